Background: an optimization exercise with open tools, aiming at small area, a short achievable clock period and few clock cycles per item. Do not read the settings as production practice.
At most, simulation tests tie the RTL to the original design; equivalence was not proved.
Runs are listed by start time; runs that overlapped did not see each other's results, and the first one shown may already differ from the original design.
Not every run is shown, and edits may drop behaviour that the tests do not exercise.
The RTL of runs 4, 9 and 11 was laid out without a check of its function.

### flow/config.mk
export PLATFORM = sky130hd
export DESIGN_NAME = argb_over_blend_unit
export DESIGN_NICKNAME = argb_over_blend_unit
export VERILOG_FILES = /design/flow/design.v
export SDC_FILE = /design/flow/constraint.sdc
export NUM_CORES = 4
export LEC_CHECK = 0
export CAP_MARGIN = 20
export CORE_MARGIN = 2
export CORE_UTILIZATION = 40
export SLEW_MARGIN = 20
### flow/constraint.sdc
create_clock -name core_clock -period 6.0 [get_ports {clk}]
set_input_delay 1.2000 -clock core_clock [delete_from_list [all_inputs] [get_ports {clk}]]
set_output_delay 1.2000 -clock core_clock [all_outputs]
set_load 0.01 [all_outputs]
### flow/design.v
package aob_pkg;
  localparam int CHAN_W = 8;               
  localparam int NUM_CHAN = 3;             
  localparam int PIX_W = 32;               
  localparam int NUM_W = 2 * CHAN_W;       
  localparam int QUO_BITS = CHAN_W;        
  localparam int PRE_STAGES = 4;           
  localparam int NUM_STAGES = PRE_STAGES + QUO_BITS;
  localparam logic [CHAN_W-1:0] ALPHA_OPAQUE = 8'hFF;
  localparam logic [CHAN_W-1:0] ALPHA_CLEAR = 8'h00;
  typedef logic [CHAN_W-1:0] chan_t;
  typedef logic [NUM_W-1:0] num_t;
  typedef logic [PIX_W-1:0] pix_t;
  typedef logic [NUM_CHAN-1:0][NUM_W-1:0] num_vec_t;
  typedef logic [NUM_CHAN-1:0][CHAN_W-1:0] quo_vec_t;
endpackage
module argb_over_blend_unit (
  input  logic                clk,
  input  logic                rst_n,
  input  logic                in_valid,
  output logic                in_stall,
  input  aob_pkg::pix_t       in_fg_argb,
  input  aob_pkg::pix_t       in_bg_argb,
  output logic                out_valid,
  input  logic                out_stall,
  output aob_pkg::pix_t       out_argb
);
  localparam int NST = aob_pkg::NUM_STAGES;
  localparam int QB = aob_pkg::QUO_BITS;
  localparam int NCH = aob_pkg::NUM_CHAN;
  localparam int CW = aob_pkg::CHAN_W;
  localparam int NW = aob_pkg::NUM_W;
  localparam int PW = aob_pkg::PIX_W;
  logic [NST-1:0] vld_r;
  logic           out_valid_r;
  logic [NST:0]   rdy;
  logic [PW-1:0]     s1_fg_r, s1_bg_r;
  logic [NW-1:0]     s1_prod_r;
  logic [PW-1:0]     s2_fg_r, s2_bg_r;
  logic [CW-1:0]     s2_a_r, s2_s_r, s2_oa_r;
  logic [NCH*NW-1:0] s3_pfa_r, s3_pbs_r;
  logic [CW-1:0]     s3_oa_r;
  logic              s3_byp_r;
  logic [PW-1:0]     s3_bg_r;
  logic [NCH*NW-1:0] s4_num_r;
  logic [CW-1:0]     s4_oa_r;
  logic              s4_byp_r;
  logic [PW-1:0]     s4_bg_r;
  logic [QB*NCH*NW-1:0] dv_rem_r;
  logic [QB*NCH*CW-1:0] dv_q_r;
  logic [QB*CW-1:0]     dv_oa_r;
  logic [QB-1:0]        dv_byp_r;
  logic [QB*PW-1:0]     dv_bg_r;
  logic [PW-1:0]     out_argb_r;
  logic [QB*NCH*NW-1:0] dv_in_rem;
  logic [QB*NCH*CW-1:0] dv_in_q;
  logic [QB*CW-1:0]     dv_in_oa;
  logic [QB-1:0]        dv_in_byp;
  logic [QB*PW-1:0]     dv_in_bg;
  logic [QB*NCH*NW-1:0] dv_rem_nxt;
  logic [QB*NCH*CW-1:0] dv_q_nxt;
  logic [CW-1:0]     in_a, in_ia;
  logic [NW:0]       div255_sum;
  logic [CW-1:0]     s2_s_nxt;
  logic [CW:0]       s2_oa_wide;
  logic [NCH*NW-1:0] s3_pfa_nxt, s3_pbs_nxt, s4_num_nxt;
  logic [PW-1:0]     out_argb_nxt;
  assign rdy[NST] = !out_valid_r || !out_stall;
  for (genvar k = NST - 1; k >= 0; k--) begin : g_rdy
    assign rdy[k] = !vld_r[k] || rdy[k+1];
  end
  assign in_stall = !rdy[0];
  assign in_a  = in_fg_argb[31:24];
  assign in_ia = aob_pkg::ALPHA_OPAQUE - in_a;
  assign div255_sum = {1'b0, s1_prod_r} + {9'd0, s1_prod_r[15:8]} + 17'd1;
  assign s2_s_nxt   = div255_sum[15:8];
  assign s2_oa_wide = {1'b0, s1_fg_r[31:24]} + {1'b0, s2_s_nxt};
  for (genvar c = 0; c < NCH; c++) begin : g_chan
    assign s3_pfa_nxt[c*NW +: NW] = s2_fg_r[c*CW +: CW] * s2_a_r;
    assign s3_pbs_nxt[c*NW +: NW] = s2_bg_r[c*CW +: CW] * s2_s_r;
    assign s4_num_nxt[c*NW +: NW] = s3_pfa_r[c*NW +: NW] + s3_pbs_r[c*NW +: NW];
  end
  assign dv_in_rem[0 +: NCH*NW] = s4_num_r;
  assign dv_in_q[0 +: NCH*CW]   = '0;
  assign dv_in_oa[0 +: CW]      = s4_oa_r;
  assign dv_in_byp[0]           = s4_byp_r;
  assign dv_in_bg[0 +: PW]      = s4_bg_r;
  for (genvar j = 1; j < QB; j++) begin : g_dv_link
    assign dv_in_rem[j*NCH*NW +: NCH*NW] = dv_rem_r[(j-1)*NCH*NW +: NCH*NW];
    assign dv_in_q[j*NCH*CW +: NCH*CW]   = dv_q_r[(j-1)*NCH*CW +: NCH*CW];
    assign dv_in_oa[j*CW +: CW]          = dv_oa_r[(j-1)*CW +: CW];
    assign dv_in_byp[j]                  = dv_byp_r[j-1];
    assign dv_in_bg[j*PW +: PW]          = dv_bg_r[(j-1)*PW +: PW];
  end
  for (genvar j = 0; j < QB; j++) begin : g_dv_stage
    for (genvar c = 0; c < NCH; c++) begin : g_dv_chan
      logic [NW-1:0] trial;
      logic [NW-1:0] rem;
      logic [CW-1:0] q;
      logic          take;
      assign trial = {{(NW-CW){1'b0}}, dv_in_oa[j*CW +: CW]} << (QB - 1 - j);
      assign rem   = dv_in_rem[(j*NCH+c)*NW +: NW];
      assign q     = dv_in_q[(j*NCH+c)*CW +: CW];
      assign take  = (rem >= trial);
      assign dv_rem_nxt[(j*NCH+c)*NW +: NW] = take ? (rem - trial) : rem;
      assign dv_q_nxt[(j*NCH+c)*CW +: CW]   = q | ({{(CW-1){1'b0}}, take} << (QB - 1 - j));
    end
  end
  assign out_argb_nxt = dv_byp_r[QB-1] ? dv_bg_r[(QB-1)*PW +: PW]
                                       : {dv_oa_r[(QB-1)*CW +: CW], dv_q_r[(QB-1)*NCH*CW +: NCH*CW]};
  always_ff @(posedge clk) begin
    if (!rst_n) begin
      vld_r       <= '0;
      out_valid_r <= 1'b0;
    end else begin
      if (rdy[0]) begin
        vld_r[0] <= in_valid;
      end
      for (int k = 1; k < NST; k++) begin
        if (rdy[k]) begin
          vld_r[k] <= vld_r[k-1];
        end
      end
      if (rdy[NST]) begin
        out_valid_r <= vld_r[NST-1];
      end
    end
  end
  always_ff @(posedge clk) begin
    if (rdy[0]) begin
      s1_fg_r   <= in_fg_argb;
      s1_bg_r   <= in_bg_argb;
      s1_prod_r <= in_bg_argb[31:24] * in_ia;
    end
    if (rdy[1]) begin
      s2_fg_r <= s1_fg_r;
      s2_bg_r <= s1_bg_r;
      s2_a_r  <= s1_fg_r[31:24];
      s2_s_r  <= s2_s_nxt;
      s2_oa_r <= s2_oa_wide[CW-1:0];
    end
    if (rdy[2]) begin
      s3_pfa_r <= s3_pfa_nxt;
      s3_pbs_r <= s3_pbs_nxt;
      s3_oa_r  <= s2_oa_r;
      s3_byp_r <= (s2_a_r == aob_pkg::ALPHA_CLEAR);
      s3_bg_r  <= s2_bg_r;
    end
    if (rdy[3]) begin
      s4_num_r <= s4_num_nxt;
      s4_oa_r  <= s3_oa_r;
      s4_byp_r <= s3_byp_r;
      s4_bg_r  <= s3_bg_r;
    end
    if (rdy[NST]) begin
      out_argb_r <= out_argb_nxt;
    end
  end
  for (genvar j = 0; j < QB; j++) begin : g_dv_reg
    always_ff @(posedge clk) begin
      if (rdy[aob_pkg::PRE_STAGES + j]) begin
        dv_rem_r[j*NCH*NW +: NCH*NW] <= dv_rem_nxt[j*NCH*NW +: NCH*NW];
        dv_q_r[j*NCH*CW +: NCH*CW]   <= dv_q_nxt[j*NCH*CW +: NCH*CW];
        dv_oa_r[j*CW +: CW]          <= dv_in_oa[j*CW +: CW];
        dv_byp_r[j]                  <= dv_in_byp[j];
        dv_bg_r[j*PW +: PW]          <= dv_in_bg[j*PW +: PW];
      end
    end
  end
  assign out_valid = out_valid_r;
  assign out_argb  = out_argb_r;
endmodule
### flow/run.sh
#!/bin/bash
# synth_recipe.tcl (not shown) runs the flow's synth.tcl, then flattens the netlist and writes it again
# the make line also repeats each setting of config.mk as NAME=value (left out here)
make -C /OpenROAD-flow-scripts/flow DESIGN_CONFIG=/design/flow/config.mk WORK_HOME=/design/flow/orfs CLKGATE_MAP_FILE= SYNTH_SCRIPT=/design/flow/synth_recipe.tcl finish
==> summary.md, run 1 <==
| Metric | Value |
|---|---|
| Setup CP Type | register to register |
| Slew Viols, Final | 0 |
| Unrepaired setup endpoints after global routing | no |
| Post-CTS Setup Bufs | 0 |
| Post-CTS Resized | 0 |
| TritonRoute pass-1 iters | 5 |
| GPL Wtd Cong | 0.879 |
| Share of cells above drive strength 1 | 0.0679 |
| Reg clk slew, reported paths | 0.06 ns |
| Clock sinks | 1203 |
| Yosys top cell by area | edfxtp_1 |
| WL final | 130 mm |
| First-pass GRT wire length | 209 mm |
| Cells after Synth | 5021 |
| Setup-failing EPs final | 0 |
| Skew final | 0.0622 ns |
| Final layout net count | 6097 |
| Syn-to-layout area delta | 12.3% |
| DR WL/cell | 17.3 um |
| R2r setup slk | 0.50 ns |
| Max_cap viols | 0 |
| Post-synth top area share | 0.547 |
| Post-route DRC | 0 |
| Status | timing/DRC/antenna clean |
| Inst Count DP | 7303 |
| Synth Flop Type | edfxtp_1 |
| CTS Root Cell | clkbuf_16 |
| Post-synth design cell area | 65300 um^2 |
| Final std cells w/o fill | 7523 |
| Number of I/O pins | 102 |
| Peak Freq | 182 MHz |
| Starting Density | 0.402 |
| Endpoint type of the worst setup path | register |
| Required time of the worst setup path | 6.46 ns |
| CTS tree | built |
| Row count | 148 |
| Yosys warning total | 1 |
| Filler Cell Count | 14.6k |
| Final worst path period share | 0.917 |
| Mapped Avg Cell Area | 13.0 um^2 |
| Clock Latency Late Sink | 0.76 ns |
| CTS Buf Count | 119 |
| Crit start category | register |
| Worst Path Arrival | 5.96 ns |
| Die Width | 408 um |
| Async S/R FF share, synth | 0 |
| H-tree depth | 3 |
| Cts hold-fix bufs | 0 |
| Number of flops mapped to enable cells by yosys | 1190 |
| DIE HEIGHT | 408 um |
| Vias in the first global route | 37.8k |
| Hpwl dp | 98.7 mm |
| Worst Hold Class | register to register |
| Seq/Total Area, Yosys | 0.551 |
| Syn nets | 5869 |
| Routed vias | 37.0k |
| GR Overflow Total | 0 |
| Min Tclk post-route | 5.50 ns |
| Final hold viol count | 0 |
| DR vias/cell | 4.92 |
| Number of DRC markers in iteration 0 | 2041 |
| Initial antenna violation count | 0 |
| Worst-path maximum fanout | 25 |
| All-layer global routing usage | 0.158 |
| Largest net degree at the start of global routing | 73 |
| Rel. slew slack | 0.334 |
| Final ANT Viol Nets | 0 |
| I/O Buffers | 101 |
| Synthesis-stage register bit count | 1203 |
| Core Area | 162000 um^2 |
| Worst slew pin tran | 1.00 ns |
| Die area | 167000 um^2 |
| Count of distinct cell types in the synthesized netlist | 80 |
| Clock tree buffer depth | 3 |
| Top cells by area, synth | edfxtp_1, ha_1, fa_1 |
## stage by stage
step                      hold WS, ns  setup slack (ns)   util  setup TNS, ns  instance area, um^2
after detailed placement        0.405           -0.0515  0.427        -0.0515                69400
final                           0.377             0.497  0.452              0                73400
after global placement          0.401          -0.00112  0.427       -0.00112                69400
after floorplan                 0.400            -0.625      -        -107.88                65300
after CTS                       0.376             0.429  0.452              0                73400
after global routing            0.380             0.114  0.452              0                73400
## final cells by class
cell class / count / area (um^2) / area share
Antenna cell: 1 / 2.50 / 0.0000341
Clock buffer: 137 / 3070 / 0.0418
Clock inverter: 82 / 867 / 0.0118
Inverter: 557 / 2100 / 0.0286
Multi-Input combinational cell: 3194 / 27000 / 0.369
Sequential cell: 1203 / 36000 / 0.491
Tap cell: 2175 / 2720 / 0.0371
Timing Repair Buffer: 174 / 1570 / 0.0214
## placed cells by master, fill, tap and decap left out, drive strengths merged, types with 14 or more instances in the layout
master | Yosys | final
a2111oi | 14 | 14
a21o | 59 | 59
o21ai | 206 | 206
nand4 | 25 | 25
mux2i | 20 | 20
buf | 13 | 73
a31oi | 22 | 22
inv | 557 | 555
or4 | 28 | 28
and2 | 321 | 321
a211oi | 26 | 26
and3 | 20 | 20
o31ai | 22 | 22
edfxtp | 1190 | 1190
fa | 277 | 277
a21boi | 31 | 31
nor2b | 122 | 122
nand2b | 51 | 51
clkdlybuf4s50 | 0 | 101
xnor2 | 187 | 187
o211ai | 23 | 23
nor4 | 30 | 30
a21oi | 219 | 219
nand3 | 49 | 49
nor2 | 211 | 211
mux2 | 71 | 71
xor2 | 87 | 87
clkbuf | 54 | 137
nand2 | 275 | 275
clkinv | 0 | 62
or3 | 30 | 30
nor3 | 77 | 77
ha | 503 | 503
o31a | 16 | 16
o21a | 62 | 62
## Yosys cell counts (all sizes together) (62+ instances only)
cell type,instances
a21oi,219
and2,321
edfxtp,1190
fa,277
ha,503
inv,557
mux2,71
nand2,275
nor2,211
nor2b,122
nor3,77
o21a,62
o21ai,206
xnor2,187
xor2,87
## flip-flops by register name, indices dropped and copies added (netlist names), 24 cells and up
| name | count |
|---|---|
| s3_bg_r | 32 |
| s1_fg_r | 32 |
| dv_q_r | 108 |
| s4_num_r | 48 |
| dv_oa_r | 64 |
| s4_bg_r | 32 |
| s2_bg_r | 32 |
| s3_pbs_r | 48 |
| s2_fg_r | 24 |
| s3_pfa_r | 48 |
| dv_in_rem | 336 |
| s1_bg_r | 32 |
| out_argb_r | 32 |
| dv_bg_r | 256 |
## per-layer routing
layer  wire (um)  GRT usage  vias up
li1            -          -    18300
met1       56900      0.202    17900
met2       64900      0.276      561
met3        4030     0.0215      215
met4        4020     0.0480        0
met5           0          0        -
## final timing paths
check | cells after the start | startpoint | endpoint
min reg2reg | 0 | s4_bg_r[11] | dv_bg_r[11]
max reg2reg | 16 | s2_a_r[2] | s3_pfa_r[47]
max | 16 | s2_a_r[2] | s3_pfa_r[47]
min | 0 | s4_bg_r[11] | dv_bg_r[11]
## worst max-delay path, cell delays in order (launching register included)
cell,delay [ns]
edfxtp_1,0.99
nand2_1,0.18
fa_1,0.54
fa_1,0.54
inv_1,0.05
fa_1,0.47
inv_1,0.04
fa_1,0.47
inv_1,0.04
ha_1,0.31
o21a_1,0.12
o31a_1,0.13
o211ai_1,0.24
a21oi_1,0.10
a2111oi_0,0.69
a21oi_1,0.18
xnor2_1,0.16
## cell families (layout without fill, tap and decap cells)
| group | count (synthesis) | in the layout | share of synthesized area |
|---|---|---|---|
| other | 0 | 1 | 0 |
| muxes | 91 | 91 | 0.0154 |
| adders and majority gates | 780 | 780 | 0.181 |
| DFF | 1203 | 1203 | 0.551 |
| buffers and inverters | 624 | 950 | 0.0362 |
| xor gates and xnor gates | 274 | 274 | 0.0367 |
| AOI/OAI and AO/OA | 751 | 751 | 0.0724 |
| and+or+nand+nor | 1298 | 1298 | 0.107 |
Testbench counts, summed over its fixed seeds: cycles 16,104, items 16,000.
Power of run 1 is not shown: the default activity estimate is doubtful for this run.
==> run 2: changes to the inputs <==
==> flow/design.v (replaced) <==
package aob_pkg;
  localparam int CHAN_W = 8;               
  localparam int NUM_CHAN = 3;             
  localparam int PIX_W = 32;               
  localparam int NUM_W = 2 * CHAN_W;       
  localparam int QUO_BITS = CHAN_W;        
  localparam int PRE_STAGES = 4;           
  localparam int NUM_STAGES = PRE_STAGES + QUO_BITS;
  localparam logic [CHAN_W-1:0] ALPHA_OPAQUE = 8'hFF;
  localparam logic [CHAN_W-1:0] ALPHA_CLEAR = 8'h00;
  typedef logic [CHAN_W-1:0] chan_t;
  typedef logic [NUM_W-1:0] num_t;
  typedef logic [PIX_W-1:0] pix_t;
  typedef logic [NUM_CHAN-1:0][NUM_W-1:0] num_vec_t;
  typedef logic [NUM_CHAN-1:0][CHAN_W-1:0] quo_vec_t;
endpackage
module argb_over_blend_unit (
  input  logic                clk,
  input  logic                rst_n,
  input  logic                in_valid,
  output logic                in_stall,
  input  aob_pkg::pix_t       in_fg_argb,
  input  aob_pkg::pix_t       in_bg_argb,
  output logic                out_valid,
  input  logic                out_stall,
  output aob_pkg::pix_t       out_argb
);
  localparam int NV = 7;   
  logic          sv;       
  logic          sv_o;     
  logic          en;       
  logic          ov;       
  logic [NV-1:0] v;
  logic          load_out;
  logic          arrive;
  assign en       = !sv;
  assign in_stall = sv_o;
  function automatic logic [15:0] mul4(input logic [7:0] m, input logic [7:0] y, input logic [9:0] y3);
    logic [15:0] acc;
    logic [9:0]  row;
    acc = '0;
    for (int k = 0; k < 4; k++) begin
      case (m[2*k +: 2])
        2'd0: row = 10'd0;
        2'd1: row = {2'd0, y};
        2'd2: row = {1'b0, y, 1'b0};
        default: row = y3;
      endcase
      acc = acc + ({6'd0, row} << (2*k));
    end
    mul4 = acc;
  endfunction
  function automatic logic [15:0] div1(input logic [15:0] n, input logic [7:0] d);
    logic [8:0] w, df;
    w  = {n[15:8], n[7]};
    df = w - {1'b0, d};
    if (!df[8]) div1 = {df[7:0], n[6:0], 1'b1};
    else        div1 = {w[7:0],  n[6:0], 1'b0};
  endfunction
  function automatic logic [15:0] div2(input logic [15:0] n, input logic [7:0] d, input logic [9:0] d3);
    logic [9:0]  w;
    logic [10:0] t1, t2, t3;
    w  = {n[15:8], n[7:6]};
    t1 = {1'b0, w} - {3'd0, d};
    t2 = {1'b0, w} - {2'd0, d, 1'b0};
    t3 = {1'b0, w} - {1'b0, d3};
    if (!t3[10])      div2 = {t3[7:0], n[5:0], 2'd3};
    else if (!t2[10]) div2 = {t2[7:0], n[5:0], 2'd2};
    else if (!t1[10]) div2 = {t1[7:0], n[5:0], 2'd1};
    else              div2 = {w[7:0],  n[5:0], 2'd0};
  endfunction
  logic [7:0]  r0_a, r0_ba;
  logic [9:0]  r0_a3, r0_ba3;
  logic [23:0] r0_dd, r0_b;
  logic [2:0]  r0_neg;
  logic        r0_z;
  logic [15:0] r1_x;
  logic [7:0]  r1_a;
  logic [47:0] r1_p;
  logic [23:0] r1_b;
  logic [2:0]  r1_neg;
  logic        r1_z;
  logic [47:0] r2_n, r3_n, r4_n, r5_n, r6_n;
  logic [7:0]  r2_d, r3_d, r4_d, r5_d, r6_d;
  logic [9:0]  r3_d3, r4_d3, r5_d3;
  logic [23:0] r2_b, r3_b, r4_b, r5_b, r6_b;
  logic [2:0]  r2_neg, r3_neg, r4_neg, r5_neg, r6_neg;
  logic        r2_z, r3_z, r4_z, r5_z, r6_z;
  logic [31:0] out_r, skid_r, res;
  logic [7:0]  in_a, in_ba;
  logic [23:0] dd_nxt;
  logic [2:0]  neg_nxt;
  assign in_a  = in_fg_argb[31:24];
  assign in_ba = in_bg_argb[31:24];
  for (genvar c = 0; c < 3; c++) begin : g_d
    logic [7:0] f, b;
    logic [8:0] fb, bf;
    assign f  = in_fg_argb[c*8 +: 8];
    assign b  = in_bg_argb[c*8 +: 8];
    assign fb = {1'b0, f} - {1'b0, b};
    assign bf = {1'b0, b} - {1'b0, f};
    assign neg_nxt[c]      = fb[8];
    assign dd_nxt[c*8 +: 8] = fb[8] ? bf[7:0] : fb[7:0];
  end
  logic [15:0] x_nxt;
  logic [47:0] p_nxt;
  assign x_nxt = mul4(~r0_a, r0_ba, r0_ba3);
  for (genvar c = 0; c < 3; c++) begin : g_p
    assign p_nxt[c*16 +: 16] = mul4(r0_dd[c*8 +: 8], r0_a, r0_a3);
  end
  logic [23:0] y_nxt;
  logic [7:0]  d_nxt;
  assign y_nxt = {r1_a, 16'd0} + {8'd0, r1_x} + {r1_x, 8'd0} + 24'd256;
  assign d_nxt = y_nxt[23:16] | {7'd0, r1_z};
  logic [47:0] n3_nxt, n4_nxt, n5_nxt, n6_nxt;
  for (genvar c = 0; c < 3; c++) begin : g_dv
    assign n3_nxt[c*16 +: 16] = div1(r2_n[c*16 +: 16], r2_d);
    assign n4_nxt[c*16 +: 16] = div2(r3_n[c*16 +: 16], r3_d, r3_d3);
    assign n5_nxt[c*16 +: 16] = div2(r4_n[c*16 +: 16], r4_d, r4_d3);
    assign n6_nxt[c*16 +: 16] = div2(r5_n[c*16 +: 16], r5_d, r5_d3);
  end
  for (genvar c = 0; c < 3; c++) begin : g_out
    logic [15:0] n;
    logic [8:0]  w, df;
    logic [7:0]  b, q1, q0;
    logic        ng, tk, cin1, cin0;
    logic [7:0]  c1, c0;
    assign n    = r6_n[c*16 +: 16];
    assign b    = r6_b[c*8 +: 8];
    assign ng   = r6_neg[c];
    assign w    = {n[15:8], n[7]};
    assign df   = w - {1'b0, r6_d};
    assign tk   = !df[8];
    assign q1   = {n[6:0], 1'b1} ^ {8{ng}};
    assign q0   = {n[6:0], 1'b0} ^ {8{ng}};
    assign cin1 = ng && (w == {1'b0, r6_d});
    assign cin0 = ng && (w == 9'd0);
    assign c1   = b + q1 + {7'd0, cin1};
    assign c0   = b + q0 + {7'd0, cin0};
    assign res[c*8 +: 8] = tk ? c1 : c0;
  end
  assign res[31:24] = {r6_d[7:1], r6_d[0] & !r6_z};
  assign load_out = !ov || !out_stall;
  assign arrive   = v[NV-1] && en;
  always_ff @(posedge clk) begin
    if (!rst_n) begin
      v    <= '0;
      ov   <= 1'b0;
      sv   <= 1'b0;
      sv_o <= 1'b0;
    end else begin
      if (en) v <= {v[NV-2:0], in_valid};
      if (load_out) ov <= sv || arrive;
      sv   <= !load_out && (sv || arrive);
      sv_o <= !load_out && (sv || arrive);
    end
  end
  always_ff @(posedge clk) begin
    if (en) begin
      r0_a   <= in_a;
      r0_ba  <= in_ba;
      r0_a3  <= {2'd0, in_a} + {1'b0, in_a, 1'b0};
      r0_ba3 <= {2'd0, in_ba} + {1'b0, in_ba, 1'b0};
      r0_dd  <= dd_nxt;
      r0_neg <= neg_nxt;
      r0_b   <= in_bg_argb[23:0];
      r0_z   <= (in_a == 8'd0) && (in_ba == 8'd0);
      r1_x   <= x_nxt;
      r1_a   <= r0_a;
      r1_p   <= p_nxt;
      r1_b   <= r0_b;
      r1_neg <= r0_neg;
      r1_z   <= r0_z;
      r2_n <= r1_p;  r2_d <= d_nxt; r2_b <= r1_b; r2_neg <= r1_neg; r2_z <= r1_z;
      r3_n <= n3_nxt; r3_d <= r2_d; r3_b <= r2_b; r3_neg <= r2_neg; r3_z <= r2_z;
      r3_d3 <= {2'd0, r2_d} + {1'b0, r2_d, 1'b0};
      r4_n <= n4_nxt; r4_d <= r3_d; r4_d3 <= r3_d3; r4_b <= r3_b; r4_neg <= r3_neg; r4_z <= r3_z;
      r5_n <= n5_nxt; r5_d <= r4_d; r5_d3 <= r4_d3; r5_b <= r4_b; r5_neg <= r4_neg; r5_z <= r4_z;
      r6_n <= n6_nxt; r6_d <= r5_d; r6_b <= r5_b; r6_neg <= r5_neg; r6_z <= r5_z;
      skid_r <= res;
    end
    if (load_out) out_r <= sv ? skid_r : res;
  end
  assign out_valid = ov;
  assign out_argb  = out_r;
endmodule
--- a/flow/config.mk
+++ b/flow/config.mk
@@ -9,3 +9,4 @@
 export CORE_MARGIN = 2
 export CORE_UTILIZATION = 40
+export SETUP_SLACK_MARGIN = 3.0
 export SLEW_MARGIN = 20
==> run 2 against run 1 <==
Against the previous run: still clean; routed wire length is 19% lower; synthesized cell count decreased by 25%; setup slack better by 1.6 ns; cell area is 25% lower; maximum frequency is 39% higher; via count decreased by 20%; critical path type unchanged; largest cell class is now multi-input gates.
==> summary.md, run 2 <==
| Metric | Value |
|---|---|
| Status | timing/DRC/antenna clean (unchanged) |
| DR WL/cell | 18.2 um (was 17.3 um) |
| Largest net degree at the start of global routing | 165 (was 73) |
| Clock tree buffer depth | 3 (unchanged) |
| Number of DRC markers in iteration 0 | 1624 (was 2041) |
| Async S/R FF share, synth | 0 (unchanged) |
| Post-synth top area share | 0.447 (was 0.547) |
| CTS Buf Count | 81 (was 119) |
| Final ANT Viol Nets | 0 (unchanged) |
| Hpwl dp | 74.2 mm (was 98.7 mm) |
| DIE HEIGHT | 338 um (was 408 um) |
| Row count | 122 (was 148) |
| Setup-failing EPs final | 0 (unchanged) |
| Top-count cell post-synth | edfxtp_1 (unchanged) |
| Seq/Total Area, Yosys | 0.465 (was 0.551) |
| Multi-input gate area | 24000 um^2 (was 27000 um^2) |
| Clock sinks | 706 (was 1203) |
| Number of flops mapped to enable cells by yosys | 665 (was 1190) |
| Share of cells above drive strength 1 | 0.220 (was 0.0679) |
| Top cells by area, synth | edfxtp_1, ha_1, fa_1 (unchanged) |
| Commonest cells post-synth | edfxtp_1, ha_1, inv_1, o21ai_0, a21oi_1 (was edfxtp_1, inv_1, ha_1, and2_1, fa_1) |
| Worst Hold Class | register to register (unchanged) |
| Core Area | 111000 um^2 (was 162000 um^2) |
| CTS Root Cell | clkbuf_16 (unchanged) |
| Reg2Reg Depth | 15 (was 16) |
| Yosys warning total | 1 (unchanged) |
| Worst slew pin tran | 0.946 ns (was 1.00 ns) |
| Worst Path Arrival | 4.35 ns (was 5.96 ns) |
| Clock Latency Late Sink | 0.66 ns (was 0.76 ns) |
| Most frequent cells in the layout | edfxtp_1, ha_1, inv_1, buf_4, nand2_1 (was edfxtp_1, inv_1, ha_1, and2_1, fa_1) |
| Reg clk slew, reported paths | 0.06 ns (about the same) |
| Unrepaired setup endpoints after global routing | yes (was no) |
| Count of distinct cell types in the synthesized netlist | 73 (was 80) |
| Reg area | 20800 um^2 (was 36000 um^2) |
| Area after DPL | 47700 um^2 (was 69400 um^2) |
| Post-layout util | 0.494 (was 0.452) |
| Die area | 114000 um^2 (was 167000 um^2) |
| Routed vias | 29.4k (was 37.0k) |
| WL final | 105 mm (was 130 mm) |
| Hold depth | 0 (unchanged) |
| Slew Viols, Final | 0 (unchanged) |
| First-pass GRT wire length | 162 mm (was 209 mm) |
| Synth Flop Type | edfxtp_1 (unchanged) |
| Post-synth design cell area | 44700 um^2 (was 65300 um^2) |
| Synthesis-stage register bit count | 706 (was 1203) |
| Setup CP Type | register to register (unchanged) |
| Final layout net count | 4845 (was 6097) |
| DR vias/cell | 5.13 (was 4.92) |
| Syn-to-layout area delta | 22.6% (was 12.3%) |
| Cells after Synth | 3768 (was 5021) |
| CTS tree | built (unchanged) |
| Vias in the first global route | 29.2k (was 37.8k) |
| Final worst path period share | 0.658 (was 0.917) |
| Max_cap viols | 0 (unchanged) |
| All-layer global routing usage | 0.177 (was 0.158) |
| Endpoint type of the worst setup path | register (unchanged) |
| Worst-path maximum fanout | 16 (was 25) |
| GPL Wtd Cong | 0.867 (was 0.879) |
| Syn nets | 4429 (was 5869) |
| TritonRoute pass-1 iters | 6 (was 5) |
| Filler Cell Count | 9834 (was 14.6k) |
| Post-route DRC | 0 (unchanged) |
| Number of I/O pins | 102 (unchanged) |
| Min Tclk post-route | 3.95 ns (was 5.50 ns) |
| Final hold viol count | 0 (unchanged) |
| GR Overflow Total | 0 (unchanged) |
| Die Width | 338 um (was 408 um) |
| Most common cell after layout, fill and taps aside | edfxtp_1 (unchanged) |
| Cts hold-fix bufs | 0 (unchanged) |
| Skew final | 0.0380 ns (was 0.0622 ns) |
| Yosys top cell by area | edfxtp_1 (unchanged) |
| Required time of the worst setup path | 6.41 ns (was 6.46 ns) |
| Mapped Avg Cell Area | 11.9 um^2 (was 13.0 um^2) |
| Starting Density | 0.403 (was 0.402) |
| Setup TNS | 0 ns (unchanged) |
| Antenna cells | 0 (was 1) |
| Initial antenna violation count | 1 (was 0) |
| Peak Freq | 253 MHz (was 182 MHz) |
| Rel. slew slack | 0.367 (was 0.334) |
| Final instance area | 54800 um^2 (was 73400 um^2) |
| I/O Buffers | 101 (unchanged) |
| H-tree depth | 3 (unchanged) |
| Crit start category | register (unchanged) |
[run 2: cell count changes in the layout (fill, tap and decap cells not counted), sizes merged, moves of 34 or more]
cell | previous run | this run
a21o | 59 | 100
o21bai | 6 | 48
mux2 | 71 | 132
a22o | 1 | 67
buf | 73 | 339
nor3 | 77 | 43
mux2i | 20 | 125
nand2 | 275 | 185
nor2 | 211 | 153
edfxtp | 1190 | 665
and2 | 321 | 12
fa | 277 | 103
xnor2 | 187 | 151
inv | 555 | 322
[run 2: kinds of logic after synthesis]
group	share of synthesized area
compound gates	0.124
xor+xnor	0.0506
fa+ha+maj	0.183
buf+inv	0.0374
flops	0.465
mux	0.0628
simple gates	0.0767
[run 2: worst paths after layout]
| path | slack (ns) | from | end |
|---|---|---|---|
| worst max register to register | 2.05 | r0_a3[0] | r1_p[31] |
| worst min-delay path | 0.40 | r2_n[6] | r3_n[7] |
| worst min register to register | 0.40 | r2_n[6] | r3_n[7] |
| worst max-delay path | 2.05 | r0_a3[0] | r1_p[31] |
[run 2: critical path, cell delays in order, from the launching register on]
cell       delay, ns
edfxtp_1        0.45
buf_4           0.24
mux2_2          0.27
a22o_1          0.20
fa_1            0.53
inv_1           0.05
fa_1            0.51
inv_2           0.05
ha_4            0.24
nor2b_1         0.13
o21a_1          0.18
o22a_1          0.18
and4_1          0.18
a2111oi_4       0.23
a21oi_1         0.13
xnor2_1         0.13
[run 2: cell type report]
| cell class | count | share of cell area |
|---|---|---|
| inverters | 326 | 0.0235 |
| flip-flops and latches | 706 | 0.379 |
| repair buffers | 439 | 0.0731 |
| multi-input cells | 2630 | 0.437 |
| clock inverters | 50 | 0.0130 |
| well taps | 1488 | 0.0340 |
| clock buffers | 98 | 0.0397 |
[run 2: repair_timing]
action	4_1_cts	5_1_grt
gates resized for setup	256	229
gates cloned	2	7
setup endpoints to repair	200	181
endpoints found under the hold margin	0	0
pin swaps	94	140
setup buffers	196	118
[run 2: stage by stage]
stage | hold WS [ns] | worst slack [ns] | cells
after floorplan | 0.400 | 2.19 | 3768
after global placement | 0.401 | 1.61 | 5266
after detailed placement | 0.405 | 1.55 | 5266
after CTS | 0.395 | 2.01 | 5612
after global routing | 0.410 | 1.84 | 5737
final | 0.401 | 2.05 | 5737
[run 2: layer usage]
metal | wire length, um | global-route usage | vias to the layer above
li1 | - | - | 14500
met4 | 3840 | 0.0640 | 0
met2 | 52300 | 0.314 | 546
met1 | 45100 | 0.222 | 14100
met5 | 0 | 0 | -
met3 | 3360 | 0.0216 | 227
Testbench counts for the RTL of run 2, summed over its fixed seeds: cycles 16,064, items 16,000.
Power of run 2 is not shown: the default activity estimate is doubtful for this run.
==> run 3: changes to the inputs <==
--- a/flow/config.mk
+++ b/flow/config.mk
@@ -9,4 +9,4 @@
 export CORE_MARGIN = 2
 export CORE_UTILIZATION = 40
-export SETUP_SLACK_MARGIN = 3.0
+export SETUP_SLACK_MARGIN = 2.5
 export SLEW_MARGIN = 20
==> run 3 against run 2 <==
Against the previous run: via count down 3.4%; clock skew down 0.019 ns; maximum frequency down 0.73%; critical endpoint unchanged; critical path depth up 1; first-iteration DRC count down 5.8%; cell area down 4.2%; highest routed layer unchanged; sequential share of layout area up 1.7 points; non-clock buffer count down 134; setup slack worse by 0.029 ns; routed wire length down 4.7%; largest cell class unchanged; die area unchanged.
==> summary.md, run 3 <==
| Metric | Value |
|---|---|
| Worst Hold Path EP | r3_b[13] (was r3_n[7]) |
| Final ANT Viol Nets | 0 (unchanged) |
| Number of I/O pins | 102 (unchanged) |
| CTS tree | built (unchanged) |
| Cts hold-fix bufs | 0 (unchanged) |
| Worst path top cell family by delay | adder cells (unchanged) |
| Final worst path period share | 0.663 (was 0.658) |
| WP buf/inv | 4 (was 3) |
| Cell Chain, Critical Path | buf_6 -> buf_12 -> mux2_4 -> a22o_1 -> fa_1 -> inv_2 -> fa_1 -> inv_2 -> ha_4 -> nor2b_4 -> o21a_1 -> o22a_1 -> and4_4 -> a2111oi_4 -> a21oi_2 -> xnor2_1 (was buf_4 -> mux2_2 -> a22o_1 -> fa_1 -> inv_1 -> fa_1 -> inv_2 -> ha_4 -> nor2b_1 -> o21a_1 -> o22a_1 -> and4_1 -> a2111oi_4 -> a21oi_1 -> xnor2_1) |
| Final hold viol count | 0 (unchanged) |
| Peak Freq | 251 MHz (was 253 MHz) |
| Most common cell after layout, fill and taps aside | edfxtp_1 (unchanged) |
| Setup TNS | 0 ns (unchanged) |
| All-layer global routing usage | 0.170 (was 0.177) |
| Async S/R FF share, synth | 0 (unchanged) |
| Adder-cell share of the synthesized area | 0.183 (unchanged) |
| Final WS setup | 2.02 ns (was 2.05 ns) |
| Share of cells above drive strength 1 | 0.152 (was 0.220) |
| Final layout net count | 4703 (was 4845) |
| Mux cell area share after synthesis | 0.0628 (unchanged) |
| Filler Cell Count | 10.0k (was 9834) |
| CTS Root Cell | clkbuf_16 (unchanged) |
| Pre-CTS WS | 1.57 ns (was 1.55 ns) |
| DR vias/cell | 5.08 (was 5.13) |
| Worst slew pin tran | 1.04 ns (was 0.946 ns) |
| Main combinational cell family by area after synthesis | adder cells (unchanged) |
| Post-route DRC | 0 (unchanged) |
| Reg clk slew, reported paths | 0.06 ns (about the same) |
| Clock Latency Late Sink | 0.65 ns (was 0.66 ns) |
| Antenna cells | 0 (unchanged) |
| Starting Density | 0.403 (unchanged) |
| R2R Path Start | r0_a3[0] (unchanged) |
| Number of DRC markers in iteration 0 | 1529 (was 1624) |
| Mapped Avg Cell Area | 11.9 um^2 (unchanged) |
| Most frequent cells in the layout | edfxtp_1, ha_1, inv_1, o21ai_0, nand2_1 (was edfxtp_1, ha_1, inv_1, buf_4, nand2_1) |
| Required time of the worst setup path | 6.38 ns (was 6.41 ns) |
| Seq/Total Area, Yosys | 0.465 (unchanged) |
| WL final | 99.7 mm (was 105 mm) |
| Worst Path Arrival | 4.36 ns (was 4.35 ns) |
| Initial antenna violation count | 1 (unchanged) |
| Simple-gate share of the synthesized area | 0.0767 (unchanged) |
| Row count | 122 (unchanged) |
| Syn nets | 4429 (unchanged) |
| Cells after Synth | 3768 (unchanged) |
| Top-count cell post-synth | edfxtp_1 (unchanged) |
| TritonRoute pass-1 iters | 8 (was 6) |
| Synth Flop Type | edfxtp_1 (unchanged) |
| Unrepaired setup endpoints after global routing | yes (unchanged) |
| First-pass GRT wire length | 155 mm (was 162 mm) |
| Min-delay src | r2_b[13] (was r2_n[6]) |
| Slew Viols, Final | 0 (unchanged) |
| Crit start category | register (unchanged) |
| Setup CP Type | register to register (unchanged) |
| Number of flops mapped to enable cells by yosys | 665 (unchanged) |
| Post-synth design cell area | 44700 um^2 (unchanged) |
| XOR/XNOR share of the synthesized area | 0.0506 (unchanged) |
| Worst Hold Class | register to register (unchanged) |
| Setup-failing EPs final | 0 (unchanged) |
| Endpoint type of the worst setup path | register (unchanged) |
| Die Width | 338 um (unchanged) |
| Max_cap viols | 0 (unchanged) |
| I/O Buffers | 101 (unchanged) |
| Clock sinks | 706 (unchanged) |
| Crit-path max cell delay | 0.55 ns (was 0.53 ns) |
| DIE HEIGHT | 338 um (unchanged) |
| Clock tree buffer depth | 3 (unchanged) |
| CTS Buf Count | 80 (was 81) |
| Core Area | 111000 um^2 (unchanged) |
| Count of distinct cell types in the synthesized netlist | 73 (unchanged) |
| Vias in the first global route | 27.8k (was 29.2k) |
| Largest net degree at the start of global routing | 176 (was 165) |
| Reg2reg end | r1_p[31] (unchanged) |
| Top cells by area, synth | edfxtp_1, ha_1, fa_1 (unchanged) |
| Syn-to-layout area delta | 17.4% (was 22.6%) |
| Hpwl dp | 71.7 mm (was 74.2 mm) |
| R2r setup slk | 2.02 ns (was 2.05 ns) |
| Commonest cells post-synth | edfxtp_1, ha_1, inv_1, o21ai_0, a21oi_1 (unchanged) |
| Worst-path maximum fanout | 7 (was 16) |
| GR Overflow Total | 0 (unchanged) |
| DR WL/cell | 17.8 um (was 18.2 um) |
| Routed vias | 28.4k (was 29.4k) |
| GPL Wtd Cong | 0.860 (was 0.867) |
| Skew final | 0.0185 ns (was 0.0380 ns) |
| H-tree depth | 3 (unchanged) |
| Yosys top cell by area | edfxtp_1 (unchanged) |
| Min Tclk post-route | 3.98 ns (was 3.95 ns) |
| Synthesis-stage register bit count | 706 (unchanged) |
| Hold depth | 0 (unchanged) |
| Post-synth top area share | 0.447 (unchanged) |
| Die area | 114000 um^2 (unchanged) |
| Status | timing/DRC/antenna clean (unchanged) |
| Rel. slew slack | 0.305 (was 0.367) |
| Post-synthesis compound-gate area fraction | 0.124 (unchanged) |
| Yosys warning total | 1 (unchanged) |
| Reg2Reg Depth | 16 (was 15) |
| Slowest-stage cell, CP | fa_1 (unchanged) |
[run 3: cell counts after synthesis]
No cell type changed its count.
[run 3: cell type report]
cell class | count | area, um^2 | share of cell area
Inverter | 326 | 1230 | 0.0235
Multi-Input combinational cell | 2623 | 22900 | 0.437
Tap cell | 1488 | 1860 | 0.0355
Clock inverter | 52 | 624 | 0.0119
Sequential cell | 706 | 20800 | 0.396
Timing Repair Buffer | 305 | 2940 | 0.0560
Clock buffer | 96 | 2090 | 0.0399
[run 3: metal layers]
metal,vias up,GRT usage,share of wire
li1,14200,-,-
met1,13600,0.221,0.45
met2,446,0.296,0.50
met3,165,0.0213,0.030
met4,0,0.0540,0.028
met5,-,0,0
[run 3: cells by family after synthesis]
logic type	Yosys count
and+or+nand+nor	685
AOI/OAI and AO/OA	835
muxes	257
xor gates and xnor gates	252
adders and majority gates	593
buffers and inverters	440
DFF	706
[run 3: how the worst max path moves through the flow]
stage | slack [ns] | to | start | depth (start not counted)
floorplan | 2.19 | r1_p[14] | r0_a[3] | 17
global placement | 1.60 | r1_p[31] | r0_a3[0] | 15
detailed placement | 1.57 | r1_p[31] | r0_a3[0] | 15
CTS | 2.07 | r1_p[31] | r0_a3[0] | 16
global route | 1.91 | r1_p[31] | r0_a3[0] | 16
finish | 2.02 | r1_p[31] | r0_a3[0] | 16
[run 3: repair_timing]
action,CTS,global route
gates resized for setup,111,68
pin swaps,35,43
endpoints found under the setup margin,93,104
hold endpoints to repair,0,0
gates cloned,4,2
setup buffers,109,71
[run 3: per-stage QoR]
step / instances / utilization / instance area, um^2 / hold WS (ns)
2_1_floorplan: 3768 / - / 45100 / 0.400
6_report: 5596 / 0.474 / 52500 / 0.404
3_5_place_dp: 5262 / 0.429 / 47500 / 0.405
3_3_place_gp: 5262 / 0.429 / 47500 / 0.401
5_1_grt: 5596 / 0.474 / 52500 / 0.414
4_1_cts: 5523 / 0.466 / 51600 / 0.409
[run 3: worst register-to-register path, cell delays in order (launching register included)]
cell and delay, ns:
edfxtp_1 0.42, buf_6 0.15, buf_12 0.13, mux2_4 0.27
a22o_1 0.20, fa_1 0.55, inv_2 0.04, fa_1 0.51
inv_2 0.05, ha_4 0.24, nor2b_4 0.12, o21a_1 0.19
o22a_1 0.19, and4_4 0.16, a2111oi_4 0.26, a21oi_2 0.11
xnor2_1 0.14
Power of run 3 is not shown: the default activity estimate is doubtful for this run.
==> run 4: changes to the inputs <==
--- a/flow/design.v
+++ b/flow/design.v
@@ -36,18 +36,17 @@
   assign en       = !sv;
   assign in_stall = sv_o;
-  function automatic logic [15:0] mul4(input logic [7:0] m, input logic [7:0] y, input logic [9:0] y3);
-    logic [15:0] acc;
-    logic [9:0]  row;
-    acc = '0;
-    for (int k = 0; k < 4; k++) begin
-      case (m[2*k +: 2])
-        2'd0: row = 10'd0;
-        2'd1: row = {2'd0, y};
-        2'd2: row = {1'b0, y, 1'b0};
-        default: row = y3;
-      endcase
-      acc = acc + ({6'd0, row} << (2*k));
-    end
-    mul4 = acc;
+  function automatic logic [9:0] pp4(input logic [1:0] m, input logic [7:0] y, input logic [9:0] y3);
+    case (m)
+      2'd0: pp4 = 10'd0;
+      2'd1: pp4 = {2'd0, y};
+      2'd2: pp4 = {1'b0, y, 1'b0};
+      default: pp4 = y3;
+    endcase
+  endfunction
+  function automatic logic [31:0] csa(input logic [15:0] p, input logic [15:0] q, input logic [15:0] r);
+    logic [15:0] sm, cy;
+    sm = p ^ q ^ r;
+    cy = (p & q) | (p & r) | (q & r);
+    csa = {cy[14:0], 1'b0, sm};
   endfunction
   function automatic logic [15:0] div1(input logic [15:0] n, input logic [7:0] d);
@@ -70,6 +69,7 @@
     else              div2 = {w[7:0],  n[5:0], 2'd0};
   endfunction
-  logic [7:0]  r0_a, r0_ba;
-  logic [9:0]  r0_a3, r0_ba3;
+  logic [7:0]  r0_a;
+  logic [9:0]  r0_a3;
+  logic [39:0] r0_xr;
   logic [23:0] r0_dd, r0_b;
   logic [2:0]  r0_neg;
@@ -77,5 +77,5 @@
   logic [15:0] r1_x;
   logic [7:0]  r1_a;
-  logic [47:0] r1_p;
+  logic [47:0] r1_ps, r1_pc;
   logic [23:0] r1_b;
   logic [2:0]  r1_neg;
@@ -103,9 +103,31 @@
     assign dd_nxt[c*8 +: 8] = fb[8] ? bf[7:0] : fb[7:0];
   end
+  logic [9:0]  in_ba3;
+  logic [7:0]  in_na;
+  logic [39:0] xr_nxt;
+  assign in_ba3 = {2'd0, in_ba} + {1'b0, in_ba, 1'b0};
+  assign in_na  = ~in_a;
+  for (genvar k = 0; k < 4; k++) begin : g_xr
+    assign xr_nxt[k*10 +: 10] = pp4(in_na[2*k +: 2], in_ba, in_ba3);
+  end
   logic [15:0] x_nxt;
+  logic [47:0] ps_nxt, pc_nxt;
+  assign x_nxt = {6'd0, r0_xr[0 +: 10]} + {4'd0, r0_xr[10 +: 10], 2'd0}
+               + {2'd0, r0_xr[20 +: 10], 4'd0} + {r0_xr[30 +: 10], 6'd0};
+  for (genvar c = 0; c < 3; c++) begin : g_p
+    logic [15:0] q0, q1, q2, q3;
+    logic [31:0] l1, l2;
+    assign q0 = {6'd0, pp4(r0_dd[c*8 + 0 +: 2], r0_a, r0_a3)};
+    assign q1 = {4'd0, pp4(r0_dd[c*8 + 2 +: 2], r0_a, r0_a3), 2'd0};
+    assign q2 = {2'd0, pp4(r0_dd[c*8 + 4 +: 2], r0_a, r0_a3), 4'd0};
+    assign q3 = {pp4(r0_dd[c*8 + 6 +: 2], r0_a, r0_a3), 6'd0};
+    assign l1 = csa(q0, q1, q2);
+    assign l2 = csa(l1[15:0], l1[31:16], q3);
+    assign ps_nxt[c*16 +: 16] = l2[15:0];
+    assign pc_nxt[c*16 +: 16] = l2[31:16];
+  end
   logic [47:0] p_nxt;
-  assign x_nxt = mul4(~r0_a, r0_ba, r0_ba3);
-  for (genvar c = 0; c < 3; c++) begin : g_p
-    assign p_nxt[c*16 +: 16] = mul4(r0_dd[c*8 +: 8], r0_a, r0_a3);
+  for (genvar c = 0; c < 3; c++) begin : g_pa
+    assign p_nxt[c*16 +: 16] = r1_ps[c*16 +: 16] + r1_pc[c*16 +: 16];
   end
   logic [23:0] y_nxt;
@@ -159,7 +181,6 @@
     if (en) begin
       r0_a   <= in_a;
-      r0_ba  <= in_ba;
       r0_a3  <= {2'd0, in_a} + {1'b0, in_a, 1'b0};
-      r0_ba3 <= {2'd0, in_ba} + {1'b0, in_ba, 1'b0};
+      r0_xr  <= xr_nxt;
       r0_dd  <= dd_nxt;
       r0_neg <= neg_nxt;
@@ -168,9 +189,10 @@
       r1_x   <= x_nxt;
       r1_a   <= r0_a;
-      r1_p   <= p_nxt;
+      r1_ps  <= ps_nxt;
+      r1_pc  <= pc_nxt;
       r1_b   <= r0_b;
       r1_neg <= r0_neg;
       r1_z   <= r0_z;
-      r2_n <= r1_p;  r2_d <= d_nxt; r2_b <= r1_b; r2_neg <= r1_neg; r2_z <= r1_z;
+      r2_n <= p_nxt; r2_d <= d_nxt; r2_b <= r1_b; r2_neg <= r1_neg; r2_z <= r1_z;
       r3_n <= n3_nxt; r3_d <= r2_d; r3_b <= r2_b; r3_neg <= r2_neg; r3_z <= r2_z;
       r3_d3 <= {2'd0, r2_d} + {1'b0, r2_d, 1'b0};
--- a/flow/config.mk
+++ b/flow/config.mk
@@ -9,4 +9,4 @@
 export CORE_MARGIN = 2
 export CORE_UTILIZATION = 40
-export SETUP_SLACK_MARGIN = 2.5
+export SETUP_SLACK_MARGIN = 2.9
 export SLEW_MARGIN = 20
==> run 4 against run 3 <==
Against the previous run: clock skew grew 0.050 ns; utilization fell by 0.12 points; sequential cell count is 56 higher; synthesized cell count grew 1.9%; sequential share of layout area grew 1.9 points; non-clock buffer count is 31 lower; first-iteration DRC count grew 7.3%; cell count is 1.4% higher; global-route usage rose by 0.15 points; routed wire length rose by 3.4%; via count grew 2.6%; highest routed layer is now met5.
==> summary.md, run 4 <==
| Metric | Value |
|---|---|
| Number of flops mapped to enable cells by yosys | 721 (was 665) |
| All-layer global routing usage | 0.172 (was 0.170) |
| Routed vias | 29.2k (was 28.4k) |
| Worst Hold Class | register to register (unchanged) |
| DR vias/cell | 5.14 (was 5.08) |
| Post-synth top area share | 0.468 (was 0.447) |
| DIE HEIGHT | 344 um (was 338 um) |
| Yosys top cell by area | edfxtp_1 (unchanged) |
| Pre-CTS WS | 2.07 ns (was 1.57 ns) |
| Simple-gate share of the synthesized area | 0.0751 (was 0.0767) |
| Share of cells above drive strength 1 | 0.150 (was 0.152) |
| Syn nets | 4501 (was 4429) |
| CTS Root Cell | clkbuf_16 (unchanged) |
| Worst slew pin tran | 1.04 ns (about the same) |
| Max_cap viols | 0 (unchanged) |
| Seq/Total Area, Yosys | 0.486 (was 0.465) |
| Largest net degree at the start of global routing | 150 (was 176) |
| Worst Path Arrival | 3.81 ns (was 4.36 ns) |
| Row count | 124 (was 122) |
| Area after DPL | 49100 um^2 (was 47500 um^2) |
| WP buf/inv | 2 (was 4) |
| Slowest-stage cell, CP | fa_1 (unchanged) |
| Most frequent cells in the layout | edfxtp_1, ha_1, inv_1, o21ai_0, a21oi_1 (was edfxtp_1, ha_1, inv_1, o21ai_0, nand2_1) |
| Final instance area | 54100 um^2 (was 52500 um^2) |
| Count of distinct cell types in the synthesized netlist | 72 (was 73) |
| Required time of the worst setup path | 6.40 ns (was 6.38 ns) |
| Starting Density | 0.404 (was 0.403) |
| H-tree depth | 3 (unchanged) |
| Adder-cell share of the synthesized area | 0.178 (was 0.183) |
| DR WL/cell | 18.2 um (was 17.8 um) |
| Final layout net count | 4753 (was 4703) |
| Synth Flop Type | edfxtp_1 (unchanged) |
| Post-synthesis compound-gate area fraction | 0.117 (was 0.124) |
| Vias in the first global route | 28.5k (was 27.8k) |
| TritonRoute pass-1 iters | 6 (was 8) |
| First-pass GRT wire length | 160 mm (was 155 mm) |
| Die Width | 344 um (was 338 um) |
| Final WS setup | 2.59 ns (was 2.02 ns) |
| Clock Latency Late Sink | 0.67 ns (was 0.65 ns) |
| Syn-to-layout area delta | 16.9% (was 17.4%) |
| GR Overflow Total | 0 (unchanged) |
| Antenna cells | 0 (unchanged) |
| Crit-path max cell delay | 0.52 ns (was 0.55 ns) |
| Clock sinks | 762 (was 706) |
| Main combinational cell family by area after synthesis | adder cells (unchanged) |
| XOR/XNOR share of the synthesized area | 0.0478 (was 0.0506) |
| Final worst path period share | 0.569 (was 0.663) |
| Die area | 118000 um^2 (was 114000 um^2) |
| I/O Buffers | 101 (unchanged) |
| Worst-path maximum fanout | 2 (was 7) |
| Clock tree buffer depth | 3 (unchanged) |
| Crit start category | register (unchanged) |
| Rel. slew slack | 0.308 (was 0.305) |
| Most common cell after layout, fill and taps aside | edfxtp_1 (unchanged) |
| Setup CP Type | register to register (unchanged) |
| Setup-failing EPs final | 0 (unchanged) |
| Top cells by area, synth | edfxtp_1, ha_1, fa_1 (unchanged) |
| GPL Wtd Cong | 0.866 (was 0.860) |
| Cell Chain, Critical Path | inv_2 -> fa_1 -> inv_1 -> fa_1 -> ha_4 -> a21oi_4 -> nand2b_4 -> a21boi_2 -> o311a_1 -> o21a_1 -> o21a_1 -> o41a_1 -> xnor2_1 (was buf_6 -> buf_12 -> mux2_4 -> a22o_1 -> fa_1 -> inv_2 -> fa_1 -> inv_2 -> ha_4 -> nor2b_4 -> o21a_1 -> o22a_1 -> and4_4 -> a2111oi_4 -> a21oi_2 -> xnor2_1) |
| Slew Viols, Final | 0 (unchanged) |
| Unrepaired setup endpoints after global routing | yes (unchanged) |
| WL final | 103 mm (was 99.7 mm) |
| Setup TNS | 0 ns (unchanged) |
| Post-synth design cell area | 46300 um^2 (was 44700 um^2) |
| Post-layout util | 0.472 (was 0.474) |
| Core Area | 115000 um^2 (was 111000 um^2) |
| Number of DRC markers in iteration 0 | 1641 (was 1529) |
| Worst path top cell family by delay | adder cells (unchanged) |
| Skew final | 0.0681 ns (was 0.0185 ns) |
| Yosys warning total | 1 (unchanged) |
| Mux cell area share after synthesis | 0.0595 (was 0.0628) |
| CTS tree | built (unchanged) |
| Reg clk slew, reported paths | 0.06 ns (about the same) |
| Initial antenna violation count | 1 (unchanged) |
| Hpwl dp | 75.9 mm (was 71.7 mm) |
| Endpoint type of the worst setup path | register (unchanged) |
| Cells after Synth | 3839 (was 3768) |
| Peak Freq | 293 MHz (was 251 MHz) |
| Post-route DRC | 0 (unchanged) |
| Number of I/O pins | 102 (unchanged) |
| Min Tclk post-route | 3.41 ns (was 3.98 ns) |
| Mapped Avg Cell Area | 12.1 um^2 (was 11.9 um^2) |
| Commonest cells post-synth | edfxtp_1, ha_1, inv_1, o21ai_0, a21oi_1 (unchanged) |
| Synthesis-stage register bit count | 762 (was 706) |
| Final hold viol count | 0 (unchanged) |
| CTS Buf Count | 85 (was 80) |
| Status | timing/DRC/antenna clean (unchanged) |
| Top-count cell post-synth | edfxtp_1 (unchanged) |
| Async S/R FF share, synth | 0 (unchanged) |
| Final ANT Viol Nets | 0 (unchanged) |
## run 4: cell count changes in the layout (fill, tap and decap cells not counted), sizes merged, moves of 12 or more
| cell | before | now |
|---|---|---|
| a211oi | 26 | 14 |
| edfxtp | 665 | 721 |
| a21o | 100 | 84 |
| nand2 | 185 | 165 |
| clkdlybuf4s50 | 101 | 80 |
| o21bai | 48 | 28 |
| dlymetal6s2s | 0 | 16 |
| inv | 331 | 343 |
| buf | 201 | 172 |
| nor2 | 153 | 168 |
## run 4: timing repair
item,4_1_cts,5_1_grt
hold buffers,0,0
cloned,1,2
setup buffers,79,67
endpoints found under the setup margin,132,147
resized for setup,80,143
pin swaps,30,74
## run 4: per-layer routing
metal	part of all wire	up-vias	global-route usage	wire length (um)
met2	0.48	464	0.286	49300
li1	-	14500	-	-
met1	0.47	14100	0.237	48300
met5	0.00013	-	0	13
met3	0.033	133	0.0211	3380
met4	0.021	2	0.0461	2140
## run 4: layout make-up
class	count	area, um^2
fillers	10200	60400
multi-input cells	2626	22900
flip-flops and latches	762	22500
repair buffers	274	2610
clock buffers	101	2220
well taps	1512	1890
inverters	342	1320
clock inverters	55	644
## run 4: kinds of logic after synthesis
logic type      after synthesis
fa+ha+maj                   594
buf+inv                     453
flops                       762
mux                         258
compound gates              830
simple gates                692
xor+xnor                    250
## run 4: path summary, 6_finish.rpt
path	slack [ns]	endpoint	start	cells after the start
hold / removal	0.40	r3_neg[0]	r2_neg[0]	0
setup reg to reg	2.59	r1_x[15]	r0_xr[6]	13
hold reg to reg	0.40	r3_neg[0]	r2_neg[0]	0
setup / recovery	2.59	r1_x[15]	r0_xr[6]	13
## run 4: worst reg2reg max path, cell delays in order, from the launching register on
cell and delay (ns):
edfxtp_1 0.34, inv_2 0.04, fa_1 0.52, inv_1 0.05, fa_1 0.52, ha_4 0.22
a21oi_4 0.14, nand2b_4 0.14, a21boi_2 0.06, o311a_1 0.31, o21a_1 0.18, o21a_1 0.19
o41a_1 0.32, xnor2_1 0.12
## run 4: through the flow
step	hold slack (ns)	std cells
3_5_place_dp	0.405	5367
2_1_floorplan	0.400	3839
3_3_place_gp	0.400	5367
4_1_cts	0.394	5603
5_1_grt	0.410	5672
6_report	0.401	5672
Power of run 4 is not shown: the default activity estimate is doubtful for this run.
==> run 5: changes to the inputs <==
--- a/flow/design.v
+++ b/flow/design.v
@@ -71,5 +71,5 @@
   logic [7:0]  r0_a;
   logic [9:0]  r0_a3;
-  logic [39:0] r0_xr;
+  logic [31:0] r0_xr;
   logic [23:0] r0_dd, r0_b;
   logic [2:0]  r0_neg;
@@ -103,16 +103,35 @@
     assign dd_nxt[c*8 +: 8] = fb[8] ? bf[7:0] : fb[7:0];
   end
-  logic [9:0]  in_ba3;
+  logic [10:0] m1, m2, m3, m4, m5, m6, m7;
   logic [7:0]  in_na;
-  logic [39:0] xr_nxt;
-  assign in_ba3 = {2'd0, in_ba} + {1'b0, in_ba, 1'b0};
-  assign in_na  = ~in_a;
-  for (genvar k = 0; k < 4; k++) begin : g_xr
-    assign xr_nxt[k*10 +: 10] = pp4(in_na[2*k +: 2], in_ba, in_ba3);
-  end
+  logic [31:0] xr_nxt;
+  assign m1 = {3'd0, in_ba};
+  assign m2 = {2'd0, in_ba, 1'b0};
+  assign m4 = {1'b0, in_ba, 2'b0};
+  assign m3 = m1 + m2;
+  assign m5 = m1 + m4;
+  assign m6 = {m3[9:0], 1'b0};
+  assign m7 = {in_ba, 3'b0} - m1;
+  assign in_na = ~in_a;
+  function automatic logic [10:0] pp8(input logic [2:0] m, input logic [10:0] y1, input logic [10:0] y2,
+                                      input logic [10:0] y3, input logic [10:0] y4, input logic [10:0] y5,
+                                      input logic [10:0] y6, input logic [10:0] y7);
+    case (m)
+      3'd0: pp8 = 11'd0;
+      3'd1: pp8 = y1;
+      3'd2: pp8 = y2;
+      3'd3: pp8 = y3;
+      3'd4: pp8 = y4;
+      3'd5: pp8 = y5;
+      3'd6: pp8 = y6;
+      default: pp8 = y7;
+    endcase
+  endfunction
+  assign xr_nxt[0 +: 11]  = pp8(in_na[2:0], m1, m2, m3, m4, m5, m6, m7);
+  assign xr_nxt[11 +: 11] = pp8(in_na[5:3], m1, m2, m3, m4, m5, m6, m7);
+  assign xr_nxt[22 +: 10] = pp4(in_na[7:6], in_ba, m3[9:0]);
   logic [15:0] x_nxt;
   logic [47:0] ps_nxt, pc_nxt;
-  assign x_nxt = {6'd0, r0_xr[0 +: 10]} + {4'd0, r0_xr[10 +: 10], 2'd0}
-               + {2'd0, r0_xr[20 +: 10], 4'd0} + {r0_xr[30 +: 10], 6'd0};
+  assign x_nxt = {5'd0, r0_xr[0 +: 11]} + {2'd0, r0_xr[11 +: 11], 3'd0} + {r0_xr[22 +: 10], 6'd0};
   for (genvar c = 0; c < 3; c++) begin : g_p
     logic [15:0] q0, q1, q2, q3;
--- a/flow/config.mk
+++ b/flow/config.mk
@@ -8,5 +8,5 @@
 export CAP_MARGIN = 20
 export CORE_MARGIN = 2
-export CORE_UTILIZATION = 40
+export CORE_UTILIZATION = 60
 export SETUP_SLACK_MARGIN = 2.9
 export SLEW_MARGIN = 20
==> run 5 against run 4 <==
Against the previous run: synthesized area grew 0.42%; die area shrank 33%; setup slack gained 0.19 ns; count of clock-buffer cells in the layout shrank 1; sequential cell count shrank 8; critical path type unchanged; largest cell class unchanged.
==> summary.md, run 5 <==
| Metric | Value |
|---|---|
| Simple-gate share of the synthesized area | 0.0808 (was 0.0751) |
| Setup CP Type | register to register (unchanged) |
| Top-count cell post-synth | edfxtp_1 (unchanged) |
| Antenna cells | 0 (unchanged) |
| Post-route DRC | 0 (unchanged) |
| DIE HEIGHT | 282 um (was 344 um) |
| Count of distinct cell types in the synthesized netlist | 75 (was 72) |
| Cells after Synth | 3918 (was 3839) |
| H-tree depth | 3 (unchanged) |
| Most frequent cells in the layout | edfxtp_1, ha_1, inv_1, nand2_1, o21ai_0 (was edfxtp_1, ha_1, inv_1, o21ai_0, a21oi_1) |
| First-pass GRT wire length | 170 mm (was 160 mm) |
| GR Overflow Total | 0 (unchanged) |
| Async S/R FF share, synth | 0 (unchanged) |
| CP most frequent cell | buf_6 |
| Yosys warning total | 1 (unchanged) |
| Number of I/O pins | 102 (unchanged) |
| Reg2Reg Depth | 21 (was 13) |
| Vias in the first global route | 31.5k (was 28.5k) |
| Die Width | 282 um (was 344 um) |
| Crit. path cell count | 21 (was 13) |
| Seq/Total Area, Yosys | 0.478 (was 0.486) |
| Syn-to-layout area delta | 14.4% (was 16.9%) |
| Number of flops mapped to enable cells by yosys | 713 (was 721) |
| Initial antenna violation count | 1 (unchanged) |
| Main combinational cell family by area after synthesis | adder cells (unchanged) |
| CTS Root Cell | clkbuf_16 (unchanged) |
| Worst path top cell family by delay | buffers and inverters (was adder cells) |
| Mapped Avg Cell Area | 11.9 um^2 (was 12.1 um^2) |
| Setup TNS | 0 ns (unchanged) |
| R2R Path Start | r4_d3[0] (was r0_xr[6]) |
| Final worst path period share | 0.538 (was 0.569) |
| Worst slew pin tran | 1.19 ns (was 1.04 ns) |
| Final hold viol count | 0 (unchanged) |
| Crit-path max cell delay | 0.41 ns (was 0.52 ns) |
| Peak Freq | 310 MHz (was 293 MHz) |
| Yosys top cell by area | edfxtp_1 (unchanged) |
| CTS tree | built (unchanged) |
| Reg2reg end | r5_n[42] (was r1_x[15]) |
| GPL Wtd Cong | 0.907 (was 0.866) |
| Most common cell after layout, fill and taps aside | edfxtp_1 (unchanged) |
| Slowest-stage cell, CP | edfxtp_1 (was fa_1) |
| Met1 Wirelength | 44.7 mm (was 48.3 mm) |
| TritonRoute pass-1 iters | 7 (was 6) |
| Rel. slew slack | 0.207 (was 0.308) |
| Final layout net count | 4784 (was 4753) |
| Met3 wire len | 5.61 mm (was 3.38 mm) |
| Top Layer Used | met5 (unchanged) |
| Starting Density | 0.603 (was 0.404) |
| WP buf/inv | 15 (was 2) |
| Skew final | 0.0633 ns (was 0.0681 ns) |
| Min Tclk post-route | 3.23 ns (was 3.41 ns) |
| DR WL/cell | 21.7 um (was 18.2 um) |
| Unrepaired setup endpoints after global routing | yes (unchanged) |
| Critical path origin | r4_d3[0] (was r0_xr[6]) |
| Largest net degree at the start of global routing | 180 (was 150) |
| I/O Buffers | 101 (unchanged) |
| Core Area | 77100 um^2 (was 115000 um^2) |
| WL final | 113 mm (was 103 mm) |
| Crit start category | register (unchanged) |
| Mux cell area share after synthesis | 0.0534 (was 0.0595) |
| Post-synthesis compound-gate area fraction | 0.129 (was 0.117) |
| Hpwl dp | 80.0 mm (was 75.9 mm) |
| Clock sinks | 754 (was 762) |
| Die area | 79700 um^2 (was 118000 um^2) |
| Final ANT Viol Nets | 0 (unchanged) |
| Cts hold-fix bufs | 0 (unchanged) |
| Crit path capture | r5_n[42] (was r1_x[15]) |
| All-layer global routing usage | 0.276 (was 0.172) |
| Syn nets | 4578 (was 4501) |
| Clock tree buffer depth | 3 (unchanged) |
| Row count | 102 (was 124) |
| Worst-path maximum fanout | 3 (was 2) |
| Share of cells above drive strength 1 | 0.145 (was 0.150) |
| R2r setup slk | 2.77 ns (was 2.59 ns) |
| Routed vias | 31.3k (was 29.2k) |
| XOR/XNOR share of the synthesized area | 0.0478 (about the same) |
| Reg clk slew, reported paths | 0.06 ns (about the same) |
| Slew Viols, Final | 0 (unchanged) |
| CTS Buf Count | 80 (was 85) |
| Max_cap viols | 0 (unchanged) |
| Endpoint type of the worst setup path | register (unchanged) |
| WL met2 | 57.7 mm (was 49.3 mm) |
| Number of DRC markers in iteration 0 | 2154 (was 1641) |
| Post-synth top area share | 0.461 (was 0.468) |
| Setup-failing EPs final | 0 (unchanged) |
| Cell Chain, Critical Path | buf_6 -> buf_6 -> ha_4 -> fa_2 -> nor2b_2 -> buf_4 -> buf_6 -> buf_6 -> buf_6 -> buf_6 -> buf_6 -> buf_6 -> buf_6 -> buf_6 -> buf_6 -> buf_6 -> buf_6 -> buf_6 -> nor3_2 -> a211oi_2 -> o22ai_1 (was inv_2 -> fa_1 -> inv_1 -> fa_1 -> ha_4 -> a21oi_4 -> nand2b_4 -> a21boi_2 -> o311a_1 -> o21a_1 -> o21a_1 -> o41a_1 -> xnor2_1) |
| Post-synth design cell area | 46500 um^2 (was 46300 um^2) |
| Commonest cells post-synth | edfxtp_1, ha_1, inv_1, o21ai_0, nand2_1 (was edfxtp_1, ha_1, inv_1, o21ai_0, a21oi_1) |
| Required time of the worst setup path | 6.38 ns (was 6.40 ns) |
| Worst Path Arrival | 3.60 ns (was 3.81 ns) |
| Top cells by area, synth | edfxtp_1, ha_1, fa_1 (unchanged) |
| Synthesis-stage register bit count | 754 (was 762) |
| Synth Flop Type | edfxtp_1 (unchanged) |
| Status | timing/DRC/antenna clean (unchanged) |
| Filler Cell Count | 5525 (was 10.2k) |
| Worst Hold Class | register to register (unchanged) |
| Clock Latency Late Sink | 0.67 ns (about the same) |
| Adder-cell share of the synthesized area | 0.176 (was 0.178) |
| DR vias/cell | 6.00 (was 5.14) |
-- run 5: cell count changes after synthesis, moves of 16 or more --
cell	previous run	this run
mux2i_1	121	94
nand2_1	165	201
a21o_1	84	101
inv_1	341	310
a21oi_1	192	176
-- run 5: worst min-delay path by stage --
stage | startpoint | end | cells past startpoint
after floorplan | r0_b[0] | r1_b[0] | 0
after global placement | r4_b[22] | r5_b[22] | 0
after detailed placement | r1_b[18] | r2_b[18] | 0
after CTS | r4_n[21] | r5_n[23] | 0
after global routing | r4_n[21] | r5_n[23] | 0
final | r4_n[21] | r5_n[23] | 0
-- run 5: kinds of logic after synthesis --
group,after synthesis
flops,754
mux,231
simple gates,757
compound gates,899
fa+ha+maj,592
xor+xnor,251
buf+inv,434
-- run 5: what timing repair did --
item	4_1_cts	5_1_grt
endpoints found under the hold margin	0	0
gates cloned	3	6
endpoints found under the setup margin	165	143
pin swaps	25	74
setup buffers	65	49
gates resized for setup	132	186
-- run 5: per-stage QoR --
stage	util	cell area (um^2)	worst slack [ns]	hold WS, ns	instances
after floorplan	-	46700	2.79	0.400	3918
after global placement	0.632	48700	1.49	0.401	4959
after detailed placement	0.632	48700	1.49	0.405	4959
after CTS	0.676	52100	2.85	0.395	5167
after global routing	0.689	53100	2.72	0.395	5222
final	0.689	53100	2.77	0.397	5222
-- run 5: area by class of cell --
class,instances,area [um^2],area share
clock buffer,100,2080,0.0391
clock inverter,40,549,0.0103
inverter,312,1220,0.0229
multi-input combinational,2738,23600,0.444
sequential,754,22200,0.418
tap,1040,1300,0.0245
timing repair buffer,238,2160,0.0406
-- run 5: layer usage --
metal	GRT usage	vias to the layer above
met1	0.336	15400
met2	0.487	937
met4	0.126	2
met5	0	-
li1	-	14700
met3	0.0372	275
Testbench counts for the RTL of run 5, summed over its fixed seeds: cycles 16,064, items 16,000.
Power of run 5 is not shown: the default activity estimate is doubtful for this run.
==> run 6: changes to the inputs <==
--- a/flow/config.mk
+++ b/flow/config.mk
@@ -8,5 +8,5 @@
 export CAP_MARGIN = 20
 export CORE_MARGIN = 2
-export CORE_UTILIZATION = 60
+export CORE_UTILIZATION = 70
 export SETUP_SLACK_MARGIN = 2.9
 export SLEW_MARGIN = 20
==> run 6 against run 5 <==
Against the previous run: first-iteration DRC count grew 68%; sequential cell count stayed put; via count rose by 4.6%; non-clock buffer count is 7 higher; worst hold slack improved by 0.0088 ns; utilization is 12 points higher; global-route usage up 6.4 points; critical path depth fell by 9; routed wire length rose by 7.2%; cell area is 0.33% lower; clock skew down 0.037 ns.
==> summary.md, run 6 <==
| Metric | Value |
|---|---|
| Largest net degree at the start of global routing | 201 (was 180) |
| Worst Path Arrival | 3.55 ns (was 3.60 ns) |
| Skew final | 0.0267 ns (was 0.0633 ns) |
| All-layer global routing usage | 0.340 (was 0.276) |
| CTS tree | built (unchanged) |
| DIE HEIGHT | 262 um (was 282 um) |
| Starting Density | 0.707 (was 0.603) |
| Initial antenna violation count | 6 (was 1) |
| Most common cell after layout, fill and taps aside | edfxtp_1 (unchanged) |
| Critical path origin | r6_d[7] (was r4_d3[0]) |
| Top cells by area, synth | edfxtp_1, ha_1, fa_1 (unchanged) |
| Synthesis-stage register bit count | 754 (unchanged) |
| Required time of the worst setup path | 6.31 ns (was 6.38 ns) |
| Post-route DRC | 0 (unchanged) |
| Hpwl dp | 79.8 mm (was 80.0 mm) |
| R2R Path Start | r6_d[7] (was r4_d3[0]) |
| Cts hold-fix bufs | 0 (unchanged) |
| WL final | 121 mm (was 113 mm) |
| Clock Latency Late Sink | 0.64 ns (was 0.67 ns) |
| Multi-input gate area | 23600 um^2 (about the same) |
| Setup-failing EPs final | 0 (unchanged) |
| Number of DRC markers in iteration 0 | 3610 (was 2154) |
| Simple-gate share of the synthesized area | 0.0808 (unchanged) |
| Seq/Total Area, Yosys | 0.478 (unchanged) |
| H-tree depth | 3 (unchanged) |
| First-pass GRT wire length | 179 mm (was 170 mm) |
| Min Tclk post-route | 3.24 ns (was 3.23 ns) |
| Max_cap viols | 0 (unchanged) |
| Peak Freq | 309 MHz (was 310 MHz) |
| CTS Root Cell | clkbuf_16 (unchanged) |
| Post-synth design cell area | 46500 um^2 (unchanged) |
| Clock tree buffer depth | 3 (unchanged) |
| Setup CP Type | register to register (unchanged) |
| Status | timing/DRC/antenna clean (unchanged) |
| DR vias/cell | 6.48 (was 6.00) |
| Worst Hold Class | register to register (unchanged) |
| Reg area | 22200 um^2 (about the same) |
| Setup TNS | 0 ns (unchanged) |
| Endpoint type of the worst setup path | register (unchanged) |
| Number of I/O pins | 102 (unchanged) |
| Crit start category | register (unchanged) |
| Count of distinct cell types in the synthesized netlist | 75 (unchanged) |
| Final hold viol count | 0 (unchanged) |
| Core Area | 65700 um^2 (was 77100 um^2) |
| Vias in the first global route | 32.6k (was 31.5k) |
| GR Overflow Total | 0 (unchanged) |
| Final worst path period share | 0.540 (was 0.538) |
| Synth Flop Type | edfxtp_1 (unchanged) |
| I/O Buffers | 101 (unchanged) |
| DR WL/cell | 24.0 um (was 21.7 um) |
| Row count | 94 (was 102) |
| Mux cell area share after synthesis | 0.0534 (unchanged) |
| Top-count cell post-synth | edfxtp_1 (unchanged) |
| Final ANT Viol Nets | 0 (unchanged) |
| Filler Cell Count | 3554 (was 5525) |
| Worst-path maximum fanout | 4 (was 3) |
| Die area | 68500 um^2 (was 79700 um^2) |
| Number of flops mapped to enable cells by yosys | 713 (unchanged) |
| Main combinational cell family by area after synthesis | adder cells (unchanged) |
| Min-delay src | r3_n[4] (was r4_n[21]) |
| Most frequent cells in the layout | edfxtp_1, ha_1, inv_1, nand2_1, o21ai_0 (unchanged) |
| Routed vias | 32.8k (was 31.3k) |
| Mapped Avg Cell Area | 11.9 um^2 (unchanged) |
| Unrepaired setup endpoints after global routing | yes (unchanged) |
| Commonest cells post-synth | edfxtp_1, ha_1, inv_1, o21ai_0, nand2_1 (unchanged) |
| TritonRoute pass-1 iters | 9 (was 7) |
| Die Width | 262 um (was 282 um) |
| Post-synthesis compound-gate area fraction | 0.129 (unchanged) |
| Yosys top cell by area | edfxtp_1 (unchanged) |
| Syn nets | 4578 (unchanged) |
| CTS Buf Count | 78 (was 80) |
| XOR/XNOR share of the synthesized area | 0.0478 (unchanged) |
| Adder-cell share of the synthesized area | 0.176 (unchanged) |
| Syn-to-layout area delta | 14.0% (was 14.4%) |
| Cells after Synth | 3918 (unchanged) |
| Reg clk slew, reported paths | 0.08 ns (was 0.06 ns) |
| Yosys warning total | 1 (unchanged) |
| Slew Viols, Final | 0 (unchanged) |
| Clock sinks | 754 (unchanged) |
| Share of cells above drive strength 1 | 0.149 (was 0.145) |
| Worst slew pin tran | 1.12 ns (was 1.19 ns) |
| Final layout net count | 4786 (was 4784) |
| Async S/R FF share, synth | 0 (unchanged) |
| Rel. slew slack | 0.255 (was 0.207) |
| GPL Wtd Cong | 0.944 (was 0.907) |
| Post-synth top area share | 0.461 (unchanged) |
| Antenna cells | 0 (unchanged) |
==> run 6: cell counts after synthesis <==
Identical to the previous run, type by type.
==> run 6: what timing repair did <==
item,in CTS,in global routing
setup buffers,61,61
cloned,4,3
pin swaps,32,66
gates resized for setup,158,170
setup endpoints to repair,171,148
==> run 6: path summary, 6_finish.rpt <==
check	slack, ns	depth (start not counted)	to
setup / recovery	2.76	12	out_r[13]
hold / removal	0.41	0	r4_n[6]
setup reg to reg	2.76	12	out_r[13]
hold reg to reg	0.41	0	r4_n[6]
==> run 6: layout make-up <==
cell class,instances,area share
sequential,754,0.420
multi-input combinational,2735,0.446
timing repair buffer,245,0.0420
clock inverter,40,0.00916
tap,864,0.0204
inverter,312,0.0231
clock buffer,102,0.0401
==> run 6: per-stage QoR <==
step	worst slack (ns)	util	cell area (um^2)	cells	hold slack (ns)
6_report	2.76	0.806	53000	5052	0.406
5_1_grt	2.73	0.806	53000	5052	0.416
4_1_cts	2.82	0.791	52000	4988	0.409
3_5_place_dp	1.49	0.738	48500	4781	0.405
3_3_place_gp	1.53	0.738	48500	4781	0.401
2_1_floorplan	2.79	-	46700	3918	0.400
==> run 6: metal layers <==
metal | GRT usage | vias to the layer above | part of all wire
li1 | - | 14800 | -
met1 | 0.406 | 15900 | 0.36
met2 | 0.597 | 1608 | 0.51
met3 | 0.0505 | 513 | 0.064
met4 | 0.182 | 6 | 0.065
met5 | 0 | - | 0.00033
==> run 6: critical path: stages (launching register included) <==
cell and delay (ns):
edfxtp_1 0.47, inv_4 0.11, ha_4 0.29, nand2_2 0.05, nor2_2 0.14, nand4_1 0.18
fa_2 0.42, buf_4 0.16, mux2i_1 0.16, a21o_1 0.25, a31o_1 0.26, a2111oi_2 0.09
nand3b_1 0.35
==> run 6: cell families (layout without fill, tap and decap cells) <==
| logic type | Yosys count | after routing |
|---|---|---|
| xor+xnor | 251 | 251 |
| simple gates | 757 | 758 |
| buf+inv | 434 | 699 |
| mux | 231 | 231 |
| fa+ha+maj | 592 | 592 |
| compound gates | 899 | 903 |
| flops | 754 | 754 |
Power of run 6 is not shown: the default activity estimate is doubtful for this run.
==> run 7: changes to the inputs <==
--- a/flow/config.mk
+++ b/flow/config.mk
@@ -8,5 +8,6 @@
 export CAP_MARGIN = 20
 export CORE_MARGIN = 2
-export CORE_UTILIZATION = 70
+export CORE_UTILIZATION = 60
+export CTS_BUF_LIST = sky130_fd_sc_hd__clkbuf_4 sky130_fd_sc_hd__clkbuf_8
 export SETUP_SLACK_MARGIN = 2.9
 export SLEW_MARGIN = 20
==> run 7 against run 6 <==
Against the previous run: worst hold slack lost 0.043 ns; synthesized area is the same; setup slack gained 0.14 ns; global-route usage shrank 6.8 points; synthesized cell count is the same; utilization shrank 12 points; non-clock buffer count shrank 41; highest routed layer unchanged; count of clock-buffer cells in the layout grew 58.
==> summary.md, run 7 <==
| Metric | Value |
|---|---|
| Clock tree buffer depth | 3 (unchanged) |
| First-pass GRT wire length | 168 mm (was 179 mm) |
| Multi-input gate area | 23400 um^2 (was 23600 um^2) |
| Crit-path max cell delay | 0.46 ns (was 0.47 ns) |
| Number of DRC markers in iteration 0 | 2096 (was 3610) |
| Setup-failing EPs final | 0 (unchanged) |
| Syn nets | 4578 (unchanged) |
| Peak Freq | 322 MHz (was 309 MHz) |
| Core Area | 77100 um^2 (was 65700 um^2) |
| Clock Latency Late Sink | 0.78 ns (was 0.64 ns) |
| CP most frequent cell | fa_2 |
| Routed vias | 31.1k (was 32.8k) |
| Worst-path maximum fanout | 4 (unchanged) |
| Die Width | 282 um (was 262 um) |
| Adder-cell share of the synthesized area | 0.176 (unchanged) |
| Initial antenna violation count | 3 (was 6) |
| Most frequent cells in the layout | edfxtp_1, ha_1, inv_1, nand2_1, o21ai_0 (unchanged) |
| Largest net degree at the start of global routing | 180 (was 201) |
| Setup CP Type | register to register (unchanged) |
| Post-route DRC | 0 (unchanged) |
| DR WL/cell | 21.0 um (was 24.0 um) |
| Reg clk slew, reported paths | 0.06 ns (was 0.08 ns) |
| Hpwl dp | 80.0 mm (was 79.8 mm) |
| Crit start category | register (unchanged) |
| Count of distinct cell types in the synthesized netlist | 75 (unchanged) |
| Clock sinks | 754 (unchanged) |
| Filler Cell Count | 5621 (was 3554) |
| Starting Density | 0.603 (was 0.707) |
| Seq/Total Area, Yosys | 0.478 (unchanged) |
| Synthesis-stage register bit count | 754 (unchanged) |
| Post-synth top area share | 0.461 (unchanged) |
| CTS tree | built (unchanged) |
| Yosys warning total | 1 (unchanged) |
| Status | timing/DRC/antenna clean (unchanged) |
| Reg area | 22200 um^2 (about the same) |
| Final hold viol count | 0 (unchanged) |
| Max_cap viols | 0 (unchanged) |
| All-layer global routing usage | 0.272 (was 0.340) |
| Number of I/O pins | 102 (unchanged) |
| Number of flops mapped to enable cells by yosys | 713 (unchanged) |
| I/O Buffers | 101 (unchanged) |
| Most common cell after layout, fill and taps aside | edfxtp_1 (unchanged) |
| Async S/R FF share, synth | 0 (unchanged) |
| Rel. slew slack | 0.297 (was 0.255) |
| Die area | 79700 um^2 (was 68500 um^2) |
| Cells after Synth | 3918 (unchanged) |
| WHS | 0.363 ns (was 0.406 ns) |
| Yosys top cell by area | edfxtp_1 (unchanged) |
| Row count | 102 (was 94) |
| Unrepaired setup endpoints after global routing | yes (unchanged) |
| Simple-gate share of the synthesized area | 0.0808 (unchanged) |
| Required time of the worst setup path | 6.51 ns (was 6.31 ns) |
| CTS Root Cell | clkbuf_8 (was clkbuf_16) |
| GPL Wtd Cong | 0.907 (was 0.944) |
| Final worst path period share | 0.517 (was 0.540) |
| Post-synthesis compound-gate area fraction | 0.129 (unchanged) |
| Skew final | 0.0914 ns (was 0.0267 ns) |
| DR vias/cell | 5.91 (was 6.48) |
| Mapped Avg Cell Area | 11.9 um^2 (unchanged) |
| Share of cells above drive strength 1 | 0.147 (was 0.149) |
| TritonRoute pass-1 iters | 6 (was 9) |
| Setup TNS | 0 ns (unchanged) |
| DIE HEIGHT | 282 um (was 262 um) |
| Endpoint type of the worst setup path | register (unchanged) |
| Final layout net count | 4788 (was 4786) |
| Slew Viols, Final | 0 (unchanged) |
| Top-count cell post-synth | edfxtp_1 (unchanged) |
| Vias in the first global route | 31.3k (was 32.6k) |
| Final ANT Viol Nets | 0 (unchanged) |
| Top cells by area, synth | edfxtp_1, ha_1, fa_1 (unchanged) |
| Mux cell area share after synthesis | 0.0534 (unchanged) |
| Post-synth design cell area | 46500 um^2 (unchanged) |
| CTS Buf Count | 120 (was 78) |
| Commonest cells post-synth | edfxtp_1, ha_1, inv_1, o21ai_0, nand2_1 (unchanged) |
| Worst slew pin tran | 1.05 ns (was 1.12 ns) |
| GR Overflow Total | 0 (unchanged) |
| Syn-to-layout area delta | 13.4% (was 14.0%) |
| XOR/XNOR share of the synthesized area | 0.0478 (unchanged) |
| H-tree depth | 3 (unchanged) |
| Min Tclk post-route | 3.10 ns (was 3.24 ns) |
| Main combinational cell family by area after synthesis | adder cells (unchanged) |
| Cell Chain, Critical Path | inv_2 -> buf_6 -> ha_4 -> nand2_4 -> nor2_4 -> nand4_1 -> fa_2 -> fa_2 -> mux2i_4 -> a31oi_2 -> nor2b_1 -> or4_1 -> nand3_2 (was inv_4 -> ha_4 -> nand2_2 -> nor2_2 -> nand4_1 -> fa_2 -> buf_4 -> mux2i_1 -> a21o_1 -> a31o_1 -> a2111oi_2 -> nand3b_1) |
| WL final | 111 mm (was 121 mm) |
| Slowest-stage cell, CP | fa_2 (was edfxtp_1) |
| Worst Path Arrival | 3.61 ns (was 3.55 ns) |
| Worst Hold Class | register to register (unchanged) |
| Synth Flop Type | edfxtp_1 (unchanged) |
run 7: cells by family after synthesis:
family                   after synthesis
buffers and inverters                434
adder cells (fa/ha/maj)              592
flip-flops                           754
AND/OR/NAND/NOR                      757
AO/OA/AOI/OAI                        899
XOR/XNOR                             251
multiplexers                         231
run 7: area by class of cell:
class | instances | area share
inverter | 312 | 0.0231
sequential | 754 | 0.422
multi-input combinational | 2736 | 0.445
clock buffer | 160 | 0.0375
tap | 1040 | 0.0247
clock inverter | 65 | 0.0122
antenna | 1 | 0.0000475
timing repair buffer | 204 | 0.0359
run 7: through the flow:
step,worst slack (ns),cells,instance area [um^2],utilization
floorplan,2.79,3918,46700,-
CTS,2.85,5214,51800,0.672
global placement,1.49,4959,48700,0.632
finish,2.90,5272,52700,0.683
detailed placement,1.49,4959,48700,0.632
global route,2.74,5272,52700,0.683
run 7: worst paths after layout:
| path | startpoint | end | slack, ns | cells past startpoint |
|---|---|---|---|---|
| max reg2reg | r6_d[7] | out_r[14] | 2.90 | 13 |
| max | r6_d[7] | out_r[14] | 2.90 | 13 |
| min reg2reg | r2_n[36] | r3_n[37] | 0.36 | 0 |
| min | r2_n[36] | r3_n[37] | 0.36 | 0 |
run 7: worst max-delay path, delay by kind of cell, from the launching register on:
family / cells / cell delay, ns
AOI/OAI and AO/OA: 1 / 0.13
adders and majority gates: 3 / 1.11
buffers and inverters: 2 / 0.26
DFF: 1 / 0.43
muxes: 1 / 0.19
and+or+nand+nor: 6 / 0.74
run 7: what timing repair did:
| item | CTS | global route |
|---|---|---|
| setup buffers | 28 | 52 |
| hold buffers | 0 | 0 |
| pin swaps | 10 | 54 |
| cloned | 2 | 4 |
| endpoints found under the setup margin | 146 | 133 |
| resized for setup | 101 | 141 |
run 7: per-layer routing:
metal | GRT usage | vias up | wire [um]
li1 | - | 14800 | -
met1 | 0.333 | 15200 | 44700
met2 | 0.484 | 870 | 56600
met3 | 0.0410 | 241 | 5370
met4 | 0.108 | 4 | 3960
met5 | 0 | - | 32
Power of run 7 is not shown: the default activity estimate is doubtful for this run.
==> run 8: changes to the inputs <==
--- a/flow/config.mk
+++ b/flow/config.mk
@@ -10,4 +10,4 @@
 export CORE_UTILIZATION = 60
 export CTS_BUF_LIST = sky130_fd_sc_hd__clkbuf_4 sky130_fd_sc_hd__clkbuf_8
-export SETUP_SLACK_MARGIN = 2.9
+export SETUP_SLACK_MARGIN = 3.1
 export SLEW_MARGIN = 20
==> run 8 against run 7 <==
Against the previous run: still clean on timing, DRC and antenna; sequential share of layout area decreased by 1.9 points; setup slack improved by 0.081 ns; die area did not move; synthesized cell count stayed put; synthesized area unchanged; cell area increased by 4.6%.
==> summary.md, run 8 <==
| Metric | Value |
|---|---|
| Final ANT Viol Nets | 0 (unchanged) |
| Rel. slew slack | 0.312 (was 0.297) |
| Mapped Avg Cell Area | 11.9 um^2 (unchanged) |
| Count of distinct cell types in the synthesized netlist | 75 (unchanged) |
| Clock sinks | 754 (unchanged) |
| Skew final | 0.0948 ns (was 0.0914 ns) |
| I/O Buffers | 101 (unchanged) |
| Synthesis-stage register bit count | 754 (unchanged) |
| Commonest cells post-synth | edfxtp_1, ha_1, inv_1, o21ai_0, nand2_1 (unchanged) |
| Post-synth top area share | 0.461 (unchanged) |
| Status | timing/DRC/antenna clean (unchanged) |
| H-tree depth | 3 (unchanged) |
| Required time of the worst setup path | 6.52 ns (was 6.51 ns) |
| Reg area | 22200 um^2 (unchanged) |
| Final worst path period share | 0.504 (was 0.517) |
| Top-count cell post-synth | edfxtp_1 (unchanged) |
| Row count | 102 (unchanged) |
| Worst-path maximum fanout | 4 (unchanged) |
| DR WL/cell | 21.6 um (was 21.0 um) |
| Setup-failing EPs final | 0 (unchanged) |
| Worst Hold Class | register to register (unchanged) |
| Global route hottest layer | met2 (unchanged) |
| Die Width | 282 um (unchanged) |
| Share of cells above drive strength 1 | 0.214 (was 0.147) |
| Multi-input gate area | 24500 um^2 (was 23400 um^2) |
| Die area | 79700 um^2 (unchanged) |
| Cts hold-fix bufs | 0 (unchanged) |
| Reg clk slew, reported paths | 0.06 ns (about the same) |
| Seq/Total Area, Yosys | 0.478 (unchanged) |
| Post-route DRC | 0 (unchanged) |
| Vias in the first global route | 32.2k (was 31.3k) |
| Most common cell after layout, fill and taps aside | edfxtp_1 (unchanged) |
| Syn-to-layout area delta | 18.6% (was 13.4%) |
| Crit start category | register (unchanged) |
| Endpoint type of the worst setup path | register (unchanged) |
| Number of DRC markers in iteration 0 | 2216 (was 2096) |
| DR vias/cell | 5.94 (was 5.91) |
| Initial antenna violation count | 1 (was 3) |
| Filler Cell Count | 5323 (was 5621) |
| Yosys warning total | 1 (unchanged) |
| Final layout net count | 4926 (was 4788) |
| Routed vias | 32.1k (was 31.1k) |
| Clock tree buffer depth | 3 (unchanged) |
| Hpwl dp | 80.9 mm (was 80.0 mm) |
| Post-synth design cell area | 46500 um^2 (unchanged) |
| M1 GR Usage | 0.350 (was 0.333) |
| Core Area | 77100 um^2 (unchanged) |
| WL final | 117 mm (was 111 mm) |
| Peak Freq | 331 MHz (was 322 MHz) |
| First-pass GRT wire length | 174 mm (was 168 mm) |
| GRT met2 Usage | 0.491 (was 0.484) |
| WHS | 0.384 ns (was 0.363 ns) |
| Setup CP Type | register to register (unchanged) |
| Worst Path Arrival | 3.55 ns (was 3.61 ns) |
| Most frequent cells in the layout | edfxtp_1, ha_1, inv_1, nand2_1, buf_4 (was edfxtp_1, ha_1, inv_1, nand2_1, o21ai_0) |
| Min Tclk post-route | 3.02 ns (was 3.10 ns) |
| CTS Buf Count | 119 (was 120) |
| Final hold viol count | 0 (unchanged) |
| Worst slew pin tran | 1.03 ns (was 1.05 ns) |
| Largest net degree at the start of global routing | 192 (was 180) |
| DIE HEIGHT | 282 um (unchanged) |
| Cells after Synth | 3918 (unchanged) |
| GR Overflow Total | 0 (unchanged) |
| Setup TNS | 0 ns (unchanged) |
| Starting Density | 0.603 (unchanged) |
| TritonRoute pass-1 iters | 8 (was 6) |
| Yosys top cell by area | edfxtp_1 (unchanged) |
| Async S/R FF share, synth | 0 (unchanged) |
| Met3 Use GR | 0.0365 (was 0.0410) |
| Max_cap viols | 0 (unchanged) |
| Unrepaired setup endpoints after global routing | yes (unchanged) |
| Top cells by area, synth | edfxtp_1, ha_1, fa_1 (unchanged) |
| CTS Root Cell | clkbuf_8 (unchanged) |
| Number of flops mapped to enable cells by yosys | 713 (unchanged) |
| Number of I/O pins | 102 (unchanged) |
| CTS tree | built (unchanged) |
| Synth Flop Type | edfxtp_1 (unchanged) |
| Slew Viols, Final | 0 (unchanged) |
| Post-layout util | 0.715 (was 0.683) |
| Clock Latency Late Sink | 0.80 ns (was 0.78 ns) |
| All-layer global routing usage | 0.283 (was 0.272) |
| Syn nets | 4578 (unchanged) |
| GPL Wtd Cong | 0.933 (was 0.907) |
-- run 8: final cells by class --
| type | instances | share of cell area |
|---|---|---|
| diodes | 1 | 0.0000454 |
| clock buffers | 158 | 0.0363 |
| clock inverters | 67 | 0.0151 |
| inverters | 312 | 0.0227 |
| multi-input cells | 2740 | 0.444 |
| flip-flops and latches | 754 | 0.403 |
| well taps | 1040 | 0.0236 |
| repair buffers | 339 | 0.0551 |
-- run 8: kinds of logic after synthesis --
kind of cell,synth area share
XOR/XNOR,0.0478
multiplexers,0.0534
adder cells (fa/ha/maj),0.176
AO/OA/AOI/OAI,0.129
buffers and inverters,0.0354
flip-flops,0.478
AND/OR/NAND/NOR,0.0808
-- run 8: routing by layer --
metal	wire length [um]	part of all wire	up-vias
li1	-	-	15100
met1	46600	0.40	15700
met2	59000	0.50	1002
met3	5600	0.048	311
met4	5870	0.050	0
met5	0	0	-
-- run 8: final timing paths --
check	startpoint	endpoint	slack [ns]	cells after the start
worst max-delay path	r6_d[7]	out_r[14]	2.98	13
worst min register to register	r3_b[9]	r4_b[9]	0.38	0
worst min-delay path	r3_b[9]	r4_b[9]	0.38	0
worst max register to register	r6_d[7]	out_r[14]	2.98	13
-- run 8: through the flow --
step	cells	area, um^2	worst slack (ns)
after detailed placement	4960	48800	1.49
after global placement	4960	48800	1.48
after CTS	5284	53100	3.00
after floorplan	3918	46800	2.79
final	5411	55100	2.98
after global routing	5411	55100	2.91
-- run 8: timing repair --
| item | in CTS | in global routing |
|---|---|---|
| endpoints found under the setup margin | 221 | 299 |
| setup buffers | 94 | 120 |
| gates cloned | 5 | 6 |
| gates resized for setup | 314 | 293 |
| pin swaps | 69 | 158 |
-- run 8: critical path, cell delays in order, from the launching register on --
cell and delay [ns]:
edfxtp_1 0.45, inv_4 0.10, buf_6 0.13, ha_4 0.27, nand2_4 0.05, nor2_4 0.12, nand4_1 0.15, fa_2 0.40
fa_2 0.37, mux2i_4 0.20, a31oi_4 0.13, nor2b_2 0.16, or4_1 0.12, nand3_1 0.11
Power of run 8 is not shown: the default activity estimate is doubtful for this run.
==> run 9: changes to the inputs <==
--- a/flow/design.v
+++ b/flow/design.v
@@ -27,13 +27,9 @@
 );
   localparam int NV = 7;   
-  logic          sv;       
-  logic          sv_o;     
   logic          en;       
   logic          ov;       
   logic [NV-1:0] v;
-  logic          load_out;
-  logic          arrive;
-  assign en       = !sv;
-  assign in_stall = sv_o;
+  assign en       = !(ov && out_stall);
+  assign in_stall = !en;
   function automatic logic [9:0] pp4(input logic [1:0] m, input logic [7:0] y, input logic [9:0] y3);
     case (m)
@@ -87,5 +83,5 @@
   logic [2:0]  r2_neg, r3_neg, r4_neg, r5_neg, r6_neg;
   logic        r2_z, r3_z, r4_z, r5_z, r6_z;
-  logic [31:0] out_r, skid_r, res;
+  logic [31:0] out_r, res;
   logic [7:0]  in_a, in_ba;
   logic [23:0] dd_nxt;
@@ -182,17 +178,11 @@
   end
   assign res[31:24] = {r6_d[7:1], r6_d[0] & !r6_z};
-  assign load_out = !ov || !out_stall;
-  assign arrive   = v[NV-1] && en;
   always_ff @(posedge clk) begin
     if (!rst_n) begin
-      v    <= '0;
-      ov   <= 1'b0;
-      sv   <= 1'b0;
-      sv_o <= 1'b0;
-    end else begin
-      if (en) v <= {v[NV-2:0], in_valid};
-      if (load_out) ov <= sv || arrive;
-      sv   <= !load_out && (sv || arrive);
-      sv_o <= !load_out && (sv || arrive);
+      v  <= '0;
+      ov <= 1'b0;
+    end else if (en) begin
+      v  <= {v[NV-2:0], in_valid};
+      ov <= v[NV-1];
     end
   end
@@ -219,7 +209,6 @@
       r5_n <= n5_nxt; r5_d <= r4_d; r5_d3 <= r4_d3; r5_b <= r4_b; r5_neg <= r4_neg; r5_z <= r4_z;
       r6_n <= n6_nxt; r6_d <= r5_d; r6_b <= r5_b; r6_neg <= r5_neg; r6_z <= r5_z;
-      skid_r <= res;
+      out_r <= res;
     end
-    if (load_out) out_r <= sv ? skid_r : res;
   end
   assign out_valid = ov;
--- a/flow/config.mk
+++ b/flow/config.mk
@@ -9,5 +9,5 @@
 export CORE_MARGIN = 2
 export CORE_UTILIZATION = 60
-export CTS_BUF_LIST = sky130_fd_sc_hd__clkbuf_4 sky130_fd_sc_hd__clkbuf_8
-export SETUP_SLACK_MARGIN = 3.1
+export CTS_BUF_LIST = sky130_fd_sc_hd__clkbuf_8
+export SETUP_SLACK_MARGIN = 2.9
 export SLEW_MARGIN = 20
==> run 9 against run 8 <==
Against the previous run: utilization shrank 1.4 points; critical path depth rose by 3; cell area shrank 3.3%; clock skew down 0.024 ns.
==> summary.md, run 9 <==
| Metric | Value |
|---|---|
| Final layout net count | 4860 (was 4926) |
| Reg2reg end | out_r[20] (was out_r[14]) |
| Post-synth design cell area | 46100 um^2 (was 46500 um^2) |
| H-tree depth | 3 (unchanged) |
| Vias in the first global route | 32.6k (was 32.2k) |
| Count of distinct cell types in the synthesized netlist | 82 (was 75) |
| Cells after Synth | 3895 (was 3918) |
| Required time of the worst setup path | 6.50 ns (was 6.52 ns) |
| Final hold viol count | 0 (unchanged) |
| Async S/R FF share, synth | 0 (unchanged) |
| Skew final | 0.0709 ns (was 0.0948 ns) |
| Multi-input gate area | 24000 um^2 (was 24500 um^2) |
| Routed vias | 32.2k (was 32.1k) |
| DIE HEIGHT | 281 um (was 282 um) |
| Yosys top cell by area | edfxtp_1 (unchanged) |
| Worst Hold Class | register to register (unchanged) |
| Reg2Reg Depth | 16 (was 13) |
| CTS tree | built (unchanged) |
| Final WS setup | 2.63 ns (was 2.98 ns) |
| R2r setup slk | 2.63 ns (was 2.98 ns) |
| Clock Latency Late Sink | 0.76 ns (was 0.80 ns) |
| Slew Viols, Final | 0 (unchanged) |
| Clock sinks | 721 (was 754) |
| CTS Buf Count | 116 (was 119) |
| CTS Root Cell | clkbuf_8 (unchanged) |
| Yosys warning total | 1 (unchanged) |
| Commonest cells post-synth | edfxtp_1, ha_1, inv_1, o21ai_0, a21oi_1 (was edfxtp_1, ha_1, inv_1, o21ai_0, nand2_1) |
| Worst Path Arrival | 3.87 ns (was 3.55 ns) |
| First-pass GRT wire length | 178 mm (was 174 mm) |
| Number of flops mapped to enable cells by yosys | 713 (unchanged) |
| Seq/Total Area, Yosys | 0.468 (was 0.478) |
| Die area | 79100 um^2 (was 79700 um^2) |
| Endpoint type of the worst setup path | register (unchanged) |
| R2R Path Start | r6_d[7] (unchanged) |
| Filler Cell Count | 5277 (was 5323) |
| Largest net degree at the start of global routing | 179 (was 192) |
| Min Tclk post-route | 3.37 ns (was 3.02 ns) |
| Post-synth top area share | 0.464 (was 0.461) |
| All-layer global routing usage | 0.291 (was 0.283) |
| Number of DRC markers in iteration 0 | 2505 (was 2216) |
| DR WL/cell | 21.9 um (was 21.6 um) |
| Status | timing/DRC/antenna clean (unchanged) |
| Max_cap viols | 0 (unchanged) |
| Reg clk slew, reported paths | 0.07 ns (was 0.06 ns) |
| Starting Density | 0.607 (was 0.603) |
| Final ANT Viol Nets | 0 (unchanged) |
| Setup CP Type | register to register (unchanged) |
| GPL Wtd Cong | 0.908 (was 0.933) |
| TritonRoute pass-1 iters | 7 (was 8) |
| Crit start category | register (unchanged) |
| Syn-to-layout area delta | 15.5% (was 18.6%) |
| Most frequent cells in the layout | edfxtp_1, ha_1, inv_1, nor2_1, buf_4 (was edfxtp_1, ha_1, inv_1, nand2_1, buf_4) |
| Die Width | 281 um (was 282 um) |
| Number of I/O pins | 102 (unchanged) |
| Post-layout util | 0.701 (was 0.715) |
| Peak Freq | 297 MHz (was 331 MHz) |
| Reg area | 21600 um^2 (was 22200 um^2) |
| Worst slew pin tran | 1.15 ns (was 1.03 ns) |
| Unrepaired setup endpoints after global routing | yes (unchanged) |
| WL final | 117 mm (about the same) |
| Syn nets | 4555 (was 4578) |
| Worst-path maximum fanout | 3 (was 4) |
| Clock tree buffer depth | 3 (unchanged) |
| Final worst path period share | 0.562 (was 0.504) |
| Pre-CTS WS | 1.43 ns (was 1.49 ns) |
| Synthesis-stage register bit count | 721 (was 754) |
| Rel. slew slack | 0.237 (was 0.312) |
| Setup-failing EPs final | 0 (unchanged) |
| Top cells by area, synth | edfxtp_1, ha_1, fa_1 (unchanged) |
| Core Area | 75900 um^2 (was 77100 um^2) |
| Hpwl dp | 83.7 mm (was 80.9 mm) |
| Row count | 101 (was 102) |
| I/O Buffers | 101 (unchanged) |
| Synth Flop Type | edfxtp_1 (unchanged) |
| Share of cells above drive strength 1 | 0.172 (was 0.214) |
| Initial antenna violation count | 3 (was 1) |
| GR Overflow Total | 0 (unchanged) |
| Top-count cell post-synth | edfxtp_1 (unchanged) |
| Post-route DRC | 0 (unchanged) |
| Critical path origin | r6_d[7] (unchanged) |
| Crit path capture | out_r[20] (was out_r[14]) |
| DR vias/cell | 6.03 (was 5.94) |
| Most common cell after layout, fill and taps aside | edfxtp_1 (unchanged) |
| Mapped Avg Cell Area | 11.8 um^2 (was 11.9 um^2) |
## run 9: changes by cell type after synthesis, sizes merged, moves of 18 or more
cell,delta
dfxtp,-33
o21bai,-18
o21ai,-45
or3,+22
nor3,-19
nand3,+26
nand2,-40
a211oi,+21
## run 9: kinds of logic after synthesis
group           share of synthesized area
fa+ha+maj                           0.177
xor+xnor                           0.0442
compound gates                      0.140
mux                                0.0538
buf+inv                            0.0361
flops                               0.468
simple gates                       0.0812
## run 9: worst min-delay path by stage
stage          slack (ns)  cells past startpoint       from         to
3_5_place_dp         0.40                      0   r0_b[17]   r1_b[17]
5_1_grt              0.39                      0   r4_n[37]   r5_n[39]
3_3_place_gp         0.40                      0  r4_neg[0]  r5_neg[0]
4_1_cts              0.38                      0   r4_n[37]   r5_n[39]
6_report             0.39                      0    r5_n[1]    r6_n[3]
2_1_floorplan        0.40                      0    r0_b[0]    r1_b[0]
## run 9: what timing repair did
action,4_1_cts,5_1_grt
resized for setup,173,160
setup endpoints to repair,379,136
setup buffers,109,58
hold buffers,0,0
pin swaps,72,94
cloned,4,2
## run 9: layout make-up
class | instances | area share
multi-input cells | 2740 | 0.451
flip-flops and latches | 721 | 0.405
repair buffers | 291 | 0.0481
clock buffers | 116 | 0.0300
well taps | 1030 | 0.0242
inverters | 330 | 0.0239
clock inverters | 104 | 0.0174
diodes | 2 | 0.0000940
## run 9: layer usage
layer | part of all wire | vias to the layer above | track usage
li1 | - | 15100 | -
met1 | 0.41 | 15700 | 0.360
met2 | 0.50 | 1057 | 0.502
met3 | 0.044 | 343 | 0.0340
met4 | 0.052 | 0 | 0.155
met5 | 0 | - | 0
## run 9: through the flow
stage / std cells / TNS [ns] / cell area (um^2) / hold WS, ns
6_report: 5334 / 0 / 53300 / 0.387
5_1_grt: 5333 / 0 / 53300 / 0.387
4_1_cts: 5272 / 0 / 52300 / 0.380
3_5_place_dp: 4939 / 0 / 48300 / 0.405
3_3_place_gp: 4939 / 0 / 48300 / 0.401
2_1_floorplan: 3895 / -0.228 / 46300 / 0.400
## run 9: worst max-delay path, stage by stage, from the launching register on
cell and delay (ns):
edfxtp_1 0.45, inv_2 0.10, buf_6 0.13, buf_6 0.11
ha_4 0.26, nand4_1 0.13, nor2_2 0.16, nand3_2 0.11
fa_2 0.37, fa_2 0.35, nand2b_1 0.10, a2bb2oi_2 0.07
a311oi_2 0.31, buf_4 0.19, a21o_1 0.13, a21oi_2 0.06
xnor2_1 0.13
Power of run 9 is not shown: the default activity estimate is doubtful for this run.
==> run 10: changes to the inputs <==
--- a/flow/design.v
+++ b/flow/design.v
@@ -27,9 +27,13 @@
 );
   localparam int NV = 7;   
+  logic          sv;       
+  logic          sv_o;     
   logic          en;       
   logic          ov;       
   logic [NV-1:0] v;
-  assign en       = !(ov && out_stall);
-  assign in_stall = !en;
+  logic          load_out;
+  logic          arrive;
+  assign en       = !sv;
+  assign in_stall = sv_o;
   function automatic logic [9:0] pp4(input logic [1:0] m, input logic [7:0] y, input logic [9:0] y3);
     case (m)
@@ -83,5 +87,5 @@
   logic [2:0]  r2_neg, r3_neg, r4_neg, r5_neg, r6_neg;
   logic        r2_z, r3_z, r4_z, r5_z, r6_z;
-  logic [31:0] out_r, res;
+  logic [31:0] out_r, skid_r, res;
   logic [7:0]  in_a, in_ba;
   logic [23:0] dd_nxt;
@@ -178,11 +182,17 @@
   end
   assign res[31:24] = {r6_d[7:1], r6_d[0] & !r6_z};
+  assign load_out = !ov || !out_stall;
+  assign arrive   = v[NV-1] && en;
   always_ff @(posedge clk) begin
     if (!rst_n) begin
-      v  <= '0;
-      ov <= 1'b0;
-    end else if (en) begin
-      v  <= {v[NV-2:0], in_valid};
-      ov <= v[NV-1];
+      v    <= '0;
+      ov   <= 1'b0;
+      sv   <= 1'b0;
+      sv_o <= 1'b0;
+    end else begin
+      if (en) v <= {v[NV-2:0], in_valid};
+      if (load_out) ov <= sv || arrive;
+      sv   <= !load_out && (sv || arrive);
+      sv_o <= !load_out && (sv || arrive);
     end
   end
@@ -209,6 +219,7 @@
       r5_n <= n5_nxt; r5_d <= r4_d; r5_d3 <= r4_d3; r5_b <= r4_b; r5_neg <= r4_neg; r5_z <= r4_z;
       r6_n <= n6_nxt; r6_d <= r5_d; r6_b <= r5_b; r6_neg <= r5_neg; r6_z <= r5_z;
-      out_r <= res;
+      skid_r <= res;
     end
+    if (load_out) out_r <= sv ? skid_r : res;
   end
   assign out_valid = ov;
--- a/flow/config.mk
+++ b/flow/config.mk
@@ -10,4 +10,4 @@
 export CORE_UTILIZATION = 60
 export CTS_BUF_LIST = sky130_fd_sc_hd__clkbuf_8
-export SETUP_SLACK_MARGIN = 2.9
+export SETUP_SLACK_MARGIN = 2.7
 export SLEW_MARGIN = 20
==> run 10 against run 9 <==
Against the previous run: synthesized area up 0.78%; critical path depth down 4; non-clock buffer count down 112; critical endpoint is now r4_n[10]; synthesized cell count up 0.59%; via count down 4.2%; worst hold slack worse by 0.0082 ns; register-to-register slack better by 0.11 ns; setup slack better by 0.11 ns.
==> summary.md, run 10 <==
| Metric | Value |
|---|---|
| Status | timing/DRC/antenna clean (unchanged) |
| Number of flops mapped to enable cells by yosys | 713 (unchanged) |
| DIE HEIGHT | 282 um (was 281 um) |
| Synth Flop Type | edfxtp_1 (unchanged) |
| CTS Buf Count | 120 (was 116) |
| Reg clk slew, reported paths | 0.06 ns (was 0.07 ns) |
| Worst slew pin tran | 1.08 ns (was 1.15 ns) |
| Largest net degree at the start of global routing | 172 (was 179) |
| Syn-to-layout area delta | 11.4% (was 15.5%) |
| Cell Chain, Critical Path | buf_4 -> ha_1 -> fa_1 -> nor2b_1 -> o21ai_0 -> a21boi_1 -> o21a_1 -> o21ai_2 -> nor3_1 -> a21oi_1 -> mux2_2 -> o21ai_0 (was inv_2 -> buf_6 -> buf_6 -> ha_4 -> nand4_1 -> nor2_2 -> nand3_2 -> fa_2 -> fa_2 -> nand2b_1 -> a2bb2oi_2 -> a311oi_2 -> buf_4 -> a21o_1 -> a21oi_2 -> xnor2_1) |
| R2r setup slk | 2.74 ns (was 2.63 ns) |
| Clock tree buffer depth | 3 (unchanged) |
| All-layer global routing usage | 0.270 (was 0.291) |
| Syn nets | 4578 (was 4555) |
| H-tree depth | 3 (unchanged) |
| Slowest-stage cell, CP | edfxtp_1 (unchanged) |
| Clock Latency Late Sink | 0.79 ns (was 0.76 ns) |
| Final worst path period share | 0.544 (was 0.562) |
| Worst path top cell family by delay | compound AO/OA/AOI/OAI gates (was adder cells) |
| CTS Root Cell | clkbuf_8 (unchanged) |
| Unrepaired setup endpoints after global routing | yes (unchanged) |
| Slew Viols, Final | 0 (unchanged) |
| Top-count cell post-synth | edfxtp_1 (unchanged) |
| Post-synth top area share | 0.461 (was 0.464) |
| CP most frequent cell | o21ai_0 |
| Core Area | 77100 um^2 (was 75900 um^2) |
| Most frequent cells in the layout | edfxtp_1, ha_1, inv_1, o21ai_0, nand2_1 (was edfxtp_1, ha_1, inv_1, nor2_1, buf_4) |
| Initial antenna violation count | 5 (was 3) |
| Min-delay src | r4_n[34] (was r5_n[1]) |
| Global route hottest layer | met2 (unchanged) |
| Hold depth | 0 (unchanged) |
| Worst-path maximum fanout | 14 (was 3) |
| Count of distinct cell types in the synthesized netlist | 75 (was 82) |
| Number of I/O pins | 102 (unchanged) |
| TritonRoute pass-1 iters | 7 (unchanged) |
| Endpoint type of the worst setup path | register (unchanged) |
| Final layout net count | 4758 (was 4860) |
| Commonest cells post-synth | edfxtp_1, ha_1, inv_1, o21ai_0, nand2_1 (was edfxtp_1, ha_1, inv_1, o21ai_0, a21oi_1) |
| Skew final | 0.0768 ns (was 0.0709 ns) |
| DR WL/cell | 20.6 um (was 21.9 um) |
| Final ANT Viol Nets | 0 (unchanged) |
| M1 GR Usage | 0.331 (was 0.360) |
| Worst Hold Class | register to register (unchanged) |
| Async S/R FF share, synth | 0 (unchanged) |
| Mapped Avg Cell Area | 11.9 um^2 (was 11.8 um^2) |
| Rel. slew slack | 0.279 (was 0.237) |
| Top cells by area, synth | edfxtp_1, ha_1, fa_1 (unchanged) |
| Min Tclk post-route | 3.26 ns (was 3.37 ns) |
| Setup-failing EPs final | 0 (unchanged) |
| First-pass GRT wire length | 166 mm (was 178 mm) |
| Die Width | 282 um (was 281 um) |
| Final hold viol count | 0 (unchanged) |
| Setup TNS | 0 ns (unchanged) |
| Most common cell after layout, fill and taps aside | edfxtp_1 (unchanged) |
| Post-route DRC | 0 (unchanged) |
| Reg2Reg Depth | 12 (was 16) |
| Required time of the worst setup path | 6.53 ns (was 6.50 ns) |
| Multi-input gate area | 22900 um^2 (was 24000 um^2) |
| WL final | 108 mm (was 117 mm) |
| Routed vias | 30.8k (was 32.2k) |
| GRT met2 Usage | 0.474 (was 0.502) |
| CTS tree | built (unchanged) |
| Clock sinks | 754 (was 721) |
| Vias in the first global route | 31.2k (was 32.6k) |
| Yosys top cell by area | edfxtp_1 (unchanged) |
| Reg area | 22200 um^2 (was 21600 um^2) |
| Yosys warning total | 1 (unchanged) |
| Setup CP Type | register to register (unchanged) |
| WP buf/inv | 1 (was 4) |
| Starting Density | 0.603 (was 0.607) |
| Max_cap viols | 0 (unchanged) |
| Post-synth design cell area | 46500 um^2 (was 46100 um^2) |
| Number of DRC markers in iteration 0 | 2053 (was 2505) |
| Crit-path max cell delay | 0.42 ns (was 0.45 ns) |
| Critical path origin | r3_d3[0] (was r6_d[7]) |
| Worst Hold Path EP | r5_n[36] (was r6_n[3]) |
| GR Overflow Total | 0 (unchanged) |
| Crit start category | register (unchanged) |
| Peak Freq | 307 MHz (was 297 MHz) |
| Met3 Use GR | 0.0311 (was 0.0340) |
| Filler Cell Count | 5757 (was 5277) |
| Seq/Total Area, Yosys | 0.478 (was 0.468) |
| Row count | 102 (was 101) |
| Cells after Synth | 3918 (was 3895) |
| GPL Wtd Cong | 0.946 (was 0.908) |
| R2R Path Start | r3_d3[0] (was r6_d[7]) |
| Hpwl dp | 79.5 mm (was 83.7 mm) |
| I/O Buffers | 101 (unchanged) |
| Synthesis-stage register bit count | 754 (was 721) |
| Die area | 79700 um^2 (was 79100 um^2) |
| Reg2reg end | r4_n[10] (was out_r[20]) |
| DR vias/cell | 5.88 (was 6.03) |
| Worst Path Arrival | 3.79 ns (was 3.87 ns) |
| Share of cells above drive strength 1 | 0.112 (was 0.172) |
==> run 10: cell count changes in the layout (fill, tap and decap cells not counted), sizes merged, moves of 21 or more <==
cell / before / now
nand2: 165 / 201
o21ai: 197 / 242
a211oi: 36 / 15
or3: 29 / 7
nand3: 46 / 20
dfxtp: 8 / 41
buf: 193 / 79
==> run 10: cells by family after synthesis <==
kind of cell,count (synthesis),synth area share
buffers and inverters,434,0.0354
DFF,754,0.478
and+or+nand+nor,757,0.0808
AOI/OAI and AO/OA,899,0.129
muxes,231,0.0534
xor gates and xnor gates,251,0.0478
adders and majority gates,592,0.176
==> run 10: how the worst max path moves through the flow <==
stage / end / cells past startpoint
after floorplan: r0_xr[18] / 11
final: r4_n[10] / 12
after detailed placement: r0_xr[7] / 13
after global placement: r0_xr[19] / 13
after global routing: r4_n[10] / 12
after CTS: r0_xr[7] / 13
==> run 10: what timing repair did <==
| item | CTS | global route |
|---|---|---|
| setup buffers | 13 | 43 |
| hold buffers | 0 | 0 |
| endpoints found under the setup margin | 89 | 98 |
| gates resized for setup | 34 | 67 |
| gates cloned | 0 | 1 |
| pin swaps | 1 | 14 |
==> run 10: layout make-up <==
type / instances / share of cell area
Multi-Input combinational cell: 2731 / 0.442
Sequential cell: 754 / 0.430
Clock buffer: 125 / 0.0332
Timing Repair Buffer: 179 / 0.0315
Tap cell: 1040 / 0.0251
Inverter: 312 / 0.0228
Clock inverter: 103 / 0.0158
Antenna cell: 1 / 0.0000483
==> run 10: through the flow <==
stage | area [um^2] | setup slack, ns | hold slack (ns) | cells | util
4_1_cts | 51200 | 2.70 | 0.370 | 5199 | 0.665
3_5_place_dp | 48500 | 1.42 | 0.405 | 4958 | 0.630
3_3_place_gp | 48500 | 1.42 | 0.400 | 4958 | 0.630
2_1_floorplan | 46500 | 2.71 | 0.400 | 3918 | -
5_1_grt | 51800 | 2.50 | 0.371 | 5245 | 0.671
6_report | 51800 | 2.74 | 0.378 | 5245 | 0.671
==> run 10: routing by layer <==
layer / up-vias / wire (um)
met5: - / 11
met4: 2 / 4980
met3: 280 / 4730
met2: 930 / 54900
met1: 14900 / 43500
li1: 14700 / -
Testbench counts for the RTL of run 10, summed over its fixed seeds: cycles 16,064, items 16,000.
Power of run 10 is not shown: the default activity estimate is doubtful for this run.
==> run 11: changes to the inputs <==
--- a/flow/design.v
+++ b/flow/design.v
@@ -77,5 +77,6 @@
   logic [15:0] r1_x;
   logic [7:0]  r1_a;
-  logic [47:0] r1_ps, r1_pc;
+  logic [23:0] r1_pl, r1_ps, r1_pc;
+  logic [2:0]  r1_pk;
   logic [23:0] r1_b;
   logic [2:0]  r1_neg;
@@ -132,5 +133,6 @@
   assign xr_nxt[22 +: 10] = pp4(in_na[7:6], in_ba, m3[9:0]);
   logic [15:0] x_nxt;
-  logic [47:0] ps_nxt, pc_nxt;
+  logic [23:0] pl_nxt, ps_nxt, pc_nxt;
+  logic [2:0]  pk_nxt;
   assign x_nxt = {5'd0, r0_xr[0 +: 11]} + {2'd0, r0_xr[11 +: 11], 3'd0} + {r0_xr[22 +: 10], 6'd0};
   for (genvar c = 0; c < 3; c++) begin : g_p
@@ -143,10 +145,14 @@
     assign l1 = csa(q0, q1, q2);
     assign l2 = csa(l1[15:0], l1[31:16], q3);
-    assign ps_nxt[c*16 +: 16] = l2[15:0];
-    assign pc_nxt[c*16 +: 16] = l2[31:16];
+    logic [8:0] lo;
+    assign lo = {1'b0, l2[7:0]} + {1'b0, l2[23:16]};
+    assign pl_nxt[c*8 +: 8] = lo[7:0];
+    assign pk_nxt[c]        = lo[8];
+    assign ps_nxt[c*8 +: 8] = l2[15:8];
+    assign pc_nxt[c*8 +: 8] = l2[31:24];
   end
   logic [47:0] p_nxt;
   for (genvar c = 0; c < 3; c++) begin : g_pa
-    assign p_nxt[c*16 +: 16] = r1_ps[c*16 +: 16] + r1_pc[c*16 +: 16];
+    assign p_nxt[c*16 +: 16] = {r1_ps[c*8 +: 8] + r1_pc[c*8 +: 8] + {7'd0, r1_pk[c]}, r1_pl[c*8 +: 8]};
   end
   logic [23:0] y_nxt;
@@ -208,4 +214,6 @@
       r1_x   <= x_nxt;
       r1_a   <= r0_a;
+      r1_pl  <= pl_nxt;
+      r1_pk  <= pk_nxt;
       r1_ps  <= ps_nxt;
       r1_pc  <= pc_nxt;
--- a/flow/config.mk
+++ b/flow/config.mk
@@ -10,4 +10,4 @@
 export CORE_UTILIZATION = 60
 export CTS_BUF_LIST = sky130_fd_sc_hd__clkbuf_8
-export SETUP_SLACK_MARGIN = 2.7
+export SETUP_SLACK_MARGIN = 2.9
 export SLEW_MARGIN = 20
==> run 11 against run 10 <==
Against the previous run: utilization is 3.1 points higher; die area is 0.93% higher; routed wire length is 10% higher; setup slack worse by 0.18 ns; cell count is 4.3% higher; count of clock-buffer cells in the layout is 5 lower; first-iteration DRC count is 36% higher.
==> summary.md, run 11 <==
| Metric | Value |
|---|---|
| Setup-failing EPs final | 0 (unchanged) |
| Syn nets | 4660 (was 4578) |
| All-layer global routing usage | 0.288 (was 0.270) |
| Worst Path Arrival | 3.96 ns (was 3.79 ns) |
| Cells after Synth | 3997 (was 3918) |
| Worst slew pin tran | 1.07 ns (was 1.08 ns) |
| Clock sinks | 745 (was 754) |
| Final instance area | 54400 um^2 (was 51800 um^2) |
| I/O Buffers | 101 (unchanged) |
| Final worst path period share | 0.573 (was 0.544) |
| Number of flops mapped to enable cells by yosys | 704 (was 713) |
| Top cells by area, synth | edfxtp_1, ha_1, fa_1 (unchanged) |
| Max_cap viols | 0 (unchanged) |
| Yosys top cell by area | edfxtp_1 (unchanged) |
| GPL Wtd Cong | 0.939 (was 0.946) |
| Hpwl dp | 84.9 mm (was 79.5 mm) |
| Share of cells above drive strength 1 | 0.183 (was 0.112) |
| Yosys warning total | 1 (unchanged) |
| Clock tree buffer depth | 3 (unchanged) |
| Top-count cell post-synth | edfxtp_1 (unchanged) |
| Mapped Avg Cell Area | 11.7 um^2 (was 11.9 um^2) |
| Post-synth design cell area | 46900 um^2 (was 46500 um^2) |
| Most frequent cells in the layout | edfxtp_1, ha_1, inv_1, nand2_1, buf_4 (was edfxtp_1, ha_1, inv_1, o21ai_0, nand2_1) |
| Syn-to-layout area delta | 15.9% (was 11.4%) |
| Slew Viols, Final | 0 (unchanged) |
| Required time of the worst setup path | 6.52 ns (was 6.53 ns) |
| DIE HEIGHT | 284 um (was 282 um) |
| Synth Flop Type | edfxtp_1 (unchanged) |
| Core Area | 77500 um^2 (was 77100 um^2) |
| Number of I/O pins | 102 (unchanged) |
| Die Width | 284 um (was 282 um) |
| Commonest cells post-synth | edfxtp_1, ha_1, inv_1, o21ai_0, nand2_1 (unchanged) |
| Number of DRC markers in iteration 0 | 2788 (was 2053) |
| Rel. slew slack | 0.284 (was 0.279) |
| Seq/Total Area, Yosys | 0.468 (was 0.478) |
| Min Tclk post-route | 3.44 ns (was 3.26 ns) |
| Routed vias | 32.8k (was 30.8k) |
| Final hold viol count | 0 (unchanged) |
| Status | timing/DRC/antenna clean (unchanged) |
| Post-synth top area share | 0.451 (was 0.461) |
| Final ANT Viol Nets | 0 (unchanged) |
| DR vias/cell | 6.00 (was 5.88) |
| Unrepaired setup endpoints after global routing | yes (unchanged) |
| CTS Root Cell | clkbuf_8 (unchanged) |
| Synthesis-stage register bit count | 745 (was 754) |
| Row count | 102 (unchanged) |
| Reg clk slew, reported paths | 0.06 ns (about the same) |
| Count of distinct cell types in the synthesized netlist | 89 (was 75) |
| CTS tree | built (unchanged) |
| GR Overflow Total | 0 (unchanged) |
| Skew final | 0.0735 ns (was 0.0768 ns) |
| First-pass GRT wire length | 182 mm (was 166 mm) |
| Post-route DRC | 0 (unchanged) |
| Setup CP Type | register to register (unchanged) |
| Vias in the first global route | 32.9k (was 31.2k) |
| Final layout net count | 4988 (was 4758) |
| TritonRoute pass-1 iters | 8 (was 7) |
| Starting Density | 0.606 (was 0.603) |
| Worst-path maximum fanout | 4 (was 14) |
| Crit start category | register (unchanged) |
| Worst Hold Class | register to register (unchanged) |
| Area after DPL | 49200 um^2 (was 48500 um^2) |
| WL final | 119 mm (was 108 mm) |
| CTS Buf Count | 118 (was 120) |
| Filler Cell Count | 5512 (was 5757) |
| Die area | 80400 um^2 (was 79700 um^2) |
| Endpoint type of the worst setup path | register (unchanged) |
| H-tree depth | 3 (unchanged) |
| DR WL/cell | 21.8 um (was 20.6 um) |
| Initial antenna violation count | 1 (was 5) |
| Async S/R FF share, synth | 0 (unchanged) |
| Largest net degree at the start of global routing | 198 (was 172) |
| Most common cell after layout, fill and taps aside | edfxtp_1 (unchanged) |
| Peak Freq | 291 MHz (was 307 MHz) |
| Clock Latency Late Sink | 0.79 ns (about the same) |
[run 11: area by class of cell]
cell class / count / area, um^2 / area share
sequential: 745 / 22000 / 0.404
multi-input combinational: 2762 / 24400 / 0.448
tap: 1040 / 1300 / 0.0239
clock buffer: 120 / 1650 / 0.0304
antenna: 1 / 2.50 / 0.0000460
inverter: 383 / 1490 / 0.0274
timing repair buffer: 315 / 2900 / 0.0533
clock inverter: 102 / 728 / 0.0134
[run 11: path summary, 6_finish.rpt]
check | startpoint | end | slack (ns) | cells after the start
max | r6_n[14] | out_r[5] | 2.56 | 14
min | r2_n[36] | r3_n[37] | 0.40 | 0
max reg2reg | r6_n[14] | out_r[5] | 2.56 | 14
min reg2reg | r2_n[36] | r3_n[37] | 0.40 | 0
[run 11: worst max-delay path: stages (launching register included)]
cell and delay (ns):
edfxtp_1 0.42, ha_4 0.32, and4_4 0.23, nand4_1 0.12
fa_2 0.42, nand2b_4 0.11, nor3_2 0.05, a211oi_2 0.29
nand4_1 0.20, a211oi_2 0.36, buf_4 0.18, buf_6 0.09
nand2b_4 0.11, a2111o_1 0.18, nand3_4 0.11
[run 11: through the flow]
step           setup WS, ns  std cells  setup TNS (ns)  hold WS (ns)   util
2_1_floorplan         -5.20       3997        -3528.04         0.400      -
5_1_grt                2.51       5468               0         0.413  0.702
3_3_place_gp           1.54       5046               0         0.400  0.635
4_1_cts                2.77       5391               0         0.411  0.686
3_5_place_dp           1.48       5046               0         0.405  0.635
6_report               2.56       5468               0         0.399  0.702
[run 11: layer usage]
metal  routed length [um]  global-route usage  vias up
met5                    0                   0        -
met4                 6080               0.146        0
met3                 6180              0.0372      343
met2                58600               0.496     1128
met1                48300               0.358    16000
li1                     -                   -    15400
[run 11: kinds of logic after synthesis]
kind of cell / count (synthesis) / synth area share
AOI/OAI and AO/OA: 929 / 0.135
xor gates and xnor gates: 232 / 0.0438
adders and majority gates: 595 / 0.176
buffers and inverters: 495 / 0.0398
DFF: 745 / 0.468
muxes: 242 / 0.0557
and+or+nand+nor: 759 / 0.0821
[run 11: what timing repair did]
action,CTS,global route
pin swaps,57,82
setup buffers,121,70
hold buffers,0,0
setup endpoints to repair,171,163
endpoints found under the hold margin,0,0
cloned,2,6
gates resized for setup,159,178
Power of run 11 is not shown: the default activity estimate is doubtful for this run.
==> run 12: changes to the inputs <==
--- a/flow/design.v
+++ b/flow/design.v
@@ -77,6 +77,5 @@
   logic [15:0] r1_x;
   logic [7:0]  r1_a;
-  logic [23:0] r1_pl, r1_ps, r1_pc;
-  logic [2:0]  r1_pk;
+  logic [47:0] r1_ps, r1_pc;
   logic [23:0] r1_b;
   logic [2:0]  r1_neg;
@@ -133,6 +132,5 @@
   assign xr_nxt[22 +: 10] = pp4(in_na[7:6], in_ba, m3[9:0]);
   logic [15:0] x_nxt;
-  logic [23:0] pl_nxt, ps_nxt, pc_nxt;
-  logic [2:0]  pk_nxt;
+  logic [47:0] ps_nxt, pc_nxt;
   assign x_nxt = {5'd0, r0_xr[0 +: 11]} + {2'd0, r0_xr[11 +: 11], 3'd0} + {r0_xr[22 +: 10], 6'd0};
   for (genvar c = 0; c < 3; c++) begin : g_p
@@ -145,14 +143,10 @@
     assign l1 = csa(q0, q1, q2);
     assign l2 = csa(l1[15:0], l1[31:16], q3);
-    logic [8:0] lo;
-    assign lo = {1'b0, l2[7:0]} + {1'b0, l2[23:16]};
-    assign pl_nxt[c*8 +: 8] = lo[7:0];
-    assign pk_nxt[c]        = lo[8];
-    assign ps_nxt[c*8 +: 8] = l2[15:8];
-    assign pc_nxt[c*8 +: 8] = l2[31:24];
+    assign ps_nxt[c*16 +: 16] = l2[15:0];
+    assign pc_nxt[c*16 +: 16] = l2[31:16];
   end
   logic [47:0] p_nxt;
   for (genvar c = 0; c < 3; c++) begin : g_pa
-    assign p_nxt[c*16 +: 16] = {r1_ps[c*8 +: 8] + r1_pc[c*8 +: 8] + {7'd0, r1_pk[c]}, r1_pl[c*8 +: 8]};
+    assign p_nxt[c*16 +: 16] = r1_ps[c*16 +: 16] + r1_pc[c*16 +: 16];
   end
   logic [23:0] y_nxt;
@@ -214,6 +208,4 @@
       r1_x   <= x_nxt;
       r1_a   <= r0_a;
-      r1_pl  <= pl_nxt;
-      r1_pk  <= pk_nxt;
       r1_ps  <= ps_nxt;
       r1_pc  <= pc_nxt;
--- a/flow/config.mk
+++ b/flow/config.mk
@@ -10,4 +10,5 @@
 export CORE_UTILIZATION = 60
 export CTS_BUF_LIST = sky130_fd_sc_hd__clkbuf_8
+export PLACE_DENSITY = 0.72
 export SETUP_SLACK_MARGIN = 2.9
 export SLEW_MARGIN = 20
==> run 12 against run 11 <==
Against the previous run: global-route usage shrank 3.7 points; non-clock buffer count fell by 107; die area down 0.92%; maximum frequency grew 13%; synthesized area shrank 0.93%; cell area fell by 3.5%; setup slack better by 0.39 ns; utilization shrank 2.1 points; sequential cell count up 9; first-iteration DRC count is 26% lower; cell count fell by 3.5%; register-to-register slack better by 0.40 ns.
==> summary.md, run 12 <==
| Metric | Value |
|---|---|
| Status | timing/DRC/antenna clean (unchanged) |
| Yosys warning total | 1 (unchanged) |
| Reg clk slew, reported paths | 0.07 ns (was 0.06 ns) |
| Cts hold-fix bufs | 0 (unchanged) |
| Clock Latency Late Sink | 0.78 ns (was 0.79 ns) |
| CTS Buf Count | 119 (was 118) |
| Reg2Reg Depth | 12 (was 14) |
| Syn-to-layout area delta | 12.9% (was 15.9%) |
| Row count | 102 (unchanged) |
| Worst Path Arrival | 3.55 ns (was 3.96 ns) |
| Setup TNS | 0 ns (unchanged) |
| Required time of the worst setup path | 6.51 ns (was 6.52 ns) |
| Die Width | 282 um (was 284 um) |
| H-tree depth | 3 (unchanged) |
| Number of I/O pins | 102 (unchanged) |
| Post-synth top area share | 0.461 (was 0.451) |
| Initial antenna violation count | 2 (was 1) |
| Routed vias | 30.3k (was 32.8k) |
| Critical path origin | in_bg_argb[18] (was r6_n[14]) |
| WHS | 0.382 ns (was 0.399 ns) |
| Starting Density | 0.603 (was 0.606) |
| DR vias/cell | 5.74 (was 6.00) |
| Skew final | 0.0896 ns (was 0.0735 ns) |
| Number of flops mapped to enable cells by yosys | 713 (was 704) |
| Commonest cells post-synth | edfxtp_1, ha_1, inv_1, o21ai_0, nand2_1 (unchanged) |
| Die area | 79700 um^2 (was 80400 um^2) |
| I/O Buffers | 101 (unchanged) |
| Final worst path period share | 0.508 (was 0.573) |
| Pre-CTS WS | 1.50 ns (was 1.48 ns) |
| Syn nets | 4578 (was 4660) |
| Final ANT Viol Nets | 0 (unchanged) |
| Yosys top cell by area | edfxtp_1 (unchanged) |
| DIE HEIGHT | 282 um (was 284 um) |
| Min-delay src | r2_n[22] (was r2_n[36]) |
| Rel. slew slack | 0.211 (was 0.284) |
| Worst Hold Class | register to register (unchanged) |
| GR Overflow Total | 0 (unchanged) |
| Clock sinks | 754 (was 745) |
| R2R Path Start | r3_d3[0] (was r6_n[14]) |
| Endpoint type of the worst setup path | register (unchanged) |
| Top cells by area, synth | edfxtp_1, ha_1, fa_1 (unchanged) |
| WL final | 101 mm (was 119 mm) |
| All-layer global routing usage | 0.251 (was 0.288) |
| Share of cells above drive strength 1 | 0.136 (was 0.183) |
| Cell Chain, Critical Path | clkdlybuf4s50_1 -> ha_4 -> nor2b_1 -> o21ai_1 -> nand2b_1 -> a21oi_1 -> o21bai_1 -> a21o_1 -> a21oi_4 -> buf_4 -> mux2i_1 -> xnor2_1 (was ha_4 -> and4_4 -> nand4_1 -> fa_2 -> nand2b_4 -> nor3_2 -> a211oi_2 -> nand4_1 -> a211oi_2 -> buf_4 -> buf_6 -> nand2b_4 -> a2111o_1 -> nand3_4) |
| CTS Root Cell | clkbuf_8 (unchanged) |
| Synth Flop Type | edfxtp_1 (unchanged) |
| Setup CP Type | primary input to register (was register to register) |
| Multi-input gate area | 23400 um^2 (was 24400 um^2) |
| Worst-path maximum fanout | 7 (was 4) |
| Synthesis-stage register bit count | 754 (was 745) |
| Slowest-stage cell, CP | clkdlybuf4s50_1 (was edfxtp_1) |
| Min Tclk post-route | 3.05 ns (was 3.44 ns) |
| GPL Wtd Cong | 0.906 (was 0.939) |
| Vias in the first global route | 29.8k (was 32.9k) |
| Setup-failing EPs final | 0 (unchanged) |
| Core Area | 77100 um^2 (was 77500 um^2) |
| TritonRoute pass-1 iters | 7 (was 8) |
| Crit-path max cell delay | 0.56 ns (was 0.42 ns) |
| Most common cell after layout, fill and taps aside | edfxtp_1 (unchanged) |
| Top-count cell post-synth | edfxtp_1 (unchanged) |
| Crit path capture | r0_dd[20] (was out_r[5]) |
| First-pass GRT wire length | 156 mm (was 182 mm) |
| Post-route DRC | 0 (unchanged) |
| Clock tree buffer depth | 3 (unchanged) |
| Slew Viols, Final | 0 (unchanged) |
| Seq/Total Area, Yosys | 0.478 (was 0.468) |
| Count of distinct cell types in the synthesized netlist | 75 (was 89) |
| CTS tree | built (unchanged) |
| Number of DRC markers in iteration 0 | 2074 (was 2788) |
| Final hold viol count | 0 (unchanged) |
| Async S/R FF share, synth | 0 (unchanged) |
| Filler Cell Count | 5724 (was 5512) |
| Max_cap viols | 0 (unchanged) |
| Mapped Avg Cell Area | 11.9 um^2 (was 11.7 um^2) |
| Hpwl dp | 74.3 mm (was 84.9 mm) |
| Peak Freq | 328 MHz (was 291 MHz) |
| Final WS setup | 2.95 ns (was 2.56 ns) |
| Largest net degree at the start of global routing | 210 (was 198) |
| Final layout net count | 4789 (was 4988) |
| Unrepaired setup endpoints after global routing | yes (unchanged) |
| DR WL/cell | 19.2 um (was 21.8 um) |
| Crit start category | primary input (was register) |
| Reg2reg end | r4_n[45] (was out_r[5]) |
| Most frequent cells in the layout | edfxtp_1, ha_1, inv_1, nand2_1, o21ai_0 (was edfxtp_1, ha_1, inv_1, nand2_1, buf_4) |
| R2r setup slk | 2.96 ns (was 2.56 ns) |
| Post-synth design cell area | 46500 um^2 (was 46900 um^2) |
| Worst slew pin tran | 1.18 ns (was 1.07 ns) |
| Cells after Synth | 3918 (was 3997) |
| Reg area | 22200 um^2 (was 22000 um^2) |
| Post-layout util | 0.681 (was 0.702) |
==> run 12: changes by cell type in the layout (fill, tap and decap cells not counted), moves of 17 or more <==
| cell | change |
|---|---|
| buf_4 | -94 |
| inv_1 | -81 |
| a21oi_1 | +39 |
| mux2_2 | -29 |
| nand2b_1 | +21 |
| nor2_1 | +19 |
| a21boi_0 | -17 |
| ha_1 | +17 |
| o21bai_1 | +17 |
==> run 12: layout make-up <==
type,count,area share
diodes,5,0.000238
clock buffers,119,0.0312
clock inverters,104,0.0137
inverters,312,0.0231
multi-input cells,2734,0.445
flip-flops and latches,754,0.424
well taps,1040,0.0248
repair buffers,208,0.0383
==> run 12: logic make-up after synthesis <==
family	after synthesis	share of synthesized area
AO/OA/AOI/OAI	899	0.129
XOR/XNOR	251	0.0478
adder cells (fa/ha/maj)	592	0.176
buffers and inverters	434	0.0354
flip-flops	754	0.478
multiplexers	231	0.0534
AND/OR/NAND/NOR	757	0.0808
==> run 12: worst max-delay path, delay by kind of cell <==
family / cells / cell delay, ns
AOI/OAI and AO/OA: 5 / 0.85
xor gates and xnor gates: 1 / 0.08
adders and majority gates: 1 / 0.25
buffers and inverters: 2 / 0.73
muxes: 1 / 0.21
and+or+nand+nor: 2 / 0.23
==> run 12: what timing repair did <==
| item | CTS | global route |
|---|---|---|
| resized for setup | 83 | 149 |
| pin swaps | 9 | 43 |
| gates cloned | 2 | 4 |
| setup endpoints to repair | 142 | 131 |
| setup buffers | 28 | 52 |
==> run 12: layer usage <==
| layer | global-route usage | vias to the layer above | share of wire |
|---|---|---|---|
| met2 | 0.443 | 724 | 0.51 |
| met1 | 0.314 | 14500 | 0.42 |
| li1 | - | 14800 | - |
| met5 | 0 | - | 0 |
| met3 | 0.0330 | 217 | 0.043 |
| met4 | 0.100 | 0 | 0.037 |
==> run 12: how the worst min path moves through the flow <==
| stage | to | depth (start not counted) |
|---|---|---|
| 3_5_place_dp | r2_b[1] | 0 |
| 5_1_grt | r3_n[23] | 0 |
| 2_1_floorplan | r1_b[0] | 0 |
| 3_3_place_gp | r6_b[10] | 0 |
| 6_report | r3_n[23] | 0 |
| 4_1_cts | r3_n[23] | 0 |
==> run 12: through the flow <==
stage,area [um^2],cells
after floorplan,46700,3918
after global placement,48700,4962
after detailed placement,48800,4962
after CTS,51600,5215
after global routing,52500,5275
final,52500,5276
Testbench counts for the RTL of run 12, summed over its fixed seeds: cycles 16,064, items 16,000.
Power of run 12 is not shown: the default activity estimate is doubtful for this run.
==> run 13: changes to the inputs <==
--- a/flow/config.mk
+++ b/flow/config.mk
@@ -8,7 +8,6 @@
 export CAP_MARGIN = 20
 export CORE_MARGIN = 2
-export CORE_UTILIZATION = 60
+export CORE_UTILIZATION = 65
 export CTS_BUF_LIST = sky130_fd_sc_hd__clkbuf_8
-export PLACE_DENSITY = 0.72
 export SETUP_SLACK_MARGIN = 2.9
 export SLEW_MARGIN = 20
==> run 13 against run 12 <==
Against the previous run: maximum frequency is 1.6% lower; critical path depth increased by 1; clock skew is 0.0031 ns lower; first-iteration DRC count up 16%; cell count decreased by 1.8%; utilization is 5.9 points higher; cell area is 0.26% higher; routed wire length rose by 9.9%; register-to-register slack worse by 0.06 ns; largest cell class unchanged; synthesized area did not move.
==> summary.md, run 13 <==
| Metric | Value |
|---|---|
| Unrepaired setup endpoints after global routing | yes (unchanged) |
| Worst slew pin tran | 1.22 ns (was 1.18 ns) |
| Starting Density | 0.653 (was 0.603) |
| Required time of the worst setup path | 6.52 ns (was 6.51 ns) |
| Max_cap viols | 0 (unchanged) |
| Main combinational cell family by area after synthesis | adder cells (unchanged) |
| Setup TNS | 0 ns (unchanged) |
| R2r setup slk | 2.90 ns (was 2.96 ns) |
| Top Layer Used | met4 (unchanged) |
| Number of flops mapped to enable cells by yosys | 713 (unchanged) |
| DR WL/cell | 21.5 um (was 19.2 um) |
| All-layer global routing usage | 0.297 (was 0.251) |
| WL met2 | 56.6 mm (was 51.2 mm) |
| DIE HEIGHT | 271 um (was 282 um) |
| Hpwl dp | 79.6 mm (was 74.3 mm) |
| Post-route DRC | 0 (unchanged) |
| Syn-to-layout area delta | 13.2% (was 12.9%) |
| Die area | 73600 um^2 (was 79700 um^2) |
| First-pass GRT wire length | 171 mm (was 156 mm) |
| Post-synth top area share | 0.461 (unchanged) |
| Core Area | 71100 um^2 (was 77100 um^2) |
| Die Width | 271 um (was 282 um) |
| Min Tclk post-route | 3.10 ns (was 3.05 ns) |
| CTS Root Cell | clkbuf_8 (unchanged) |
| Number of I/O pins | 102 (unchanged) |
| Post-synthesis compound-gate area fraction | 0.129 (unchanged) |
| Adder-cell share of the synthesized area | 0.176 (unchanged) |
| GPL Wtd Cong | 0.910 (was 0.906) |
| Yosys warning total | 1 (unchanged) |
| Final hold viol count | 0 (unchanged) |
| CTS Buf Count | 116 (was 119) |
| Routed vias | 31.5k (was 30.3k) |
| Synthesis-stage register bit count | 754 (unchanged) |
| Seq/Total Area, Yosys | 0.478 (unchanged) |
| Setup CP Type | register to register (was primary input to register) |
| Mux cell area share after synthesis | 0.0534 (unchanged) |
| Clock tree buffer depth | 3 (unchanged) |
| Post-synth design cell area | 46500 um^2 (unchanged) |
| Reg clk slew, reported paths | 0.07 ns (about the same) |
| Share of cells above drive strength 1 | 0.145 (was 0.136) |
| Yosys top cell by area | edfxtp_1 (unchanged) |
| Final layout net count | 4795 (was 4789) |
| I/O Buffers | 101 (unchanged) |
| Clock Latency Late Sink | 0.78 ns (about the same) |
| Largest net degree at the start of global routing | 152 (was 210) |
| Worst Path Arrival | 3.61 ns (was 3.55 ns) |
| Worst-path maximum fanout | 3 (was 7) |
| Slew Viols, Final | 0 (unchanged) |
| GR Overflow Total | 0 (unchanged) |
| WHS | 0.369 ns (was 0.382 ns) |
| Simple-gate share of the synthesized area | 0.0808 (unchanged) |
| Cells after Synth | 3918 (unchanged) |
| XOR/XNOR share of the synthesized area | 0.0478 (unchanged) |
| Commonest cells post-synth | edfxtp_1, ha_1, inv_1, o21ai_0, nand2_1 (unchanged) |
| Met1 Wirelength | 43.4 mm (was 42.1 mm) |
| Setup-failing EPs final | 0 (unchanged) |
| Number of DRC markers in iteration 0 | 2416 (was 2074) |
| Peak Freq | 323 MHz (was 328 MHz) |
| CTS tree | built (unchanged) |
| Endpoint type of the worst setup path | register (unchanged) |
| Initial antenna violation count | 1 (was 2) |
| Syn nets | 4578 (unchanged) |
| DR vias/cell | 6.09 (was 5.74) |
| Final WS setup | 2.90 ns (was 2.95 ns) |
| H-tree depth | 3 (unchanged) |
| Met3 wire len | 5.75 mm (was 4.38 mm) |
| WL final | 111 mm (was 101 mm) |
| Skew final | 0.0865 ns (was 0.0896 ns) |
| Most frequent cells in the layout | edfxtp_1, ha_1, inv_1, nand2_1, o21ai_0 (unchanged) |
| Top-count cell post-synth | edfxtp_1 (unchanged) |
| Status | timing/DRC/antenna clean (unchanged) |
| Most common cell after layout, fill and taps aside | edfxtp_1 (unchanged) |
| Rel. slew slack | 0.189 (was 0.211) |
| Mapped Avg Cell Area | 11.9 um^2 (unchanged) |
| Count of distinct cell types in the synthesized netlist | 75 (unchanged) |
| Crit start category | register (was primary input) |
| Row count | 98 (was 102) |
| Worst Hold Class | register to register (unchanged) |
| Final worst path period share | 0.516 (was 0.508) |
| Final ANT Viol Nets | 0 (unchanged) |
| Post-layout util | 0.740 (was 0.681) |
| Cts hold-fix bufs | 0 (unchanged) |
| Synth Flop Type | edfxtp_1 (unchanged) |
| Pre-CTS WS | 1.44 ns (was 1.50 ns) |
| Top cells by area, synth | edfxtp_1, ha_1, fa_1 (unchanged) |
| Vias in the first global route | 32.4k (was 29.8k) |
| Async S/R FF share, synth | 0 (unchanged) |
| Clock sinks | 754 (unchanged) |
| TritonRoute pass-1 iters | 7 (unchanged) |
run 13: cell counts after synthesis:
No cell type changed its count.
run 13: path summary, 6_finish.rpt:
path | to | cells after the start | start
max | out_r[22] | 13 | r6_d[7]
max reg2reg | out_r[22] | 13 | r6_d[7]
min | r3_n[7] | 0 | r2_n[6]
min reg2reg | r3_n[7] | 0 | r2_n[6]
run 13: per-layer routing:
metal  global-route usage  up-vias
met2                0.524     1083
met4                0.146        0
met5                    0        -
met1                0.358    15400
met3               0.0404      299
li1                     -    14800
run 13: cells by family (layout without fill, tap and decap cells):
kind of cell	after synthesis	count (layout)
fa+ha+maj	592	592
simple gates	757	757
flops	754	754
mux	231	231
xor+xnor	251	251
buf+inv	434	740
other cells	0	1
compound gates	899	904
run 13: through the flow:
| step | instance area, um^2 | std cells |
|---|---|---|
| 3_3_place_gp | 48600 | 4872 |
| 3_5_place_dp | 48600 | 4872 |
| 5_1_grt | 52600 | 5180 |
| 2_1_floorplan | 46700 | 3918 |
| 4_1_cts | 51600 | 5122 |
| 6_report | 52600 | 5180 |
run 13: critical path, cell delays in order (launching register included):
cell,delay [ns]
edfxtp_1,0.42
inv_2,0.10
buf_6,0.14
ha_4,0.27
nand2_4,0.05
nor2_4,0.13
nand4_1,0.19
fa_2,0.46
fa_2,0.38
mux2i_4,0.21
a31oi_4,0.14
nor2b_2,0.15
or4_4,0.13
nand3_2,0.07
run 13: timing repair:
| item | CTS | global route |
|---|---|---|
| cloned | 2 | 4 |
| resized for setup | 101 | 183 |
| pin swaps | 15 | 66 |
| setup endpoints to repair | 151 | 136 |
| setup buffers | 36 | 52 |
run 13: layout make-up:
class / instances / area, um^2
multi-input cells: 2735 / 23600
flip-flops and latches: 754 / 22200
fillers: 4600 / 18500
repair buffers: 216 / 2000
clock buffers: 124 / 1710
inverters: 312 / 1210
well taps: 950 / 1190
clock inverters: 88 / 706
diodes: 1 / 2.50
Power of run 13 is not shown: the default activity estimate is doubtful for this run.
==> run 14: changes to the inputs <==
--- a/flow/config.mk
+++ b/flow/config.mk
@@ -8,5 +8,5 @@
 export CAP_MARGIN = 20
 export CORE_MARGIN = 2
-export CORE_UTILIZATION = 65
+export CORE_UTILIZATION = 60
 export CTS_BUF_LIST = sky130_fd_sc_hd__clkbuf_8
 export SETUP_SLACK_MARGIN = 2.9
==> run 14 against run 13 <==
Against the previous run: still clean; critical path depth unchanged; sequential share of layout area increased by 0.084 points; synthesized cell count stayed put; setup slack worse by 0.017 ns; critical path type unchanged; routed wire length is 0.99% lower; via count fell by 1.3%; cell count increased by 1.7%; register-to-register slack worse by 0.02 ns; critical endpoint is now out_r[14]; non-clock buffer count is 15 lower; cell area is 0.20% lower; maximum frequency down 0.54%; highest routed layer is now met5.
==> summary.md, run 14 <==
| Metric | Value |
|---|---|
| CTS tree | built (unchanged) |
| Worst path top cell family by delay | adder cells (unchanged) |
| Commonest cells post-synth | edfxtp_1, ha_1, inv_1, o21ai_0, nand2_1 (unchanged) |
| Crit-path max cell delay | 0.46 ns (about the same) |
| Setup-failing EPs final | 0 (unchanged) |
| Count of distinct cell types in the synthesized netlist | 75 (unchanged) |
| Largest net degree at the start of global routing | 180 (was 152) |
| Worst Hold Path EP | r3_n[37] (was r3_n[7]) |
| R2R Path Start | r6_d[7] (unchanged) |
| Clock Latency Late Sink | 0.78 ns (about the same) |
| Hpwl dp | 80.0 mm (was 79.6 mm) |
| Die Width | 282 um (was 271 um) |
| Cts hold-fix bufs | 0 (unchanged) |
| Most common cell after layout, fill and taps aside | edfxtp_1 (unchanged) |
| Unrepaired setup endpoints after global routing | yes (unchanged) |
| DR WL/cell | 21.0 um (was 21.5 um) |
| Min-delay src | r2_n[36] (was r2_n[6]) |
| CP most frequent cell | fa_2 (unchanged) |
| Status | timing/DRC/antenna clean (unchanged) |
| Number of I/O pins | 102 (unchanged) |
| H-tree depth | 3 (unchanged) |
| Most frequent cells in the layout | edfxtp_1, ha_1, inv_1, nand2_1, o21ai_0 (unchanged) |
| Min Tclk post-route | 3.11 ns (was 3.10 ns) |
| Cell Chain, Critical Path | inv_2 -> buf_6 -> ha_4 -> nand2_4 -> nor2_4 -> nand4_1 -> fa_2 -> fa_2 -> mux2i_4 -> a31oi_2 -> nor2b_1 -> or4_1 -> nand3_2 (was inv_2 -> buf_6 -> ha_4 -> nand2_4 -> nor2_4 -> nand4_1 -> fa_2 -> fa_2 -> mux2i_4 -> a31oi_4 -> nor2b_2 -> or4_4 -> nand3_2) |
| Peak Freq | 321 MHz (was 323 MHz) |
| Seq/Total Area, Yosys | 0.478 (unchanged) |
| Final ANT Viol Nets | 0 (unchanged) |
| Setup CP Type | register to register (unchanged) |
| Rel. slew slack | 0.295 (was 0.189) |
| Crit. path cell count | 13 (unchanged) |
| DR vias/cell | 5.91 (was 6.09) |
| Final hold viol count | 0 (unchanged) |
| Reg2reg end | out_r[14] (was out_r[22]) |
| Slew Viols, Final | 0 (unchanged) |
| Routed vias | 31.1k (was 31.5k) |
| Filler Cell Count | 5640 (was 4600) |
| CTS Root Cell | clkbuf_8 (unchanged) |
| GR Overflow Total | 0 (unchanged) |
| Final worst path period share | 0.519 (was 0.516) |
| Endpoint type of the worst setup path | register (unchanged) |
| Starting Density | 0.603 (was 0.653) |
| Global route hottest layer | met2 (unchanged) |
| Final layout net count | 4783 (was 4795) |
| Top-count cell post-synth | edfxtp_1 (unchanged) |
| Post-synth top area share | 0.461 (unchanged) |
| Yosys warning total | 1 (unchanged) |
| Yosys top cell by area | edfxtp_1 (unchanged) |
| Vias in the first global route | 31.3k (was 32.4k) |
| Reg clk slew, reported paths | 0.06 ns (was 0.07 ns) |
| Core Area | 77100 um^2 (was 71100 um^2) |
| Synth Flop Type | edfxtp_1 (unchanged) |
| Cells after Synth | 3918 (unchanged) |
| Row count | 102 (was 98) |
| Syn-to-layout area delta | 13.0% (was 13.2%) |
| Worst Hold Class | register to register (unchanged) |
| Final instance area | 52500 um^2 (was 52600 um^2) |
| Skew final | 0.0898 ns (was 0.0865 ns) |
| Final std cells w/o fill | 5267 (was 5180) |
| Share of cells above drive strength 1 | 0.138 (was 0.145) |
| Worst-path maximum fanout | 4 (was 3) |
| Post-route DRC | 0 (unchanged) |
| M1 GR Usage | 0.333 (was 0.358) |
| TritonRoute pass-1 iters | 8 (was 7) |
| Mapped Avg Cell Area | 11.9 um^2 (unchanged) |
| Met3 Use GR | 0.0409 (was 0.0404) |
| All-layer global routing usage | 0.272 (was 0.297) |
| Worst Path Arrival | 3.62 ns (was 3.61 ns) |
| WL final | 110 mm (was 111 mm) |
| First-pass GRT wire length | 168 mm (was 171 mm) |
| Clock tree buffer depth | 3 (unchanged) |
| R2r setup slk | 2.89 ns (was 2.90 ns) |
| Clock sinks | 754 (unchanged) |
| Synthesis-stage register bit count | 754 (unchanged) |
| Initial antenna violation count | 3 (was 1) |
| Worst slew pin tran | 1.06 ns (was 1.22 ns) |
| CTS Buf Count | 120 (was 116) |
| Reg2Reg Depth | 13 (unchanged) |
| Required time of the worst setup path | 6.51 ns (was 6.52 ns) |
| Post-synth design cell area | 46500 um^2 (unchanged) |
| GRT met2 Usage | 0.484 (was 0.524) |
| Max_cap viols | 0 (unchanged) |
| Setup TNS | 0 ns (unchanged) |
| I/O Buffers | 101 (unchanged) |
| Crit start category | register (unchanged) |
| GPL Wtd Cong | 0.907 (was 0.910) |
| Top cells by area, synth | edfxtp_1, ha_1, fa_1 (unchanged) |
| Number of flops mapped to enable cells by yosys | 713 (unchanged) |
| Die area | 79700 um^2 (was 73600 um^2) |
| Number of DRC markers in iteration 0 | 2205 (was 2416) |
| Async S/R FF share, synth | 0 (unchanged) |
| WP buf/inv | 2 (unchanged) |
| Area after DPL | 48700 um^2 (was 48600 um^2) |
| Hold depth | 0 (unchanged) |
| Syn nets | 4578 (unchanged) |
| Slowest-stage cell, CP | fa_2 (unchanged) |
| Inst Count DP | 4959 (was 4872) |
| DIE HEIGHT | 282 um (was 271 um) |
## run 14: cell counts after synthesis
No cell type changed its count.
## run 14: routing by layer
metal	share of wire	vias to the layer above
met5	0.00029	-
met4	0.036	4
met3	0.050	237
met2	0.51	901
met1	0.40	15200
li1	-	14800
## run 14: cell type report
cell class,count,area [um^2],share of cell area
inverter,312,1220,0.0232
clock inverter,101,777,0.0148
timing repair buffer,201,1870,0.0355
tap,1040,1300,0.0248
clock buffer,124,1710,0.0325
sequential,754,22200,0.423
antenna,1,2.50,0.0000477
multi-input combinational,2734,23400,0.446
## run 14: per-stage QoR
| step | hold slack, ns | setup WS, ns | utilization |
|---|---|---|---|
| final | 0.362 | 2.89 | 0.681 |
| after floorplan | 0.400 | 2.79 | - |
| after CTS | 0.352 | 2.86 | 0.670 |
| after global routing | 0.361 | 2.74 | 0.681 |
| after detailed placement | 0.405 | 1.49 | 0.632 |
| after global placement | 0.401 | 1.49 | 0.632 |
## run 14: kinds of logic (layout without fill, tap and decap cells)
kind of cell               after synthesis  after routing  share of synthesized area
buffers and inverters                  434            738                     0.0354
muxes                                  231            231                     0.0534
xor gates and xnor gates               251            251                     0.0478
other                                    0              1                          0
and+or+nand+nor                        757            757                     0.0808
adders and majority gates              592            592                      0.176
DFF                                    754            754                      0.478
AOI/OAI and AO/OA                      899            903                      0.129
## run 14: how the worst max path moves through the flow
stage / start / to / slack, ns
2_1_floorplan: in_bg_argb[25] / r0_xr[18] / 2.79
3_3_place_gp: in_bg_argb[25] / r0_xr[18] / 1.49
3_5_place_dp: in_bg_argb[25] / r0_xr[7] / 1.49
4_1_cts: r3_d3[0] / r4_n[27] / 2.86
5_1_grt: r6_d[7] / out_r[14] / 2.74
6_report: r6_d[7] / out_r[14] / 2.89
## run 14: what timing repair did
action	4_1_cts	5_1_grt
endpoints found under the hold margin	0	0
endpoints found under the setup margin	146	136
setup buffers	26	51
gates resized for setup	101	142
gates cloned	2	2
pin swaps	10	51
Power of run 14 is not shown: the default activity estimate is doubtful for this run.
==> run 15: changes to the inputs <==
--- a/flow/config.mk
+++ b/flow/config.mk
@@ -10,4 +10,6 @@
 export CORE_UTILIZATION = 60
 export CTS_BUF_LIST = sky130_fd_sc_hd__clkbuf_8
-export SETUP_SLACK_MARGIN = 2.9
+export CTS_CLUSTER_DIAMETER = 100
+export CTS_CLUSTER_SIZE = 14
+export SETUP_SLACK_MARGIN = 3.0
 export SLEW_MARGIN = 20
==> run 15 against run 14 <==
Against the previous run: cell area fell by 0.48%; critical endpoint is now r6_n[44]; die area unchanged; via count increased by 0.29%; synthesized cell count did not move; cell count down 1.2%; setup slack gained 0.047 ns; still clean; non-clock buffer count grew 78; synthesized area is the same; clock skew is 0.062 ns lower; maximum frequency is 1.5% higher; count of clock-buffer cells in the layout fell by 64.
==> summary.md, run 15 <==
| Metric | Value |
|---|---|
| Min Tclk post-route | 3.07 ns (was 3.11 ns) |
| XOR/XNOR share of the synthesized area | 0.0478 (unchanged) |
| Clock Latency Late Sink | 0.72 ns (was 0.78 ns) |
| Cells after Synth | 3918 (unchanged) |
| Rel. slew slack | 0.211 (was 0.295) |
| Final ANT Viol Nets | 0 (unchanged) |
| First-pass GRT wire length | 168 mm (about the same) |
| GPL Wtd Cong | 0.949 (was 0.907) |
| Routed vias | 31.2k (was 31.1k) |
| Mapped Avg Cell Area | 11.9 um^2 (unchanged) |
| DR vias/cell | 5.99 (was 5.91) |
| Die area | 79700 um^2 (unchanged) |
| Seq/Total Area, Yosys | 0.478 (unchanged) |
| Yosys top cell by area | edfxtp_1 (unchanged) |
| Synthesis-stage register bit count | 754 (unchanged) |
| Endpoint type of the worst setup path | register (unchanged) |
| Post-layout util | 0.678 (was 0.681) |
| Initial antenna violation count | 1 (was 3) |
| Slew Viols, Final | 0 (unchanged) |
| Async S/R FF share, synth | 0 (unchanged) |
| Post-synth design cell area | 46500 um^2 (unchanged) |
| Post-route DRC | 0 (unchanged) |
| Status | timing/DRC/antenna clean (unchanged) |
| Worst-path maximum fanout | 6 (was 4) |
| CTS Root Cell | clkbuf_8 (unchanged) |
| Adder-cell share of the synthesized area | 0.176 (unchanged) |
| H-tree depth | 2 (was 3) |
| Synth Flop Type | edfxtp_1 (unchanged) |
| Starting Density | 0.603 (unchanged) |
| Syn-to-layout area delta | 12.5% (was 13.0%) |
| Worst Hold Class | register to register (unchanged) |
| CTS Buf Count | 60 (was 120) |
| Worst slew pin tran | 1.18 ns (was 1.06 ns) |
| Crit-path max cell delay | 0.51 ns (was 0.46 ns) |
| Setup TNS | 0 ns (unchanged) |
| Top cells by area, synth | edfxtp_1, ha_1, fa_1 (unchanged) |
| Reg clk slew, reported paths | 0.11 ns (was 0.06 ns) |
| Skew final | 0.0276 ns (was 0.0898 ns) |
| Cts hold-fix bufs | 0 (unchanged) |
| CP most frequent cell | buf_6 (was fa_2) |
| Count of distinct cell types in the synthesized netlist | 75 (unchanged) |
| Share of cells above drive strength 1 | 0.160 (was 0.138) |
| Vias in the first global route | 31.2k (was 31.3k) |
| Most common cell after layout, fill and taps aside | edfxtp_1 (unchanged) |
| DR WL/cell | 21.3 um (was 21.0 um) |
| Most frequent cells in the layout | edfxtp_1, ha_1, inv_1, nand2_1, o21ai_0 (unchanged) |
| Row count | 102 (unchanged) |
| Die Width | 282 um (unchanged) |
| Commonest cells post-synth | edfxtp_1, ha_1, inv_1, o21ai_0, nand2_1 (unchanged) |
| Worst Path Arrival | 3.52 ns (was 3.62 ns) |
| Setup CP Type | register to register (unchanged) |
| Final worst path period share | 0.511 (was 0.519) |
| Yosys warning total | 1 (unchanged) |
| Top-count cell post-synth | edfxtp_1 (unchanged) |
| Hpwl dp | 79.4 mm (was 80.0 mm) |
| Cell Chain, Critical Path | buf_6 -> buf_6 -> ha_4 -> fa_2 -> nor2b_2 -> o21ai_2 -> a21boi_2 -> o21a_1 -> nor3_2 -> o21ai_2 -> buf_6 -> mux2_2 -> a21oi_2 -> a21oi_2 (was inv_2 -> buf_6 -> ha_4 -> nand2_4 -> nor2_4 -> nand4_1 -> fa_2 -> fa_2 -> mux2i_4 -> a31oi_2 -> nor2b_1 -> or4_1 -> nand3_2) |
| Core Area | 77100 um^2 (unchanged) |
| WL final | 111 mm (was 110 mm) |
| Required time of the worst setup path | 6.46 ns (was 6.51 ns) |
| CTS tree | built (unchanged) |
| Clock tree buffer depth | 3 (unchanged) |
| Post-synth top area share | 0.461 (unchanged) |
| All-layer global routing usage | 0.272 (about the same) |
| Unrepaired setup endpoints after global routing | yes (unchanged) |
| DIE HEIGHT | 282 um (unchanged) |
| WHS | 0.412 ns (was 0.362 ns) |
| Slowest-stage cell, CP | edfxtp_1 (was fa_2) |
| Main combinational cell family by area after synthesis | adder cells (unchanged) |
| Syn nets | 4578 (unchanged) |
| Crit start category | register (unchanged) |
| Clock sinks | 754 (unchanged) |
| Number of DRC markers in iteration 0 | 2296 (was 2205) |
| Number of I/O pins | 102 (unchanged) |
| Mux cell area share after synthesis | 0.0534 (unchanged) |
| Peak Freq | 326 MHz (was 321 MHz) |
| Final layout net count | 4805 (was 4783) |
| Max_cap viols | 0 (unchanged) |
| Number of flops mapped to enable cells by yosys | 713 (unchanged) |
| Largest net degree at the start of global routing | 188 (was 180) |
| I/O Buffers | 101 (unchanged) |
| Post-synthesis compound-gate area fraction | 0.129 (unchanged) |
| Setup-failing EPs final | 0 (unchanged) |
| GR Overflow Total | 0 (unchanged) |
| TritonRoute pass-1 iters | 7 (was 8) |
| Simple-gate share of the synthesized area | 0.0808 (unchanged) |
| Final hold viol count | 0 (unchanged) |
## run 15: cell counts after synthesis
No cell type changed its count.
## run 15: layout make-up
class	instances	area [um^2]
fillers	5698	24800
repair buffers	279	2510
multi-input cells	2738	24000
clock inverters	21	144
clock buffers	60	826
diodes	2	5.00
flip-flops and latches	754	22200
well taps	1040	1300
inverters	312	1230
## run 15: repair_timing
item	in CTS	in global routing
setup buffers	94	63
endpoints found under the setup margin	173	156
resized for setup	192	227
gates cloned	4	4
pin swaps	50	82
## run 15: path summary, 6_finish.rpt
check	from	end	slack (ns)	depth (start not counted)
setup reg to reg	r5_d3[0]	r6_n[44]	2.93	14
hold / removal	r5_n[32]	r6_n[34]	0.41	0
hold reg to reg	r5_n[32]	r6_n[34]	0.41	0
setup / recovery	r5_d3[0]	r6_n[44]	2.93	14
## run 15: metrics by stage
step / instances / worst slack, ns / instance area (um^2)
finish: 5206 / 2.93 / 52300
global route: 5205 / 2.85 / 52300
CTS: 5137 / 2.89 / 50900
detailed placement: 4958 / 1.45 / 48700
global placement: 4958 / 1.39 / 48700
floorplan: 3918 / 2.79 / 46800
## run 15: kinds of logic after synthesis
| logic type | count (synthesis) |
|---|---|
| multiplexers | 231 |
| buffers and inverters | 434 |
| AO/OA/AOI/OAI | 899 |
| adder cells (fa/ha/maj) | 592 |
| AND/OR/NAND/NOR | 757 |
| XOR/XNOR | 251 |
| flip-flops | 754 |
## run 15: worst max-delay path, delay by kind of cell (launching register included)
kind	cells	cell delay [ns]
compound gates	6	0.83
fa+ha+maj	2	0.52
flops	1	0.51
buf+inv	3	0.43
mux	1	0.35
simple gates	2	0.19
## run 15: layer usage
layer | part of all wire | track usage
met1 | 0.41 | 0.346
met2 | 0.50 | 0.475
met3 | 0.045 | 0.0262
met4 | 0.047 | 0.118
met5 | 0 | 0
Power of run 15 is not shown: the default activity estimate is doubtful for this run.
==> run 16: changes to the inputs <==
--- a/flow/config.mk
+++ b/flow/config.mk
@@ -9,7 +9,7 @@
 export CORE_MARGIN = 2
 export CORE_UTILIZATION = 60
-export CTS_BUF_LIST = sky130_fd_sc_hd__clkbuf_8
+export CTS_BUF_LIST = sky130_fd_sc_hd__clkbuf_16
 export CTS_CLUSTER_DIAMETER = 100
-export CTS_CLUSTER_SIZE = 14
-export SETUP_SLACK_MARGIN = 3.0
+export CTS_CLUSTER_SIZE = 20
+export SETUP_SLACK_MARGIN = 2.9
 export SLEW_MARGIN = 20
==> run 16 against run 15 <==
Against the previous run: first-iteration DRC count decreased by 14%; sequential cell count unchanged; sequential share of layout area rose by 0.48 points; count of clock-buffer cells in the layout down 16; critical path type unchanged.
==> summary.md, run 16 <==
| Metric | Value |
|---|---|
| Required time of the worst setup path | 6.34 ns (was 6.46 ns) |
| GPL Wtd Cong | 0.907 (was 0.949) |
| Yosys warning total | 1 (unchanged) |
| H-tree depth | 2 (unchanged) |
| Die area | 79700 um^2 (unchanged) |
| Number of I/O pins | 102 (unchanged) |
| Hold depth | 0 (unchanged) |
| Most frequent cells in the layout | edfxtp_1, ha_1, inv_1, nand2_1, o21ai_0 (unchanged) |
| Min Tclk post-route | 3.16 ns (was 3.07 ns) |
| DIE HEIGHT | 282 um (unchanged) |
| Status | timing/DRC/antenna clean (unchanged) |
| Commonest cells post-synth | edfxtp_1, ha_1, inv_1, o21ai_0, nand2_1 (unchanged) |
| CTS tree | built (unchanged) |
| Cts hold-fix bufs | 0 (unchanged) |
| Slowest-stage cell, CP | edfxtp_1 (unchanged) |
| Vias in the first global route | 30.9k (was 31.2k) |
| Cells after Synth | 3918 (unchanged) |
| Final layout net count | 4741 (was 4805) |
| Most common cell after layout, fill and taps aside | edfxtp_1 (unchanged) |
| Crit start category | register (unchanged) |
| Crit-path max cell delay | 0.51 ns (about the same) |
| Multi-input gate area | 23600 um^2 (was 24000 um^2) |
| Reg area | 22200 um^2 (unchanged) |
| Share of cells above drive strength 1 | 0.132 (was 0.160) |
| Post-route DRC | 0 (unchanged) |
| Filler Cell Count | 5699 (was 5698) |
| Yosys top cell by area | edfxtp_1 (unchanged) |
| Syn-to-layout area delta | 11.2% (was 12.5%) |
| DR vias/cell | 6.00 (was 5.99) |
| Critical path origin | r4_d3[0] (was r5_d3[0]) |
| Final ANT Viol Nets | 0 (unchanged) |
| Post-synth design cell area | 46500 um^2 (unchanged) |
| Slew Viols, Final | 0 (unchanged) |
| Count of distinct cell types in the synthesized netlist | 75 (unchanged) |
| GR Overflow Total | 0 (unchanged) |
| Starting Density | 0.603 (unchanged) |
| Reg clk slew, reported paths | 0.09 ns (was 0.11 ns) |
| Setup-failing EPs final | 0 (unchanged) |
| Number of DRC markers in iteration 0 | 1970 (was 2296) |
| Post-synth top area share | 0.461 (unchanged) |
| Unrepaired setup endpoints after global routing | yes (unchanged) |
| Die Width | 282 um (unchanged) |
| Syn nets | 4578 (unchanged) |
| Worst-path maximum fanout | 4 (was 6) |
| WL final | 109 mm (was 111 mm) |
| Routed vias | 30.8k (was 31.2k) |
| Top-count cell post-synth | edfxtp_1 (unchanged) |
| Top cells by area, synth | edfxtp_1, ha_1, fa_1 (unchanged) |
| TritonRoute pass-1 iters | 7 (unchanged) |
| All-layer global routing usage | 0.271 (was 0.272) |
| Synth Flop Type | edfxtp_1 (unchanged) |
| Cell Chain, Critical Path | buf_6 -> ha_4 -> fa_2 -> nor2b_2 -> buf_4 -> buf_4 -> buf_4 -> buf_4 -> buf_4 -> buf_6 -> buf_6 -> buf_6 -> buf_6 -> buf_4 -> buf_4 -> buf_6 -> nor3_2 -> a211oi_2 -> o22ai_2 (was buf_6 -> buf_6 -> ha_4 -> fa_2 -> nor2b_2 -> o21ai_2 -> a21boi_2 -> o21a_1 -> nor3_2 -> o21ai_2 -> buf_6 -> mux2_2 -> a21oi_2 -> a21oi_2) |
| Worst Hold Path EP | r5_n[19] (was r6_n[34]) |
| Rel. slew slack | 0.216 (was 0.211) |
| Clock sinks | 754 (unchanged) |
| Largest net degree at the start of global routing | 180 (was 188) |
| Setup CP Type | register to register (unchanged) |
| CP most frequent cell | buf_4 (was buf_6) |
| Synthesis-stage register bit count | 754 (unchanged) |
| Worst slew pin tran | 1.18 ns (about the same) |
| R2r setup slk | 2.84 ns (was 2.93 ns) |
| Core Area | 77100 um^2 (unchanged) |
| Clock Latency Late Sink | 0.61 ns (was 0.72 ns) |
| I/O Buffers | 101 (unchanged) |
| Max_cap viols | 0 (unchanged) |
| Worst Hold Class | register to register (unchanged) |
| R2R Path Start | r4_d3[0] (was r5_d3[0]) |
| CTS Root Cell | clkbuf_16 (was clkbuf_8) |
| Worst Path Arrival | 3.50 ns (was 3.52 ns) |
| First-pass GRT wire length | 167 mm (was 168 mm) |
| CTS Buf Count | 44 (was 60) |
| Final hold viol count | 0 (unchanged) |
| Hpwl dp | 80.0 mm (was 79.4 mm) |
| Peak Freq | 317 MHz (was 326 MHz) |
| Min-delay src | r4_n[17] (was r5_n[32]) |
| Initial antenna violation count | 0 (was 1) |
| Async S/R FF share, synth | 0 (unchanged) |
| Antenna cells | 0 (was 2) |
| Seq/Total Area, Yosys | 0.478 (unchanged) |
| Endpoint type of the worst setup path | register (unchanged) |
| DR WL/cell | 21.3 um (about the same) |
| Number of flops mapped to enable cells by yosys | 713 (unchanged) |
| Mapped Avg Cell Area | 11.9 um^2 (unchanged) |
| Row count | 102 (unchanged) |
| Final worst path period share | 0.526 (was 0.511) |
| Clock tree buffer depth | 3 (unchanged) |
| Reg2Reg Depth | 19 (was 14) |
| Reg2reg end | r5_n[42] (was r6_n[44]) |
| Skew final | 0.0267 ns (was 0.0276 ns) |
| Setup TNS | 0 ns (unchanged) |
run 16: what timing repair did:
action	CTS	global route
gates resized for setup	135	180
setup buffers	62	51
gates cloned	3	0
setup endpoints to repair	170	140
endpoints found under the hold margin	0	0
pin swaps	26	70
run 16: per-layer routing:
| layer | GRT usage | wire (um) | up-vias |
|---|---|---|---|
| met1 | 0.335 | 44400 | 15200 |
| met5 | 0 | 0 | - |
| met4 | 0.103 | 3980 | 0 |
| met3 | 0.0281 | 4400 | 206 |
| met2 | 0.487 | 56600 | 775 |
| li1 | - | - | 14600 |
run 16: critical path, delay by kind of cell (launching register included):
family	cells	cell delay, ns
buffers and inverters	13	1.25
AO/OA/AOI/OAI	2	0.33
AND/OR/NAND/NOR	2	0.22
flip-flops	1	0.51
adder cells (fa/ha/maj)	2	0.56
run 16: cells by family (layout without fill, tap and decap cells):
| logic type | after synthesis | in the layout | synth area share |
|---|---|---|---|
| AOI/OAI and AO/OA | 899 | 902 | 0.129 |
| xor gates and xnor gates | 251 | 251 | 0.0478 |
| adders and majority gates | 592 | 592 | 0.176 |
| buffers and inverters | 434 | 609 | 0.0354 |
| DFF | 754 | 754 | 0.478 |
| muxes | 231 | 231 | 0.0534 |
| and+or+nand+nor | 757 | 757 | 0.0808 |
run 16: final cells by class:
cell class / count / area share
clock buffer: 44 / 0.0213
clock inverter: 17 / 0.00232
inverter: 312 / 0.0235
multi-input combinational: 2733 / 0.456
sequential: 754 / 0.430
tap: 1040 / 0.0252
timing repair buffer: 236 / 0.0414
run 16: per-stage QoR:
stage / cells / setup WS, ns / hold slack, ns / area (um^2) / utilization
floorplan: 3918 / 2.79 / 0.400 / 46700 / -
global placement: 4959 / 1.49 / 0.401 / 48700 / 0.632
detailed placement: 4959 / 1.49 / 0.405 / 48700 / 0.632
CTS: 5085 / 2.86 / 0.416 / 50700 / 0.658
global route: 5136 / 2.78 / 0.416 / 51700 / 0.670
finish: 5136 / 2.84 / 0.408 / 51700 / 0.670
run 16: worst max-delay path by stage:
| stage | to | slack (ns) | cells past startpoint |
|---|---|---|---|
| after floorplan | r0_xr[18] | 2.79 | 12 |
| after global placement | r0_xr[18] | 1.49 | 13 |
| after detailed placement | r0_xr[7] | 1.49 | 13 |
| after CTS | r4_n[27] | 2.86 | 12 |
| after global routing | r5_n[42] | 2.78 | 19 |
| final | r5_n[42] | 2.84 | 19 |
Power of run 16 is not shown: the default activity estimate is doubtful for this run.
==> run 17: changes to the inputs <==
--- a/flow/config.mk
+++ b/flow/config.mk
@@ -9,7 +9,7 @@
 export CORE_MARGIN = 2
 export CORE_UTILIZATION = 60
-export CTS_BUF_LIST = sky130_fd_sc_hd__clkbuf_16
+export CTS_BUF_LIST = sky130_fd_sc_hd__clkbuf_8
 export CTS_CLUSTER_DIAMETER = 100
-export CTS_CLUSTER_SIZE = 20
+export CTS_CLUSTER_SIZE = 14
 export SETUP_SLACK_MARGIN = 2.9
 export SLEW_MARGIN = 20
==> run 17 against run 16 <==
Against the previous run: global-route usage shrank 0.089 points; setup slack gained 0.032 ns; synthesized cell count is the same; cell area shrank 0.87%; die area is the same; first-iteration DRC count grew 12%; via count grew 0.20%; sequential share of layout area grew 0.38 points; register-to-register slack gained 0.03 ns.
==> summary.md, run 17 <==
| Metric | Value |
|---|---|
| Status | timing/DRC/antenna clean (unchanged) |
| Number of flops mapped to enable cells by yosys | 713 (unchanged) |
| Required time of the worst setup path | 6.46 ns (was 6.34 ns) |
| Setup CP Type | register to register (unchanged) |
| Initial antenna violation count | 4 (was 0) |
| GPL Wtd Cong | 0.907 (unchanged) |
| Final layout net count | 4751 (was 4741) |
| Min Tclk post-route | 3.13 ns (was 3.16 ns) |
| Synthesis-stage register bit count | 754 (unchanged) |
| Hpwl dp | 80.0 mm (unchanged) |
| Routed vias | 30.9k (was 30.8k) |
| Setup-failing EPs final | 0 (unchanged) |
| Row count | 102 (unchanged) |
| Endpoint type of the worst setup path | register (unchanged) |
| Clock tree buffer depth | 3 (unchanged) |
| DR vias/cell | 5.99 (was 6.00) |
| Post-synth design cell area | 46500 um^2 (unchanged) |
| Clock sinks | 754 (unchanged) |
| Cts hold-fix bufs | 0 (unchanged) |
| Final worst path period share | 0.521 (was 0.526) |
| GR Overflow Total | 0 (unchanged) |
| Crit start category | register (unchanged) |
| Peak Freq | 320 MHz (was 317 MHz) |
| Vias in the first global route | 31.0k (was 30.9k) |
| All-layer global routing usage | 0.270 (was 0.271) |
| Die Width | 282 um (unchanged) |
| Worst Path Arrival | 3.59 ns (was 3.50 ns) |
| Syn-to-layout area delta | 10.3% (was 11.2%) |
| CTS Buf Count | 60 (was 44) |
| Skew final | 0.0396 ns (was 0.0267 ns) |
| Reg clk slew, reported paths | 0.09 ns (about the same) |
| Final ANT Viol Nets | 0 (unchanged) |
| TritonRoute pass-1 iters | 6 (was 7) |
| Yosys warning total | 1 (unchanged) |
| H-tree depth | 2 (unchanged) |
| Cells after Synth | 3918 (unchanged) |
| Setup TNS | 0 ns (unchanged) |
| Worst slew pin tran | 1.16 ns (was 1.18 ns) |
| Commonest cells post-synth | edfxtp_1, ha_1, inv_1, o21ai_0, nand2_1 (unchanged) |
| CTS Root Cell | clkbuf_8 (was clkbuf_16) |
| Core Area | 77100 um^2 (unchanged) |
| Mapped Avg Cell Area | 11.9 um^2 (unchanged) |
| Slew Viols, Final | 0 (unchanged) |
| CTS tree | built (unchanged) |
| Number of DRC markers in iteration 0 | 2212 (was 1970) |
| Unrepaired setup endpoints after global routing | yes (unchanged) |
| Yosys top cell by area | edfxtp_1 (unchanged) |
| WL final | 110 mm (was 109 mm) |
| Clock Latency Late Sink | 0.73 ns (was 0.61 ns) |
| Reg area | 22200 um^2 (unchanged) |
| Max_cap viols | 0 (unchanged) |
| Multi-input gate area | 23500 um^2 (was 23600 um^2) |
| I/O Buffers | 101 (unchanged) |
| Rel. slew slack | 0.224 (was 0.216) |
| Post-synth top area share | 0.461 (unchanged) |
| Count of distinct cell types in the synthesized netlist | 75 (unchanged) |
| Filler Cell Count | 5775 (was 5699) |
| Number of I/O pins | 102 (unchanged) |
| Most frequent cells in the layout | edfxtp_1, ha_1, inv_1, nand2_1, o21ai_0 (unchanged) |
| Worst-path maximum fanout | 4 (unchanged) |
| Starting Density | 0.603 (unchanged) |
| Async S/R FF share, synth | 0 (unchanged) |
| Seq/Total Area, Yosys | 0.478 (unchanged) |
| Share of cells above drive strength 1 | 0.127 (was 0.132) |
| Top-count cell post-synth | edfxtp_1 (unchanged) |
| Synth Flop Type | edfxtp_1 (unchanged) |
| DIE HEIGHT | 282 um (unchanged) |
| DR WL/cell | 21.3 um (about the same) |
| Syn nets | 4578 (unchanged) |
| Top cells by area, synth | edfxtp_1, ha_1, fa_1 (unchanged) |
| Final hold viol count | 0 (unchanged) |
| Most common cell after layout, fill and taps aside | edfxtp_1 (unchanged) |
| Largest net degree at the start of global routing | 180 (unchanged) |
| Post-layout util | 0.665 (was 0.670) |
| Post-route DRC | 0 (unchanged) |
| Die area | 79700 um^2 (unchanged) |
| First-pass GRT wire length | 167 mm (about the same) |
| Worst Hold Class | register to register (unchanged) |
==> run 17: cell count changes in the layout (fill, tap and decap cells not counted), moves of 4 or more <==
| cell | change |
|---|---|
| o21ai_0 | -5 |
| o21ai_1 | +4 |
| a21oi_1 | +4 |
| buf_6 | -9 |
| mux2i_1 | +6 |
| clkbuf_16 | -44 |
| inv_2 | -4 |
| inv_1 | +11 |
| clkbuf_8 | +60 |
| clkdlybuf4s50_1 | +5 |
==> run 17: worst max-delay path: stages, from the launching register on <==
cell	delay [ns]
edfxtp_1	0.48
buf_6	0.17
ha_4	0.18
fa_2	0.36
nor2b_2	0.18
buf_4	0.13
buf_4	0.09
buf_4	0.09
buf_4	0.09
buf_4	0.09
buf_4	0.09
buf_4	0.09
buf_4	0.09
buf_4	0.10
buf_4	0.10
buf_4	0.09
buf_4	0.09
nor3_2	0.03
a211oi_2	0.20
o22ai_2	0.11
==> run 17: cell families (layout without fill, tap and decap cells) <==
kind of cell	Yosys count	in the layout	synth area share
simple gates	757	757	0.0808
buf+inv	434	623	0.0354
fa+ha+maj	592	592	0.176
xor+xnor	251	251	0.0478
compound gates	899	903	0.129
mux	231	231	0.0534
other cells	0	2	0
flops	754	754	0.478
==> run 17: area by class of cell <==
cell class,count,area share
antenna,2,0.0000977
clock buffer,60,0.0161
clock inverter,22,0.00266
inverter,312,0.0236
multi-input combinational,2734,0.458
sequential,754,0.434
tap,1040,0.0254
timing repair buffer,229,0.0403
==> run 17: per-layer routing <==
metal / vias up / share of wire / global-route usage / routed length [um]
li1: 14600 / - / - / -
met1: 15100 / 0.41 / 0.334 / 44500
met2: 853 / 0.51 / 0.483 / 56100
met3: 240 / 0.044 / 0.0310 / 4880
met4: 4 / 0.040 / 0.104 / 4350
met5: - / 0.00025 / 0 / 27
==> run 17: path summary, 6_finish.rpt <==
kind                            startpoint  endpoint  slack (ns)  cells past startpoint
worst min-delay path               r3_b[8]   r4_b[8]        0.41                      0
worst max register to register    r4_d3[0]  r5_n[42]        2.87                     19
worst min register to register     r3_b[8]   r4_b[8]        0.41                      0
worst max-delay path              r4_d3[0]  r5_n[42]        2.87                     19
==> run 17: timing repair <==
action	4_1_cts	5_1_grt
setup endpoints to repair	154	140
pin swaps	17	50
gates resized for setup	102	167
setup buffers	62	44
cloned	1	3
==> run 17: through the flow <==
step	instances	cell area [um^2]	setup slack [ns]	hold slack, ns
2_1_floorplan	3918	46700	2.79	0.400
3_3_place_gp	4959	48700	1.49	0.401
3_5_place_dp	4959	48700	1.49	0.405
4_1_cts	5104	50400	2.85	0.390
5_1_grt	5152	51200	2.78	0.403
6_report	5153	51200	2.87	0.406
Power of run 17 is not shown: the default activity estimate is doubtful for this run.
==> run 18: changes to the inputs <==
--- a/flow/config.mk
+++ b/flow/config.mk
@@ -10,6 +10,6 @@
 export CORE_UTILIZATION = 60
 export CTS_BUF_LIST = sky130_fd_sc_hd__clkbuf_8
-export CTS_CLUSTER_DIAMETER = 100
-export CTS_CLUSTER_SIZE = 14
+export CTS_CLUSTER_DIAMETER = 80
+export CTS_CLUSTER_SIZE = 12
 export SETUP_SLACK_MARGIN = 2.9
 export SLEW_MARGIN = 20
==> run 18 against run 17 <==
Against the previous run: count of clock-buffer cells in the layout increased by 14; clock skew grew 0.021 ns; global-route usage up 0.17 points; still clean on timing, DRC and antenna; sequential share of layout area fell by 0.20 points; utilization grew 0.31 points; critical path type is now primary input to register; setup slack better by 0.044 ns.
==> summary.md, run 18 <==
| Metric | Value |
|---|---|
| Endpoint type of the worst setup path | register (unchanged) |
| Cell Chain, Critical Path | dlygate4sd2_1 -> inv_2 -> fa_2 -> nor2b_1 -> o21ai_1 -> nand2b_1 -> a21oi_2 -> o21bai_1 -> a21o_1 -> a21oi_4 -> buf_12 -> mux2_4 -> xor2_1 (was buf_6 -> ha_4 -> fa_2 -> nor2b_2 -> buf_4 -> buf_4 -> buf_4 -> buf_4 -> buf_4 -> buf_4 -> buf_4 -> buf_4 -> buf_4 -> buf_4 -> buf_4 -> buf_4 -> nor3_2 -> a211oi_2 -> o22ai_2) |
| Number of I/O pins | 102 (unchanged) |
| Initial antenna violation count | 2 (was 4) |
| Die Width | 282 um (unchanged) |
| Final layout net count | 4752 (was 4751) |
| WL met2 | 56.2 mm (was 56.1 mm) |
| Setup TNS | 0 ns (unchanged) |
| Final std cells w/o fill | 5161 (was 5153) |
| Worst Hold Class | register to register (unchanged) |
| Top Layer Used | met5 (unchanged) |
| Yosys top cell by area | edfxtp_1 (unchanged) |
| Setup-failing EPs final | 0 (unchanged) |
| Slowest-stage cell, CP | fa_2 (was edfxtp_1) |
| Number of DRC markers in iteration 0 | 2304 (was 2212) |
| Skew final | 0.0606 ns (was 0.0396 ns) |
| Pre-CTS WS | 1.49 ns (unchanged) |
| Post-route DRC | 0 (unchanged) |
| Inst Count DP | 4959 (unchanged) |
| WL final | 110 mm (about the same) |
| Setup CP Type | primary input to register (was register to register) |
| Cells after Synth | 3918 (unchanged) |
| DIE HEIGHT | 282 um (unchanged) |
| Clock tree buffer depth | 3 (unchanged) |
| Count of distinct cell types in the synthesized netlist | 75 (unchanged) |
| CTS Buf Count | 74 (was 60) |
| All-layer global routing usage | 0.271 (was 0.270) |
| Met3 wire len | 4.85 mm (was 4.88 mm) |
| Hpwl dp | 80.0 mm (unchanged) |
| Seq/Total Area, Yosys | 0.478 (unchanged) |
| Worst Path Arrival | 3.48 ns (was 3.59 ns) |
| Required time of the worst setup path | 6.40 ns (was 6.46 ns) |
| First-pass GRT wire length | 168 mm (was 167 mm) |
| Async S/R FF share, synth | 0 (unchanged) |
| Synthesis-stage register bit count | 754 (unchanged) |
| TritonRoute pass-1 iters | 6 (unchanged) |
| Met1 Wirelength | 44.7 mm (was 44.5 mm) |
| Yosys warning total | 1 (unchanged) |
| I/O Buffers | 101 (unchanged) |
| Status | timing/DRC/antenna clean (unchanged) |
| Largest net degree at the start of global routing | 180 (unchanged) |
| Final worst path period share | 0.514 (was 0.521) |
| Final hold viol count | 0 (unchanged) |
| H-tree depth | 3 (was 2) |
| WHS | 0.385 ns (was 0.406 ns) |
| Most common cell after layout, fill and taps aside | edfxtp_1 (unchanged) |
| Synth Flop Type | edfxtp_1 (unchanged) |
| Share of cells above drive strength 1 | 0.131 (was 0.127) |
| Worst slew pin tran | 1.19 ns (was 1.16 ns) |
| Most frequent cells in the layout | edfxtp_1, ha_1, inv_1, nand2_1, o21ai_0 (unchanged) |
| WP buf/inv | 3 (was 13) |
| Commonest cells post-synth | edfxtp_1, ha_1, inv_1, o21ai_0, nand2_1 (unchanged) |
| Cts hold-fix bufs | 0 (unchanged) |
| GPL Wtd Cong | 0.907 (unchanged) |
| DR vias/cell | 5.99 (about the same) |
| Min Tclk post-route | 3.08 ns (was 3.13 ns) |
| Worst path top cell family by delay | compound AO/OA/AOI/OAI gates (was buffers and inverters) |
| DR WL/cell | 21.4 um (was 21.3 um) |
| Syn-to-layout area delta | 10.8% (was 10.3%) |
| Crit-path max cell delay | 0.39 ns (was 0.48 ns) |
| Slew Viols, Final | 0 (unchanged) |
| Starting Density | 0.603 (unchanged) |
| Reg clk slew, reported paths | 0.08 ns (was 0.09 ns) |
| Post-synth top area share | 0.461 (unchanged) |
| Core Area | 77100 um^2 (unchanged) |
| Vias in the first global route | 31.1k (was 31.0k) |
| CTS tree | built (unchanged) |
| Clock Latency Late Sink | 0.71 ns (was 0.73 ns) |
| Filler Cell Count | 5793 (was 5775) |
| Top-count cell post-synth | edfxtp_1 (unchanged) |
| Peak Freq | 325 MHz (was 320 MHz) |
| Row count | 102 (unchanged) |
| Syn nets | 4578 (unchanged) |
| Crit start category | primary input (was register) |
| Unrepaired setup endpoints after global routing | yes (unchanged) |
| Worst-path maximum fanout | 8 (was 4) |
| GR Overflow Total | 0 (unchanged) |
| Post-synth design cell area | 46500 um^2 (unchanged) |
| Number of flops mapped to enable cells by yosys | 713 (unchanged) |
| Routed vias | 30.9k (about the same) |
| Final ANT Viol Nets | 0 (unchanged) |
| Die area | 79700 um^2 (unchanged) |
| Final WS setup | 2.92 ns (was 2.87 ns) |
| CTS Root Cell | clkbuf_8 (unchanged) |
| Top cells by area, synth | edfxtp_1, ha_1, fa_1 (unchanged) |
| Mapped Avg Cell Area | 11.9 um^2 (unchanged) |
| Clock sinks | 754 (unchanged) |
| Rel. slew slack | 0.203 (was 0.224) |
| Max_cap viols | 0 (unchanged) |
run 18: kinds of logic (layout without fill, tap and decap cells):
group           after synthesis  after routing  synth area share
compound gates              899            904             0.129
simple gates                757            758            0.0808
flops                       754            754             0.478
fa+ha+maj                   592            592             0.176
buf+inv                     434            630            0.0354
xor+xnor                    251            251            0.0478
mux                         231            231            0.0534
other cells                   0              1                 0
run 18: path summary, 6_finish.rpt:
kind,start,endpoint,slack (ns),cells past startpoint
max,in_fg_argb[1],r0_dd[6],2.92,13
min,r3_n[18],r4_n[20],0.38,0
max reg2reg,r3_n[38],r4_n[45],2.94,12
min reg2reg,r3_n[18],r4_n[20],0.38,0
run 18: cell type report:
| class | instances | area [um^2] | share of cell area |
|---|---|---|---|
| clock buffers | 74 | 1020 | 0.0198 |
| flip-flops and latches | 754 | 22200 | 0.432 |
| well taps | 1040 | 1300 | 0.0253 |
| inverters | 312 | 1220 | 0.0237 |
| clock inverters | 30 | 240 | 0.00467 |
| diodes | 1 | 2.50 | 0.0000486 |
| repair buffers | 214 | 1920 | 0.0372 |
| multi-input cells | 2736 | 23500 | 0.457 |
run 18: per-stage QoR:
| stage | util | area (um^2) |
|---|---|---|
| finish | 0.668 | 51500 |
| detailed placement | 0.632 | 48700 |
| floorplan | - | 46700 |
| global route | 0.668 | 51500 |
| global placement | 0.632 | 48700 |
| CTS | 0.657 | 50600 |
run 18: what timing repair did:
item | 4_1_cts | 5_1_grt
gates cloned | 2 | 4
endpoints found under the setup margin | 161 | 134
resized for setup | 109 | 167
pin swaps | 21 | 60
setup buffers | 48 | 43
run 18: routing by layer:
| metal | vias to the layer above | track usage |
|---|---|---|
| li1 | 14600 | - |
| met1 | 15200 | 0.334 |
| met2 | 854 | 0.481 |
| met3 | 260 | 0.0358 |
| met4 | 2 | 0.112 |
| met5 | - | 0 |
Power of run 18 is not shown: the default activity estimate is doubtful for this run.
==> run 19: changes to the inputs <==
--- a/flow/config.mk
+++ b/flow/config.mk
@@ -8,8 +8,8 @@
 export CAP_MARGIN = 20
 export CORE_MARGIN = 2
-export CORE_UTILIZATION = 60
+export CORE_UTILIZATION = 65
 export CTS_BUF_LIST = sky130_fd_sc_hd__clkbuf_8
-export CTS_CLUSTER_DIAMETER = 80
-export CTS_CLUSTER_SIZE = 12
+export CTS_CLUSTER_DIAMETER = 100
+export CTS_CLUSTER_SIZE = 14
 export SETUP_SLACK_MARGIN = 2.9
 export SLEW_MARGIN = 20
==> run 19 against run 18 <==
Against the previous run: highest routed layer unchanged; critical endpoint is now out_r[14]; synthesized area unchanged; clock skew is 0.016 ns lower; cell area down 0.97%; largest cell class unchanged; routed wire length decreased by 1.5%.
==> summary.md, run 19 <==
| Metric | Value |
|---|---|
| Unrepaired setup endpoints after global routing | yes (unchanged) |
| Worst Hold Path EP | r2_n[2] (was r4_n[20]) |
| Final worst path period share | 0.516 (was 0.514) |
| Filler Cell Count | 4776 (was 5793) |
| Initial antenna violation count | 2 (unchanged) |
| Setup TNS | 0 ns (unchanged) |
| Synth Flop Type | edfxtp_1 (unchanged) |
| DR WL/cell | 21.6 um (was 21.4 um) |
| Met3 wire len | 5.00 mm (was 4.85 mm) |
| Cts hold-fix bufs | 0 (unchanged) |
| Mux cell area share after synthesis | 0.0534 (unchanged) |
| Endpoint type of the worst setup path | register (unchanged) |
| Largest net degree at the start of global routing | 152 (was 180) |
| Adder-cell share of the synthesized area | 0.176 (unchanged) |
| WL met2 | 55.5 mm (was 56.2 mm) |
| Worst slew pin tran | 1.13 ns (was 1.19 ns) |
| Synthesis-stage register bit count | 754 (unchanged) |
| CTS Buf Count | 60 (was 74) |
| Reg2Reg Depth | 12 (unchanged) |
| CP most frequent cell | fa_2 |
| Reg2reg end | out_r[14] (was r4_n[45]) |
| WL final | 109 mm (was 110 mm) |
| Clock Latency Late Sink | 0.71 ns (about the same) |
| TritonRoute pass-1 iters | 7 (was 6) |
| Min Tclk post-route | 3.10 ns (was 3.08 ns) |
| Starting Density | 0.653 (was 0.603) |
| Row count | 98 (was 102) |
| Clock tree buffer depth | 3 (unchanged) |
| Core Area | 71100 um^2 (was 77100 um^2) |
| Final hold viol count | 0 (unchanged) |
| Post-route DRC | 0 (unchanged) |
| DR vias/cell | 6.14 (was 5.99) |
| Syn nets | 4578 (unchanged) |
| Final ANT Viol Nets | 0 (unchanged) |
| Clock sinks | 754 (unchanged) |
| Crit-path max cell delay | 0.47 ns (was 0.39 ns) |
| GPL Wtd Cong | 0.910 (was 0.907) |
| Most frequent cells in the layout | edfxtp_1, ha_1, inv_1, nand2_1, o21ai_0 (unchanged) |
| Hpwl dp | 79.6 mm (was 80.0 mm) |
| Min-delay src | r1_ps[2] (was r3_n[18]) |
| Share of cells above drive strength 1 | 0.123 (was 0.131) |
| Number of flops mapped to enable cells by yosys | 713 (unchanged) |
| Number of DRC markers in iteration 0 | 2249 (was 2304) |
| R2r setup slk | 2.90 ns (was 2.94 ns) |
| Cells after Synth | 3918 (unchanged) |
| Top-count cell post-synth | edfxtp_1 (unchanged) |
| Skew final | 0.0451 ns (was 0.0606 ns) |
| Number of I/O pins | 102 (unchanged) |
| Commonest cells post-synth | edfxtp_1, ha_1, inv_1, o21ai_0, nand2_1 (unchanged) |
| Seq/Total Area, Yosys | 0.478 (unchanged) |
| Worst Path Arrival | 3.55 ns (was 3.48 ns) |
| Worst Hold Class | register to register (unchanged) |
| Cell Chain, Critical Path | inv_4 -> ha_4 -> nand2_1 -> nor2_2 -> nand4_1 -> fa_2 -> fa_2 -> mux2i_2 -> a31oi_2 -> nor2b_2 -> or4_1 -> nand3_2 (was dlygate4sd2_1 -> inv_2 -> fa_2 -> nor2b_1 -> o21ai_1 -> nand2b_1 -> a21oi_2 -> o21bai_1 -> a21o_1 -> a21oi_4 -> buf_12 -> mux2_4 -> xor2_1) |
| Max_cap viols | 0 (unchanged) |
| Required time of the worst setup path | 6.45 ns (was 6.40 ns) |
| WHS | 0.398 ns (was 0.385 ns) |
| Worst-path maximum fanout | 4 (was 8) |
| Top Layer Used | met5 (unchanged) |
| CTS Root Cell | clkbuf_8 (unchanged) |
| Mapped Avg Cell Area | 11.9 um^2 (unchanged) |
| Die area | 73600 um^2 (was 79700 um^2) |
| Routed vias | 30.9k (about the same) |
| Setup CP Type | register to register (was primary input to register) |
| Post-synth top area share | 0.461 (unchanged) |
| Setup-failing EPs final | 0 (unchanged) |
| Main combinational cell family by area after synthesis | adder cells (unchanged) |
| Yosys warning total | 1 (unchanged) |
| Die Width | 271 um (was 282 um) |
| H-tree depth | 2 (was 3) |
| Top cells by area, synth | edfxtp_1, ha_1, fa_1 (unchanged) |
| All-layer global routing usage | 0.290 (was 0.271) |
| XOR/XNOR share of the synthesized area | 0.0478 (unchanged) |
| Simple-gate share of the synthesized area | 0.0808 (unchanged) |
| Post-synthesis compound-gate area fraction | 0.129 (unchanged) |
| Rel. slew slack | 0.245 (was 0.203) |
| Most common cell after layout, fill and taps aside | edfxtp_1 (unchanged) |
| Post-synth design cell area | 46500 um^2 (unchanged) |
| Vias in the first global route | 31.6k (was 31.1k) |
| First-pass GRT wire length | 168 mm (about the same) |
| GR Overflow Total | 0 (unchanged) |
| Hold depth | 0 (unchanged) |
| Syn-to-layout area delta | 9.68% (was 10.8%) |
| Yosys top cell by area | edfxtp_1 (unchanged) |
| Final layout net count | 4725 (was 4752) |
| Peak Freq | 323 MHz (was 325 MHz) |
| Slowest-stage cell, CP | edfxtp_1 (was fa_2) |
| R2R Path Start | r6_d[7] (was r3_n[38]) |
| Post-layout util | 0.717 (was 0.668) |
| Reg clk slew, reported paths | 0.10 ns (was 0.08 ns) |
| DIE HEIGHT | 271 um (was 282 um) |
| Status | timing/DRC/antenna clean (unchanged) |
| I/O Buffers | 101 (unchanged) |
| Count of distinct cell types in the synthesized netlist | 75 (unchanged) |
| Met1 Wirelength | 43.0 mm (was 44.7 mm) |
| Async S/R FF share, synth | 0 (unchanged) |
| Slew Viols, Final | 0 (unchanged) |
| CTS tree | built (unchanged) |
| Crit start category | register (was primary input) |
## run 19: cell counts after synthesis
No cell type changed its count.
## run 19: what timing repair did
item,4_1_cts,5_1_grt
gates cloned,1,6
gates resized for setup,107,165
pin swaps,23,52
setup buffers,36,37
setup endpoints to repair,160,139
## run 19: worst max-delay path by stage
| stage | from | end | slack [ns] | depth (start not counted) |
|---|---|---|---|---|
| final | r6_d[7] | out_r[14] | 2.90 | 12 |
| after global routing | r6_d[7] | out_r[14] | 2.76 | 12 |
| after CTS | r5_d[1] | r6_n[10] | 2.90 | 11 |
| after detailed placement | in_bg_argb[25] | r0_xr[19] | 1.44 | 13 |
| after global placement | in_bg_argb[25] | r0_xr[19] | 1.44 | 13 |
| after floorplan | in_bg_argb[25] | r0_xr[18] | 2.79 | 12 |
## run 19: logic make-up (layout without fill, tap and decap cells)
| group | count (synthesis) | in the layout |
|---|---|---|
| AO/OA/AOI/OAI | 899 | 904 |
| XOR/XNOR | 251 | 251 |
| adder cells (fa/ha/maj) | 592 | 592 |
| buffers and inverters | 434 | 595 |
| flip-flops | 754 | 754 |
| multiplexers | 231 | 231 |
| other | 0 | 1 |
| AND/OR/NAND/NOR | 757 | 758 |
## run 19: routing by layer
layer  global-route usage  up-vias
met5                    0        -
met4                0.131        2
met3               0.0329      276
met2                0.516      950
met1                0.355    15100
li1                     -    14600
## run 19: cell type report
class,instances,area (um^2),share of cell area
multi-input combinational,2736,23500,0.461
timing repair buffer,201,1860,0.0366
antenna,1,2.50,0.0000491
sequential,754,22200,0.436
clock buffer,60,826,0.0162
clock inverter,22,121,0.00238
inverter,312,1210,0.0238
tap,950,1190,0.0233
## run 19: critical path: cells and delay by family (launching register included)
kind,cells,cell delay [ns]
buf+inv,1,0.10
mux,1,0.22
compound gates,1,0.17
flops,1,0.47
simple gates,6,0.80
fa+ha+maj,3,1.07
## run 19: metrics by stage
stage          cells  instance area (um^2)  setup slack (ns)
6_report        5036                 51000              2.90
4_1_cts         4991                 50200              2.90
5_1_grt         5036                 51000              2.76
3_5_place_dp    4872                 48600              1.44
3_3_place_gp    4872                 48600              1.44
2_1_floorplan   3918                 46700              2.79
Power of run 19 is not shown: the default activity estimate is doubtful for this run.
==> run 20: changes to the inputs <==
--- a/flow/config.mk
+++ b/flow/config.mk
@@ -8,5 +8,5 @@
 export CAP_MARGIN = 20
 export CORE_MARGIN = 2
-export CORE_UTILIZATION = 65
+export CORE_UTILIZATION = 70
 export CTS_BUF_LIST = sky130_fd_sc_hd__clkbuf_8
 export CTS_CLUSTER_DIAMETER = 100
==> run 20 against run 19 <==
Against the previous run: still clean on timing, DRC and antenna; clock skew grew 0.0093 ns; maximum frequency shrank 0.95%; non-clock buffer count grew 21; utilization grew 6.0 points; sequential share of layout area shrank 0.080 points; setup slack lost 0.030 ns; via count grew 2.7%; synthesized area is the same; die area shrank 7.0%; critical path type unchanged.
==> summary.md, run 20 <==
| Metric | Value |
|---|---|
| Status | timing/DRC/antenna clean (unchanged) |
| H-tree depth | 2 (unchanged) |
| Row count | 94 (was 98) |
| CTS tree | built (unchanged) |
| Die Width | 262 um (was 271 um) |
| Core Area | 65700 um^2 (was 71100 um^2) |
| Unrepaired setup endpoints after global routing | yes (unchanged) |
| Yosys top cell by area | edfxtp_1 (unchanged) |
| Setup CP Type | register to register (unchanged) |
| DR vias/cell | 6.39 (was 6.14) |
| Share of cells above drive strength 1 | 0.128 (was 0.123) |
| Synthesis-stage register bit count | 754 (unchanged) |
| Number of flops mapped to enable cells by yosys | 713 (unchanged) |
| Reg2Reg Depth | 10 (was 12) |
| R2r setup slk | 2.87 ns (was 2.90 ns) |
| Slew Viols, Final | 0 (unchanged) |
| Endpoint type of the worst setup path | register (unchanged) |
| Crit start category | register (unchanged) |
| Most frequent cells in the layout | edfxtp_1, ha_1, inv_1, nand2_1, o21ai_0 (unchanged) |
| Worst Hold Class | register to register (unchanged) |
| R2R Path Start | r6_n[14] (was r6_d[7]) |
| Mux cell area share after synthesis | 0.0534 (unchanged) |
| Clock tree buffer depth | 3 (unchanged) |
| WL final | 111 mm (was 109 mm) |
| Commonest cells post-synth | edfxtp_1, ha_1, inv_1, o21ai_0, nand2_1 (unchanged) |
| Rel. slew slack | 0.174 (was 0.245) |
| Synth Flop Type | edfxtp_1 (unchanged) |
| Initial antenna violation count | 5 (was 2) |
| Skew final | 0.0545 ns (was 0.0451 ns) |
| Count of distinct cell types in the synthesized netlist | 75 (unchanged) |
| Worst-path maximum fanout | 3 (was 4) |
| Max_cap viols | 0 (unchanged) |
| Reg clk slew, reported paths | 0.10 ns (about the same) |
| Post-synth design cell area | 46500 um^2 (unchanged) |
| DR WL/cell | 22.4 um (was 21.6 um) |
| Worst Path Arrival | 3.66 ns (was 3.55 ns) |
| Seq/Total Area, Yosys | 0.478 (unchanged) |
| Post-synth top area share | 0.461 (unchanged) |
| Starting Density | 0.707 (was 0.653) |
| Simple-gate share of the synthesized area | 0.0808 (unchanged) |
| Setup-failing EPs final | 0 (unchanged) |
| Die area | 68500 um^2 (was 73600 um^2) |
| Mapped Avg Cell Area | 11.9 um^2 (unchanged) |
| Worst slew pin tran | 1.24 ns (was 1.13 ns) |
| Top cells by area, synth | edfxtp_1, ha_1, fa_1 (unchanged) |
| Number of DRC markers in iteration 0 | 2799 (was 2249) |
| Hold depth | 0 (unchanged) |
| Worst Hold Path EP | r5_b[20] (was r2_n[2]) |
| Number of I/O pins | 102 (unchanged) |
| CTS Buf Count | 60 (unchanged) |
| Async S/R FF share, synth | 0 (unchanged) |
| Final layout net count | 4743 (was 4725) |
| Final worst path period share | 0.521 (was 0.516) |
| Cts hold-fix bufs | 0 (unchanged) |
| GR Overflow Total | 0 (unchanged) |
| I/O Buffers | 101 (unchanged) |
| Hpwl dp | 79.8 mm (was 79.6 mm) |
| Most common cell after layout, fill and taps aside | edfxtp_1 (unchanged) |
| Syn-to-layout area delta | 9.89% (was 9.68%) |
| Required time of the worst setup path | 6.54 ns (was 6.45 ns) |
| GPL Wtd Cong | 0.944 (was 0.910) |
| Filler Cell Count | 3932 (was 4776) |
| Syn nets | 4578 (unchanged) |
| Final ANT Viol Nets | 0 (unchanged) |
| Setup TNS | 0 ns (unchanged) |
| Main combinational cell family by area after synthesis | adder cells (unchanged) |
| Adder-cell share of the synthesized area | 0.176 (unchanged) |
| DIE HEIGHT | 262 um (was 271 um) |
| Largest net degree at the start of global routing | 201 (was 152) |
| Min Tclk post-route | 3.13 ns (was 3.10 ns) |
| Min-delay src | r4_b[20] (was r1_ps[2]) |
| Cells after Synth | 3918 (unchanged) |
| Post-layout util | 0.777 (was 0.717) |
| Routed vias | 31.8k (was 30.9k) |
| Post-route DRC | 0 (unchanged) |
| Reg2reg end | out_r[2] (was out_r[14]) |
| Clock sinks | 754 (unchanged) |
| XOR/XNOR share of the synthesized area | 0.0478 (unchanged) |
| Post-synthesis compound-gate area fraction | 0.129 (unchanged) |
| Final hold viol count | 0 (unchanged) |
| Vias in the first global route | 31.5k (was 31.6k) |
| TritonRoute pass-1 iters | 11 (was 7) |
| All-layer global routing usage | 0.317 (was 0.290) |
| CTS Root Cell | clkbuf_8 (unchanged) |
| Clock Latency Late Sink | 0.75 ns (was 0.71 ns) |
| First-pass GRT wire length | 168 mm (about the same) |
| Yosys warning total | 1 (unchanged) |
| Top-count cell post-synth | edfxtp_1 (unchanged) |
| Peak Freq | 320 MHz (was 323 MHz) |
-- run 20: area by class of cell --
type / instances / area [um^2] / share of cell area
Inverter: 312 / 1210 / 0.0237
Clock inverter: 24 / 143 / 0.00279
Clock buffer: 60 / 826 / 0.0162
Antenna cell: 1 / 2.50 / 0.0000490
Multi-Input combinational cell: 2733 / 23500 / 0.460
Sequential cell: 754 / 22200 / 0.435
Tap cell: 864 / 1080 / 0.0212
Timing Repair Buffer: 222 / 2060 / 0.0404
-- run 20: per-stage QoR --
stage / instances / hold WS, ns / worst slack, ns / instance area, um^2
after floorplan: 3918 / 0.400 / 2.79 / 46700
final: 4970 / 0.380 / 2.87 / 51100
after detailed placement: 4781 / 0.405 / 1.49 / 48500
after global routing: 4970 / 0.385 / 2.80 / 51100
after global placement: 4781 / 0.401 / 1.53 / 48500
after CTS: 4920 / 0.370 / 2.83 / 50300
-- run 20: worst max path at each step --
stage,startpoint,to,slack (ns),cells past startpoint
after detailed placement,in_bg_argb[25],r0_xr[7],1.49,13
after global placement,in_bg_argb[25],r0_xr[7],1.53,13
after global routing,in_bg_argb[1],r0_dd[6],2.80,12
after floorplan,in_bg_argb[25],r0_xr[18],2.79,12
after CTS,r3_n[23],r4_n[27],2.83,11
final,r6_n[14],out_r[2],2.87,10
-- run 20: logic make-up (layout without fill, tap and decap cells) --
logic type	Yosys count	in the layout
and+or+nand+nor	757	757
xor gates and xnor gates	251	251
DFF	754	754
muxes	231	231
other	0	1
AOI/OAI and AO/OA	899	902
adders and majority gates	592	592
buffers and inverters	434	618
-- run 20: timing repair --
item                                    4_1_cts  5_1_grt
cloned                                        4        1
setup buffers                                51       48
endpoints found under the setup margin      148      143
resized for setup                           118      144
pin swaps                                    25       58
-- run 20: critical path: stages (launching register included) --
cell      delay [ns]
edfxtp_1        0.52
ha_4            0.34
nand2_4         0.06
nor2_4          0.10
nand4_1         0.18
fa_2            0.46
fa_2            0.36
mux2_4          0.31
buf_4           0.14
xor2_1          0.15
o21ai_0         0.29
-- run 20: per-layer routing --
metal  global-route usage  routed length, um  up-vias
met2                0.558              56800     1266
li1                     -                  -    14600
met4                0.150               5850        0
met3               0.0339               6320      347
met1                0.392              42200    15500
met5                    0                  0        -
Power of run 20 is not shown: the default activity estimate is doubtful for this run.
==> run 21: changes to the inputs <==
--- a/flow/config.mk
+++ b/flow/config.mk
@@ -8,8 +8,9 @@
 export CAP_MARGIN = 20
 export CORE_MARGIN = 2
-export CORE_UTILIZATION = 70
+export CORE_UTILIZATION = 65
 export CTS_BUF_LIST = sky130_fd_sc_hd__clkbuf_8
 export CTS_CLUSTER_DIAMETER = 100
 export CTS_CLUSTER_SIZE = 14
+export PLACE_DENSITY = 0.7
 export SETUP_SLACK_MARGIN = 2.9
 export SLEW_MARGIN = 20
==> run 21 against run 20 <==
Against the previous run: cell area fell by 0.19%; utilization down 6.0 points; synthesized area is the same; count of clock-buffer cells in the layout did not move; critical path depth up 2; highest routed layer is now met5.
==> summary.md, run 21 <==
| Metric | Value |
|---|---|
| Status | timing/DRC/antenna clean (unchanged) |
| H-tree depth | 2 (unchanged) |
| Post-synth design cell area | 46500 um^2 (unchanged) |
| Worst Hold Class | register to register (unchanged) |
| Number of I/O pins | 102 (unchanged) |
| Share of cells above drive strength 1 | 0.123 (was 0.128) |
| Number of flops mapped to enable cells by yosys | 713 (unchanged) |
| Final std cells w/o fill | 5036 (was 4970) |
| Final hold viol count | 0 (unchanged) |
| Min Tclk post-route | 3.10 ns (was 3.13 ns) |
| Unrepaired setup endpoints after global routing | yes (unchanged) |
| Core Area | 71100 um^2 (was 65700 um^2) |
| Row count | 98 (was 94) |
| Initial antenna violation count | 2 (was 5) |
| Most common cell after layout, fill and taps aside | edfxtp_1 (unchanged) |
| Mapped Avg Cell Area | 11.9 um^2 (unchanged) |
| Synth Flop Type | edfxtp_1 (unchanged) |
| Starting Density | 0.653 (was 0.707) |
| Peak Freq | 323 MHz (was 320 MHz) |
| Setup CP Type | register to register (unchanged) |
| Syn nets | 4578 (unchanged) |
| Async S/R FF share, synth | 0 (unchanged) |
| Most frequent cells in the layout | edfxtp_1, ha_1, inv_1, nand2_1, o21ai_0 (unchanged) |
| Worst-path maximum fanout | 4 (was 3) |
| Routed vias | 30.9k (was 31.8k) |
| Post-route DRC | 0 (unchanged) |
| Yosys warning total | 1 (unchanged) |
| Syn-to-layout area delta | 9.68% (was 9.89%) |
| Clock Latency Late Sink | 0.71 ns (was 0.75 ns) |
| Filler Cell Count | 4776 (was 3932) |
| Top-count cell post-synth | edfxtp_1 (unchanged) |
| Max_cap viols | 0 (unchanged) |
| Clock tree buffer depth | 3 (unchanged) |
| Setup TNS | 0 ns (unchanged) |
| Top cells by area, synth | edfxtp_1, ha_1, fa_1 (unchanged) |
| Synthesis-stage register bit count | 754 (unchanged) |
| Worst Path Arrival | 3.55 ns (was 3.66 ns) |
| Worst slew pin tran | 1.13 ns (was 1.24 ns) |
| DR WL/cell | 21.6 um (was 22.4 um) |
| WL final | 109 mm (was 111 mm) |
| Die Width | 271 um (was 262 um) |
| Endpoint type of the worst setup path | register (unchanged) |
| Inst Count DP | 4872 (was 4781) |
| Rel. slew slack | 0.245 (was 0.174) |
| Commonest cells post-synth | edfxtp_1, ha_1, inv_1, o21ai_0, nand2_1 (unchanged) |
| Yosys top cell by area | edfxtp_1 (unchanged) |
| GR Overflow Total | 0 (unchanged) |
| Area after DPL | 48600 um^2 (was 48500 um^2) |
| Hpwl dp | 79.6 mm (was 79.8 mm) |
| Slew Viols, Final | 0 (unchanged) |
| Largest net degree at the start of global routing | 152 (was 201) |
| Reg clk slew, reported paths | 0.10 ns (about the same) |
| All-layer global routing usage | 0.290 (was 0.317) |
| DR vias/cell | 6.14 (was 6.39) |
| Seq/Total Area, Yosys | 0.478 (unchanged) |
| Required time of the worst setup path | 6.45 ns (was 6.54 ns) |
| Cells after Synth | 3918 (unchanged) |
| Crit start category | register (unchanged) |
| Cts hold-fix bufs | 0 (unchanged) |
| Final worst path period share | 0.516 (was 0.521) |
| First-pass GRT wire length | 168 mm (about the same) |
| Setup-failing EPs final | 0 (unchanged) |
| Skew final | 0.0451 ns (was 0.0545 ns) |
| CTS Buf Count | 60 (unchanged) |
| Die area | 73600 um^2 (was 68500 um^2) |
| CTS Root Cell | clkbuf_8 (unchanged) |
| Final layout net count | 4725 (was 4743) |
| Vias in the first global route | 31.6k (was 31.5k) |
| GPL Wtd Cong | 0.910 (was 0.944) |
| I/O Buffers | 101 (unchanged) |
| Post-synth top area share | 0.461 (unchanged) |
| DIE HEIGHT | 271 um (was 262 um) |
| TritonRoute pass-1 iters | 7 (was 11) |
| Clock sinks | 754 (unchanged) |
| Final ANT Viol Nets | 0 (unchanged) |
| Final instance area | 51000 um^2 (was 51100 um^2) |
| CTS tree | built (unchanged) |
| Number of DRC markers in iteration 0 | 2249 (was 2799) |
| Count of distinct cell types in the synthesized netlist | 75 (unchanged) |
## run 21: through the flow
step           hold WS [ns]  setup slack [ns]   util
4_1_cts               0.391              2.90  0.705
5_1_grt               0.401              2.76  0.717
6_report              0.398              2.90  0.717
3_5_place_dp          0.405              1.44  0.684
3_3_place_gp          0.402              1.44  0.684
2_1_floorplan         0.400              2.79      -
## run 21: path summary, 6_finish.rpt
path | depth (start not counted) | slack [ns] | from | end
worst min-delay path | 0 | 0.40 | r1_ps[2] | r2_n[2]
worst max register to register | 12 | 2.90 | r6_d[7] | out_r[14]
worst min register to register | 0 | 0.40 | r1_ps[2] | r2_n[2]
worst max-delay path | 12 | 2.90 | r6_d[7] | out_r[14]
## run 21: what timing repair did
item | 4_1_cts | 5_1_grt
gates resized for setup | 107 | 165
setup buffers | 36 | 37
pin swaps | 23 | 52
gates cloned | 1 | 6
endpoints found under the setup margin | 160 | 139
## run 21: cell families (layout without fill, tap and decap cells)
group / count (synthesis) / after routing / share of synthesized area
mux: 231 / 231 / 0.0534
other cells: 0 / 1 / 0
simple gates: 757 / 758 / 0.0808
flops: 754 / 754 / 0.478
compound gates: 899 / 904 / 0.129
buf+inv: 434 / 595 / 0.0354
xor+xnor: 251 / 251 / 0.0478
fa+ha+maj: 592 / 592 / 0.176
## run 21: layout make-up
class                   count  area (um^2)  area share
multi-input cells        2736        23500       0.461
flip-flops and latches    754        22200       0.436
repair buffers            201         1860      0.0366
inverters                 312         1210      0.0238
well taps                 950         1190      0.0233
clock buffers              60          826      0.0162
clock inverters            22          121     0.00238
diodes                      1         2.50   0.0000491
## run 21: critical path: stages, from the launching register on
cell,delay (ns)
edfxtp_1,0.47
inv_4,0.10
ha_4,0.28
nand2_1,0.08
nor2_2,0.15
nand4_1,0.16
fa_2,0.44
fa_2,0.35
mux2i_2,0.22
a31oi_2,0.17
nor2b_2,0.17
or4_1,0.14
nand3_2,0.10
## run 21: routing by layer
layer	global-route usage	vias up	part of all wire
li1	-	14600	-
met1	0.355	15100	0.40
met2	0.516	950	0.51
met3	0.0329	276	0.046
met4	0.131	2	0.048
met5	0	-	0.00014
Power of run 21 is not shown: the default activity estimate is doubtful for this run.
==> run 22: changes to the inputs <==
--- a/flow/config.mk
+++ b/flow/config.mk
@@ -12,5 +12,5 @@
 export CTS_CLUSTER_DIAMETER = 100
 export CTS_CLUSTER_SIZE = 14
-export PLACE_DENSITY = 0.7
 export SETUP_SLACK_MARGIN = 2.9
 export SLEW_MARGIN = 20
+export TNS_END_PERCENT = 10
==> run 22 against run 21 <==
Against the previous run: via count increased by 0.36%; routed wire length decreased by 0.10%; die area unchanged; synthesized area unchanged; critical path depth decreased by 3; setup slack got worse by 0.12 ns; largest cell class unchanged.
==> summary.md, run 22 <==
| Metric | Value |
|---|---|
| H-tree depth | 2 (unchanged) |
| Status | timing/DRC/antenna clean (unchanged) |
| Async S/R FF share, synth | 0 (unchanged) |
| WHS | 0.398 ns (about the same) |
| Reg area | 22200 um^2 (about the same) |
| Worst Path Arrival | 3.66 ns (was 3.55 ns) |
| Commonest cells post-synth | edfxtp_1, ha_1, inv_1, o21ai_0, nand2_1 (unchanged) |
| Most common cell after layout, fill and taps aside | edfxtp_1 (unchanged) |
| Number of DRC markers in iteration 0 | 2717 (was 2249) |
| Share of cells above drive strength 1 | 0.108 (was 0.123) |
| Yosys top cell by area | edfxtp_1 (unchanged) |
| First-pass GRT wire length | 166 mm (was 168 mm) |
| GPL Wtd Cong | 0.939 (was 0.910) |
| Post-route DRC | 0 (unchanged) |
| Cells after Synth | 3918 (unchanged) |
| R2r setup slk | 2.85 ns (was 2.90 ns) |
| Synthesis-stage register bit count | 754 (unchanged) |
| CTS tree | built (unchanged) |
| Worst Hold Path EP | r1_b[1] (was r2_n[2]) |
| DIE HEIGHT | 271 um (unchanged) |
| Final layout net count | 4715 (was 4725) |
| Top-count cell post-synth | edfxtp_1 (unchanged) |
| R2R Path Start | r6_d[5] (was r6_d[7]) |
| Hpwl dp | 79.0 mm (was 79.6 mm) |
| Largest net degree at the start of global routing | 193 (was 152) |
| Setup TNS | 0 ns (unchanged) |
| DR vias/cell | 6.18 (was 6.14) |
| DR WL/cell | 21.6 um (about the same) |
| Post-synth design cell area | 46500 um^2 (unchanged) |
| CTS Root Cell | clkbuf_8 (unchanged) |
| Setup CP Type | primary input to register (was register to register) |
| Cts hold-fix bufs | 0 (unchanged) |
| Clock Latency Late Sink | 0.72 ns (was 0.71 ns) |
| Crit-path max cell delay | 0.82 ns (was 0.47 ns) |
| Number of I/O pins | 102 (unchanged) |
| Multi-input gate area | 23300 um^2 (was 23500 um^2) |
| Reg2reg end | out_r[20] (was out_r[14]) |
| Endpoint type of the worst setup path | register (unchanged) |
| Slew Viols, Final | 0 (unchanged) |
| Die area | 73600 um^2 (unchanged) |
| Max_cap viols | 0 (unchanged) |
| Vias in the first global route | 31.0k (was 31.6k) |
| Synth Flop Type | edfxtp_1 (unchanged) |
| Min Tclk post-route | 3.21 ns (was 3.10 ns) |
| Routed vias | 31.0k (was 30.9k) |
| CP most frequent cell | a21oi_1 (was fa_2) |
| Critical path origin | in_fg_argb[26] (was r6_d[7]) |
| Worst-path maximum fanout | 12 (was 4) |
| Count of distinct cell types in the synthesized netlist | 75 (unchanged) |
| TritonRoute pass-1 iters | 7 (unchanged) |
| Clock sinks | 754 (unchanged) |
| Unrepaired setup endpoints after global routing | yes (unchanged) |
| Slowest-stage cell, CP | clkdlybuf4s50_1 (was edfxtp_1) |
| Area after DPL | 48500 um^2 (was 48600 um^2) |
| Post-layout util | 0.711 (was 0.717) |
| Die Width | 271 um (unchanged) |
| Syn-to-layout area delta | 8.83% (was 9.68%) |
| Post-synth top area share | 0.461 (unchanged) |
| Syn nets | 4578 (unchanged) |
| Final hold viol count | 0 (unchanged) |
| Yosys warning total | 1 (unchanged) |
| Filler Cell Count | 4913 (was 4776) |
| Seq/Total Area, Yosys | 0.478 (unchanged) |
| Final instance area | 50600 um^2 (was 51000 um^2) |
| Row count | 98 (unchanged) |
| Top cells by area, synth | edfxtp_1, ha_1, fa_1 (unchanged) |
| Cell Chain, Critical Path | clkdlybuf4s50_1 -> inv_2 -> ha_1 -> a21oi_1 -> o21bai_1 -> a21oi_1 -> o21bai_1 -> a21oi_1 -> xnor2_1 (was inv_4 -> ha_4 -> nand2_1 -> nor2_2 -> nand4_1 -> fa_2 -> fa_2 -> mux2i_2 -> a31oi_2 -> nor2b_2 -> or4_1 -> nand3_2) |
| Starting Density | 0.653 (unchanged) |
| Mapped Avg Cell Area | 11.9 um^2 (unchanged) |
| Final ANT Viol Nets | 0 (unchanged) |
| Rel. slew slack | 0.190 (was 0.245) |
| Peak Freq | 311 MHz (was 323 MHz) |
| WL final | 109 mm (about the same) |
| Skew final | 0.0434 ns (was 0.0451 ns) |
| GR Overflow Total | 0 (unchanged) |
| Setup-failing EPs final | 0 (unchanged) |
| Required time of the worst setup path | 6.45 ns (about the same) |
| Core Area | 71100 um^2 (unchanged) |
| Initial antenna violation count | 5 (was 2) |
| Reg2Reg Depth | 11 (was 12) |
| Number of flops mapped to enable cells by yosys | 713 (unchanged) |
| Worst slew pin tran | 1.21 ns (was 1.13 ns) |
| Clock tree buffer depth | 3 (unchanged) |
| All-layer global routing usage | 0.287 (was 0.290) |
| Hold depth | 0 (unchanged) |
| Reg clk slew, reported paths | 0.10 ns (about the same) |
| CTS Buf Count | 59 (was 60) |
| Final worst path period share | 0.536 (was 0.516) |
| Worst Hold Class | register to register (unchanged) |
| Most frequent cells in the layout | edfxtp_1, ha_1, inv_1, nand2_1, o21ai_0 (unchanged) |
| Min-delay src | r0_b[1] (was r1_ps[2]) |
| I/O Buffers | 101 (unchanged) |
| Crit start category | primary input (was register) |
run 22: worst max path at each step:
stage                     end  slack [ns]  cells after the start
global placement    r0_xr[19]        1.44                     13
finish               r0_a3[8]        2.79                      9
floorplan           r0_xr[18]        2.79                     12
detailed placement  r0_xr[19]        1.42                     13
global route        out_r[22]        2.77                     12
CTS                  r4_n[45]        2.77                     11
run 22: layout make-up:
type	count	share of cell area
tap	950	0.0235
sequential	754	0.440
multi-input combinational	2735	0.460
antenna	2	0.0000990
clock inverter	20	0.00208
timing repair buffer	193	0.0353
clock buffer	59	0.0161
inverter	312	0.0234
run 22: metal layers:
layer | part of all wire | track usage
met5 | 0.00038 | 0
met4 | 0.049 | 0.137
met3 | 0.048 | 0.0334
met2 | 0.50 | 0.496
met1 | 0.40 | 0.363
run 22: metrics by stage:
stage | std cells | setup WS, ns
global placement | 4864 | 1.44
CTS | 4971 | 2.77
floorplan | 3918 | 2.79
detailed placement | 4864 | 1.42
finish | 5025 | 2.79
global route | 5025 | 2.77
run 22: cells by family (layout without fill, tap and decap cells):
| kind of cell | Yosys count | count (layout) | share of synthesized area |
|---|---|---|---|
| AOI/OAI and AO/OA | 899 | 904 | 0.129 |
| other | 0 | 2 | 0 |
| buffers and inverters | 434 | 584 | 0.0354 |
| muxes | 231 | 231 | 0.0534 |
| adders and majority gates | 592 | 592 | 0.176 |
| DFF | 754 | 754 | 0.478 |
| and+or+nand+nor | 757 | 757 | 0.0808 |
| xor gates and xnor gates | 251 | 251 | 0.0478 |
run 22: worst max-delay path: cells and delay by family:
kind	cells	cell delay, ns
buf+inv	2	1.09
compound gates	5	0.88
xor+xnor	1	0.09
fa+ha+maj	1	0.40
run 22: what timing repair did:
action / CTS / global route
cloned: 1 / 5
setup buffers: 27 / 46
gates resized for setup: 68 / 132
endpoints found under the hold margin: 0 / 0
setup endpoints to repair: 149 / 163
pin swaps: 7 / 36
Power of run 22 is not shown: the default activity estimate is doubtful for this run.
==> run 23: changes to the inputs <==
--- a/flow/config.mk
+++ b/flow/config.mk
@@ -14,3 +14,3 @@
 export SETUP_SLACK_MARGIN = 2.9
 export SLEW_MARGIN = 20
-export TNS_END_PERCENT = 10
+export TNS_END_PERCENT = 30
==> run 23 against run 22 <==
Against the previous run: setup slack improved by 0.065 ns; worst hold slack gained 0.0012 ns; largest cell class unchanged; sequential cell count unchanged; critical endpoint is now r0_xr[20]; critical path depth decreased by 2; critical path type unchanged.
==> summary.md, run 23 <==
| Metric | Value |
|---|---|
| Reg2reg end | r6_n[24] (was out_r[20]) |
| Reg clk slew, reported paths | 0.09 ns (was 0.10 ns) |
| Worst Path Arrival | 3.58 ns (was 3.66 ns) |
| Seq/Total Area, Yosys | 0.478 (unchanged) |
| CTS tree | built (unchanged) |
| Core Area | 71100 um^2 (unchanged) |
| Die Width | 271 um (unchanged) |
| Unrepaired setup endpoints after global routing | yes (unchanged) |
| Endpoint type of the worst setup path | register (unchanged) |
| Setup TNS | 0 ns (unchanged) |
| Async S/R FF share, synth | 0 (unchanged) |
| R2R Path Start | r5_d3[0] (was r6_d[5]) |
| DIE HEIGHT | 271 um (unchanged) |
| Die area | 73600 um^2 (unchanged) |
| Setup-failing EPs final | 0 (unchanged) |
| Commonest cells post-synth | edfxtp_1, ha_1, inv_1, o21ai_0, nand2_1 (unchanged) |
| Hold depth | 0 (unchanged) |
| CTS Root Cell | clkbuf_8 (unchanged) |
| CTS Buf Count | 59 (unchanged) |
| H-tree depth | 2 (unchanged) |
| Slowest-stage cell, CP | nor4_2 (was clkdlybuf4s50_1) |
| Skew final | 0.0423 ns (was 0.0434 ns) |
| Number of flops mapped to enable cells by yosys | 713 (unchanged) |
| R2r setup slk | 2.88 ns (was 2.85 ns) |
| Final layout net count | 4732 (was 4715) |
| Post-route DRC | 0 (unchanged) |
| Yosys top cell by area | edfxtp_1 (unchanged) |
| Cts hold-fix bufs | 0 (unchanged) |
| DR vias/cell | 6.17 (was 6.18) |
| Synth Flop Type | edfxtp_1 (unchanged) |
| Cell Chain, Critical Path | clkdlybuf4s50_1 -> inv_1 -> ha_1 -> and2_1 -> nor4_2 -> or3_1 -> o211ai_1 (was clkdlybuf4s50_1 -> inv_2 -> ha_1 -> a21oi_1 -> o21bai_1 -> a21oi_1 -> o21bai_1 -> a21oi_1 -> xnor2_1) |
| Yosys warning total | 1 (unchanged) |
| DR WL/cell | 21.7 um (was 21.6 um) |
| Worst-path maximum fanout | 7 (was 12) |
| Most common cell after layout, fill and taps aside | edfxtp_1 (unchanged) |
| Vias in the first global route | 30.9k (was 31.0k) |
| Status | timing/DRC/antenna clean (unchanged) |
| Clock tree buffer depth | 3 (unchanged) |
| Mapped Avg Cell Area | 11.9 um^2 (unchanged) |
| Crit start category | primary input (unchanged) |
| I/O Buffers | 101 (unchanged) |
| Post-synth top area share | 0.461 (unchanged) |
| Initial antenna violation count | 5 (unchanged) |
| Min Tclk post-route | 3.15 ns (was 3.21 ns) |
| Number of I/O pins | 102 (unchanged) |
| GR Overflow Total | 0 (unchanged) |
| Worst Hold Class | register to register (unchanged) |
| Worst Hold Path EP | r1_b[1] (unchanged) |
| Row count | 98 (unchanged) |
| Number of DRC markers in iteration 0 | 2820 (was 2717) |
| Reg2Reg Depth | 11 (unchanged) |
| GPL Wtd Cong | 0.939 (unchanged) |
| Syn-to-layout area delta | 9.53% (was 8.83%) |
| Worst slew pin tran | 1.19 ns (was 1.21 ns) |
| TritonRoute pass-1 iters | 9 (was 7) |
| Setup CP Type | primary input to register (unchanged) |
| Top-count cell post-synth | edfxtp_1 (unchanged) |
| Min-delay src | r0_b[1] (unchanged) |
| Inst Count DP | 4864 (unchanged) |
| Routed vias | 31.1k (was 31.0k) |
| All-layer global routing usage | 0.287 (about the same) |
| Share of cells above drive strength 1 | 0.117 (was 0.108) |
| Count of distinct cell types in the synthesized netlist | 75 (unchanged) |
| Post-synth design cell area | 46500 um^2 (unchanged) |
| Most frequent cells in the layout | edfxtp_1, ha_1, inv_1, nand2_1, o21ai_0 (unchanged) |
| First-pass GRT wire length | 166 mm (about the same) |
| Required time of the worst setup path | 6.43 ns (was 6.45 ns) |
| Final ANT Viol Nets | 0 (unchanged) |
| Slew Viols, Final | 0 (unchanged) |
| Final hold viol count | 0 (unchanged) |
| WL final | 109 mm (about the same) |
| Clock sinks | 754 (unchanged) |
| Largest net degree at the start of global routing | 193 (unchanged) |
| Syn nets | 4578 (unchanged) |
| Final std cells w/o fill | 5042 (was 5025) |
| Final worst path period share | 0.525 (was 0.536) |
| Clock Latency Late Sink | 0.71 ns (was 0.72 ns) |
| Crit-path max cell delay | 0.67 ns (was 0.82 ns) |
| Rel. slew slack | 0.204 (was 0.190) |
| Starting Density | 0.653 (unchanged) |
| Top cells by area, synth | edfxtp_1, ha_1, fa_1 (unchanged) |
| Max_cap viols | 0 (unchanged) |
| Peak Freq | 318 MHz (was 311 MHz) |
| Cells after Synth | 3918 (unchanged) |
| Synthesis-stage register bit count | 754 (unchanged) |
| Hpwl dp | 79.0 mm (unchanged) |
## run 23: cells by family (layout without fill, tap and decap cells)
family | after synthesis | after routing | share of synthesized area
AO/OA/AOI/OAI | 899 | 905 | 0.129
XOR/XNOR | 251 | 251 | 0.0478
adder cells (fa/ha/maj) | 592 | 592 | 0.176
buffers and inverters | 434 | 600 | 0.0354
flip-flops | 754 | 754 | 0.478
multiplexers | 231 | 231 | 0.0534
other | 0 | 2 | 0
AND/OR/NAND/NOR | 757 | 757 | 0.0808
## run 23: worst max-delay path: cells and delay by family
| family | cells | cell delay, ns |
|---|---|---|
| AOI/OAI and AO/OA | 1 | 0.08 |
| adders and majority gates | 1 | 0.35 |
| buffers and inverters | 2 | 0.71 |
| and+or+nand+nor | 3 | 1.23 |
## run 23: how the worst max path moves through the flow
| stage | start | cells after the start | slack, ns | endpoint |
|---|---|---|---|---|
| 4_1_cts | r4_d3[0] | 11 | 2.77 | r5_n[11] |
| 3_3_place_gp | in_bg_argb[25] | 13 | 1.44 | r0_xr[19] |
| 3_5_place_dp | in_bg_argb[25] | 13 | 1.42 | r0_xr[19] |
| 6_report | in_fg_argb[27] | 7 | 2.85 | r0_xr[20] |
| 5_1_grt | r5_d3[0] | 11 | 2.71 | r6_n[47] |
| 2_1_floorplan | in_bg_argb[25] | 12 | 2.79 | r0_xr[18] |
## run 23: repair_timing
action | CTS | global route
cloned | 1 | 6
pin swaps | 8 | 42
endpoints found under the setup margin | 149 | 157
setup buffers | 27 | 62
gates resized for setup | 83 | 157
hold endpoints to repair | 0 | 0
## run 23: final cells by class
class                      count  area, um^2
tap                          950        1190
antenna                        2        5.00
fill                        4870       20200
multi-input combinational   2736       23400
clock buffer                  59         812
sequential                   754       22200
inverter                     312        1190
clock inverter                20         105
timing repair buffer         209        1930
## run 23: through the flow
stage                     setup slack [ns]  utilization  hold slack [ns]  area [um^2]
after detailed placement              1.42        0.682            0.405        48500
after global placement                1.44        0.682            0.400        48500
after CTS                             2.77        0.701            0.401        49800
after floorplan                       2.79            -            0.400        46700
final                                 2.85        0.716            0.399        50900
after global routing                  2.71        0.716            0.404        50900
## run 23: metal layers
metal,vias up,wire length [um],GRT usage
met4,6,5700,0.137
met5,-,41,0
met1,15100,43300,0.363
met2,1084,54500,0.496
met3,311,5660,0.0329
li1,14600,-,-
Power of run 23 is not shown: the default activity estimate is doubtful for this run.

[separate check: timing with driven ports]
The flow's constraints put no driver on any port. The routed layouts listed below were extracted and timed again, unchanged, in two steps. Step 1 (the two cells are an assumption about what drives the block):
set clk [get_ports {clk}]
set_driving_cell -lib_cell sky130_fd_sc_hd__clkbuf_16 $clk
set_driving_cell -lib_cell sky130_fd_sc_hd__buf_2 [delete_from_list [all_inputs] $clk]
Step 2 moves the port delays by t, midway between the first and last clock arrival at a register: inputs arrive t later, outputs are due t later. That takes back most of the time a late clock gives input paths. a / b / c = no drivers / after step 1 / after step 2; a / b = the first two.
run	t (ns)	slack for setup (ns)	worst setup path at the end	slew at the worst register clock pin (ns)	cell pins on the clock port's net
run 1	0.805	0.497 / 0.497 / -0.116	input to register	0.07 / 0.07	1
run 2	0.716	2.052 / 2.052 / 2.052	register to register	0.06 / 0.06	1
run 3	0.719	2.023 / 2.023 / 1.965	input to register	0.07 / 0.07	1
run 4	0.695	2.587 / 2.587 / 2.311	input to register	0.06 / 0.06	1
run 5	0.705	2.773 / 2.773 / 2.270	input to register	0.07 / 0.07	1
run 6	0.694	2.760 / 2.760 / 2.209	input to register	0.08 / 0.08	1
run 7	0.798	2.897 / 2.897 / 2.179	input to register	0.07 / 0.07	1
run 8	0.824	2.977 / 2.977 / 2.403	input to register	0.07 / 0.07	1
run 9	0.791	2.630 / 2.630 / 2.172	input to register	0.07 / 0.07	1
run 10	0.808	2.738 / 2.738 / 1.979	input to register	0.08 / 0.08	1
run 11	0.820	2.559 / 2.559 / 2.130	input to register	0.07 / 0.07	1
run 12	0.794	2.954 / 2.959 / 2.165	input to register	0.07 / 0.07	1
run 13	0.804	2.904 / 2.904 / 2.201	input to register	0.07 / 0.07	1
run 14	0.800	2.887 / 2.887 / 2.182	input to register	0.07 / 0.07	1
run 15	0.770	2.934 / 2.934 / 2.219	input to register	0.11 / 0.11	1
run 16	0.670	2.843 / 2.843 / 2.286	input to register	0.09 / 0.09	1
run 17	0.773	2.875 / 2.875 / 2.180	input to register	0.11 / 0.11	1
run 18	0.742	2.919 / 2.945 / 2.219	input to register	0.10 / 0.10	1
run 19	0.760	2.904 / 2.904 / 2.237	input to register	0.11 / 0.11	1
run 20	0.792	2.875 / 2.875 / 2.147	input to register	0.11 / 0.11	1
run 21	0.760	2.904 / 2.904 / 2.237	input to register	0.11 / 0.11	1
run 22	0.760	2.786 / 2.826 / 2.066	input to register	0.11 / 0.11	1
run 23	0.760	2.851 / 2.882 / 2.134	input to register	0.11 / 0.11	1
With both steps, setup timing fails in run 1, where it was met with ideal ports. The setup slack of run 12, which loses most, moves by +0.005 ns with the drivers and by -0.789 ns with both steps.
